From an optimization exercise on the open Yosys and OpenROAD flow, aimed at small area, a short achievable clock period and few clock cycles per item; shortcuts taken in it are not production practice.
Where RTL was checked, it was by simulation tests only, not by an equivalence proof against the original.
Order is by start time. A run may have started before the one above it ended, and the first run may already hold edits.
The series may have gaps, and a smaller design here may also do less where the tests do not look.
No functional check of the RTL was part of runs 1, 2, 4, 7 and 8.
Power figures rest on the tool's default switching activity, not on a simulated workload.

**config.mk**
```make
export PLATFORM = sky130hd
export DESIGN_NAME = ahbm_dma
export DESIGN_NICKNAME = ahbm_dma
export VERILOG_FILES = /design/flow/design.v
export SDC_FILE = /design/flow/constraint.sdc
export NUM_CORES = 4
export LEC_CHECK = 0
export CAP_MARGIN = 20
export CORE_MARGIN = 2
export CORE_UTILIZATION = 40
export SLEW_MARGIN = 20
```
**run.sh**
```bash
#!/bin/bash
# synth_recipe.tcl (not shown) runs the flow's synth.tcl, then flattens the netlist and writes it again
# the make line also repeats each setting of config.mk as NAME=value (left out here)
make -C /OpenROAD-flow-scripts/flow DESIGN_CONFIG=/design/flow/config.mk WORK_HOME=/design/flow/orfs CLKGATE_MAP_FILE= SYNTH_SCRIPT=/design/flow/synth_recipe.tcl finish
```
**design.v**
```verilog
`default_nettype none
package ahbm_pkg;
   localparam int HADDR_W    = 32;
   localparam int HDATA_W    = 32;
   localparam int BUF_IDX_W  = 6;     
   localparam int BUF_DEPTH  = 64;
   localparam int BEAT_CNT_W = 4;     
   localparam logic [1:0] IDLE   = 2'b00;
   localparam logic [1:0] NONSEQ = 2'b10;
   localparam logic [1:0] SEQ    = 2'b11;
   localparam logic [2:0] WORD   = 3'b010;
endpackage
`default_nettype wire
`timescale 1ns/1ps
`default_nettype none
module ahbm_word_buffer (
   input  wire                             hclk,
   input  wire                             wr_en_i,
   input  wire [ahbm_pkg::BUF_IDX_W-1:0]   wr_idx_i,
   input  wire [ahbm_pkg::HDATA_W-1:0]     wr_data_i,
   input  wire [ahbm_pkg::BUF_IDX_W-1:0]   rd_idx_i,
   output logic [ahbm_pkg::HDATA_W-1:0]    rd_data_o
);
   logic [ahbm_pkg::HDATA_W-1:0] mem [ahbm_pkg::BUF_DEPTH];
   always_ff @(posedge hclk) begin
      if (wr_en_i) begin
         mem[wr_idx_i] <= wr_data_i;
      end
   end
   logic [ahbm_pkg::BUF_DEPTH-1:0] rd_sel;
   always_comb begin
      rd_sel = '0;
      rd_sel[rd_idx_i] = 1'b1;
      rd_data_o = '0;
      for (int i = 0; i < ahbm_pkg::BUF_DEPTH; i++) begin
         rd_data_o = rd_data_o | (mem[i] & {ahbm_pkg::HDATA_W{rd_sel[i]}});
      end
   end
endmodule
`default_nettype wire
`timescale 1ns/1ps
`default_nettype none
module ahbm_data_phase (
   input  wire                                hclk,
   input  wire                                hreset,
   input  wire                                cmd_accept_i,
   output logic                               busy_o,
   input  wire [1:0]                          htrans_i,
   input  wire                                hwrite_i,
   input  wire                                last_i,
   input  wire [ahbm_pkg::BUF_IDX_W-1:0]      idx_i,        
   input  wire                                hready_i,
   input  wire [ahbm_pkg::HDATA_W-1:0]        hrdata_i,
   output logic [ahbm_pkg::HDATA_W-1:0]       hwdata_o,
   output logic                               buf_wr_en_o,
   output logic [ahbm_pkg::BUF_IDX_W-1:0]     buf_wr_idx_o,
   output logic [ahbm_pkg::HDATA_W-1:0]       buf_wr_data_o,
   input  wire [ahbm_pkg::HDATA_W-1:0]        buf_rd_data_i
);
   logic                            dp_valid;
   logic                            dp_write;
   logic                            dp_last;
   logic [ahbm_pkg::BUF_IDX_W-1:0]  dp_idx;
   logic                            dp_done;
   assign dp_done = dp_valid && hready_i;
   always_ff @(posedge hclk) begin
      if (!hreset) begin
         dp_valid    <= 1'b0;
         busy_o      <= 1'b0;
         buf_wr_en_o <= 1'b0;
      end else begin
         if (hready_i) dp_valid <= htrans_i[1];
         if (cmd_accept_i)           busy_o <= 1'b1;
         else if (dp_done && dp_last) busy_o <= 1'b0;
         buf_wr_en_o <= dp_done && !dp_write;
      end
   end
   always_ff @(posedge hclk) begin
      if (hready_i) begin
         dp_write <= hwrite_i;
         dp_last  <= last_i;
         dp_idx   <= idx_i;
      end
      buf_wr_idx_o  <= dp_idx;
      buf_wr_data_o <= hrdata_i;
      if (htrans_i[1] && hwrite_i && hready_i) hwdata_o <= buf_rd_data_i;
   end
endmodule
`default_nettype wire
`timescale 1ns/1ps
`default_nettype none
module ahbm_sequencer (
   input  wire                                hclk,
   input  wire                                hreset,
   input  wire                                cmd_valid_i,
   input  wire                                cmd_write_i,
   input  wire [2:0]                          cmd_burst_i,
   input  wire [ahbm_pkg::HADDR_W-1:0]        cmd_addr_i,
   input  wire                                busy_i,
   input  wire                                hgrant_i,
   output logic                               hbusreq_o,
   input  wire                                hready_i,
   output logic [1:0]                         htrans_o,
   output logic                               hwrite_o,
   output logic [2:0]                         hburst_o,
   output logic [ahbm_pkg::HADDR_W-1:0]       haddr_o,
   output logic                               last_o       
);
   logic                               own_q;         
   logic                               own;           
   logic                               cmd_accept;
   logic                               beat_accept;
   logic [ahbm_pkg::BEAT_CNT_W-1:0]    beats_left;    
   function automatic logic [ahbm_pkg::BEAT_CNT_W-1:0] burst_left(input logic [2:0] burst);
      case (burst)
         3'b011:  burst_left = 4'd3;      
         3'b101:  burst_left = 4'd7;      
         3'b111:  burst_left = 4'd15;     
         default: burst_left = 4'd0;      
      endcase
   endfunction
   assign own         = hready_i ? hgrant_i : own_q;
   assign cmd_accept  = cmd_valid_i && !busy_i;
   assign beat_accept = htrans_o[1] && hready_i;
   assign last_o      = (beats_left == '0);
   always_ff @(posedge hclk) begin
      if (!hreset) own_q <= hready_i && hgrant_i;
      else         own_q <= own;
   end
   always_ff @(posedge hclk) begin
      if (cmd_accept) begin
         hwrite_o   <= cmd_write_i;
         hburst_o   <= cmd_burst_i;
         haddr_o    <= cmd_addr_i;
         beats_left <= burst_left(cmd_burst_i);
      end else if (beat_accept && !last_o) begin
         haddr_o    <= haddr_o + ahbm_pkg::HADDR_W'(4);
         beats_left <= beats_left - 1'b1;
      end
   end
   always_ff @(posedge hclk) begin
      if (!hreset) begin
         hbusreq_o <= 1'b0;
         htrans_o  <= ahbm_pkg::IDLE;
      end else if (cmd_accept) begin
         hbusreq_o <= !own;
         htrans_o  <= own ? ahbm_pkg::NONSEQ : ahbm_pkg::IDLE;
      end else if (hbusreq_o) begin
         if (own) begin
            hbusreq_o <= 1'b0;
            htrans_o  <= ahbm_pkg::NONSEQ;
         end
      end else if (beat_accept) begin
         htrans_o  <= last_o ? ahbm_pkg::IDLE : ahbm_pkg::SEQ;
      end
   end
endmodule
`default_nettype wire
`timescale 1ns/1ps
`default_nettype none
module ahbm_top (
   input  wire          hclk,
   input  wire          hreset,
   input  wire          cmd_write_i,
   input  wire [2:0]    cmd_burst_i,
   input  wire [31:0]   cmd_addr_i,
   input  wire          cmd_valid_i,
   output logic         busy_o,
   input  wire          hgrant_i,
   output logic         hbusreq_o,
   output logic [1:0]   htrans_o,
   output logic         hwrite_o,
   output logic [2:0]   hsize_o,
   output logic [2:0]   hburst_o,
   output logic [31:0]  haddr_o,
   input  wire          hready_i,
   output logic [31:0]  hwdata_o,
   input  wire [31:0]   hrdata_i
);
   logic                             last;
   logic                             buf_wr_en;
   logic [ahbm_pkg::BUF_IDX_W-1:0]   buf_wr_idx;
   logic [ahbm_pkg::HDATA_W-1:0]     buf_wr_data;
   logic [ahbm_pkg::HDATA_W-1:0]     buf_rd_data;
   assign hsize_o = ahbm_pkg::WORD;
   ahbm_sequencer sequencer_inst (
      .hclk        (hclk),
      .hreset      (hreset),
      .cmd_valid_i (cmd_valid_i),
      .cmd_write_i (cmd_write_i),
      .cmd_burst_i (cmd_burst_i),
      .cmd_addr_i  (cmd_addr_i),
      .busy_i      (busy_o),
      .hgrant_i    (hgrant_i),
      .hbusreq_o   (hbusreq_o),
      .hready_i    (hready_i),
      .htrans_o    (htrans_o),
      .hwrite_o    (hwrite_o),
      .hburst_o    (hburst_o),
      .haddr_o     (haddr_o),
      .last_o      (last)
   );
   ahbm_data_phase data_phase_inst (
      .hclk          (hclk),
      .hreset        (hreset),
      .cmd_accept_i  (cmd_valid_i && !busy_o),
      .busy_o        (busy_o),
      .htrans_i      (htrans_o),
      .hwrite_i      (hwrite_o),
      .last_i        (last),
      .idx_i         (haddr_o[ahbm_pkg::BUF_IDX_W+1:2]),
      .hready_i      (hready_i),
      .hrdata_i      (hrdata_i),
      .hwdata_o      (hwdata_o),
      .buf_wr_en_o   (buf_wr_en),
      .buf_wr_idx_o  (buf_wr_idx),
      .buf_wr_data_o (buf_wr_data),
      .buf_rd_data_i (buf_rd_data)
   );
   ahbm_word_buffer word_buffer_inst (
      .hclk      (hclk),
      .wr_en_i   (buf_wr_en),
      .wr_idx_i  (buf_wr_idx),
      .wr_data_i (buf_wr_data),
      .rd_idx_i  (haddr_o[ahbm_pkg::BUF_IDX_W+1:2]),
      .rd_data_o (buf_rd_data)
   );
endmodule
`default_nettype wire
`timescale 1ns/1ps
`default_nettype none
module ahbm_dma (
   input  wire          hclk,
   input  wire          hreset,         
   input  wire          cmd_write_i,
   input  wire [2:0]    cmd_burst_i,
   input  wire [31:0]   cmd_addr_i,
   input  wire          cmd_valid_i,
   output wire          busy_o,
   input  wire          hgrant_i,
   output wire          hbusreq_o,
   output wire [1:0]    htrans_o,
   output wire          hwrite_o,
   output wire [2:0]    hsize_o,
   output wire [2:0]    hburst_o,
   output wire [31:0]   haddr_o,
   input  wire          hready_i,
   input  wire [1:0]    hresp_i,
   output wire [31:0]   hwdata_o,
   input  wire [31:0]   hrdata_i
);
   ahbm_top ahbm_top_inst (
      .hclk        (hclk),
      .hreset      (hreset),
      .cmd_write_i (cmd_write_i),
      .cmd_burst_i (cmd_burst_i),
      .cmd_addr_i  (cmd_addr_i),
      .cmd_valid_i (cmd_valid_i),
      .busy_o      (busy_o),
      .hgrant_i    (hgrant_i),
      .hbusreq_o   (hbusreq_o),
      .htrans_o    (htrans_o),
      .hwrite_o    (hwrite_o),
      .hsize_o     (hsize_o),
      .hburst_o    (hburst_o),
      .haddr_o     (haddr_o),
      .hready_i    (hready_i),
      .hwdata_o    (hwdata_o),
      .hrdata_i    (hrdata_i)
   );
endmodule
`default_nettype wire
```
**constraint.sdc**
```tcl
create_clock -name core_clock -period 3.5 [get_ports {hclk}]
set_input_delay 0.7000 -clock core_clock [delete_from_list [all_inputs] [get_ports {hclk}]]
set_output_delay 0.7000 -clock core_clock [all_outputs]
set_load 0.01 [all_outputs]
```
==> results of run 1 <==
[worst register-to-register path, delay by kind of cell, from the launching register on]
kind / cells / cell delay, ns
AOI/OAI and AO/OA: 2 / 0.49
and+or+nand+nor: 5 / 2.31
DFF: 1 / 0.44
buffers and inverters: 4 / 0.64
[cells in the mapped netlist, drive strengths merged (6+ instances only)]
master	count	area share, %
edfxtp	2128	80
a22oi	601	5.6
nand2	193	0.91
nor2	179	0.87
clkbuf	140	0.66
a22o	136	1.5
a221oi	115	1.3
nand4	108	0.85
buf	103	0.66
nand3	87	0.55
o21ai	77	0.49
a21oi	61	0.38
nor3	47	0.30
dfxtp	45	1.1
o22ai	40	0.31
a221o	33	0.41
a222oi	33	0.41
mux2i	23	0.29
nor4	22	0.17
and3	21	0.16
xor2	21	0.23
a32oi	20	0.30
a211oi	17	0.16
a2111oi	16	0.18
or4	16	0.15
a31oi	15	0.14
xnor2	13	0.15
a2bb2oi	11	0.12
inv	11	0.052
or3	10	0.085
o211ai	9	0.091
o2bb2ai	9	0.099
nor3b	8	0.075
and2	7	0.055
nand2b	7	0.055
nor2b	7	0.055
o22a	7	0.077
o32ai	7	0.077
and4	6	0.066
ha	6	0.094
or2	6	0.047
[worst min-delay path by stage]
stage | from | to
final | hrdata_i[2] | ahbm_top_inst.data_phase_inst.buf_wr_data_o[2]$_DFF_P_
after global routing | hrdata_i[8] | ahbm_top_inst.data_phase_inst.buf_wr_data_o[8]$_DFF_P_
after CTS | hrdata_i[23] | ahbm_top_inst.data_phase_inst.buf_wr_data_o[23]$_DFF_P_
after detailed placement | ahbm_top_inst.data_phase_inst.dp_idx[0]$_DFFE_PP_ | ahbm_top_inst.data_phase_inst.buf_wr_idx_o[0]$_DFF_P_
after global placement | ahbm_top_inst.data_phase_inst.dp_idx[5]$_DFFE_PP_ | ahbm_top_inst.data_phase_inst.buf_wr_idx_o[5]$_DFF_P_
after floorplan | ahbm_top_inst.data_phase_inst.dp_idx[0]$_DFFE_PP_ | ahbm_top_inst.data_phase_inst.buf_wr_idx_o[0]$_DFF_P_
[final cells by class]
cell class,count,area share [%]
Tap cell,2656,3.22
Antenna cell,1,0.00243
Multi-Input combinational cell,2053,16.1
Timing Repair Buffer,1098,11.1
Clock inverter,114,1.06
Inverter,12,0.0485
Clock buffer,282,5.62
Sequential cell,2173,62.9
[registers in the layout, summed over array words and instances (netlist names), 2 cells and up]
signal,count
ahbm_top_inst.word_buffer_inst.mem,2048
ahbm_top_inst.data_phase_inst.hwdata_o,32
ahbm_top_inst.sequencer_inst.hburst_o,3
ahbm_top_inst.data_phase_inst.dp_idx,6
ahbm_top_inst.data_phase_inst.buf_wr_idx_o,6
ahbm_top_inst.data_phase_inst.buf_wr_data_o,32
ahbm_top_inst.sequencer_inst.beats_left,4
ahbm_top_inst.sequencer_inst.htrans_o,2
ahbm_top_inst.sequencer_inst.haddr_o,32
[routing by layer]
layer | GRT usage, % | share of wire, % | vias up
met4 | 17.3 | 7.1 | 18
li1 | - | - | 20964
met2 | 46.4 | 43 | 4935
met3 | 8.19 | 15 | 993
met5 | 0 | 0.060 | -
met1 | 41.7 | 35 | 27639
[stage by stage]
step / TNS [ns] / power [mW]
4_1_cts: -4.23 / 56.7
6_report: -6.78 / 57.2
5_1_grt: -8.38 / 58.1
3_3_place_gp: -13.56 / 34.1
2_1_floorplan: -0.166 / 31.1
3_5_place_dp: -12.59 / 34.2
[report_power, final]
group,internal (mW),switching [mW]
logic,2.10,3.17
clock network,12.7,10.2
registers,28.7,0.340
[kinds of logic after synthesis]
family	after synthesis	synth area share [%]
AOI/OAI and AO/OA	1239	12.0
muxes	27	0.345
buffers and inverters	255	1.38
xor gates and xnor gates	34	0.382
and+or+nand+nor	744	4.62
DFF	2173	81.1
adders and majority gates	6	0.0940
other	2	0.00940
[timing repair]
item                                    in CTS  in global routing
cloned                                       0                  2
endpoints found under the setup margin      32                 32
pin swaps                                   67                118
setup buffers                               54                 50
resized for setup                          222                215
==> results.ini, run 1 <==
[status]
status=finished with violations
so_faults=setup timing

[critical_path]
r2r_end=ahbm_top_inst.data_phase_inst.hwdata_o[18]$_DFFE_PP_
cpPeakStageDelay_ns=0.76
cpMaxStageDelayCell=or4_4
crit_chain=buf_6, buf_12, or3_4, a31oi_4, nor3_2, buf_4, buf_4, a22oi_1, nand4_1, or4_4, or4_4
r2r_start=ahbm_top_inst.sequencer_inst.haddr_o[3]$_DFFE_PP_
cp_max_fo=10
cp_num_buf_inv=4
rrSetupSlack_ns=-0.57
cp.arrival_ns=4.72
startpoint_type=flop
critical_path.top_delay_family=simple AND/OR/NAND/NOR gates
crit_required_ns=4.14
reg2regPathDepth=11
worst_setup_path_end_kind=flop
worst-path-stages=11
crit_type=reg -> reg
critPathLaunch=ahbm_top_inst.sequencer_inst.haddr_o[3]$_DFFE_PP_
crit_end=ahbm_top_inst.data_phase_inst.hwdata_o[18]$_DFFE_PP_

[yosys]
ys_ff_latch=2173
synth_area_um2=79900
postSynthCellCount=4480
ys.warnings.count=3
postSynthAreaPerCell_um2=17.8
yosysSeqAreaShare_pct=81.1
ys_types=85
synth-async-reset-ratio_pct=0
synthFlopType=edfxtp_1
synth_edf_count=2128

[die]
core_area_um2=199000
start_util_pct=40.1
num_rows=164
dieArea_um2=203000
top_level_ports=150
die_x_um=451
die_y_um=451

[placement]
place.gp.congestion=0.961
place_area_um2=93300
io_buffers=144
hpwl_mm=207
dpl_worst_slack_ns=-1.10
dp_cells=7893

[clock_tree]
cts_sinks=2173
cts-root-buf=clkbuf_16
clk_pin_slew_worst_paths_ns=0.06
clock_latency_ns=0.90
cts.htree.levels=4
cts_made_buffers=216
hold_buffers=0
cts_tree=done
clockBufferDepth=3

[detailed_routing]
drcViolationCount=0
first_iter_violations=10132
vias=54549
firstDrtPassIters=9
wl_mm=325
vias_per_cell=6.50
wl_per_cell_um=38.7
ant_nets=0

[timing]
max_freq_mhz=246
finalWorstSetupSlack_ns=-0.572
slew_violations=0
finClkSkew_ns=0.0736
slew_headroom_pct=21.5
min_period_ns=4.07
rsz0062_at_grt=yes
timing_hold_violations_final=0
whs_ns=0.245
fin_crit_sh_pct=116
tightest_slew_ns=1.17
finalSetupViolCount=31

[pwr]
power_density_nw_per_um2=554
leakage_nw=33.4
vdd_drop_max_mv=0.488

[cells_and_area]
seqCellArea_um2=64900
final_common_cell=edfxtp_1
nets=5635
post-route-util_pct=51.8
fin_cells=8389
layout-drive-gt1-share_pct=29.3
multi_input_area_um2=16600
fin_area_um2=103000
fill_cells=15950
area_growth_pct=29.1
final_cell_mix=2,128 x edfxtp_1, 662 x buf_4, 549 x a22oi_1

[worst_hold_path]
min_path_type=in -> reg
hold_path_depth=1

[global_route]
grtUsageTotal_pct=31.2
grt_max_degree=73
grt_pass1_wl_mm=433
grt_pass1_vias=50973
antenna_found_initial=12
grt_overflow_total=0

[run]
cap_violations=0

==> run 2, diff against run 1 <==
--- a/design.v
+++ b/design.v
@@ -13,28 +13,68 @@
 `default_nettype wire
 `timescale 1ns/1ps
 `default_nettype none
+module ahbm_aoi22 (
+   input  wire  a1,
+   input  wire  a2,
+   input  wire  b1,
+   input  wire  b2,
+   output wire  y
+);
+   assign y = ~((a1 & a2) | (b1 & b2));
+endmodule
+module ahbm_nand4 (
+   input  wire  a,
+   input  wire  b,
+   input  wire  c,
+   input  wire  d,
+   output wire  y
+);
+   assign y = ~(a & b & c & d);
+endmodule
+module ahbm_rd_bit (
+   input  wire [63:0]  d_i,
+   input  wire [7:0]   lo_i,      
+   input  wire [7:0]   hi_i,      
+   output wire         q_o
+);
+   wire [31:0] g_n;
+   wire [7:0]  g;
+   wire [3:0]  f_n;
+   for (genvar k = 0; k < 32; k++) begin : g_aoi
+      assign g_n[k] = ~((d_i[2*k] & lo_i[(2*k)%8]) | (d_i[2*k+1] & lo_i[(2*k+1)%8]));
+   end
+   for (genvar k = 0; k < 8; k++) begin : g_nand
+      assign g[k] = ~(g_n[4*k] & g_n[4*k+1] & g_n[4*k+2] & g_n[4*k+3]);
+   end
+   for (genvar k = 0; k < 4; k++) begin : f_aoi
+      assign f_n[k] = ~((g[2*k] & hi_i[2*k]) | (g[2*k+1] & hi_i[2*k+1]));
+   end
+   assign q_o = ~(f_n[0] & f_n[1] & f_n[2] & f_n[3]);
+endmodule
 module ahbm_word_buffer (
    input  wire                             hclk,
    input  wire                             wr_en_i,
    input  wire [ahbm_pkg::BUF_IDX_W-1:0]   wr_idx_i,
    input  wire [ahbm_pkg::HDATA_W-1:0]     wr_data_i,
-   input  wire [ahbm_pkg::BUF_IDX_W-1:0]   rd_idx_i,
+   input  wire [7:0]                       rd_lo_i,    
+   input  wire [7:0]                       rd_hi_i,    
    output logic [ahbm_pkg::HDATA_W-1:0]    rd_data_o
 );
-   logic [ahbm_pkg::HDATA_W-1:0] mem [ahbm_pkg::BUF_DEPTH];
-   always_ff @(posedge hclk) begin
-      if (wr_en_i) begin
-         mem[wr_idx_i] <= wr_data_i;
-      end
-   end
-   logic [ahbm_pkg::BUF_DEPTH-1:0] rd_sel;
-   always_comb begin
-      rd_sel = '0;
-      rd_sel[rd_idx_i] = 1'b1;
-      rd_data_o = '0;
+   logic [ahbm_pkg::HDATA_W-1:0]   mem [ahbm_pkg::BUF_DEPTH];
+   logic [7:0]                     wr_hi, wr_lo;
+   assign wr_hi = 8'b1 << wr_idx_i[5:3];
+   assign wr_lo = 8'b1 << wr_idx_i[2:0];
+   always_ff @(posedge hclk) begin
       for (int i = 0; i < ahbm_pkg::BUF_DEPTH; i++) begin
-         rd_data_o = rd_data_o | (mem[i] & {ahbm_pkg::HDATA_W{rd_sel[i]}});
-      end
+         if (wr_en_i && wr_hi[i/8] && wr_lo[i%8]) mem[i] <= wr_data_i;
+      end
+   end
+   for (genvar b = 0; b < ahbm_pkg::HDATA_W; b++) begin : g_rd
+      logic [63:0] col;
+      for (genvar i = 0; i < ahbm_pkg::BUF_DEPTH; i++) begin : g_col
+         assign col[i] = mem[i][b];
+      end
+      ahbm_rd_bit u_rd (.d_i(col), .lo_i(rd_lo_i), .hi_i(rd_hi_i), .q_o(rd_data_o[b]));
    end
 endmodule
 `default_nettype wire
@@ -63,16 +103,17 @@
    logic [ahbm_pkg::BUF_IDX_W-1:0]  dp_idx;
    logic                            dp_done;
    assign dp_done = dp_valid && hready_i;
+   assign buf_wr_en_o   = dp_done && !dp_write;
+   assign buf_wr_idx_o  = dp_idx;
+   assign buf_wr_data_o = hrdata_i;
    always_ff @(posedge hclk) begin
       if (!hreset) begin
          dp_valid    <= 1'b0;
          busy_o      <= 1'b0;
-         buf_wr_en_o <= 1'b0;
       end else begin
          if (hready_i) dp_valid <= htrans_i[1];
          if (cmd_accept_i)           busy_o <= 1'b1;
          else if (dp_done && dp_last) busy_o <= 1'b0;
-         buf_wr_en_o <= dp_done && !dp_write;
       end
    end
    always_ff @(posedge hclk) begin
@@ -81,8 +122,6 @@
          dp_last  <= last_i;
          dp_idx   <= idx_i;
       end
-      buf_wr_idx_o  <= dp_idx;
-      buf_wr_data_o <= hrdata_i;
       if (htrans_i[1] && hwrite_i && hready_i) hwdata_o <= buf_rd_data_i;
    end
 endmodule
@@ -104,7 +143,9 @@
    output logic                               hwrite_o,
    output logic [2:0]                         hburst_o,
    output logic [ahbm_pkg::HADDR_W-1:0]       haddr_o,
-   output logic                               last_o       
+   output logic                               last_o,      
+   output logic [7:0]                         idx_lo_o,    
+   output logic [7:0]                         idx_hi_o     
 );
    logic                               own_q;         
    logic                               own;           
@@ -133,9 +174,13 @@
          hburst_o   <= cmd_burst_i;
          haddr_o    <= cmd_addr_i;
          beats_left <= burst_left(cmd_burst_i);
+         idx_lo_o   <= 8'b1 << cmd_addr_i[4:2];
+         idx_hi_o   <= 8'b1 << cmd_addr_i[7:5];
       end else if (beat_accept && !last_o) begin
          haddr_o    <= haddr_o + ahbm_pkg::HADDR_W'(4);
          beats_left <= beats_left - 1'b1;
+         idx_lo_o   <= {idx_lo_o[6:0], idx_lo_o[7]};
+         if (idx_lo_o[7]) idx_hi_o <= {idx_hi_o[6:0], idx_hi_o[7]};
       end
    end
    always_ff @(posedge hclk) begin
@@ -178,6 +223,7 @@
    input  wire [31:0]   hrdata_i
 );
    logic                             last;
+   logic [7:0]                       idx_lo, idx_hi;
    logic                             buf_wr_en;
    logic [ahbm_pkg::BUF_IDX_W-1:0]   buf_wr_idx;
    logic [ahbm_pkg::HDATA_W-1:0]     buf_wr_data;
@@ -198,7 +244,9 @@
       .hwrite_o    (hwrite_o),
       .hburst_o    (hburst_o),
       .haddr_o     (haddr_o),
-      .last_o      (last)
+      .last_o      (last),
+      .idx_lo_o    (idx_lo),
+      .idx_hi_o    (idx_hi)
    );
    ahbm_data_phase data_phase_inst (
       .hclk          (hclk),
@@ -222,7 +270,8 @@
       .wr_en_i   (buf_wr_en),
       .wr_idx_i  (buf_wr_idx),
       .wr_data_i (buf_wr_data),
-      .rd_idx_i  (haddr_o[ahbm_pkg::BUF_IDX_W+1:2]),
+      .rd_lo_i   (idx_lo),
+      .rd_hi_i   (idx_hi),
       .rd_data_o (buf_rd_data)
    );
 endmodule
--- a/config.mk
+++ b/config.mk
@@ -8,4 +8,9 @@
 export CAP_MARGIN = 20
 export CORE_MARGIN = 2
 export CORE_UTILIZATION = 40
+export CTS_BUF_LIST = sky130_fd_sc_hd__clkbuf_8 sky130_fd_sc_hd__clkbuf_16
+export CTS_CLUSTER_SIZE = 30
+export SETUP_SLACK_MARGIN = 1.0
 export SLEW_MARGIN = 20
+export SYNTH_HIERARCHICAL = 1
+export SYNTH_MINIMUM_KEEP_SIZE = 0
==> run 2 against run 1 <==
  * Now clean on timing, DRC and antenna
  * Cell count down 12%
  * First-iteration DRC count down 47%
  * Sequential power down 2%
  * Non-clock buffer count down 652
  * Core utilization down 5.8 points
  * Global-route usage down 11 points
  * Combinational power down 29%
  * Wire length down 34%
  * Critical endpoint is now ahbm_top_inst.data_phase_inst.hwdata_o[30]$_DFFE_PP_
  * Largest cell class unchanged
==> results.ini, run 2 <==
[status]
status=timing/DRC/antenna clean

[run]
cap_violations=0  ; unchanged

[yosys]
synth_edf_count=2144  ; +0.75%
synth.largest_area_cell=edfxtp_1
synth_area_um2=79900  ; about the same
ys_types=52  ; -39%
ys.warnings.count=10  ; +7
ys_ff_latch=2150  ; -1.1%
synth_area_leaders=edfxtp_1 81%, a22oi_1 11%, buf_6 3.2%
postSynthCellCount=4227  ; -5.6%
ys_top_cells_by_count=2,144 x edfxtp_1, 1,152 x a22oi_1, 302 x nand4_1
synth-async-reset-ratio_pct=0  ; unchanged
yosysSeqAreaShare_pct=80.7  ; -0.42 points
synth_top_area_share_pct=80.6  ; +0.56 points
postSynthAreaPerCell_um2=18.9  ; +6.0%
yosysMostFrequentCell=edfxtp_1
synthFlopType=edfxtp_1

[pwr]
seqPwrFrac_pct=53.3  ; +2.5 points
leakage_nw=28.7  ; -14%
vdd_drop_max_mv=0.583  ; +20%
power_density_nw_per_um2=585  ; +5.5%
clock_power_share_pct=39.8  ; -0.2 points
p_sw_share_pct=22.7  ; -1.3 points
power.switching_mw=12.2  ; -11%
comb_power_share_pct=7.0  ; -2.2 points
power.internal_mw=41.4  ; -4.8%

[cells_and_area]
final_cell_mix=2,144 x edfxtp_1, 1,137 x a22oi_1, 302 x nand4_1
layout-drive-gt1-share_pct=14.9  ; -14 points
area_growth_pct=14.6
largest_reg_flops=2048  ; unchanged
final_common_cell=edfxtp_1
reg_top3=ahbm_top_inst.word_buffer_inst.mem (2048), ahbm_top_inst.data_phase_inst.hwdata_o (32), ahbm_top_inst.sequencer_inst.haddr_o (32)
nets=4637  ; -18%
top_register=ahbm_top_inst.word_buffer_inst.mem
fin_area_um2=91600  ; -11%

[timing]
max_freq_mhz=386  ; +57%
finalSetupTns_ns=0  ; +6.78 ns
finalWorstSetupSlack_ns=0.911  ; +1.48 ns
finClkSkew_ns=0.0415  ; -0.0321 ns
rsz0062_at_grt=yes
slew_violations=0  ; unchanged
fin_crit_sh_pct=74.0  ; -42 points
finalSetupViolCount=0  ; -100%
min_period_ns=2.59  ; -1.48 ns
timing_hold_violations_final=0  ; unchanged
slew_headroom_pct=19.1  ; -2.4 points
tightest_slew_ns=1.21  ; +0.0384 ns

[critical_path]
r2r_end=ahbm_top_inst.data_phase_inst.hwdata_o[30]$_DFFE_PP_
worst_setup_path_end_kind=flop
cp.arrival_ns=3.07  ; -1.65 ns
critPathLaunch=ahbm_top_inst.sequencer_inst.idx_lo_o[1]$_DFFE_PP_
r2r_start=ahbm_top_inst.sequencer_inst.idx_lo_o[1]$_DFFE_PP_
startpoint_type=flop
crit_type=reg -> reg
crit_end=ahbm_top_inst.data_phase_inst.hwdata_o[30]$_DFFE_PP_
cp_max_fo=62  ; +52
rrSetupSlack_ns=0.91  ; +1.48 ns
crit_required_ns=3.98  ; -0.16 ns
reg2regPathDepth=5  ; -6

[detailed_routing]
vias_per_cell=5.93  ; -8.9%
first_iter_violations=5330  ; -47%
wl_mm=214  ; -34%
ant_nets=0  ; unchanged
wl_per_cell_um=28.9  ; -25%
firstDrtPassIters=5  ; -4
drcViolationCount=0  ; unchanged
vias=43791  ; -20%

[worst_hold_path]
min_from=hrdata_i[18]
min_path_type=in -> reg

[clock_tree]
clock_latency_ns=0.85  ; -0.05 ns
cts-root-buf=clkbuf_16
clockBufferDepth=3  ; unchanged
cts.htree.levels=4  ; unchanged
clk_pin_slew_worst_paths_ns=0.06  ; about the same
cts_sinks=2150  ; -1.1%
cts_tree=done
cts_made_buffers=206  ; -4.6%

[die]
core_area_um2=199000  ; unchanged
die_y_um=451  ; about the same
top_level_ports=150  ; unchanged
start_util_pct=40.1  ; about the same
die_x_um=451  ; about the same
dieArea_um2=203000  ; about the same
num_rows=164  ; unchanged

[global_route]
grt_max_degree=125  ; +71%
antenna_found_initial=8  ; -4
grtUsageTotal_pct=20.5  ; -11 points
grt_overflow_total=0  ; unchanged
grt_pass1_wl_mm=304  ; -30%
grt_pass1_vias=42261  ; -17%

[placement]
hpwl_mm=122  ; -41%
place_area_um2=84700  ; -9.2%
place.gp.congestion=0.803  ; -16%
dpl_worst_slack_ns=0.283  ; +1.38 ns
io_buffers=144  ; unchanged

## run 2: changes by cell type in the layout (fill, tap and decap cells not counted), moves of 57 or more
cell,previous run,this run
buf_4,662,243
a22o_1,134,13
a22oi_1,549,1137
buf_12,185,69
nand3_1,72,15
nand2_1,184,29
clkdlybuf4s50_1,144,52
a221oi_1,71,0
buf_6,89,4
nand4_1,108,302
## run 2: cell type report
cell class                      instances  area (um2)
Clock buffer                          211        5280
Multi-Input combinational cell       1747       12800
Antenna cell                            1        2.50
Tap cell                             2656        3320
Inverter                                9        33.8
Fill cell                           16830      107000
Timing Repair Buffer                  446        4450
Sequential cell                      2150       64500
Clock inverter                        170        1190
## run 2: worst min-delay path by stage
| stage | slack [ns] | cells past startpoint | end |
|---|---|---|---|
| 2_1_floorplan | 0.45 | 1 | ahbm_top_inst.data_phase_inst.busy_o$_SDFFE_PN0P_ |
| 3_3_place_gp | 0.51 | 1 | ahbm_top_inst.data_phase_inst.busy_o$_SDFFE_PN0P_ |
| 3_5_place_dp | 0.48 | 1 | ahbm_top_inst.data_phase_inst.busy_o$_SDFFE_PN0P_ |
| 4_1_cts | 0.25 | 1 | ahbm_top_inst.word_buffer_inst.mem[13][18]$_DFFE_PP_ |
| 5_1_grt | 0.29 | 1 | ahbm_top_inst.word_buffer_inst.mem[13][18]$_DFFE_PP_ |
| 6_report | 0.30 | 1 | ahbm_top_inst.word_buffer_inst.mem[13][18]$_DFFE_PP_ |
## run 2: logic make-up (layout without fill, tap and decap cells)
group	count (synthesis)	count (layout)	synth area share (%)
other	2	4	0.00940
AO/OA/AOI/OAI	1227	1227	11.4
XOR/XNOR	15	15	0.164
multiplexers	1	1	0.0125
buffers and inverters	331	836	4.01
AND/OR/NAND/NOR	499	499	3.63
flip-flops	2150	2150	80.7
adder cells (fa/ha/maj)	2	2	0.0313
## run 2: timing repair
item	in CTS	in global routing
setup buffers	30	5
hold buffers	0	0
pin swaps	2	11
resized for setup	59	22
cloned	1	1
setup endpoints to repair	70	24
## run 2: stage by stage
stage / power, mW / hold slack [ns] / utilization [%] / std cells
after floorplan: 31.4 / 0.452 / - / 4228
after global placement: 32.6 / 0.511 / 42.5 / 6971
after detailed placement: 32.7 / 0.479 / 42.5 / 6971
after CTS: 53.8 / 0.246 / 45.9 / 7383
after global routing: 55.0 / 0.289 / 46.0 / 7389
final: 53.5 / 0.304 / 46.0 / 7390
## run 2: power groups by stage
stage               clock network [mW]  registers (mW)  logic [mW]
finish                            21.3            28.5        3.74
global placement                     0            29.1        3.53
CTS                               21.6            28.5        3.67
global route                      22.6            28.5        3.96
detailed placement                   0            29.1        3.58
floorplan                            0            29.2        2.18
## run 2: routing by layer
metal | GRT usage [%] | up-vias | wire length (um)
li1 | - | 18610 | -
met1 | 29.5 | 22901 | 90900
met2 | 32.0 | 1973 | 100000
met3 | 4.06 | 297 | 18400
met4 | 5.03 | 10 | 4280
met5 | 0 | - | 62
## run 2: critical path, cell delays in order, from the launching register on
cell and delay, ns:
edfxtp_1 0.50, clkbuf_16 0.28, a22oi_1 0.29, nand4_1 0.14, a22oi_1 0.46, nand4_1 0.37
## run 2: Yosys stat by module, one instance, submodules excluded, excerpt
module,cells inside,cell area (um2),flops+latches,copies in the design
ahbm_sequencer,300,3160,60,1
ahbm_top,6,43.8,0,1
ahbm_data_phase,82,1530,42,1
ahbm_rd_bit,53,413,0,32
ahbm_word_buffer,2143,62000,2048,1
==> run 3, diff against run 2 <==
--- a/design.v
+++ b/design.v
@@ -56,14 +56,15 @@
    input  wire                             wr_en_i,
    input  wire [ahbm_pkg::BUF_IDX_W-1:0]   wr_idx_i,
    input  wire [ahbm_pkg::HDATA_W-1:0]     wr_data_i,
-   input  wire [7:0]                       rd_lo_i,    
-   input  wire [7:0]                       rd_hi_i,    
+   input  wire [ahbm_pkg::BUF_IDX_W-1:0]   rd_idx_i,
    output logic [ahbm_pkg::HDATA_W-1:0]    rd_data_o
 );
    logic [ahbm_pkg::HDATA_W-1:0]   mem [ahbm_pkg::BUF_DEPTH];
-   logic [7:0]                     wr_hi, wr_lo;
+   logic [7:0]                     wr_hi, wr_lo, rd_hi, rd_lo;
    assign wr_hi = 8'b1 << wr_idx_i[5:3];
    assign wr_lo = 8'b1 << wr_idx_i[2:0];
+   assign rd_hi = 8'b1 << rd_idx_i[5:3];
+   assign rd_lo = 8'b1 << rd_idx_i[2:0];
    always_ff @(posedge hclk) begin
       for (int i = 0; i < ahbm_pkg::BUF_DEPTH; i++) begin
          if (wr_en_i && wr_hi[i/8] && wr_lo[i%8]) mem[i] <= wr_data_i;
@@ -74,7 +75,7 @@
       for (genvar i = 0; i < ahbm_pkg::BUF_DEPTH; i++) begin : g_col
          assign col[i] = mem[i][b];
       end
-      ahbm_rd_bit u_rd (.d_i(col), .lo_i(rd_lo_i), .hi_i(rd_hi_i), .q_o(rd_data_o[b]));
+      ahbm_rd_bit u_rd (.d_i(col), .lo_i(rd_lo), .hi_i(rd_hi), .q_o(rd_data_o[b]));
    end
 endmodule
 `default_nettype wire
@@ -143,9 +144,7 @@
    output logic                               hwrite_o,
    output logic [2:0]                         hburst_o,
    output logic [ahbm_pkg::HADDR_W-1:0]       haddr_o,
-   output logic                               last_o,      
-   output logic [7:0]                         idx_lo_o,    
-   output logic [7:0]                         idx_hi_o     
+   output logic                               last_o       
 );
    logic                               own_q;         
    logic                               own;           
@@ -174,13 +173,9 @@
          hburst_o   <= cmd_burst_i;
          haddr_o    <= cmd_addr_i;
          beats_left <= burst_left(cmd_burst_i);
-         idx_lo_o   <= 8'b1 << cmd_addr_i[4:2];
-         idx_hi_o   <= 8'b1 << cmd_addr_i[7:5];
       end else if (beat_accept && !last_o) begin
          haddr_o    <= haddr_o + ahbm_pkg::HADDR_W'(4);
          beats_left <= beats_left - 1'b1;
-         idx_lo_o   <= {idx_lo_o[6:0], idx_lo_o[7]};
-         if (idx_lo_o[7]) idx_hi_o <= {idx_hi_o[6:0], idx_hi_o[7]};
       end
    end
    always_ff @(posedge hclk) begin
@@ -223,7 +218,6 @@
    input  wire [31:0]   hrdata_i
 );
    logic                             last;
-   logic [7:0]                       idx_lo, idx_hi;
    logic                             buf_wr_en;
    logic [ahbm_pkg::BUF_IDX_W-1:0]   buf_wr_idx;
    logic [ahbm_pkg::HDATA_W-1:0]     buf_wr_data;
@@ -244,9 +238,7 @@
       .hwrite_o    (hwrite_o),
       .hburst_o    (hburst_o),
       .haddr_o     (haddr_o),
-      .last_o      (last),
-      .idx_lo_o    (idx_lo),
-      .idx_hi_o    (idx_hi)
+      .last_o      (last)
    );
    ahbm_data_phase data_phase_inst (
       .hclk          (hclk),
@@ -270,8 +262,7 @@
       .wr_en_i   (buf_wr_en),
       .wr_idx_i  (buf_wr_idx),
       .wr_data_i (buf_wr_data),
-      .rd_lo_i   (idx_lo),
-      .rd_hi_i   (idx_hi),
+      .rd_idx_i  (haddr_o[ahbm_pkg::BUF_IDX_W+1:2]),
       .rd_data_o (buf_rd_data)
    );
 endmodule
--- a/config.mk
+++ b/config.mk
@@ -8,8 +8,6 @@
 export CAP_MARGIN = 20
 export CORE_MARGIN = 2
 export CORE_UTILIZATION = 40
-export CTS_BUF_LIST = sky130_fd_sc_hd__clkbuf_8 sky130_fd_sc_hd__clkbuf_16
-export CTS_CLUSTER_SIZE = 30
 export SETUP_SLACK_MARGIN = 1.0
 export SLEW_MARGIN = 20
 export SYNTH_HIERARCHICAL = 1
==> run 3 against run 2 <==
  * Global-route usage grew 1.8 points
  * Worst hold slack worse by 0.0082 ns
  * Clock skew rose by 0.010 ns
  * Count of clock-buffer cells in the layout up 43
  * Clock power down 3%
  * Synthesized cell count fell by 1.2%
  * Die area decreased by 0.85%
  * Cell area is 1.4% higher
  * Cell count rose by 0.30%
  * Non-clock buffer count grew 97
  * Largest cell class unchanged
==> results.ini, run 3 <==
[timing]
max_freq_mhz=369  ; -4.5%
finalSetupViolCount=0  ; unchanged
fin_crit_sh_pct=77.4  ; +3.5 points
timing_hold_violations_final=0  ; unchanged
min_period_ns=2.71  ; +0.122 ns
whs_ns=0.296  ; -0.00822 ns
rsz0062_at_grt=yes
finalSetupTns_ns=0  ; unchanged
slew_headroom_pct=24.6  ; +5.4 points
finClkSkew_ns=0.0519  ; +0.0105 ns
tightest_slew_ns=1.13  ; -0.0817 ns
slew_violations=0  ; unchanged

[critical_path]
cp_max_fo=27  ; -56%
worst_setup_path_end_kind=flop
cp.arrival_ns=3.39  ; +0.32 ns
startpoint_type=flop
crit_required_ns=4.18  ; +0.20 ns
crit_type=reg -> reg

[detailed_routing]
first_iter_violations=5709  ; +7.1%
vias=44849  ; +2.4%
vias_per_cell=6.05  ; +2.1%
firstDrtPassIters=6  ; +1
ant_nets=0  ; unchanged
drcViolationCount=0  ; unchanged
wl_per_cell_um=31.0  ; +7.1%
wl_mm=230  ; +7.5%

[die]
num_rows=163  ; -0.61%
core_area_um2=197000  ; -1.0%
start_util_pct=40.2  ; +0.067 points
top_level_ports=150  ; unchanged
dieArea_um2=202000  ; -0.85%
die_y_um=449  ; -0.42%
die_x_um=449  ; -0.42%

[global_route]
grt_pass1_wl_mm=324  ; +6.5%
grt_max_degree=65  ; -48%
grt_pass1_vias=43851  ; +3.8%
grt_overflow_total=0  ; unchanged
antenna_found_initial=9  ; +1
grtUsageTotal_pct=22.3  ; +1.8 points

[cells_and_area]
multi_input_area_um2=13100  ; +2.5%
area_growth_pct=17.1
seqCellArea_um2=64000  ; -0.74%
fill_cells=16414  ; -2.5%
top_register=ahbm_top_inst.word_buffer_inst.mem
nets=4687  ; +1.1%
final_common_cell=edfxtp_1
largest_reg_flops=2048  ; unchanged
reg_top3=ahbm_top_inst.word_buffer_inst.mem (2048), ahbm_top_inst.data_phase_inst.hwdata_o (32), ahbm_top_inst.sequencer_inst.haddr_o (32)
final_cell_mix=2,128 x edfxtp_1, 1,069 x a22oi_1, 302 x nand4_1
layout-drive-gt1-share_pct=18.2  ; +3.3 points

[yosys]
synth.largest_area_cell=edfxtp_1
ys.warnings.count=10  ; unchanged
synthFlopType=edfxtp_1
ys_top_cells_by_count=2,128 x edfxtp_1, 1,152 x a22oi_1, 302 x nand4_1
synth_area_um2=79200  ; -0.85%
postSynthAreaPerCell_um2=19.0  ; +0.38%
synth_area_leaders=edfxtp_1 81%, a22oi_1 11%, buf_6 3.2%
yosysMostFrequentCell=edfxtp_1
synth_edf_count=2128  ; -0.75%
ys_types=45  ; -13%
synth_top_area_share_pct=80.7  ; +0.088 points
yosysSeqAreaShare_pct=80.8  ; +0.090 points
synth-async-reset-ratio_pct=0  ; unchanged
postSynthCellCount=4175  ; -1.2%
ys_ff_latch=2134  ; -0.74%

[pwr]
power.internal_mw=41.2  ; -0.39%
clock_power_share_pct=38.4  ; -1.4 points
power_density_nw_per_um2=578  ; -1.1%
p_sw_share_pct=23.2  ; +0.48 points
power.total_mw=53.7  ; +0.22%
power.switching_mw=12.4  ; +2.3%
seqPwrFrac_pct=52.7  ; -0.6 points
leakage_nw=28.4  ; -1.2%
vdd_drop_max_mv=0.404  ; -31%
comb_power_share_pct=8.8  ; +1.8 points

[status]
status=timing/DRC/antenna clean

[clock_tree]
clk_pin_slew_worst_paths_ns=0.06  ; about the same
hold_buffers=0  ; unchanged
cts-root-buf=clkbuf_16
cts_tree=done
clockBufferDepth=3  ; unchanged
clock_latency_ns=0.86  ; about the same
cts.htree.levels=4  ; unchanged
cts_sinks=2134  ; -0.74%
cts_made_buffers=201  ; -2.4%

[placement]
place.gp.congestion=0.811  ; +0.93%
io_buffers=144  ; unchanged
hpwl_mm=126  ; +3.0%

[run]
cap_violations=0  ; unchanged

[worst_hold_path]
min_path_type=in -> reg

run 3: timing repair:
item                       4_1_cts  5_1_grt
setup buffers                   62       10
pin swaps                       40       24
cloned                          13        2
setup endpoints to repair      217       35
resized for setup              165       32
run 3: stage by stage:
step / instances / instance area (um2) / setup slack (ns) / util, %
after floorplan: 4176 / 79500 / 0.486 / -
after global placement: 6958 / 85000 / 0.178 / 43.1
after detailed placement: 6960 / 85000 / 0.154 / 43.2
after CTS: 7398 / 92500 / 0.817 / 46.9
after global routing: 7411 / 92800 / 0.732 / 47.1
final: 7412 / 92800 / 0.789 / 47.1
run 3: cell type report:
| cell class | instances | area share, % |
|---|---|---|
| sequential | 2134 | 69.0 |
| multi-input combinational | 1723 | 14.1 |
| timing repair buffer | 543 | 6.71 |
| clock buffer | 254 | 5.63 |
| tap | 2640 | 3.56 |
| clock inverter | 109 | 0.967 |
| inverter | 7 | 0.0283 |
| antenna | 2 | 0.00539 |
run 3: worst paths after layout:
path | start | to | slack [ns] | cells past startpoint
min | hrdata_i[29] | ahbm_top_inst.word_buffer_inst.mem[15][29]$_DFFE_PP_ | 0.30 | 1
min reg2reg | ahbm_top_inst.data_phase_inst.dp_last$_DFFE_PP_ | ahbm_top_inst.data_phase_inst.busy_o$_SDFFE_PN0P_ | 0.48 | 1
max reg2reg | ahbm_top_inst.sequencer_inst.haddr_o[4]$_DFFE_PP_ | ahbm_top_inst.data_phase_inst.hwdata_o[5]$_DFFE_PP_ | 0.79 | 10
max | ahbm_top_inst.sequencer_inst.haddr_o[4]$_DFFE_PP_ | ahbm_top_inst.data_phase_inst.hwdata_o[5]$_DFFE_PP_ | 0.79 | 10
run 3: cell families after synthesis:
group / share of synthesized area [%]
flops: 80.8
compound gates: 11.2
simple gates: 3.61
buf+inv: 4.00
xor+xnor: 0.332
fa+ha+maj: 0.0316
other cells: 0.00948
mux: 0.0126
run 3: routing by layer:
| metal | vias up | GRT usage, % | part of all wire, % |
|---|---|---|---|
| met5 | - | 0 | 0.015 |
| met4 | 6 | 6.79 | 3.0 |
| met3 | 367 | 5.09 | 10 |
| met2 | 2438 | 35.3 | 47 |
| met1 | 23481 | 30.6 | 40 |
| li1 | 18557 | - | - |
run 3: power by group through the flow:
stage	logic, mW	registers, mW	clock network, mW
floorplan	2.59	28.9	0
global placement	4.10	28.9	0
detailed placement	4.14	28.9	0
CTS	4.62	28.3	20.8
global route	5.00	28.3	21.8
finish	4.74	28.3	20.6
run 3: critical path: stages (launching register included):
cell      delay (ns)
edfxtp_1        0.45
buf_12          0.16
buf_6           0.11
nor3b_4         0.58
buf_12          0.26
buf_12          0.22
buf_4           0.21
a22oi_1         0.10
nand4_1         0.12
a22oi_1         0.09
nand4_1         0.18
run 3: modules after synthesis, one instance, submodules excluded, a selection:
module            area (um2)  flip-flops and latches  copies in the design  cells
ahbm_data_phase         1530                      42                     1     82
ahbm_rd_bit              413                       0                    32     53
ahbm_sequencer          2360                      44                     1    230
ahbm_top                43.8                       0                     1      6
ahbm_word_buffer       62100                    2048                     1   2161
Testbench counts for the RTL of run 3, summed over its fixed seeds: cycles 30,663, beats 17,256.
==> run 4, diff against run 3 <==
--- a/design.v
+++ b/design.v
@@ -54,20 +54,17 @@
 module ahbm_word_buffer (
    input  wire                             hclk,
    input  wire                             wr_en_i,
-   input  wire [ahbm_pkg::BUF_IDX_W-1:0]   wr_idx_i,
+   input  wire [7:0]                       wr_lo_i,    
+   input  wire [7:0]                       wr_hi_i,    
    input  wire [ahbm_pkg::HDATA_W-1:0]     wr_data_i,
-   input  wire [ahbm_pkg::BUF_IDX_W-1:0]   rd_idx_i,
+   input  wire [31:0]                      rd_lo_i,    
+   input  wire [7:0]                       rd_hi_i,    
    output logic [ahbm_pkg::HDATA_W-1:0]    rd_data_o
 );
    logic [ahbm_pkg::HDATA_W-1:0]   mem [ahbm_pkg::BUF_DEPTH];
-   logic [7:0]                     wr_hi, wr_lo, rd_hi, rd_lo;
-   assign wr_hi = 8'b1 << wr_idx_i[5:3];
-   assign wr_lo = 8'b1 << wr_idx_i[2:0];
-   assign rd_hi = 8'b1 << rd_idx_i[5:3];
-   assign rd_lo = 8'b1 << rd_idx_i[2:0];
    always_ff @(posedge hclk) begin
       for (int i = 0; i < ahbm_pkg::BUF_DEPTH; i++) begin
-         if (wr_en_i && wr_hi[i/8] && wr_lo[i%8]) mem[i] <= wr_data_i;
+         if (wr_en_i && wr_hi_i[i/8] && wr_lo_i[i%8]) mem[i] <= wr_data_i;
       end
    end
    for (genvar b = 0; b < ahbm_pkg::HDATA_W; b++) begin : g_rd
@@ -75,7 +72,7 @@
       for (genvar i = 0; i < ahbm_pkg::BUF_DEPTH; i++) begin : g_col
          assign col[i] = mem[i][b];
       end
-      ahbm_rd_bit u_rd (.d_i(col), .lo_i(rd_lo), .hi_i(rd_hi), .q_o(rd_data_o[b]));
+      ahbm_rd_bit u_rd (.d_i(col), .lo_i(rd_lo_i[8*(b/8) +: 8]), .hi_i(rd_hi_i), .q_o(rd_data_o[b]));
    end
 endmodule
 `default_nettype wire
@@ -84,46 +81,60 @@
 module ahbm_data_phase (
    input  wire                                hclk,
    input  wire                                hreset,
-   input  wire                                cmd_accept_i,
+   input  wire                                cmd_valid_i,
    output logic                               busy_o,
+   output logic                               busy_q,       
    input  wire [1:0]                          htrans_i,
    input  wire                                hwrite_i,
    input  wire                                last_i,
-   input  wire [ahbm_pkg::BUF_IDX_W-1:0]      idx_i,        
+   input  wire [7:0]                          idx_lo_i,     
+   input  wire [7:0]                          idx_hi_i,     
    input  wire                                hready_i,
    input  wire [ahbm_pkg::HDATA_W-1:0]        hrdata_i,
    output logic [ahbm_pkg::HDATA_W-1:0]       hwdata_o,
    output logic                               buf_wr_en_o,
-   output logic [ahbm_pkg::BUF_IDX_W-1:0]     buf_wr_idx_o,
+   output logic [7:0]                         buf_wr_lo_o,
+   output logic [7:0]                         buf_wr_hi_o,
    output logic [ahbm_pkg::HDATA_W-1:0]       buf_wr_data_o,
    input  wire [ahbm_pkg::HDATA_W-1:0]        buf_rd_data_i
 );
    logic                            dp_valid;
-   logic                            dp_write;
    logic                            dp_last;
-   logic [ahbm_pkg::BUF_IDX_W-1:0]  dp_idx;
-   logic                            dp_done;
-   assign dp_done = dp_valid && hready_i;
-   assign buf_wr_en_o   = dp_done && !dp_write;
-   assign buf_wr_idx_o  = dp_idx;
+   logic [7:0]                      dp_lo;
+   logic [7:0]                      dp_rd_hi;      
+   logic [ahbm_pkg::HDATA_W-1:0]    hwdata_q;
+   logic                            fetch;         
+   assign fetch = htrans_i[1] && hwrite_i && hready_i;
+   assign buf_wr_en_o   = hready_i;
+   assign buf_wr_lo_o   = dp_lo;
+   assign buf_wr_hi_o   = dp_rd_hi;
    assign buf_wr_data_o = hrdata_i;
+   function automatic logic busy_next(input logic hold);
+      if (!hreset)                              busy_next = 1'b0;
+      else if (cmd_valid_i && !busy_q)          busy_next = 1'b1;
+      else if (dp_valid && hready_i && dp_last) busy_next = 1'b0;
+      else                                      busy_next = hold;
+   endfunction
+   always_ff @(posedge hclk) begin
+      busy_o   <= busy_next(busy_q);
+      busy_q   <= busy_next(busy_o);
+      hwdata_o <= fetch ? buf_rd_data_i : hwdata_q;
+      hwdata_q <= fetch ? buf_rd_data_i : hwdata_o;
+   end
    always_ff @(posedge hclk) begin
       if (!hreset) begin
-         dp_valid    <= 1'b0;
-         busy_o      <= 1'b0;
-      end else begin
-         if (hready_i) dp_valid <= htrans_i[1];
-         if (cmd_accept_i)           busy_o <= 1'b1;
-         else if (dp_done && dp_last) busy_o <= 1'b0;
+         dp_valid <= 1'b0;
+         dp_rd_hi <= '0;
+      end else if (hready_i) begin
+         dp_valid <= htrans_i[1];
+         dp_rd_hi <= (htrans_i[1] && !hwrite_i) ? idx_hi_i : 8'b0;
       end
    end
    always_ff @(posedge hclk) begin
       if (hready_i) begin
-         dp_write <= hwrite_i;
          dp_last  <= last_i;
-         dp_idx   <= idx_i;
+         dp_lo    <= idx_lo_i;
       end
-      if (htrans_i[1] && hwrite_i && hready_i) hwdata_o <= buf_rd_data_i;
    end
 endmodule
 `default_nettype wire
@@ -144,13 +155,23 @@
    output logic                               hwrite_o,
    output logic [2:0]                         hburst_o,
    output logic [ahbm_pkg::HADDR_W-1:0]       haddr_o,
-   output logic                               last_o       
+   output logic [1:0]                         htrans_q,    
+   output logic                               hwrite_q,
+   output logic                               last_o,      
+   output logic [7:0]                         idx_lo_o,    
+   output logic [7:0]                         idx_hi_o,    
+   output logic [31:0]                        rd_lo_o      
 );
    logic                               own_q;         
    logic                               own;           
    logic                               cmd_accept;
    logic                               beat_accept;
+   logic                               step;          
    logic [ahbm_pkg::BEAT_CNT_W-1:0]    beats_left;    
+   logic                               hbusreq_q;
+   logic [2:0]                         hburst_q;
+   logic [ahbm_pkg::HADDR_W-1:0]       haddr_q;
+   logic [ahbm_pkg::HADDR_W-1:0]       haddr_d;
    function automatic logic [ahbm_pkg::BEAT_CNT_W-1:0] burst_left(input logic [2:0] burst);
       case (burst)
          3'b011:  burst_left = 4'd3;      
@@ -161,37 +182,56 @@
    endfunction
    assign own         = hready_i ? hgrant_i : own_q;
    assign cmd_accept  = cmd_valid_i && !busy_i;
-   assign beat_accept = htrans_o[1] && hready_i;
+   assign beat_accept = htrans_q[1] && hready_i;
    assign last_o      = (beats_left == '0);
+   assign step        = beat_accept && !last_o;
    always_ff @(posedge hclk) begin
       if (!hreset) own_q <= hready_i && hgrant_i;
       else         own_q <= own;
    end
+   function automatic logic [1:0] htrans_next(input logic [1:0] hold);
+      if (!hreset)                     htrans_next = ahbm_pkg::IDLE;
+      else if (cmd_accept)             htrans_next = own ? ahbm_pkg::NONSEQ : ahbm_pkg::IDLE;
+      else if (hbusreq_q && own)       htrans_next = ahbm_pkg::NONSEQ;
+      else if (beat_accept)            htrans_next = last_o ? ahbm_pkg::IDLE : ahbm_pkg::SEQ;
+      else                             htrans_next = hold;
+   endfunction
+   function automatic logic hbusreq_next(input logic hold);
+      if (!hreset)                     hbusreq_next = 1'b0;
+      else if (cmd_accept)             hbusreq_next = !own;
+      else if (hbusreq_q && own)       hbusreq_next = 1'b0;
+      else                             hbusreq_next = hold;
+   endfunction
+   assign haddr_d = cmd_accept ? cmd_addr_i : haddr_q + ahbm_pkg::HADDR_W'(4);
    always_ff @(posedge hclk) begin
-      if (cmd_accept) begin
-         hwrite_o   <= cmd_write_i;
-         hburst_o   <= cmd_burst_i;
-         haddr_o    <= cmd_addr_i;
-         beats_left <= burst_left(cmd_burst_i);
-      end else if (beat_accept && !last_o) begin
-         haddr_o    <= haddr_o + ahbm_pkg::HADDR_W'(4);
-         beats_left <= beats_left - 1'b1;
+      htrans_o  <= htrans_next(htrans_q);
+      htrans_q  <= htrans_next(htrans_o);
+      hbusreq_o <= hbusreq_next(hbusreq_q);
+      hbusreq_q <= hbusreq_next(hbusreq_o);
+      hwrite_o  <= cmd_accept ? cmd_write_i : hwrite_q;
+      hwrite_q  <= cmd_accept ? cmd_write_i : hwrite_o;
+      hburst_o  <= cmd_accept ? cmd_burst_i : hburst_q;
+      hburst_q  <= cmd_accept ? cmd_burst_i : hburst_o;
+      haddr_o   <= (cmd_accept || step) ? haddr_d : haddr_q;
+      haddr_q   <= (cmd_accept || step) ? haddr_d : haddr_o;
+   end
+   for (genvar k = 0; k < 4; k++) begin : g_rd_lo
+      wire [7:0] src = rd_lo_o[8*((k+1)%4) +: 8];
+      always_ff @(posedge hclk) begin
+         if (cmd_accept)  rd_lo_o[8*k +: 8] <= 8'b1 << cmd_addr_i[4:2];
+         else if (step)   rd_lo_o[8*k +: 8] <= {src[6:0], src[7]};
+         else             rd_lo_o[8*k +: 8] <= src;
       end
    end
    always_ff @(posedge hclk) begin
-      if (!hreset) begin
-         hbusreq_o <= 1'b0;
-         htrans_o  <= ahbm_pkg::IDLE;
-      end else if (cmd_accept) begin
-         hbusreq_o <= !own;
-         htrans_o  <= own ? ahbm_pkg::NONSEQ : ahbm_pkg::IDLE;
-      end else if (hbusreq_o) begin
-         if (own) begin
-            hbusreq_o <= 1'b0;
-            htrans_o  <= ahbm_pkg::NONSEQ;
-         end
-      end else if (beat_accept) begin
-         htrans_o  <= last_o ? ahbm_pkg::IDLE : ahbm_pkg::SEQ;
+      if (cmd_accept) begin
+         beats_left <= burst_left(cmd_burst_i);
+         idx_lo_o   <= 8'b1 << cmd_addr_i[4:2];
+         idx_hi_o   <= 8'b1 << cmd_addr_i[7:5];
+      end else if (step) begin
+         beats_left <= beats_left - 1'b1;
+         idx_lo_o   <= {idx_lo_o[6:0], idx_lo_o[7]};
+         if (idx_lo_o[7]) idx_hi_o <= {idx_hi_o[6:0], idx_hi_o[7]};
       end
    end
 endmodule
@@ -218,8 +258,13 @@
    input  wire [31:0]   hrdata_i
 );
    logic                             last;
+   logic                             busy_q;
+   logic [1:0]                       htrans_q;
+   logic                             hwrite_q;
+   logic [7:0]                       idx_lo, idx_hi;
+   logic [31:0]                      rd_lo;
    logic                             buf_wr_en;
-   logic [ahbm_pkg::BUF_IDX_W-1:0]   buf_wr_idx;
+   logic [7:0]                       buf_wr_lo, buf_wr_hi;
    logic [ahbm_pkg::HDATA_W-1:0]     buf_wr_data;
    logic [ahbm_pkg::HDATA_W-1:0]     buf_rd_data;
    assign hsize_o = ahbm_pkg::WORD;
@@ -230,7 +275,7 @@
       .cmd_write_i (cmd_write_i),
       .cmd_burst_i (cmd_burst_i),
       .cmd_addr_i  (cmd_addr_i),
-      .busy_i      (busy_o),
+      .busy_i      (busy_q),
       .hgrant_i    (hgrant_i),
       .hbusreq_o   (hbusreq_o),
       .hready_i    (hready_i),
@@ -238,31 +283,41 @@
       .hwrite_o    (hwrite_o),
       .hburst_o    (hburst_o),
       .haddr_o     (haddr_o),
-      .last_o      (last)
+      .htrans_q    (htrans_q),
+      .hwrite_q    (hwrite_q),
+      .last_o      (last),
+      .idx_lo_o    (idx_lo),
+      .idx_hi_o    (idx_hi),
+      .rd_lo_o     (rd_lo)
    );
    ahbm_data_phase data_phase_inst (
       .hclk          (hclk),
       .hreset        (hreset),
-      .cmd_accept_i  (cmd_valid_i && !busy_o),
+      .cmd_valid_i   (cmd_valid_i),
       .busy_o        (busy_o),
-      .htrans_i      (htrans_o),
-      .hwrite_i      (hwrite_o),
+      .busy_q        (busy_q),
+      .htrans_i      (htrans_q),
+      .hwrite_i      (hwrite_q),
       .last_i        (last),
-      .idx_i         (haddr_o[ahbm_pkg::BUF_IDX_W+1:2]),
+      .idx_lo_i      (idx_lo),
+      .idx_hi_i      (idx_hi),
       .hready_i      (hready_i),
       .hrdata_i      (hrdata_i),
       .hwdata_o      (hwdata_o),
       .buf_wr_en_o   (buf_wr_en),
-      .buf_wr_idx_o  (buf_wr_idx),
+      .buf_wr_lo_o   (buf_wr_lo),
+      .buf_wr_hi_o   (buf_wr_hi),
       .buf_wr_data_o (buf_wr_data),
       .buf_rd_data_i (buf_rd_data)
    );
    ahbm_word_buffer word_buffer_inst (
       .hclk      (hclk),
       .wr_en_i   (buf_wr_en),
-      .wr_idx_i  (buf_wr_idx),
+      .wr_lo_i   (buf_wr_lo),
+      .wr_hi_i   (buf_wr_hi),
       .wr_data_i (buf_wr_data),
-      .rd_idx_i  (haddr_o[ahbm_pkg::BUF_IDX_W+1:2]),
+      .rd_lo_i   (rd_lo),
+      .rd_hi_i   (idx_hi),
       .rd_data_o (buf_rd_data)
    );
 endmodule
--- a/config.mk
+++ b/config.mk
@@ -7,8 +7,8 @@
 export LEC_CHECK = 0
 export CAP_MARGIN = 20
 export CORE_MARGIN = 2
-export CORE_UTILIZATION = 40
-export SETUP_SLACK_MARGIN = 1.0
+export CORE_UTILIZATION = 55
+export SETUP_SLACK_MARGIN = 1.5
 export SLEW_MARGIN = 20
 export SYNTH_HIERARCHICAL = 1
 export SYNTH_MINIMUM_KEEP_SIZE = 0
==> run 4 against run 3 <==
  * Still clean on timing, DRC and antenna
  * Area after synthesis rose by 6.3%
  * Cell area rose by 7.9%
  * Sequential share of layout area fell by 2.8 points
  * First-iteration DRC count rose by 9.0%
  * Flip-flop and latch count rose by 129
  * Wire length rose by 14%
  * Via count rose by 11%
  * Largest cell class unchanged
  * Highest routed layer unchanged
==> results.ini, run 4 <==
[status]
status=timing/DRC/antenna clean

[yosys]
synth_edf_count=2077  ; -2.4%
ys_top_cells_by_count=2,077 x edfxtp_1, 1,152 x a22oi_1, 307 x nand4_1
synthXorXnorAreaFrac_pct=0.468  ; +0.14 points
postSynthCellCount=4691  ; +12%
synth_area_um2=84300  ; +6.3%
synth_area_leaders=edfxtp_1 74%, a22oi_1 10%, dfxtp_1 4.4%
synth_fa_ha_area_share_pct=0.0446  ; +0.013 points
postSynthAreaPerCell_um2=18.0  ; -5.3%
ys_ff_latch=2263  ; +6.0%
yosysMostFrequentCell=edfxtp_1
synth.largest_area_cell=edfxtp_1
yosysSeqAreaShare_pct=78.4  ; -2.4 points
synthMuxAreaShare_pct=1.31  ; +1.3 points
synth-async-reset-ratio_pct=0  ; unchanged
synthFlopType=edfxtp_1
synth_comb_area_leader=compound AO/OA/AOI/OAI gates
synth_top_area_share_pct=74.0  ; -6.6 points
ys.warnings.count=10  ; unchanged
ys_types=53  ; +18%
synth_compound_area_share_pct=11.4  ; +0.21 points
synth-simple-area-share_pct=4.20  ; +0.60 points

[timing]
finalSetupTns_ns=0  ; unchanged
tightest_slew_ns=1.13  ; +0.000634 ns
finalSetupViolCount=0  ; unchanged
slew_headroom_pct=24.6  ; -0.042 points
timing_hold_violations_final=0  ; unchanged
max_freq_mhz=475  ; +29%
rsz0062_at_grt=yes
whs_ns=0.214  ; -0.0813 ns
fin_crit_sh_pct=60.1  ; -17 points
finClkSkew_ns=0.0329  ; -0.0191 ns
finalWorstSetupSlack_ns=1.40  ; +0.607 ns
min_period_ns=2.10  ; -0.607 ns
slew_violations=0  ; unchanged

[detailed_routing]
firstDrtPassIters=5  ; -1
drcViolationCount=0  ; unchanged
ant_nets=0  ; unchanged
first_iter_violations=6223  ; +9.0%
wl_per_cell_um=35.4  ; +14%
vias=49904  ; +11%
wl_mm=262  ; +14%
vias_per_cell=6.75  ; +12%

[die]
dieArea_um2=156000  ; -22%
start_util_pct=55.4  ; +15 points
top_level_ports=150  ; unchanged
die_x_um=395  ; -12%
die_y_um=395  ; -12%
num_rows=143  ; -12%
core_area_um2=152000  ; -23%

[critical_path]
crit_required_ns=4.25  ; +0.07 ns
startpoint_type=flop
cp.arrival_ns=2.86  ; -0.53 ns
crit_type=reg -> reg
cp_max_fo=8  ; -70%
worst_setup_path_end_kind=flop

[cells_and_area]
largest_reg_flops=2048  ; unchanged
seqCellArea_um2=66300  ; +3.6%
top_register=ahbm_top_inst.word_buffer_inst.mem
fin_cells=7395  ; -0.23%
multi_input_area_um2=16500  ; +26%
area_growth_pct=18.9
layout-drive-gt1-share_pct=27.0  ; +8.8 points
nets=5247  ; +12%
final_cell_mix=2,077 x edfxtp_1, 870 x a22oi_1, 307 x nand4_1
post-route-util_pct=65.8  ; +19 points
final_common_cell=edfxtp_1
fin_area_um2=100000  ; +7.9%
fill_cells=10307  ; -37%

[pwr]
vdd_drop_max_mv=0.570  ; +41%
leakage_nw=32.1  ; +13%
power_density_nw_per_um2=614  ; +6.2%
power.total_mw=61.5  ; +15%

[clock_tree]
cts.htree.levels=4  ; unchanged
cts_made_buffers=217  ; +8.0%
hold_buffers=0  ; unchanged
clk_pin_slew_worst_paths_ns=0.06  ; about the same
clockBufferDepth=3  ; unchanged
cts_sinks=2263  ; +6.0%
clock_latency_ns=0.87  ; about the same
cts-root-buf=clkbuf_16
cts_tree=done

[placement]
dpl_worst_slack_ns=0.705  ; +0.551 ns
place_area_um2=87000  ; +2.3%
io_buffers=144  ; unchanged
dp_cells=6719  ; -3.5%
place.gp.congestion=0.805  ; -0.67%
hpwl_mm=128  ; +1.4%

[global_route]
grtUsageTotal_pct=32.5  ; +10 points
grt_pass1_vias=47830  ; +9.1%
antenna_found_initial=8  ; -1
grt_max_degree=90  ; +38%
grt_pass1_wl_mm=358  ; +10%
grt_overflow_total=0  ; unchanged

[worst_hold_path]
min_path_type=in -> reg

[run]
cap_violations=0  ; unchanged

[run 4: area by class of cell]
class,instances,share of cell area (%)
antenna,4,0.0100
inverter,5,0.0187
sequential,2263,66.2
clock buffer,295,5.98
multi-input combinational,2068,16.5
clock inverter,116,0.963
tap,2030,2.54
timing repair buffer,614,7.81
[run 4: path summary, 6_finish.rpt]
kind / startpoint / to / slack [ns] / cells after the start
hold / removal: hready_i / ahbm_top_inst.data_phase_inst.dp_last$_DFFE_PP_ / 0.21 / 1
setup reg to reg: ahbm_top_inst.sequencer_inst.rd_lo_o[7]$_DFF_P_ / ahbm_top_inst.data_phase_inst.hwdata_q[3]$_DFF_P_ / 1.40 / 6
setup / recovery: ahbm_top_inst.sequencer_inst.rd_lo_o[7]$_DFF_P_ / ahbm_top_inst.data_phase_inst.hwdata_q[3]$_DFF_P_ / 1.40 / 6
hold reg to reg: ahbm_top_inst.sequencer_inst.hburst_q[0]$_DFF_P_ / ahbm_top_inst.sequencer_inst.hburst_o[0]$_DFF_P_ / 0.43 / 2
[run 4: cell families (layout without fill, tap and decap cells)]
group / count (synthesis) / count (layout)
mux: 100 / 100
other cells: 2 / 7
buf+inv: 361 / 1030
xor+xnor: 45 / 45
flops: 2263 / 2263
compound gates: 1319 / 1319
fa+ha+maj: 3 / 3
simple gates: 598 / 598
[run 4: what timing repair did]
item | in CTS | in global routing
endpoints found under the hold margin | 0 | 0
pin swaps | 104 | 207
setup buffers | 166 | 62
gates resized for setup | 671 | 291
endpoints found under the setup margin | 195 | 216
gates cloned | 10 | 23
[run 4: worst max-delay path: stages, from the launching register on]
cell and delay, ns:
dfxtp_4 0.43, buf_12 0.18, a22oi_2 0.16, nand4_1 0.24
a22oi_2 0.37, nand4_1 0.27, mux2_4 0.34
[run 4: metal layers]
metal  up-vias  share of wire (%)  global-route usage, %
met5         -              0.015                      0
met4         6                4.0                   11.2
met3       575                 11                   6.63
met2      2960                 47                   51.6
met1     25861                 38                   45.0
li1      20502                  -                      -
[run 4: Yosys stat by module, one instance, submodules excluded, excerpt]
module            times used  cells inside  area (um2)  flops+latches
ahbm_word_buffer           1          2119       62000           2048
ahbm_top                   1             5        30.0              0
ahbm_rd_bit               32            53         413              0
ahbm_data_phase            1           224        3110             84
ahbm_sequencer             1           647        5920            131
[run 4: where the power goes]
group | internal (mW) | switching, mW
Clock | 12.7 | 10.2
Sequential | 30.3 | 0.645
Combinational | 3.37 | 4.31
Total | 46.3 | 15.2
==> run 5, diff against run 4 <==
--- a/design.v
+++ b/design.v
@@ -81,9 +81,8 @@
 module ahbm_data_phase (
    input  wire                                hclk,
    input  wire                                hreset,
-   input  wire                                cmd_valid_i,
+   input  wire                                cmd_accept_i,
    output logic                               busy_o,
-   output logic                               busy_q,       
    input  wire [1:0]                          htrans_i,
    input  wire                                hwrite_i,
    input  wire                                last_i,
@@ -102,32 +101,24 @@
    logic                            dp_last;
    logic [7:0]                      dp_lo;
    logic [7:0]                      dp_rd_hi;      
-   logic [ahbm_pkg::HDATA_W-1:0]    hwdata_q;
-   logic                            fetch;         
-   assign fetch = htrans_i[1] && hwrite_i && hready_i;
+   logic                            dp_done;
+   assign dp_done = dp_valid && hready_i;
    assign buf_wr_en_o   = hready_i;
    assign buf_wr_lo_o   = dp_lo;
    assign buf_wr_hi_o   = dp_rd_hi;
    assign buf_wr_data_o = hrdata_i;
-   function automatic logic busy_next(input logic hold);
-      if (!hreset)                              busy_next = 1'b0;
-      else if (cmd_valid_i && !busy_q)          busy_next = 1'b1;
-      else if (dp_valid && hready_i && dp_last) busy_next = 1'b0;
-      else                                      busy_next = hold;
-   endfunction
-   always_ff @(posedge hclk) begin
-      busy_o   <= busy_next(busy_q);
-      busy_q   <= busy_next(busy_o);
-      hwdata_o <= fetch ? buf_rd_data_i : hwdata_q;
-      hwdata_q <= fetch ? buf_rd_data_i : hwdata_o;
-   end
    always_ff @(posedge hclk) begin
       if (!hreset) begin
-         dp_valid <= 1'b0;
-         dp_rd_hi <= '0;
-      end else if (hready_i) begin
-         dp_valid <= htrans_i[1];
-         dp_rd_hi <= (htrans_i[1] && !hwrite_i) ? idx_hi_i : 8'b0;
+         dp_valid    <= 1'b0;
+         dp_rd_hi    <= '0;
+         busy_o      <= 1'b0;
+      end else begin
+         if (hready_i) begin
+            dp_valid <= htrans_i[1];
+            dp_rd_hi <= (htrans_i[1] && !hwrite_i) ? idx_hi_i : 8'b0;
+         end
+         if (cmd_accept_i)           busy_o <= 1'b1;
+         else if (dp_done && dp_last) busy_o <= 1'b0;
       end
    end
    always_ff @(posedge hclk) begin
@@ -135,6 +126,7 @@
          dp_last  <= last_i;
          dp_lo    <= idx_lo_i;
       end
+      if (htrans_i[1] && hwrite_i && hready_i) hwdata_o <= buf_rd_data_i;
    end
 endmodule
 `default_nettype wire
@@ -155,8 +147,6 @@
    output logic                               hwrite_o,
    output logic [2:0]                         hburst_o,
    output logic [ahbm_pkg::HADDR_W-1:0]       haddr_o,
-   output logic [1:0]                         htrans_q,    
-   output logic                               hwrite_q,
    output logic                               last_o,      
    output logic [7:0]                         idx_lo_o,    
    output logic [7:0]                         idx_hi_o,    
@@ -166,11 +156,8 @@
    logic                               own;           
    logic                               cmd_accept;
    logic                               beat_accept;
-   logic                               step;          
    logic [ahbm_pkg::BEAT_CNT_W-1:0]    beats_left;    
-   logic                               hbusreq_q;
-   logic [2:0]                         hburst_q;
-   logic [ahbm_pkg::HADDR_W-1:0]       haddr_q;
+   logic [ahbm_pkg::HADDR_W-1:0]       haddr_q;       
    logic [ahbm_pkg::HADDR_W-1:0]       haddr_d;
    function automatic logic [ahbm_pkg::BEAT_CNT_W-1:0] burst_left(input logic [2:0] burst);
       case (burst)
@@ -182,58 +169,57 @@
    endfunction
    assign own         = hready_i ? hgrant_i : own_q;
    assign cmd_accept  = cmd_valid_i && !busy_i;
-   assign beat_accept = htrans_q[1] && hready_i;
+   assign beat_accept = htrans_o[1] && hready_i;
    assign last_o      = (beats_left == '0);
-   assign step        = beat_accept && !last_o;
    always_ff @(posedge hclk) begin
       if (!hreset) own_q <= hready_i && hgrant_i;
       else         own_q <= own;
    end
-   function automatic logic [1:0] htrans_next(input logic [1:0] hold);
-      if (!hreset)                     htrans_next = ahbm_pkg::IDLE;
-      else if (cmd_accept)             htrans_next = own ? ahbm_pkg::NONSEQ : ahbm_pkg::IDLE;
-      else if (hbusreq_q && own)       htrans_next = ahbm_pkg::NONSEQ;
-      else if (beat_accept)            htrans_next = last_o ? ahbm_pkg::IDLE : ahbm_pkg::SEQ;
-      else                             htrans_next = hold;
-   endfunction
-   function automatic logic hbusreq_next(input logic hold);
-      if (!hreset)                     hbusreq_next = 1'b0;
-      else if (cmd_accept)             hbusreq_next = !own;
-      else if (hbusreq_q && own)       hbusreq_next = 1'b0;
-      else                             hbusreq_next = hold;
-   endfunction
-   assign haddr_d = cmd_accept ? cmd_addr_i : haddr_q + ahbm_pkg::HADDR_W'(4);
+   always_comb begin
+      if (cmd_accept)                   haddr_d = cmd_addr_i;
+      else                              haddr_d = haddr_q + ahbm_pkg::HADDR_W'(4);
+   end
    always_ff @(posedge hclk) begin
-      htrans_o  <= htrans_next(htrans_q);
-      htrans_q  <= htrans_next(htrans_o);
-      hbusreq_o <= hbusreq_next(hbusreq_q);
-      hbusreq_q <= hbusreq_next(hbusreq_o);
-      hwrite_o  <= cmd_accept ? cmd_write_i : hwrite_q;
-      hwrite_q  <= cmd_accept ? cmd_write_i : hwrite_o;
-      hburst_o  <= cmd_accept ? cmd_burst_i : hburst_q;
-      hburst_q  <= cmd_accept ? cmd_burst_i : hburst_o;
-      haddr_o   <= (cmd_accept || step) ? haddr_d : haddr_q;
-      haddr_q   <= (cmd_accept || step) ? haddr_d : haddr_o;
+      haddr_o <= (cmd_accept || (beat_accept && !last_o)) ? haddr_d : haddr_q;
+      haddr_q <= (cmd_accept || (beat_accept && !last_o)) ? haddr_d : haddr_o;
    end
    for (genvar k = 0; k < 4; k++) begin : g_rd_lo
       wire [7:0] src = rd_lo_o[8*((k+1)%4) +: 8];
       always_ff @(posedge hclk) begin
-         if (cmd_accept)  rd_lo_o[8*k +: 8] <= 8'b1 << cmd_addr_i[4:2];
-         else if (step)   rd_lo_o[8*k +: 8] <= {src[6:0], src[7]};
-         else             rd_lo_o[8*k +: 8] <= src;
+         if (cmd_accept)                   rd_lo_o[8*k +: 8] <= 8'b1 << cmd_addr_i[4:2];
+         else if (beat_accept && !last_o)  rd_lo_o[8*k +: 8] <= {src[6:0], src[7]};
+         else                              rd_lo_o[8*k +: 8] <= src;
       end
    end
    always_ff @(posedge hclk) begin
       if (cmd_accept) begin
+         hwrite_o   <= cmd_write_i;
+         hburst_o   <= cmd_burst_i;
          beats_left <= burst_left(cmd_burst_i);
          idx_lo_o   <= 8'b1 << cmd_addr_i[4:2];
          idx_hi_o   <= 8'b1 << cmd_addr_i[7:5];
-      end else if (step) begin
+      end else if (beat_accept && !last_o) begin
          beats_left <= beats_left - 1'b1;
          idx_lo_o   <= {idx_lo_o[6:0], idx_lo_o[7]};
          if (idx_lo_o[7]) idx_hi_o <= {idx_hi_o[6:0], idx_hi_o[7]};
       end
    end
+   always_ff @(posedge hclk) begin
+      if (!hreset) begin
+         hbusreq_o <= 1'b0;
+         htrans_o  <= ahbm_pkg::IDLE;
+      end else if (cmd_accept) begin
+         hbusreq_o <= !own;
+         htrans_o  <= own ? ahbm_pkg::NONSEQ : ahbm_pkg::IDLE;
+      end else if (hbusreq_o) begin
+         if (own) begin
+            hbusreq_o <= 1'b0;
+            htrans_o  <= ahbm_pkg::NONSEQ;
+         end
+      end else if (beat_accept) begin
+         htrans_o  <= last_o ? ahbm_pkg::IDLE : ahbm_pkg::SEQ;
+      end
+   end
 endmodule
 `default_nettype wire
 `timescale 1ns/1ps
@@ -258,9 +244,6 @@
    input  wire [31:0]   hrdata_i
 );
    logic                             last;
-   logic                             busy_q;
-   logic [1:0]                       htrans_q;
-   logic                             hwrite_q;
    logic [7:0]                       idx_lo, idx_hi;
    logic [31:0]                      rd_lo;
    logic                             buf_wr_en;
@@ -275,7 +258,7 @@
       .cmd_write_i (cmd_write_i),
       .cmd_burst_i (cmd_burst_i),
       .cmd_addr_i  (cmd_addr_i),
-      .busy_i      (busy_q),
+      .busy_i      (busy_o),
       .hgrant_i    (hgrant_i),
       .hbusreq_o   (hbusreq_o),
       .hready_i    (hready_i),
@@ -283,8 +266,6 @@
       .hwrite_o    (hwrite_o),
       .hburst_o    (hburst_o),
       .haddr_o     (haddr_o),
-      .htrans_q    (htrans_q),
-      .hwrite_q    (hwrite_q),
       .last_o      (last),
       .idx_lo_o    (idx_lo),
       .idx_hi_o    (idx_hi),
@@ -293,11 +274,10 @@
    ahbm_data_phase data_phase_inst (
       .hclk          (hclk),
       .hreset        (hreset),
-      .cmd_valid_i   (cmd_valid_i),
+      .cmd_accept_i  (cmd_valid_i && !busy_o),
       .busy_o        (busy_o),
-      .busy_q        (busy_q),
-      .htrans_i      (htrans_q),
-      .hwrite_i      (hwrite_q),
+      .htrans_i      (htrans_o),
+      .hwrite_i      (hwrite_o),
       .last_i        (last),
       .idx_lo_i      (idx_lo),
       .idx_hi_i      (idx_hi),
--- a/config.mk
+++ b/config.mk
@@ -8,7 +8,10 @@
 export CAP_MARGIN = 20
 export CORE_MARGIN = 2
 export CORE_UTILIZATION = 55
-export SETUP_SLACK_MARGIN = 1.5
+export CTS_BUF_LIST = sky130_fd_sc_hd__clkbuf_16
+export CTS_CLUSTER_DIAMETER = 100
+export CTS_CLUSTER_SIZE = 25
+export SETUP_SLACK_MARGIN = 1.3
 export SLEW_MARGIN = 20
 export SYNTH_HIERARCHICAL = 1
 export SYNTH_MINIMUM_KEEP_SIZE = 0
==> run 5 against run 4 <==
  * Largest cell class unchanged
  * Flip-flop and latch count decreased by 40
  * Critical path type unchanged
  * Setup slack got worse by 0.24 ns
  * Worst hold slack improved by 0.093 ns
  * Count of clock-buffer cells in the layout decreased by 195
  * Die area decreased by 1.7%
  * Still clean on timing, DRC and antenna
  * Synthesized cell count decreased by 3.0%
  * Maximum frequency decreased by 10%
  * Sequential power decreased by 3%
  * Cell area decreased by 9.8%
  * Area after synthesis decreased by 1.7%
==> results.ini, run 5 <==
[placement]
place.gp.congestion=0.810  ; +0.66%
dp_cells=6600  ; -1.8%
hpwl_mm=136  ; +6.5%
io_buffers=144  ; unchanged

[timing]
whs_ns=0.307  ; +0.0931 ns
max_freq_mhz=427  ; -10%
timing_hold_violations_final=0  ; unchanged
finClkSkew_ns=0.0372  ; +0.00438 ns
fin_crit_sh_pct=66.9  ; +6.8 points
slew_violations=0  ; unchanged
rsz0062_at_grt=yes
slew_headroom_pct=23.1  ; -1.5 points
tightest_slew_ns=1.15  ; +0.0219 ns
finalSetupViolCount=0  ; unchanged
min_period_ns=2.34  ; +0.240 ns
finalSetupTns_ns=0  ; unchanged

[yosys]
ys_types=55  ; +3.8%
postSynthCellCount=4549  ; -3.0%
yosysSeqAreaShare_pct=79.2  ; +0.80 points
postSynthAreaPerCell_um2=18.2  ; +1.4%
synth_edf_count=2113  ; +1.7%
yosysMostFrequentCell=edfxtp_1
synth_area_um2=82800  ; -1.7%
ys_top_cells_by_count=2,113 x edfxtp_1, 1,152 x a22oi_1, 305 x nand4_1
ys_ff_latch=2223  ; -1.8%
synth_top_area_share_pct=76.6  ; +2.6 points
synthFlopType=edfxtp_1
synth-async-reset-ratio_pct=0  ; unchanged
synth_area_leaders=edfxtp_1 77%, a22oi_1 10%, buf_6 3.2%
ys.warnings.count=10  ; unchanged
synth.largest_area_cell=edfxtp_1

[clock_tree]
cts_made_buffers=99  ; -54%
clock_latency_ns=0.78  ; -0.09 ns
cts-root-buf=clkbuf_16
clockBufferDepth=3  ; unchanged
cts_tree=done
cts_sinks=2223  ; -1.8%
hold_buffers=0  ; unchanged
clk_pin_slew_worst_paths_ns=0.10  ; +0.04 ns
cts.htree.levels=3  ; -1

[global_route]
grt_max_degree=93  ; +3.3%
grtUsageTotal_pct=33.3  ; +0.82 points
antenna_found_initial=14  ; +6
grt_pass1_vias=44762  ; -6.4%
grt_pass1_wl_mm=352  ; -1.5%
grt_overflow_total=0  ; unchanged

[critical_path]
worst_setup_path_end_kind=flop
cpPeakStageDelay_ns=0.46  ; +0.03 ns
startpoint_type=flop
crit_chain=buf_6, a22oi_2, nand4_1, a22oi_2, nand4_1
reg2regPathDepth=5  ; -1
cp_max_fo=6  ; -2
cp.arrival_ns=2.68  ; -0.18 ns
crit_required_ns=3.83  ; -0.42 ns
crit_type=reg -> reg
cpMaxStageDelayCell=dfxtp_4

[cells_and_area]
post-route-util_pct=60.3  ; -5.5 points
fill_cells=10994  ; +6.7%
nets=4851  ; -7.5%
area_growth_pct=9.02
top_register=ahbm_top_inst.word_buffer_inst.mem
fin_cells=6822  ; -7.7%
final_common_cell=edfxtp_1
largest_reg_flops=2048  ; unchanged
layout-drive-gt1-share_pct=14.3  ; -13 points
final_cell_mix=2,113 x edfxtp_1, 1,075 x a22oi_1, 305 x nand4_1

[die]
die_y_um=392  ; -0.83%
core_area_um2=150000  ; -1.5%
num_rows=142  ; -0.70%
start_util_pct=55.3  ; -0.088 points
die_x_um=392  ; -0.83%
top_level_ports=150  ; unchanged
dieArea_um2=154000  ; -1.7%

[detailed_routing]
drcViolationCount=0  ; unchanged
wl_mm=259  ; -1.1%
vias_per_cell=7.00  ; +3.8%
vias=47765  ; -4.3%
firstDrtPassIters=6  ; +1
wl_per_cell_um=37.9  ; +7.2%
ant_nets=0  ; unchanged
first_iter_violations=7244  ; +16%

[run]
cap_violations=0  ; unchanged

[pwr]
power_density_nw_per_um2=533  ; -13%
leakage_nw=27.7  ; -14%
vdd_drop_max_mv=0.483  ; -15%

[status]
status=timing/DRC/antenna clean

[worst_hold_path]
min_path_type=in -> reg
hold_path_depth=2  ; +1

run 5: layer usage:
| metal | share of wire (%) | global-route usage [%] | up-vias |
|---|---|---|---|
| met4 | 3.9 | 12.7 | 12 |
| met2 | 46 | 50.8 | 3151 |
| met1 | 38 | 47.3 | 24812 |
| met5 | 0.034 | 0 | - |
| met3 | 12 | 7.12 | 478 |
| li1 | - | - | 19312 |
run 5: repair_timing:
| action | CTS | global route |
|---|---|---|
| pin swaps | 33 | 52 |
| gates cloned | 2 | 2 |
| setup endpoints to repair | 201 | 73 |
| gates resized for setup | 177 | 48 |
| setup buffers | 53 | 31 |
run 5: worst paths after layout:
kind	from	to	slack, ns
max reg2reg	ahbm_top_inst.sequencer_inst.rd_lo_o[13]$_DFF_P_	ahbm_top_inst.data_phase_inst.hwdata_o[11]$_DFFE_PP_	1.16
min reg2reg	ahbm_top_inst.sequencer_inst.haddr_q[0]$_DFF_P_	ahbm_top_inst.sequencer_inst.haddr_o[0]$_DFF_P_	0.45
min	hready_i	ahbm_top_inst.sequencer_inst.own_q$_DFF_P_	0.31
max	ahbm_top_inst.sequencer_inst.rd_lo_o[13]$_DFF_P_	ahbm_top_inst.data_phase_inst.hwdata_o[11]$_DFFE_PP_	1.16
run 5: cells by family after synthesis:
logic type	count (synthesis)	synth area share [%]
mux	36	0.438
flops	2223	79.2
xor+xnor	54	0.571
simple gates	581	4.17
buf+inv	353	4.07
fa+ha+maj	2	0.0302
other cells	2	0.00907
compound gates	1298	11.5
run 5: stage by stage:
stage                     cell area (um2)  power, mW  worst slack (ns)
after floorplan                     82900       33.1              1.34
after global placement              85900       34.9             0.618
after detailed placement            85900       34.9             0.590
after CTS                           89700       47.9              1.24
after global routing                90300       49.3              1.14
final                               90300       48.1              1.16
run 5: modules after synthesis, one instance, submodules excluded, excerpt:
| module | copies in the design | cells inside | area, um2 |
|---|---|---|---|
| ahbm_top | 1 | 6 | 43.8 |
| ahbm_rd_bit | 32 | 53 | 413 |
| ahbm_data_phase | 1 | 117 | 1950 |
| ahbm_sequencer | 1 | 611 | 5660 |
| ahbm_word_buffer | 1 | 2119 | 62000 |
run 5: power breakdown:
group          switching, mW  internal, mW  total [mW]  leakage (nW)
registers              0.633          29.4        30.0          19.9
clock network           7.92          5.20        13.1          1.37
logic                   3.28          1.71        4.98          6.37
run 5: final cells by class:
| type | instances | area [um2] | share of cell area [%] |
|---|---|---|---|
| Tap cell | 2016 | 2520 | 2.79 |
| Antenna cell | 7 | 17.5 | 0.0194 |
| Multi-Input combinational cell | 1976 | 14400 | 15.9 |
| Clock inverter | 26 | 163 | 0.180 |
| Sequential cell | 2223 | 65800 | 72.8 |
| Clock buffer | 100 | 2500 | 2.77 |
| Inverter | 8 | 31.3 | 0.0346 |
| Timing Repair Buffer | 466 | 4960 | 5.49 |
run 5: critical path: cells and delay by family (launching register included):
kind | cells | cell delay, ns
and+or+nand+nor | 2 | 0.81
DFF | 1 | 0.46
AOI/OAI and AO/OA | 2 | 0.44
buffers and inverters | 1 | 0.18
Testbench counts for the RTL of run 5, summed over its fixed seeds: cycles 30,663, beats 17,256.
==> run 6, diff against run 5 <==
--- a/design.v
+++ b/design.v
@@ -81,8 +81,9 @@
 module ahbm_data_phase (
    input  wire                                hclk,
    input  wire                                hreset,
-   input  wire                                cmd_accept_i,
+   input  wire                                cmd_valid_i,
    output logic                               busy_o,
+   output logic                               busy_q,       
    input  wire [1:0]                          htrans_i,
    input  wire                                hwrite_i,
    input  wire                                last_i,
@@ -101,24 +102,30 @@
    logic                            dp_last;
    logic [7:0]                      dp_lo;
    logic [7:0]                      dp_rd_hi;      
-   logic                            dp_done;
-   assign dp_done = dp_valid && hready_i;
+   logic                            fetch;         
+   assign fetch = htrans_i[1] && hwrite_i && hready_i;
    assign buf_wr_en_o   = hready_i;
    assign buf_wr_lo_o   = dp_lo;
    assign buf_wr_hi_o   = dp_rd_hi;
    assign buf_wr_data_o = hrdata_i;
+   function automatic logic busy_next(input logic hold);
+      if (!hreset)                              busy_next = 1'b0;
+      else if (cmd_valid_i && !busy_q)          busy_next = 1'b1;
+      else if (dp_valid && hready_i && dp_last) busy_next = 1'b0;
+      else                                      busy_next = hold;
+   endfunction
+   always_ff @(posedge hclk) begin
+      busy_o   <= busy_next(busy_q);
+      busy_q   <= busy_next(busy_o);
+      if (fetch) hwdata_o <= buf_rd_data_i;
+   end
    always_ff @(posedge hclk) begin
       if (!hreset) begin
-         dp_valid    <= 1'b0;
-         dp_rd_hi    <= '0;
-         busy_o      <= 1'b0;
-      end else begin
-         if (hready_i) begin
-            dp_valid <= htrans_i[1];
-            dp_rd_hi <= (htrans_i[1] && !hwrite_i) ? idx_hi_i : 8'b0;
-         end
-         if (cmd_accept_i)           busy_o <= 1'b1;
-         else if (dp_done && dp_last) busy_o <= 1'b0;
+         dp_valid <= 1'b0;
+         dp_rd_hi <= '0;
+      end else if (hready_i) begin
+         dp_valid <= htrans_i[1];
+         dp_rd_hi <= (htrans_i[1] && !hwrite_i) ? idx_hi_i : 8'b0;
       end
    end
    always_ff @(posedge hclk) begin
@@ -126,7 +133,6 @@
          dp_last  <= last_i;
          dp_lo    <= idx_lo_i;
       end
-      if (htrans_i[1] && hwrite_i && hready_i) hwdata_o <= buf_rd_data_i;
    end
 endmodule
 `default_nettype wire
@@ -147,8 +153,9 @@
    output logic                               hwrite_o,
    output logic [2:0]                         hburst_o,
    output logic [ahbm_pkg::HADDR_W-1:0]       haddr_o,
+   output logic [1:0]                         htrans_q,    
+   output logic                               hwrite_q,
    output logic                               last_o,      
-   output logic [7:0]                         idx_lo_o,    
    output logic [7:0]                         idx_hi_o,    
    output logic [31:0]                        rd_lo_o      
 );
@@ -156,8 +163,10 @@
    logic                               own;           
    logic                               cmd_accept;
    logic                               beat_accept;
+   logic                               step;          
    logic [ahbm_pkg::BEAT_CNT_W-1:0]    beats_left;    
-   logic [ahbm_pkg::HADDR_W-1:0]       haddr_q;       
+   logic                               hbusreq_q;
+   logic [ahbm_pkg::HADDR_W-1:0]       haddr_q;
    logic [ahbm_pkg::HADDR_W-1:0]       haddr_d;
    function automatic logic [ahbm_pkg::BEAT_CNT_W-1:0] burst_left(input logic [2:0] burst);
       case (burst)
@@ -169,55 +178,53 @@
    endfunction
    assign own         = hready_i ? hgrant_i : own_q;
    assign cmd_accept  = cmd_valid_i && !busy_i;
-   assign beat_accept = htrans_o[1] && hready_i;
+   assign beat_accept = htrans_q[1] && hready_i;
    assign last_o      = (beats_left == '0);
+   assign step        = beat_accept && !last_o;
    always_ff @(posedge hclk) begin
       if (!hreset) own_q <= hready_i && hgrant_i;
       else         own_q <= own;
    end
-   always_comb begin
-      if (cmd_accept)                   haddr_d = cmd_addr_i;
-      else                              haddr_d = haddr_q + ahbm_pkg::HADDR_W'(4);
-   end
+   function automatic logic [1:0] htrans_next(input logic [1:0] hold);
+      if (!hreset)                     htrans_next = ahbm_pkg::IDLE;
+      else if (cmd_accept)             htrans_next = own ? ahbm_pkg::NONSEQ : ahbm_pkg::IDLE;
+      else if (hbusreq_q && own)       htrans_next = ahbm_pkg::NONSEQ;
+      else if (beat_accept)            htrans_next = last_o ? ahbm_pkg::IDLE : ahbm_pkg::SEQ;
+      else                             htrans_next = hold;
+   endfunction
+   function automatic logic hbusreq_next(input logic hold);
+      if (!hreset)                     hbusreq_next = 1'b0;
+      else if (cmd_accept)             hbusreq_next = !own;
+      else if (hbusreq_q && own)       hbusreq_next = 1'b0;
+      else                             hbusreq_next = hold;
+   endfunction
+   assign haddr_d = cmd_accept ? cmd_addr_i : haddr_q + ahbm_pkg::HADDR_W'(4);
    always_ff @(posedge hclk) begin
-      haddr_o <= (cmd_accept || (beat_accept && !last_o)) ? haddr_d : haddr_q;
-      haddr_q <= (cmd_accept || (beat_accept && !last_o)) ? haddr_d : haddr_o;
+      htrans_o  <= htrans_next(htrans_q);
+      htrans_q  <= htrans_next(htrans_o);
+      hbusreq_o <= hbusreq_next(hbusreq_q);
+      hbusreq_q <= hbusreq_next(hbusreq_o);
+      hwrite_o  <= cmd_accept ? cmd_write_i : hwrite_q;
+      hwrite_q  <= cmd_accept ? cmd_write_i : hwrite_o;
+      if (cmd_accept) hburst_o <= cmd_burst_i;
+      haddr_o   <= (cmd_accept || step) ? haddr_d : haddr_q;
+      haddr_q   <= (cmd_accept || step) ? haddr_d : haddr_o;
    end
    for (genvar k = 0; k < 4; k++) begin : g_rd_lo
       wire [7:0] src = rd_lo_o[8*((k+1)%4) +: 8];
       always_ff @(posedge hclk) begin
-         if (cmd_accept)                   rd_lo_o[8*k +: 8] <= 8'b1 << cmd_addr_i[4:2];
-         else if (beat_accept && !last_o)  rd_lo_o[8*k +: 8] <= {src[6:0], src[7]};
-         else                              rd_lo_o[8*k +: 8] <= src;
+         if (cmd_accept)  rd_lo_o[8*k +: 8] <= 8'b1 << cmd_addr_i[4:2];
+         else if (step)   rd_lo_o[8*k +: 8] <= {src[6:0], src[7]};
+         else             rd_lo_o[8*k +: 8] <= src;
       end
    end
    always_ff @(posedge hclk) begin
       if (cmd_accept) begin
-         hwrite_o   <= cmd_write_i;
-         hburst_o   <= cmd_burst_i;
          beats_left <= burst_left(cmd_burst_i);
-         idx_lo_o   <= 8'b1 << cmd_addr_i[4:2];
          idx_hi_o   <= 8'b1 << cmd_addr_i[7:5];
-      end else if (beat_accept && !last_o) begin
+      end else if (step) begin
          beats_left <= beats_left - 1'b1;
-         idx_lo_o   <= {idx_lo_o[6:0], idx_lo_o[7]};
-         if (idx_lo_o[7]) idx_hi_o <= {idx_hi_o[6:0], idx_hi_o[7]};
-      end
-   end
-   always_ff @(posedge hclk) begin
-      if (!hreset) begin
-         hbusreq_o <= 1'b0;
-         htrans_o  <= ahbm_pkg::IDLE;
-      end else if (cmd_accept) begin
-         hbusreq_o <= !own;
-         htrans_o  <= own ? ahbm_pkg::NONSEQ : ahbm_pkg::IDLE;
-      end else if (hbusreq_o) begin
-         if (own) begin
-            hbusreq_o <= 1'b0;
-            htrans_o  <= ahbm_pkg::NONSEQ;
-         end
-      end else if (beat_accept) begin
-         htrans_o  <= last_o ? ahbm_pkg::IDLE : ahbm_pkg::SEQ;
+         if (rd_lo_o[7]) idx_hi_o <= {idx_hi_o[6:0], idx_hi_o[7]};
       end
    end
 endmodule
@@ -244,7 +251,10 @@
    input  wire [31:0]   hrdata_i
 );
    logic                             last;
-   logic [7:0]                       idx_lo, idx_hi;
+   logic                             busy_q;
+   logic [1:0]                       htrans_q;
+   logic                             hwrite_q;
+   logic [7:0]                       idx_hi;
    logic [31:0]                      rd_lo;
    logic                             buf_wr_en;
    logic [7:0]                       buf_wr_lo, buf_wr_hi;
@@ -258,7 +268,7 @@
       .cmd_write_i (cmd_write_i),
       .cmd_burst_i (cmd_burst_i),
       .cmd_addr_i  (cmd_addr_i),
-      .busy_i      (busy_o),
+      .busy_i      (busy_q),
       .hgrant_i    (hgrant_i),
       .hbusreq_o   (hbusreq_o),
       .hready_i    (hready_i),
@@ -266,20 +276,22 @@
       .hwrite_o    (hwrite_o),
       .hburst_o    (hburst_o),
       .haddr_o     (haddr_o),
+      .htrans_q    (htrans_q),
+      .hwrite_q    (hwrite_q),
       .last_o      (last),
-      .idx_lo_o    (idx_lo),
       .idx_hi_o    (idx_hi),
       .rd_lo_o     (rd_lo)
    );
    ahbm_data_phase data_phase_inst (
       .hclk          (hclk),
       .hreset        (hreset),
-      .cmd_accept_i  (cmd_valid_i && !busy_o),
+      .cmd_valid_i   (cmd_valid_i),
       .busy_o        (busy_o),
-      .htrans_i      (htrans_o),
-      .hwrite_i      (hwrite_o),
+      .busy_q        (busy_q),
+      .htrans_i      (htrans_q),
+      .hwrite_i      (hwrite_q),
       .last_i        (last),
-      .idx_lo_i      (idx_lo),
+      .idx_lo_i      (rd_lo[7:0]),
       .idx_hi_i      (idx_hi),
       .hready_i      (hready_i),
       .hrdata_i      (hrdata_i),
--- a/config.mk
+++ b/config.mk
@@ -11,7 +11,7 @@
 export CTS_BUF_LIST = sky130_fd_sc_hd__clkbuf_16
 export CTS_CLUSTER_DIAMETER = 100
 export CTS_CLUSTER_SIZE = 25
-export SETUP_SLACK_MARGIN = 1.3
+export SETUP_SLACK_MARGIN = 1.6
 export SLEW_MARGIN = 20
 export SYNTH_HIERARCHICAL = 1
 export SYNTH_MINIMUM_KEEP_SIZE = 0
==> run 6 against run 5 <==
  * Die area is 0.11% lower
  * Largest power group unchanged
  * Still clean
  * Sequential power about the same
  * Critical path type is now reg -> out
  * Area after synthesis shrank 0.11%
  * First-iteration DRC count shrank 13%
  * Power rose by 1.7%
  * Clock power is essentially flat
  * Non-clock buffer count grew 5
==> results.ini, run 6 <==
[status]
status=timing/DRC/antenna clean

[cells_and_area]
fin_area_um2=92300  ; +2.2%
nets=4866  ; +0.31%
largest_reg_flops=2048  ; unchanged
layout-drive-gt1-share_pct=18.4  ; +4.1 points
final_cell_mix=2,104 x edfxtp_1, 1,000 x a22oi_1, 311 x nand4_1
area_growth_pct=11.5
final_common_cell=edfxtp_1
top_register=ahbm_top_inst.word_buffer_inst.mem

[yosys]
yosysMostFrequentCell=edfxtp_1
synth_fa_ha_area_share_pct=0.0454  ; +0.015 points
yosysSeqAreaShare_pct=79.2  ; -0.093 points
synth-simple-area-share_pct=4.24  ; +0.065 points
synth_area_um2=82800  ; -0.11%
synthFlopType=edfxtp_1
ys_top_cells_by_count=2,104 x edfxtp_1, 1,152 x a22oi_1, 311 x nand4_1
synth-async-reset-ratio_pct=0  ; unchanged
synth_compound_area_share_pct=11.5  ; +0.037 points
synthXorXnorAreaFrac_pct=0.561  ; -0.0099 points
postSynthAreaPerCell_um2=18.2  ; -0.31%
synthMuxAreaShare_pct=0.426  ; -0.012 points
ys.warnings.count=10  ; unchanged
ys_types=59  ; +7.3%
postSynthCellCount=4558  ; +0.20%
ys_ff_latch=2220  ; -0.13%
synth_area_leaders=edfxtp_1 76%, a22oi_1 10%, buf_6 3.2%
synth.largest_area_cell=edfxtp_1
synth_comb_area_leader=compound AO/OA/AOI/OAI gates
synth_edf_count=2104  ; -0.43%
synth_top_area_share_pct=76.4  ; -0.24 points

[critical_path]
cpPeakStageDelay_ns=0.44  ; -0.02 ns
startpoint_type=flop
crit_type=reg -> out
cp_max_fo=1  ; -5
crit_chain=buf_2
worst_setup_path_end_kind=primary output
crit_required_ns=2.80  ; -1.03 ns
cp.arrival_ns=1.37  ; -1.31 ns
critical_path.top_delay_family=flip-flops
cpMaxStageDelayCell=edfxtp_1
cp_num_buf_inv=1  ; unchanged

[detailed_routing]
first_iter_violations=6269  ; -13%
wl_per_cell_um=36.4  ; -4.0%
firstDrtPassIters=6  ; unchanged
vias=47155  ; -1.3%
ant_nets=0  ; unchanged
vias_per_cell=6.88  ; -1.7%
drcViolationCount=0  ; unchanged
wl_mm=249  ; -3.6%

[global_route]
grt_pass1_wl_mm=343  ; -2.5%
grt_overflow_total=0  ; unchanged
grtUsageTotal_pct=32.0  ; -1.2 points
antenna_found_initial=6  ; -8
grt_max_degree=95  ; +2.2%
grt_pass1_vias=44798  ; +0.080%

[placement]
hpwl_mm=127  ; -6.7%
place_area_um2=85500  ; -0.45%
place.gp.congestion=0.812  ; +0.23%
io_buffers=144  ; unchanged

[pwr]
power_density_nw_per_um2=530  ; -0.41%
power.internal_mw=36.9  ; +1.6%
power.switching_mw=12.1  ; +2.1%
p_sw_share_pct=24.7  ; +0.090 points
leakage_nw=28.2  ; +2.0%
seqPwrFrac_pct=60.9  ; -1.5 points
vdd_drop_max_mv=0.636  ; +32%
comb_power_share_pct=12.0  ; +1.6 points
clock_power_share_pct=27.1  ; -0.2 points

[timing]
slew_violations=0  ; unchanged
rsz0062_at_grt=yes
max_freq_mhz=483  ; +13%
min_period_ns=2.07  ; -0.271 ns
finalSetupTns_ns=0  ; unchanged
finClkSkew_ns=0.0415  ; +0.00420 ns
finalSetupViolCount=0  ; unchanged
fin_crit_sh_pct=59.2  ; -7.8 points
tightest_slew_ns=1.11  ; -0.0447 ns
slew_headroom_pct=26.1  ; +3.0 points
timing_hold_violations_final=0  ; unchanged

[clock_tree]
cts_made_buffers=99  ; unchanged
cts_sinks=2220  ; -0.13%
clock_latency_ns=0.78  ; about the same
clockBufferDepth=3  ; unchanged
cts_tree=done
cts.htree.levels=3  ; unchanged
cts-root-buf=clkbuf_16
clk_pin_slew_worst_paths_ns=0.10  ; about the same

[die]
dieArea_um2=154000  ; -0.11%
top_level_ports=150  ; unchanged
core_area_um2=150000  ; -0.12%
num_rows=142  ; unchanged
die_x_um=392  ; about the same
die_y_um=392  ; about the same
start_util_pct=55.3  ; about the same

[worst_hold_path]
min_path_type=in -> reg

[run]
cap_violations=0  ; unchanged

-- run 6: logic make-up after synthesis --
group                      Yosys count
xor gates and xnor gates            53
adders and majority gates            3
and+or+nand+nor                    590
muxes                               35
DFF                               2220
buffers and inverters              354
other                                2
AOI/OAI and AO/OA                 1301
-- run 6: final timing paths --
kind	from	end	slack, ns	depth (start not counted)
worst max register to register	ahbm_top_inst.sequencer_inst.rd_lo_o[3]$_DFF_P_	ahbm_top_inst.data_phase_inst.hwdata_o[5]$_DFFE_PP_	1.53	5
worst min register to register	ahbm_top_inst.sequencer_inst.haddr_q[1]$_DFF_P_	ahbm_top_inst.sequencer_inst.haddr_o[1]$_DFF_P_	0.44	2
worst min-delay path	hready_i	ahbm_top_inst.data_phase_inst.dp_last$_DFFE_PP_	0.26	1
worst max-delay path	ahbm_top_inst.data_phase_inst.hwdata_o[19]$_DFFE_PP_	hwdata_o[19]	1.43	1
-- run 6: power by group through the flow --
stage / Clock (mW) / Sequential (mW) / Combinational, mW
floorplan: 0 / 30.3 / 3.06
global route: 14.1 / 29.9 / 6.15
CTS: 13.3 / 29.8 / 5.42
detailed placement: 0 / 30.8 / 4.05
finish: 13.2 / 29.8 / 5.87
global placement: 0 / 30.8 / 4.00
-- run 6: repair_timing --
item / in CTS / in global routing
setup buffers: 129 / 38
pin swaps: 47 / 95
hold endpoints to repair: 0 / 0
gates cloned: 13 / 6
hold buffers: 0 / 0
gates resized for setup: 507 / 197
setup endpoints to repair: 213 / 214
-- run 6: metrics by stage --
| stage | hold slack [ns] | power (mW) | std cells | setup slack (ns) | util, % |
|---|---|---|---|---|---|
| finish | 0.255 | 48.9 | 6851 | 1.43 | 61.7 |
| global route | 0.259 | 50.1 | 6850 | 1.41 | 61.7 |
| CTS | 0.205 | 48.6 | 6804 | 1.38 | 60.7 |
| detailed placement | 0.426 | 34.9 | 6516 | 0.791 | 57.1 |
| global placement | 0.426 | 34.8 | 6516 | 0.806 | 57.1 |
| floorplan | 0.413 | 33.3 | 4559 | 1.60 | - |
-- run 6: Yosys stat by module, one instance, submodules excluded, excerpt --
| module | cells inside | flip-flops and latches |
|---|---|---|
| ahbm_sequencer | 616 | 120 |
| ahbm_rd_bit | 53 | 0 |
| ahbm_top | 5 | 0 |
| ahbm_word_buffer | 2119 | 2048 |
| ahbm_data_phase | 122 | 52 |
-- run 6: final cells by class --
cell class / instances / area, um2
sequential: 2220 / 65700
fill: 10813 / 57300
multi-input combinational: 1986 / 15200
timing repair buffer: 471 / 6080
clock buffer: 101 / 2530
tap: 2016 / 2520
clock inverter: 45 / 203
inverter: 10 / 45.0
antenna: 2 / 5.00
-- run 6: layer usage --
| metal | wire length, um | GRT usage, % | up-vias |
|---|---|---|---|
| met3 | 23600 | 4.82 | 332 |
| met5 | 14 | 0 | - |
| met4 | 6980 | 8.99 | 2 |
| li1 | - | - | 19388 |
| met2 | 117000 | 50.2 | 2650 |
| met1 | 102000 | 47.3 | 24783 |
Testbench counts for the RTL of run 6, summed over its fixed seeds: cycles 30,663, beats 17,256.
==> run 7, diff against run 6 <==
--- a/design.v
+++ b/design.v
@@ -102,6 +102,7 @@
    logic                            dp_last;
    logic [7:0]                      dp_lo;
    logic [7:0]                      dp_rd_hi;      
+   logic [ahbm_pkg::HDATA_W-1:0]    hwdata_q;      
    logic                            fetch;         
    assign fetch = htrans_i[1] && hwrite_i && hready_i;
    assign buf_wr_en_o   = hready_i;
@@ -117,7 +118,8 @@
    always_ff @(posedge hclk) begin
       busy_o   <= busy_next(busy_q);
       busy_q   <= busy_next(busy_o);
-      if (fetch) hwdata_o <= buf_rd_data_i;
+      hwdata_o <= fetch ? buf_rd_data_i : hwdata_q;
+      hwdata_q <= fetch ? buf_rd_data_i : hwdata_o;
    end
    always_ff @(posedge hclk) begin
       if (!hreset) begin
@@ -166,6 +168,7 @@
    logic                               step;          
    logic [ahbm_pkg::BEAT_CNT_W-1:0]    beats_left;    
    logic                               hbusreq_q;
+   logic [2:0]                         hburst_q;
    logic [ahbm_pkg::HADDR_W-1:0]       haddr_q;
    logic [ahbm_pkg::HADDR_W-1:0]       haddr_d;
    function automatic logic [ahbm_pkg::BEAT_CNT_W-1:0] burst_left(input logic [2:0] burst);
@@ -206,7 +209,8 @@
       hbusreq_q <= hbusreq_next(hbusreq_o);
       hwrite_o  <= cmd_accept ? cmd_write_i : hwrite_q;
       hwrite_q  <= cmd_accept ? cmd_write_i : hwrite_o;
-      if (cmd_accept) hburst_o <= cmd_burst_i;
+      hburst_o  <= cmd_accept ? cmd_burst_i : hburst_q;
+      hburst_q  <= cmd_accept ? cmd_burst_i : hburst_o;
       haddr_o   <= (cmd_accept || step) ? haddr_d : haddr_q;
       haddr_q   <= (cmd_accept || step) ? haddr_d : haddr_o;
    end
--- a/config.mk
+++ b/config.mk
@@ -11,7 +11,7 @@
 export CTS_BUF_LIST = sky130_fd_sc_hd__clkbuf_16
 export CTS_CLUSTER_DIAMETER = 100
 export CTS_CLUSTER_SIZE = 25
-export SETUP_SLACK_MARGIN = 1.6
+export SETUP_SLACK_MARGIN = 1.8
 export SLEW_MARGIN = 20
 export SYNTH_HIERARCHICAL = 1
 export SYNTH_MINIMUM_KEEP_SIZE = 0
==> run 7 against run 6 <==
  * Sequential share of layout area fell by 5.1 points
  * Wire length up 6.9%
  * Critical path depth increased by 6
  * Setup slack worse by 0.067 ns
  * Die area rose by 1.4%
  * Worst hold slack improved by 0.045 ns
  * Clock skew down 0.011 ns
  * First-iteration DRC count increased by 22%
  * Power rose by 7.6%
  * Count of clock-buffer cells in the layout grew 3
==> results.ini, run 7 <==
[yosys]
ys_ff_latch=2255  ; +1.6%
ys_types=61  ; +3.4%
yosysMostFrequentCell=edfxtp_1
synth-simple-area-share_pct=4.25  ; +0.018 points
synth_top_area_share_pct=74.0  ; -2.4 points
synth.largest_area_cell=edfxtp_1
synth_edf_count=2069  ; -1.7%
ys_top_cells_by_count=2,069 x edfxtp_1, 1,152 x a22oi_1, 306 x nand4_1
postSynthCellCount=4674  ; +2.5%
synthFlopType=edfxtp_1
ys.warnings.count=10  ; unchanged
synthXorXnorAreaFrac_pct=0.490  ; -0.071 points
synth_area_um2=84000  ; +1.5%
yosysSeqAreaShare_pct=78.4  ; -0.72 points
postSynthAreaPerCell_um2=18.0  ; -1.1%
synth_compound_area_share_pct=11.4  ; -0.11 points
synthMuxAreaShare_pct=1.30  ; +0.87 points
synth_area_leaders=edfxtp_1 74%, a22oi_1 10%, dfxtp_1 4.4%
synth_fa_ha_area_share_pct=0.0447  ; -0.00065 points
synth-async-reset-ratio_pct=0  ; unchanged
synth_comb_area_leader=compound AO/OA/AOI/OAI gates

[clock_tree]
cts.htree.levels=3  ; unchanged
cts_sinks=2255  ; +1.6%
clock_latency_ns=0.77  ; about the same
cts_made_buffers=100  ; +1.0%
clockBufferDepth=3  ; unchanged
cts-root-buf=clkbuf_16
cts_tree=done
clk_pin_slew_worst_paths_ns=0.10  ; about the same

[timing]
finClkSkew_ns=0.0303  ; -0.0111 ns
fin_crit_sh_pct=61.1  ; +1.9 points
slew_violations=0  ; unchanged
rsz0062_at_grt=yes
slew_headroom_pct=24.3  ; -1.7 points
tightest_slew_ns=1.13  ; +0.0261 ns
finalSetupViolCount=0  ; unchanged
timing_hold_violations_final=0  ; unchanged
min_period_ns=2.14  ; +0.0667 ns
finalSetupTns_ns=0  ; unchanged
max_freq_mhz=468  ; -3.1%

[global_route]
grtUsageTotal_pct=33.1  ; +1.1 points
grt.busiest_layer=met2
grt_pass1_vias=46938  ; +4.8%
antenna_found_initial=6  ; unchanged
gr-usage-met3_pct=5.85  ; +1.0 points
grt_overflow_total=0  ; unchanged
grt_pass1_wl_mm=363  ; +5.6%
met1_usage_pct=48.1  ; +0.81 points
grt.met2_usage_pct=50.9  ; +0.76 points
grt_max_degree=107  ; +13%

[pwr]
leakage_nw=31.5  ; +12%
power_density_nw_per_um2=526  ; -0.83%
power.total_mw=52.7  ; +7.6%
vdd_drop_max_mv=0.394  ; -38%

[worst_hold_path]
min_path_type=in -> reg
min_from=hready_i

[critical_path]
crit_chain=buf_12, buf_16, a22oi_2, nand4_1, a22oi_2, nand4_1, mux2_4
critical_path.top_delay_family=compound AO/OA/AOI/OAI gates
startpoint_type=flop
critPathLaunch=ahbm_top_inst.sequencer_inst.rd_lo_o[1]$_DFF_P_
cpMaxStageDelayCell=dfxtp_4
r2r_start=ahbm_top_inst.sequencer_inst.rd_lo_o[1]$_DFF_P_
worst_setup_path_end_kind=flop
cp_max_fo=6  ; +5
crit_required_ns=4.15  ; +1.35 ns
cp_num_buf_inv=2  ; +1
crit_type=reg -> reg
cp.arrival_ns=2.78  ; +1.41 ns
cpPeakStageDelay_ns=0.41  ; -0.03 ns

[cells_and_area]
final_common_cell=edfxtp_1
layout-drive-gt1-share_pct=29.3  ; +11 points
area_growth_pct=19.2
nets=5234  ; +7.6%
final_cell_mix=2,069 x edfxtp_1, 782 x a22oi_1, 370 x a22oi_2
fill_cells=10270  ; -5.0%
multi_input_area_um2=17800  ; +17%
top_register=ahbm_top_inst.word_buffer_inst.mem
seqCellArea_um2=66100  ; +0.67%
largest_reg_flops=2048  ; unchanged

[die]
die_x_um=395  ; +0.72%
num_rows=143  ; +0.70%
core_area_um2=152000  ; +1.4%
top_level_ports=150  ; unchanged
die_y_um=395  ; +0.72%
start_util_pct=55.3  ; about the same
dieArea_um2=156000  ; +1.4%

[status]
status=timing/DRC/antenna clean

[placement]
hpwl_mm=126  ; -0.90%
place.gp.congestion=0.821  ; +1.1%
io_buffers=144  ; unchanged

[detailed_routing]
vias_per_cell=6.86  ; -0.30%
wl_mm=267  ; +6.9%
first_iter_violations=7669  ; +22%
vias=49903  ; +5.8%
drcViolationCount=0  ; unchanged
wl_per_cell_um=36.7  ; +0.73%
firstDrtPassIters=7  ; +1
ant_nets=0  ; unchanged

[run]
cap_violations=0  ; unchanged

[run 7: per-module statistics from Yosys (local to each module, per instance), excerpt]
module            copies in the design  area (um2)  flip-flops and latches
ahbm_data_phase                      1        3110                      84
ahbm_rd_bit                         32         413                       0
ahbm_word_buffer                     1       62000                    2048
ahbm_sequencer                       1        5630                     123
ahbm_top                             1        30.0                       0
[run 7: timing repair]
action / 4_1_cts / 5_1_grt
pin swaps: 273 / 284
hold buffers: 0 / 0
setup endpoints to repair: 660 / 1213
setup buffers: 215 / 136
cloned: 74 / 14
resized for setup: 1006 / 299
[run 7: per-layer routing]
metal	up-vias	part of all wire, %
li1	20358	-
met3	440	11
met1	25995	39
met5	-	0
met2	3110	46
met4	0	4.2
[run 7: final timing paths]
kind                                                        to  cells after the start  slack, ns
min reg2reg   ahbm_top_inst.sequencer_inst.hburst_o[1]$_DFF_P_                      2       0.42
min                 ahbm_top_inst.sequencer_inst.own_q$_DFF_P_                      2       0.30
max          ahbm_top_inst.data_phase_inst.hwdata_o[0]$_DFF_P_                      7       1.36
max reg2reg  ahbm_top_inst.data_phase_inst.hwdata_o[0]$_DFF_P_                      7       1.36
[run 7: worst reg2reg max path, delay by kind of cell, from the launching register on]
family / cells / cell delay [ns]
flops: 1 / 0.41
simple gates: 2 / 0.43
mux: 1 / 0.35
buf+inv: 2 / 0.34
compound gates: 2 / 0.48
[run 7: power by group]
part,leakage (nW),internal (mW),switching (mW)
clock network,1.73,5.53,8.16
logic,9.61,3.72,4.47
registers,20.2,30.1,0.657
total,31.5,39.4,13.3
[run 7: kinds of logic after synthesis]
| family | count (synthesis) |
|---|---|
| adder cells (fa/ha/maj) | 3 |
| other | 2 |
| flip-flops | 2255 |
| buffers and inverters | 358 |
| AO/OA/AOI/OAI | 1309 |
| AND/OR/NAND/NOR | 601 |
| multiplexers | 99 |
| XOR/XNOR | 47 |
[run 7: final cells by class]
type	count	area share [%]
sequential	2255	66.1
multi-input combinational	2077	17.8
timing repair buffer	714	10.6
clock buffer	104	2.60
tap	2030	2.54
clock inverter	83	0.382
inverter	8	0.0300
antenna	1	0.00250
[run 7: metrics by stage]
stage               std cells  utilization (%)  setup WS [ns]  cell area, um2  hold slack, ns
floorplan                4675                -           1.74           84400           0.399
global placement         6643             57.2          0.837           86800           0.417
detailed placement       6643             57.2          0.806           86800           0.415
CTS                      7119             63.6           1.44           96600           0.265
global route             7272             66.0           1.32          100000           0.308
finish                   7272             66.0           1.36          100000           0.300
==> run 8, diff against run 7 <==
--- a/design.v
+++ b/design.v
@@ -35,21 +35,29 @@
    input  wire [63:0]  d_i,
    input  wire [7:0]   lo_i,      
    input  wire [7:0]   hi_i,      
-   output wire         q_o
+   input  wire         keep_i,    
+   input  wire         hold_a_i,
+   input  wire         hold_b_i,
+   output wire         q_a_o,
+   output wire         q_b_o
 );
    wire [31:0] g_n;
    wire [7:0]  g;
-   wire [3:0]  f_n;
+   wire [2:0]  f_n;
+   wire        f_a_n, f_b_n;
    for (genvar k = 0; k < 32; k++) begin : g_aoi
       assign g_n[k] = ~((d_i[2*k] & lo_i[(2*k)%8]) | (d_i[2*k+1] & lo_i[(2*k+1)%8]));
    end
    for (genvar k = 0; k < 8; k++) begin : g_nand
       assign g[k] = ~(g_n[4*k] & g_n[4*k+1] & g_n[4*k+2] & g_n[4*k+3]);
    end
-   for (genvar k = 0; k < 4; k++) begin : f_aoi
+   for (genvar k = 0; k < 3; k++) begin : f_aoi
       assign f_n[k] = ~((g[2*k] & hi_i[2*k]) | (g[2*k+1] & hi_i[2*k+1]));
    end
-   assign q_o = ~(f_n[0] & f_n[1] & f_n[2] & f_n[3]);
+   assign f_a_n = ~((g[6] & hi_i[6]) | (g[7] & hi_i[7]) | (hold_a_i & keep_i));
+   assign f_b_n = ~((g[6] & hi_i[6]) | (g[7] & hi_i[7]) | (hold_b_i & keep_i));
+   assign q_a_o = ~(f_n[0] & f_n[1] & f_n[2] & f_a_n);
+   assign q_b_o = ~(f_n[0] & f_n[1] & f_n[2] & f_b_n);
 endmodule
 module ahbm_word_buffer (
    input  wire                             hclk,
@@ -59,9 +67,18 @@
    input  wire [ahbm_pkg::HDATA_W-1:0]     wr_data_i,
    input  wire [31:0]                      rd_lo_i,    
    input  wire [7:0]                       rd_hi_i,    
-   output logic [ahbm_pkg::HDATA_W-1:0]    rd_data_o
+   input  wire                             fetch_i,    
+   output logic [ahbm_pkg::HDATA_W-1:0]    hwdata_o
 );
    logic [ahbm_pkg::HDATA_W-1:0]   mem [ahbm_pkg::BUF_DEPTH];
+   logic [ahbm_pkg::HDATA_W-1:0]   hwdata_q;      
+   logic [ahbm_pkg::HDATA_W-1:0]   next_a, next_b;
+   logic [7:0]                     rd_hi;
+   assign rd_hi = rd_hi_i & {8{fetch_i}};
+   always_ff @(posedge hclk) begin
+      hwdata_o <= next_a;
+      hwdata_q <= next_b;
+   end
    always_ff @(posedge hclk) begin
       for (int i = 0; i < ahbm_pkg::BUF_DEPTH; i++) begin
          if (wr_en_i && wr_hi_i[i/8] && wr_lo_i[i%8]) mem[i] <= wr_data_i;
@@ -72,7 +89,16 @@
       for (genvar i = 0; i < ahbm_pkg::BUF_DEPTH; i++) begin : g_col
          assign col[i] = mem[i][b];
       end
-      ahbm_rd_bit u_rd (.d_i(col), .lo_i(rd_lo_i[8*(b/8) +: 8]), .hi_i(rd_hi_i), .q_o(rd_data_o[b]));
+      ahbm_rd_bit u_rd (
+         .d_i      (col),
+         .lo_i     (rd_lo_i[8*(b/8) +: 8]),
+         .hi_i     (rd_hi),
+         .keep_i   (!fetch_i),
+         .hold_a_i (hwdata_q[b]),
+         .hold_b_i (hwdata_o[b]),
+         .q_a_o    (next_a[b]),
+         .q_b_o    (next_b[b])
+      );
    end
 endmodule
 `default_nettype wire
@@ -91,20 +117,19 @@
    input  wire [7:0]                          idx_hi_i,     
    input  wire                                hready_i,
    input  wire [ahbm_pkg::HDATA_W-1:0]        hrdata_i,
-   output logic [ahbm_pkg::HDATA_W-1:0]       hwdata_o,
+   output logic                               fetch_o,      
    output logic                               buf_wr_en_o,
    output logic [7:0]                         buf_wr_lo_o,
    output logic [7:0]                         buf_wr_hi_o,
-   output logic [ahbm_pkg::HDATA_W-1:0]       buf_wr_data_o,
-   input  wire [ahbm_pkg::HDATA_W-1:0]        buf_rd_data_i
+   output logic [ahbm_pkg::HDATA_W-1:0]       buf_wr_data_o
 );
    logic                            dp_valid;
    logic                            dp_last;
    logic [7:0]                      dp_lo;
+   logic [7:0]                      dp_lo_q;       
    logic [7:0]                      dp_rd_hi;      
-   logic [ahbm_pkg::HDATA_W-1:0]    hwdata_q;      
-   logic                            fetch;         
-   assign fetch = htrans_i[1] && hwrite_i && hready_i;
+   logic [7:0]                      dp_rd_hi_q;    
+   assign fetch_o = htrans_i[1] && hwrite_i && hready_i;
    assign buf_wr_en_o   = hready_i;
    assign buf_wr_lo_o   = dp_lo;
    assign buf_wr_hi_o   = dp_rd_hi;
@@ -116,24 +141,27 @@
       else                                      busy_next = hold;
    endfunction
    always_ff @(posedge hclk) begin
+      dp_lo    <= hready_i ? idx_lo_i : dp_lo_q;
+      dp_lo_q  <= hready_i ? idx_lo_i : dp_lo;
       busy_o   <= busy_next(busy_q);
       busy_q   <= busy_next(busy_o);
-      hwdata_o <= fetch ? buf_rd_data_i : hwdata_q;
-      hwdata_q <= fetch ? buf_rd_data_i : hwdata_o;
+   end
+   function automatic logic [7:0] rd_hi_next(input logic [7:0] hold);
+      if (!hreset)        rd_hi_next = '0;
+      else if (hready_i)  rd_hi_next = (htrans_i[1] && !hwrite_i) ? idx_hi_i : 8'b0;
+      else                rd_hi_next = hold;
+   endfunction
+   always_ff @(posedge hclk) begin
+      dp_rd_hi   <= rd_hi_next(dp_rd_hi_q);
+      dp_rd_hi_q <= rd_hi_next(dp_rd_hi);
    end
    always_ff @(posedge hclk) begin
-      if (!hreset) begin
-         dp_valid <= 1'b0;
-         dp_rd_hi <= '0;
-      end else if (hready_i) begin
-         dp_valid <= htrans_i[1];
-         dp_rd_hi <= (htrans_i[1] && !hwrite_i) ? idx_hi_i : 8'b0;
-      end
+      if (!hreset)        dp_valid <= 1'b0;
+      else if (hready_i)  dp_valid <= htrans_i[1];
    end
    always_ff @(posedge hclk) begin
       if (hready_i) begin
          dp_last  <= last_i;
-         dp_lo    <= idx_lo_i;
       end
    end
 endmodule
@@ -182,7 +210,6 @@
    assign own         = hready_i ? hgrant_i : own_q;
    assign cmd_accept  = cmd_valid_i && !busy_i;
    assign beat_accept = htrans_q[1] && hready_i;
-   assign last_o      = (beats_left == '0);
    assign step        = beat_accept && !last_o;
    always_ff @(posedge hclk) begin
       if (!hreset) own_q <= hready_i && hgrant_i;
@@ -225,9 +252,11 @@
    always_ff @(posedge hclk) begin
       if (cmd_accept) begin
          beats_left <= burst_left(cmd_burst_i);
+         last_o     <= (burst_left(cmd_burst_i) == '0);
          idx_hi_o   <= 8'b1 << cmd_addr_i[7:5];
       end else if (step) begin
          beats_left <= beats_left - 1'b1;
+         last_o     <= (beats_left == ahbm_pkg::BEAT_CNT_W'(1));
          if (rd_lo_o[7]) idx_hi_o <= {idx_hi_o[6:0], idx_hi_o[7]};
       end
    end
@@ -263,7 +292,7 @@
    logic                             buf_wr_en;
    logic [7:0]                       buf_wr_lo, buf_wr_hi;
    logic [ahbm_pkg::HDATA_W-1:0]     buf_wr_data;
-   logic [ahbm_pkg::HDATA_W-1:0]     buf_rd_data;
+   logic                             fetch;
    assign hsize_o = ahbm_pkg::WORD;
    ahbm_sequencer sequencer_inst (
       .hclk        (hclk),
@@ -299,12 +328,11 @@
       .idx_hi_i      (idx_hi),
       .hready_i      (hready_i),
       .hrdata_i      (hrdata_i),
-      .hwdata_o      (hwdata_o),
+      .fetch_o       (fetch),
       .buf_wr_en_o   (buf_wr_en),
       .buf_wr_lo_o   (buf_wr_lo),
       .buf_wr_hi_o   (buf_wr_hi),
-      .buf_wr_data_o (buf_wr_data),
-      .buf_rd_data_i (buf_rd_data)
+      .buf_wr_data_o (buf_wr_data)
    );
    ahbm_word_buffer word_buffer_inst (
       .hclk      (hclk),
@@ -314,7 +342,8 @@
       .wr_data_i (buf_wr_data),
       .rd_lo_i   (rd_lo),
       .rd_hi_i   (idx_hi),
-      .rd_data_o (buf_rd_data)
+      .fetch_i   (fetch),
+      .hwdata_o  (hwdata_o)
    );
 endmodule
 `default_nettype wire
--- a/config.mk
+++ b/config.mk
@@ -7,11 +7,11 @@
 export LEC_CHECK = 0
 export CAP_MARGIN = 20
 export CORE_MARGIN = 2
-export CORE_UTILIZATION = 55
+export CORE_UTILIZATION = 68
 export CTS_BUF_LIST = sky130_fd_sc_hd__clkbuf_16
 export CTS_CLUSTER_DIAMETER = 100
 export CTS_CLUSTER_SIZE = 25
-export SETUP_SLACK_MARGIN = 1.8
+export SETUP_SLACK_MARGIN = 1.6
 export SLEW_MARGIN = 20
 export SYNTH_HIERARCHICAL = 1
 export SYNTH_MINIMUM_KEEP_SIZE = 0
==> run 8 against run 7 <==
  * Still clean on timing, DRC and antenna
  * Flip-flop and latch count rose by 17
  * Maximum frequency grew 7.8%
  * Register-to-register slack better by 0.15 ns
  * Setup slack better by 0.15 ns
  * Synthesized cell count up 4.0%
  * Die area shrank 18%
  * Core utilization is 10 points higher
  * Combinational power decreased by 34%
  * Largest power group unchanged
==> results.ini, run 8 <==
[critical_path]
crit_chain=buf_2
crit_required_ns=2.80  ; -1.35 ns
cp_num_buf_inv=1  ; -1
worst_setup_path_end_kind=primary output
cpPeakStageDelay_ns=0.37  ; -0.04 ns
cp.arrival_ns=1.28  ; -1.50 ns
crit_type=reg -> out
startpoint_type=flop
cp_max_fo=2  ; -4
critical_path.top_delay_family=flip-flops
cpMaxStageDelayCell=dfxtp_2

[cells_and_area]
largest_reg_flops=2048  ; unchanged
final_cell_mix=2,062 x edfxtp_1, 1,038 x a22oi_1, 243 x nand4_1
layout-drive-gt1-share_pct=19.2  ; -10 points
fill_cells=7158  ; -30%
area_growth_pct=11.5
final_common_cell=edfxtp_1
post-route-util_pct=76.3  ; +10 points
top_register=ahbm_top_inst.word_buffer_inst.mem
nets=5232  ; -0.038%

[global_route]
grt_overflow_total=0  ; unchanged
antenna_found_initial=4  ; -2
grt_pass1_vias=46942  ; +0.0085%
grt_pass1_wl_mm=343  ; -5.3%
grtUsageTotal_pct=38.4  ; +5.2 points
grt_max_degree=108  ; +0.93%

[timing]
finalWorstSetupSlack_ns=1.52  ; +0.154 ns
min_period_ns=1.98  ; -0.154 ns
slew_violations=0  ; unchanged
timing_hold_violations_final=0  ; unchanged
max_freq_mhz=504  ; +7.8%
whs_ns=0.382  ; +0.0819 ns
rsz0062_at_grt=yes
finalSetupViolCount=0  ; unchanged
slew_headroom_pct=22.8  ; -1.6 points
fin_crit_sh_pct=56.7  ; -4.4 points
finClkSkew_ns=0.0209  ; -0.00937 ns
tightest_slew_ns=1.16  ; +0.0234 ns
finalSetupTns_ns=0  ; unchanged

[clock_tree]
cts.htree.levels=3  ; unchanged
cts_made_buffers=100  ; unchanged
clk_pin_slew_worst_paths_ns=0.10  ; about the same
clock_latency_ns=0.74  ; -0.03 ns
clockBufferDepth=3  ; unchanged
cts-root-buf=clkbuf_16
cts_sinks=2272  ; +0.75%
cts_tree=done
hold_buffers=0  ; unchanged

[yosys]
synth_area_um2=84600  ; +0.82%
ys_ff_latch=2272  ; +0.75%
synth_compound_area_share_pct=12.4  ; +1.0 points
ys_types=55  ; -9.8%
synthXorXnorAreaFrac_pct=0.538  ; +0.048 points
ys_top_cells_by_count=2,062 x edfxtp_1, 1,088 x a22oi_1, 243 x nand4_1
synth_edf_count=2062  ; -0.34%
synth_comb_area_leader=compound AO/OA/AOI/OAI gates
synthFlopType=edfxtp_1
yosysMostFrequentCell=edfxtp_1
synth.largest_area_cell=edfxtp_1
postSynthAreaPerCell_um2=17.4  ; -3.1%
ys.warnings.count=10  ; unchanged
postSynthCellCount=4862  ; +4.0%
synth_fa_ha_area_share_pct=0.0443  ; -0.00036 points
synth-simple-area-share_pct=4.17  ; -0.086 points
synthMuxAreaShare_pct=0.418  ; -0.88 points
yosysSeqAreaShare_pct=78.1  ; -0.32 points
synth_top_area_share_pct=73.1  ; -0.85 points
synth_area_leaders=edfxtp_1 73%, a22oi_1 9.6%, dfxtp_1 5.0%
synth-async-reset-ratio_pct=0  ; unchanged

[placement]
dpl_worst_slack_ns=0.634  ; -0.173 ns
io_buffers=144  ; unchanged
hpwl_mm=126  ; -0.30%
place.gp.congestion=0.822  ; about the same

[detailed_routing]
ant_nets=0  ; unchanged
drcViolationCount=0  ; unchanged
vias_per_cell=7.30  ; +6.4%
firstDrtPassIters=6  ; -1
wl_per_cell_um=36.1  ; -1.7%
vias=50206  ; +0.61%
wl_mm=248  ; -7.0%
first_iter_violations=8448  ; +10%

[pwr]
power_density_nw_per_um2=526  ; about the same
leakage_nw=29.3  ; -7.1%
vdd_drop_max_mv=0.452  ; +15%
power.total_mw=49.7  ; -5.7%

[die]
num_rows=129  ; -9.8%
dieArea_um2=127000  ; -18%
die_y_um=357  ; -9.6%
die_x_um=357  ; -9.6%
start_util_pct=68.5  ; +13 points
core_area_um2=124000  ; -19%
top_level_ports=150  ; unchanged

[status]
status=timing/DRC/antenna clean

[run]
cap_violations=0  ; unchanged

[worst_hold_path]
min_path_type=in -> reg

## run 8: cell types whose count changed in the layout (fill, tap and decap cells not counted), moves of 40 or more
| cell | before | now |
|---|---|---|
| a41oi_2 | 0 | 45 |
| inv_1 | 82 | 173 |
| buf_6 | 146 | 106 |
| a22oi_2 | 370 | 50 |
| buf_12 | 219 | 106 |
| a22oi_1 | 782 | 1038 |
| nand2_1 | 71 | 163 |
| o21ai_1 | 63 | 8 |
| mux2_4 | 42 | 1 |
| nand4_1 | 306 | 243 |
| buf_16 | 78 | 7 |
| o21ai_0 | 14 | 102 |
| and3_2 | 0 | 65 |
| and3_4 | 82 | 2 |
## run 8: final timing paths
path | from | end | slack [ns] | cells past startpoint
worst min-delay path | hrdata_i[24] | ahbm_top_inst.word_buffer_inst.mem[13][24]$_DFFE_PP_ | 0.38 | 1
worst max-delay path | ahbm_top_inst.word_buffer_inst.hwdata_o[12]$_DFF_P_ | hwdata_o[12] | 1.52 | 1
worst max register to register | ahbm_top_inst.sequencer_inst.htrans_q[1]$_SDFF_PN0_ | ahbm_top_inst.word_buffer_inst.hwdata_q[4]$_DFF_P_ | 1.52 | 9
worst min register to register | ahbm_top_inst.sequencer_inst.hburst_q[0]$_DFF_P_ | ahbm_top_inst.sequencer_inst.hburst_o[0]$_DFF_P_ | 0.43 | 2
## run 8: final cells by class
class                      count  area, um2  share of cell area (%)
timing repair inverter         1       7.51                 0.00796
antenna                        3       7.51                 0.00796
multi-input combinational   2125      16400                    17.4
sequential                  2272      66400                    70.4
tap                         1637       2050                    2.17
inverter                     121        510                   0.541
clock buffer                 101       2530                    2.68
timing repair buffer         533       6110                    6.48
clock inverter                84        327                   0.346
## run 8: timing repair
| item | CTS | global route |
|---|---|---|
| resized for setup | 605 | 190 |
| pin swaps | 46 | 84 |
| endpoints found under the setup margin | 235 | 182 |
| gates cloned | 9 | 3 |
| setup buffers | 112 | 75 |
| endpoints found under the hold margin | 0 | 0 |
## run 8: report_power, final
part	switching, mW	internal (mW)	total, mW	leakage (nW)
Sequential	0.739	30.3	31.0	20.3
Clock	7.98	5.30	13.3	1.69
Combinational	3.16	2.20	5.36	7.28
## run 8: cell families after synthesis
kind of cell / count (synthesis)
buf+inv: 474
mux: 35
flops: 2272
simple gates: 632
fa+ha+maj: 3
xor+xnor: 52
compound gates: 1392
other cells: 2
## run 8: routing by layer
layer  wire length, um  global-route usage [%]  vias to the layer above  share of wire, %
li1                  -                       -                    20461                 -
met1             91200                    56.2                    25545                37
met2            114000                    58.9                     3681                46
met3             33800                    8.16                      517                14
met4              9190                    12.1                        2               3.7
met5                16                       0                        -            0.0065
## run 8: metrics by stage
stage               instance area, um2  instances
finish                           94400       6877
global route                     94400       6875
CTS                              92500       6792
detailed placement               87200       6486
global placement                 87200       6486
floorplan                        84800       4863
## run 8: per-module statistics from Yosys, one instance, submodules excluded, excerpt
module / cells inside / flops+latches
ahbm_data_phase: 166 / 36
ahbm_rd_bit: 58 / 0
ahbm_sequencer: 644 / 124
ahbm_top: 5 / 0
ahbm_word_buffer: 2191 / 2112
==> run 9, diff against run 8 <==
==> design.v: back to that of run 6 <==
==> run 9 against run 8 <==
  * Still clean on timing, DRC and antenna
  * Area after synthesis shrank 2.2%
  * Clock skew grew 0.0030 ns
  * Critical path depth is the same
  * Register-to-register slack is essentially flat
  * Power shrank 3.0%
  * Worst hold slack gained 0.0034 ns
  * Synthesized cell count shrank 6.3%
  * Die area shrank 2.2%
  * Count of clock-buffer cells in the layout shrank 1
  * Setup slack lost 0.069 ns
  * Highest routed layer unchanged
==> results.ini, run 9 <==
[status]
status=timing/DRC/antenna clean

[die]
num_rows=127  ; -1.6%
core_area_um2=120000  ; -2.7%
dieArea_um2=125000  ; -2.2%
start_util_pct=68.8  ; +0.33 points
die_x_um=353  ; -1.1%
top_level_ports=150  ; unchanged
die_y_um=353  ; -1.1%

[yosys]
postSynthCellCount=4558  ; -6.3%
yosysSeqAreaShare_pct=79.2  ; +1.0 points
synth_edf_count=2104  ; +2.0%
ys.warnings.count=10  ; unchanged
synth_area_leaders=edfxtp_1 76%, a22oi_1 10%, buf_6 3.2%
postSynthAreaPerCell_um2=18.2  ; +4.3%
ys_top_cells_by_count=2,104 x edfxtp_1, 1,152 x a22oi_1, 311 x nand4_1
synth_top_area_share_pct=76.4  ; +3.2 points
ys_ff_latch=2220  ; -2.3%
ys_types=59  ; +7.3%
synthFlopType=edfxtp_1
synth.largest_area_cell=edfxtp_1
synth-async-reset-ratio_pct=0  ; unchanged
synth_area_um2=82800  ; -2.2%
yosysMostFrequentCell=edfxtp_1

[clock_tree]
cts.htree.levels=3  ; unchanged
cts_tree=done
cts-root-buf=clkbuf_16
hold_buffers=0  ; unchanged
clockBufferDepth=3  ; unchanged
cts_made_buffers=98  ; -2.0%
cts_sinks=2220  ; -2.3%
clock_latency_ns=0.74  ; about the same
clk_pin_slew_worst_paths_ns=0.10  ; about the same

[timing]
finalSetupViolCount=0  ; unchanged
whs_ns=0.385  ; +0.00337 ns
timing_hold_violations_final=0  ; unchanged
finalSetupTns_ns=0  ; unchanged
min_period_ns=2.05  ; +0.0692 ns
tightest_slew_ns=1.14  ; -0.0214 ns
max_freq_mhz=487  ; -3.4%
slew_headroom_pct=24.2  ; +1.4 points
slew_violations=0  ; unchanged
fin_crit_sh_pct=58.7  ; +2.0 points
finClkSkew_ns=0.0239  ; +0.00300 ns
rsz0062_at_grt=yes

[cells_and_area]
post-route-util_pct=75.5  ; -0.85 points
final_cell_mix=2,104 x edfxtp_1, 1,076 x a22oi_1, 311 x nand4_1
nets=4849  ; -7.3%
final_common_cell=edfxtp_1
layout-drive-gt1-share_pct=16.3  ; -2.9 points
area_growth_pct=9.72
fin_area_um2=90800  ; -3.8%
top_register=ahbm_top_inst.word_buffer_inst.mem
largest_reg_flops=2048  ; unchanged

[placement]
hpwl_mm=125  ; -0.77%
io_buffers=144  ; unchanged
place.gp.congestion=0.836  ; +1.8%
place_area_um2=85300  ; -2.1%

[worst_hold_path]
hold_path_depth=1  ; unchanged
min_from=hrdata_i[3]
worstHoldEndpoint=ahbm_top_inst.word_buffer_inst.mem[56][3]$_DFFE_PP_
min_path_type=in -> reg

[critical_path]
cpPeakStageDelay_ns=0.45  ; +0.08 ns
reg2regPathDepth=5  ; -4
rrSetupSlack_ns=1.53  ; about the same
cp.arrival_ns=1.35  ; +0.07 ns
worst_setup_path_end_kind=primary output
r2r_start=ahbm_top_inst.sequencer_inst.rd_lo_o[15]$_DFF_P_
crit_chain=buf_2
startpoint_type=flop
cp_num_buf_inv=1  ; unchanged
critical_path.top_delay_family=flip-flops
cp_max_fo=1  ; -1
crit_required_ns=2.80  ; about the same
r2r_end=ahbm_top_inst.data_phase_inst.hwdata_o[13]$_DFFE_PP_
crit_type=reg -> out
cpMaxStageDelayCell=edfxtp_1

[global_route]
grt_pass1_wl_mm=321  ; -6.5%
grt_overflow_total=0  ; unchanged
antenna_found_initial=8  ; +4
grt_pass1_vias=44471  ; -5.3%
grtUsageTotal_pct=36.2  ; -2.2 points
grt_max_degree=97  ; -10%

[pwr]
leakage_nw=28.0  ; -4.4%
power_density_nw_per_um2=531  ; +0.85%
power.total_mw=48.2  ; -3.0%
vdd_drop_max_mv=0.550  ; +22%

[detailed_routing]
first_iter_violations=8490  ; +0.50%
drcViolationCount=0  ; unchanged
ant_nets=0  ; unchanged
vias_per_cell=7.38  ; +1.1%
vias=47573  ; -5.2%
firstDrtPassIters=7  ; +1
wl_per_cell_um=35.8  ; -0.61%
wl_mm=231  ; -6.8%

[run]
cap_violations=0  ; unchanged

==> run 9: cell types whose count changed after synthesis, sizes merged, moves of 6 or more <==
cell,change
a2111oi,-32
a21boi,-8
a22oi,+64
a41oi,-96
and3,+7
buf,+7
clkbuf,-16
dfxtp,-94
edfxtp,+42
inv,-111
nand2,-95
nand2b,-6
nand4,+69
o21ai,-22
==> run 9: area by class of cell <==
type	instances	area (um2)
Sequential cell	2220	65700
Fill cell	6847	29500
Multi-Input combinational cell	1985	14800
Timing Repair Buffer	456	5490
Clock buffer	100	2500
Tap cell	1612	2020
Clock inverter	64	288
Inverter	10	40.0
Antenna cell	1	2.50
==> run 9: what timing repair did <==
| action | in CTS | in global routing |
|---|---|---|
| setup endpoints to repair | 211 | 197 |
| setup buffers | 93 | 42 |
| resized for setup | 485 | 123 |
| pin swaps | 19 | 57 |
| gates cloned | 3 | 9 |
==> run 9: stage by stage <==
stage	std cells	setup WS (ns)
final	6448	1.45
after global routing	6447	1.40
after CTS	6394	1.40
after detailed placement	6134	0.780
after global placement	6134	0.808
after floorplan	4559	1.60
==> run 9: how the worst max path moves through the flow <==
stage                                                                    start                                                 end  slack (ns)  cells past startpoint
after detailed placement                                           cmd_valid_i     ahbm_top_inst.sequencer_inst.rd_lo_o[4]$_DFF_P_        0.78                      5
final                     ahbm_top_inst.data_phase_inst.hwdata_o[31]$_DFFE_PP_                                        hwdata_o[31]        1.45                      1
after CTS                 ahbm_top_inst.data_phase_inst.hwdata_o[31]$_DFFE_PP_                                        hwdata_o[31]        1.40                      1
after global placement                                             cmd_valid_i    ahbm_top_inst.sequencer_inst.rd_lo_o[12]$_DFF_P_        0.81                      5
after floorplan                                                    cmd_valid_i  ahbm_top_inst.sequencer_inst.idx_hi_o[0]$_DFFE_PP_        1.60                      4
after global routing      ahbm_top_inst.data_phase_inst.hwdata_o[31]$_DFFE_PP_                                        hwdata_o[31]        1.40                      1
==> run 9: power by group <==
| part | internal [mW] | total, mW | switching [mW] |
|---|---|---|---|
| combinational | 2.00 | 5.32 | 3.31 |
| sequential | 29.4 | 29.9 | 0.496 |
| clock | 5.24 | 13.0 | 7.77 |
==> run 9: routing by layer <==
metal  part of all wire (%)  track usage [%]
met1                     37             54.3
met2                     46             55.2
met3                     13             6.84
met4                    3.6             10.8
met5                  0.045                0
==> run 9: per-module statistics from Yosys, one instance, submodules excluded, excerpt <==
module	cells	flip-flops and latches	copies in the design	cell area [um2]
ahbm_sequencer	616	120	1	5530
ahbm_top	5	0	1	30.0
ahbm_rd_bit	53	0	32	413
ahbm_data_phase	122	52	1	2000
ahbm_word_buffer	2119	2048	1	62000
==> run 9: kinds of logic (layout without fill, tap and decap cells) <==
family | count (synthesis) | count (layout) | synth area share [%]
AOI/OAI and AO/OA | 1301 | 1301 | 11.5
DFF | 2220 | 2220 | 79.2
xor gates and xnor gates | 53 | 53 | 0.561
adders and majority gates | 3 | 3 | 0.0454
other | 2 | 4 | 0.00908
and+or+nand+nor | 590 | 590 | 4.24
buffers and inverters | 354 | 630 | 4.07
muxes | 35 | 35 | 0.426
Testbench counts for the RTL of run 9, summed over its fixed seeds: cycles 30,663, beats 17,256.
==> run 10, diff against run 9 <==
--- a/config.mk
+++ b/config.mk
@@ -11,6 +11,7 @@
 export CTS_BUF_LIST = sky130_fd_sc_hd__clkbuf_16
 export CTS_CLUSTER_DIAMETER = 100
 export CTS_CLUSTER_SIZE = 25
+export PLACE_DENSITY = 0.8
 export SETUP_SLACK_MARGIN = 1.6
 export SLEW_MARGIN = 20
 export SYNTH_HIERARCHICAL = 1
==> run 10 against run 9 <==
  * Wire length down 2.0%
  * Core utilization down 1.4 points
  * Power down 0.13%
  * Register-to-register slack worse by 0.04 ns
  * Worst hold slack worse by 0.031 ns
  * Cell area down 1.9%
  * Die area unchanged
  * Combinational power down 3%
  * Critical path depth unchanged
  * Flip-flop and latch count unchanged
  * First-iteration DRC count up 4.7%
  * Critical endpoint is now hwdata_o[7]
  * Highest routed layer unchanged
==> results.ini, run 10 <==
[yosys]
synth_top_area_share_pct=76.4  ; unchanged
postSynthAreaPerCell_um2=18.2  ; unchanged
postSynthCellCount=4558  ; unchanged
yosysMostFrequentCell=edfxtp_1
ys_top_cells_by_count=2,104 x edfxtp_1, 1,152 x a22oi_1, 311 x nand4_1
ys_ff_latch=2220  ; unchanged
synthFlopType=edfxtp_1
yosysSeqAreaShare_pct=79.2  ; unchanged
synth_area_um2=82800  ; unchanged
ys_types=59  ; unchanged
synth_edf_count=2104  ; unchanged
synth.largest_area_cell=edfxtp_1
synth-async-reset-ratio_pct=0  ; unchanged
synth_area_leaders=edfxtp_1 76%, a22oi_1 10%, buf_6 3.2%
ys.warnings.count=10  ; unchanged

[run]
cap_violations=0  ; unchanged

[die]
top_level_ports=150  ; unchanged
num_rows=127  ; unchanged
die_x_um=353  ; unchanged
dieArea_um2=125000  ; unchanged
die_y_um=353  ; unchanged
start_util_pct=68.8  ; unchanged
core_area_um2=120000  ; unchanged

[cells_and_area]
multi_input_area_um2=14700  ; -0.29%
area_growth_pct=7.63
top_register=ahbm_top_inst.word_buffer_inst.mem
layout-drive-gt1-share_pct=14.6  ; -1.7 points
seqCellArea_um2=65700  ; about the same
fin_cells=6334  ; -1.8%
fill_cells=6492  ; -5.2%
nets=4751  ; -2.0%
largest_reg_flops=2048  ; unchanged
final_common_cell=edfxtp_1
final_cell_mix=2,104 x edfxtp_1, 1,078 x a22oi_1, 311 x nand4_1

[status]
status=timing/DRC/antenna clean

[placement]
place.gp.congestion=0.859  ; +2.7%
hpwl_mm=110  ; -12%
dpl_worst_slack_ns=0.547  ; -0.233 ns
io_buffers=144  ; unchanged
dp_cells=6063  ; -1.2%

[pwr]
leakage_nw=27.2  ; -3.0%
vdd_drop_max_mv=0.391  ; -29%
power_density_nw_per_um2=540  ; +1.8%

[detailed_routing]
firstDrtPassIters=8  ; +1
wl_per_cell_um=35.7  ; -0.26%
ant_nets=0  ; unchanged
wl_met1_mm=75.2  ; -12%
vias_per_cell=7.56  ; +2.4%
met2WireLength_mm=103  ; -3.9%
met3_wirelength_mm=34.1  ; +16%
first_iter_violations=8890  ; +4.7%
highest_layer=met5
wl_mm=226  ; -2.0%
vias=47874  ; +0.63%
drcViolationCount=0  ; unchanged

[global_route]
grt_pass1_wl_mm=316  ; -1.6%
grtUsageTotal_pct=35.3  ; -0.89 points
antenna_found_initial=2  ; -6
grt_pass1_vias=46503  ; +4.6%
grt_max_degree=91  ; -6.2%
grt_overflow_total=0  ; unchanged

[timing]
timing_hold_violations_final=0  ; unchanged
finalSetupViolCount=0  ; unchanged
rsz0062_at_grt=yes
tightest_slew_ns=1.15  ; +0.0102 ns
max_freq_mhz=461  ; -5.3%
finalWorstSetupSlack_ns=1.33  ; -0.115 ns
slew_headroom_pct=23.5  ; -0.68 points
slew_violations=0  ; unchanged
min_period_ns=2.17  ; +0.115 ns
finalSetupTns_ns=0  ; unchanged
finClkSkew_ns=0.0390  ; +0.0151 ns
fin_crit_sh_pct=61.9  ; +3.3 points

[critical_path]
crit_end=hwdata_o[7]
crit_required_ns=2.80  ; about the same
critical_path.top_delay_family=flip-flops
crit_type=reg -> out
critPathLaunch=ahbm_top_inst.data_phase_inst.hwdata_o[7]$_DFFE_PP_
r2r_end=ahbm_top_inst.sequencer_inst.rd_lo_o[11]$_DFF_P_
worst_setup_path_end_kind=primary output
crit_chain=buf_2
cpPeakStageDelay_ns=0.55  ; +0.10 ns
worst-path-stages=1  ; unchanged
cp_num_buf_inv=1  ; unchanged
reg2regPathDepth=9  ; +4
r2r_start=ahbm_top_inst.sequencer_inst.beats_left[0]$_DFFE_PN_
cpMaxStageDelayCell=edfxtp_1
cp.arrival_ns=1.47  ; +0.12 ns
rrSetupSlack_ns=1.49  ; -0.04 ns
cp_max_fo=1  ; unchanged
startpoint_type=flop

[clock_tree]
cts_sinks=2220  ; unchanged
cts.htree.levels=3  ; unchanged
clockBufferDepth=3  ; unchanged
cts_tree=done
clock_latency_ns=0.74  ; about the same
cts_made_buffers=99  ; +1.0%
hold_buffers=0  ; unchanged
clk_pin_slew_worst_paths_ns=0.10  ; about the same
cts-root-buf=clkbuf_16

[worst_hold_path]
min_path_type=in -> reg

==> run 10: where the power goes <==
part           switching [mW]  internal, mW
Sequential              0.491          29.4
Combinational            3.27          1.90
Clock                    7.75          5.34
Total                    11.5          36.6
==> run 10: cells by family after synthesis <==
| kind of cell | count (synthesis) | share of synthesized area (%) |
|---|---|---|
| buf+inv | 354 | 4.07 |
| fa+ha+maj | 3 | 0.0454 |
| other cells | 2 | 0.00908 |
| simple gates | 590 | 4.24 |
| mux | 35 | 0.426 |
| compound gates | 1301 | 11.5 |
| xor+xnor | 53 | 0.561 |
| flops | 2220 | 79.2 |
==> run 10: Yosys stat by module, one instance, submodules excluded, a selection <==
module / cell area (um2) / cells inside / copies in the design / flip-flops and latches
ahbm_word_buffer: 62000 / 2119 / 1 / 2048
ahbm_sequencer: 5530 / 616 / 1 / 120
ahbm_data_phase: 2000 / 122 / 1 / 52
ahbm_rd_bit: 413 / 53 / 32 / 0
ahbm_top: 30.0 / 5 / 1 / 0
==> run 10: metal layers <==
layer | vias up | global-route usage (%)
met4 | 2 | 17.9
met1 | 23471 | 48.3
li1 | 19130 | -
met5 | - | 0
met3 | 776 | 8.38
met2 | 4495 | 54.0
==> run 10: final cells by class <==
type / count / share of cell area, %
multi-input cells: 1987 / 16.5
flip-flops and latches: 2220 / 73.8
clock inverters: 44 / 0.226
repair buffers: 355 / 4.26
inverters: 10 / 0.0506
clock buffers: 103 / 2.89
diodes: 3 / 0.00843
well taps: 1612 / 2.26
==> run 10: per-stage QoR <==
stage / cell area, um2 / utilization [%] / total power, mW / hold WS (ns)
detailed placement: 84100 / 69.9 / 34.7 / 0.436
CTS: 88000 / 73.2 / 47.4 / 0.333
floorplan: 83100 / - / 33.3 / 0.413
finish: 89100 / 74.0 / 48.1 / 0.355
global route: 89100 / 74.0 / 49.0 / 0.341
global placement: 84100 / 69.9 / 34.6 / 0.427
==> run 10: how the worst min path moves through the flow <==
| stage | slack, ns | end | cells after the start | start |
|---|---|---|---|---|
| global placement | 0.43 | ahbm_top_inst.sequencer_inst.htrans_o[0]$_SDFF_PP0_ | 1 | ahbm_top_inst.sequencer_inst.htrans_q[0]$_SDFF_PP0_ |
| global route | 0.34 | ahbm_top_inst.data_phase_inst.dp_last$_DFFE_PP_ | 1 | hready_i |
| finish | 0.35 | ahbm_top_inst.data_phase_inst.dp_last$_DFFE_PP_ | 1 | hready_i |
| floorplan | 0.41 | ahbm_top_inst.sequencer_inst.haddr_o[0]$_DFF_P_ | 2 | ahbm_top_inst.sequencer_inst.haddr_q[0]$_DFF_P_ |
| detailed placement | 0.44 | ahbm_top_inst.sequencer_inst.htrans_o[0]$_SDFF_PP0_ | 1 | ahbm_top_inst.sequencer_inst.htrans_q[0]$_SDFF_PP0_ |
| CTS | 0.33 | ahbm_top_inst.data_phase_inst.dp_last$_DFFE_PP_ | 1 | hready_i |
==> run 10: what timing repair did <==
action | in CTS | in global routing
cloned | 4 | 6
endpoints found under the setup margin | 248 | 179
setup buffers | 57 | 53
resized for setup | 460 | 111
pin swaps | 14 | 36
==> run 11, diff against run 10 <==
--- a/config.mk
+++ b/config.mk
@@ -11,8 +11,7 @@
 export CTS_BUF_LIST = sky130_fd_sc_hd__clkbuf_16
 export CTS_CLUSTER_DIAMETER = 100
 export CTS_CLUSTER_SIZE = 25
-export PLACE_DENSITY = 0.8
-export SETUP_SLACK_MARGIN = 1.6
+export SETUP_SLACK_MARGIN = 1.5
 export SLEW_MARGIN = 20
 export SYNTH_HIERARCHICAL = 1
 export SYNTH_MINIMUM_KEEP_SIZE = 0
==> run 11 against run 10 <==
  * Sequential share of layout area down 1.0 points
  * Combinational power increased by 3%
  * Via count down 1.2%
  * Clock power about the same
  * Worst hold slack got worse by 0.029 ns
  * Register-to-register slack worse by 0.07 ns
  * Global-route usage grew 1.8 points
  * Cell count grew 1.9%
  * Critical path depth did not move
==> results.ini, run 11 <==
[global_route]
grt_pass1_vias=45370  ; -2.4%
grt.met2_usage_pct=57.0  ; +3.0 points
antenna_found_initial=7  ; +5
met1_usage_pct=53.5  ; +5.2 points
grt_overflow_total=0  ; unchanged
grt_max_degree=94  ; +3.3%
gr-usage-met3_pct=7.47  ; -0.91 points
grtUsageTotal_pct=37.1  ; +1.8 points
grt_pass1_wl_mm=327  ; +3.5%
grt.busiest_layer=met2

[detailed_routing]
wl_per_cell_um=36.2  ; +1.3%
wl_mm=234  ; +3.3%
vias=47287  ; -1.2%
drcViolationCount=0  ; unchanged
vias_per_cell=7.33  ; -3.1%
firstDrtPassIters=8  ; unchanged
ant_nets=0  ; unchanged
first_iter_violations=7992  ; -10%

[die]
top_level_ports=150  ; unchanged
dieArea_um2=125000  ; unchanged
core_area_um2=120000  ; unchanged
num_rows=127  ; unchanged
die_x_um=353  ; unchanged
start_util_pct=68.8  ; unchanged
die_y_um=353  ; unchanged

[critical_path]
cp.arrival_ns=1.38  ; -0.09 ns
startpoint_type=flop
critPathLaunch=ahbm_top_inst.data_phase_inst.hwdata_o[7]$_DFFE_PP_
cpPeakStageDelay_ns=0.47  ; -0.08 ns
worst_setup_path_end_kind=primary output
crit_required_ns=2.80  ; about the same
cp_num_buf_inv=1  ; unchanged
cpMaxStageDelayCell=edfxtp_1
critical_path.top_delay_family=flip-flops
cp_max_fo=1  ; unchanged
crit_chain=buf_2
crit_type=reg -> out
r2r_start=ahbm_top_inst.sequencer_inst.rd_lo_o[3]$_DFF_P_

[yosys]
ys_top_cells_by_count=2,104 x edfxtp_1, 1,152 x a22oi_1, 311 x nand4_1
synth.largest_area_cell=edfxtp_1
ys.warnings.count=10  ; unchanged
synth_area_um2=82800  ; unchanged
yosysMostFrequentCell=edfxtp_1
ys_ff_latch=2220  ; unchanged
postSynthAreaPerCell_um2=18.2  ; unchanged
postSynthCellCount=4558  ; unchanged
synth_edf_count=2104  ; unchanged
synth-async-reset-ratio_pct=0  ; unchanged
synthFlopType=edfxtp_1
yosysSeqAreaShare_pct=79.2  ; unchanged
synth_top_area_share_pct=76.4  ; unchanged
synth_area_leaders=edfxtp_1 76%, a22oi_1 10%, buf_6 3.2%
ys_types=59  ; unchanged

[run]
cap_violations=0  ; unchanged

[timing]
max_freq_mhz=481  ; +4.2%
min_period_ns=2.08  ; -0.0877 ns
finalWorstSetupSlack_ns=1.42  ; +0.0877 ns
rsz0062_at_grt=yes
finalSetupTns_ns=0  ; unchanged
finClkSkew_ns=0.0412  ; +0.00218 ns
slew_headroom_pct=23.5  ; about the same
finalSetupViolCount=0  ; unchanged
slew_violations=0  ; unchanged
timing_hold_violations_final=0  ; unchanged
tightest_slew_ns=1.15  ; +0.00000656 ns
fin_crit_sh_pct=59.4  ; -2.5 points

[cells_and_area]
largest_reg_flops=2048  ; unchanged
nets=4885  ; +2.8%
top_register=ahbm_top_inst.word_buffer_inst.mem
final_common_cell=edfxtp_1
layout-drive-gt1-share_pct=16.3  ; +1.7 points
fin_area_um2=90300  ; +1.3%
final_cell_mix=2,104 x edfxtp_1, 1,077 x a22oi_1, 311 x nand4_1
area_growth_pct=9.07

[clock_tree]
hold_buffers=0  ; unchanged
cts_sinks=2220  ; unchanged
clock_latency_ns=0.75  ; about the same
cts_tree=done
clk_pin_slew_worst_paths_ns=0.10  ; about the same
cts-root-buf=clkbuf_16
cts.htree.levels=3  ; unchanged
clockBufferDepth=3  ; unchanged
cts_made_buffers=98  ; -1.0%

[pwr]
vdd_drop_max_mv=0.505  ; +29%
power_density_nw_per_um2=531  ; -1.6%
leakage_nw=28.0  ; +3.0%

[status]
status=timing/DRC/antenna clean

[placement]
hpwl_mm=131  ; +19%
io_buffers=144  ; unchanged
place.gp.congestion=0.859  ; +0.10%
dpl_worst_slack_ns=0.972  ; +0.425 ns
place_area_um2=85700  ; +1.9%

[worst_hold_path]
min_from=hready_i
min_path_type=in -> reg

[run 11: cell families (layout without fill, tap and decap cells)]
kind of cell	count (synthesis)	in the layout	synth area share, %
mux	35	35	0.426
flops	2220	2220	79.2
xor+xnor	53	53	0.561
other cells	2	7	0.00908
compound gates	1301	1301	11.5
fa+ha+maj	3	3	0.0454
buf+inv	354	633	4.07
simple gates	590	590	4.24
[run 11: routing by layer]
layer  part of all wire (%)  up-vias
met3                     12      473
met1                     37    23967
met4                    4.3        8
li1                       -    19408
met2                     47     3431
met5                  0.034        -
[run 11: modules after synthesis (local to each module, per instance), a selection]
module,flops+latches,times used,cell area (um2)
ahbm_data_phase,52,1,2000
ahbm_rd_bit,0,32,413
ahbm_sequencer,120,1,5530
ahbm_top,0,1,30.0
ahbm_word_buffer,2048,1,62000
[run 11: repair_timing]
item                                    CTS  global route
pin swaps                                18            31
gates cloned                              6             3
gates resized for setup                 400            87
setup buffers                            87            31
endpoints found under the setup margin  192           118
[run 11: per-stage QoR]
step | util (%) | power (mW) | hold WS [ns] | cells
6_report | 75.0 | 48.0 | 0.325 | 6454
3_5_place_dp | 71.2 | 35.0 | 0.440 | 6192
4_1_cts | 74.4 | 47.6 | 0.298 | 6416
3_3_place_gp | 71.2 | 34.9 | 0.423 | 6192
2_1_floorplan | - | 33.3 | 0.413 | 4559
5_1_grt | 75.0 | 49.1 | 0.315 | 6452
[run 11: final timing paths]
path                                                         end  slack (ns)  cells past startpoint
max reg2reg  ahbm_top_inst.data_phase_inst.hwdata_o[6]$_DFFE_PP_        1.42                      5
max                                                  hwdata_o[7]        1.42                      1
min reg2reg      ahbm_top_inst.sequencer_inst.haddr_o[1]$_DFF_P_        0.45                      2
min                   ahbm_top_inst.sequencer_inst.own_q$_DFF_P_        0.33                      2
[run 11: power breakdown]
group	leakage (nW)	switching [mW]	total (mW)	internal [mW]
Combinational	6.69	3.40	5.33	1.93
Sequential	19.9	0.465	29.8	29.4
Clock	1.39	7.65	12.8	5.16
[run 11: area by class of cell]
type / instances / area [um2]
diodes: 4 / 10.0
clock buffers: 100 / 2500
clock inverters: 31 / 138
fillers: 7014 / 30000
inverters: 10 / 38.8
multi-input cells: 1985 / 14400
flip-flops and latches: 2220 / 65700
well taps: 1612 / 2020
repair buffers: 492 / 5470

-- separate check: timing with driven ports --
In the flow no input, the clock included, has a driving cell. The finished layouts below were timed again as built, in two steps.
Step 1: set_driving_cell puts a clkbuf_16 on hclk and a buf_2 on each other input, an assumption about the parent block.
Step 2, shift: input delay + t, output delay - t, t = (earliest + latest rising clock arrival at the registers) / 2. This alone moves slack from input paths to output paths.
Slacks: no drivers / after step 1 / after step 2; pairs: no drivers / after step 1.
| run | shift t [ns] | slack for setup (ns) | worst setup path after step 2 | slew at the worst register clock pin (ns) |
|---|---|---|---|---|
| run 1 | 0.955 | -0.572 / -0.572 / -0.572 | register to register | 0.07 / 0.07 |
| run 2 | 0.911 | 0.911 / 0.911 / 0.278 | input to register | 0.07 / 0.07 |
| run 3 | 0.919 | 0.789 / 0.789 / 0.213 | input to register | 0.07 / 0.07 |
| run 4 | 0.935 | 1.397 / 1.347 / 0.853 | input to register | 0.07 / 0.07 |
| run 5 | 0.845 | 1.157 / 1.157 / 0.880 | input to register | 0.10 / 0.10 |
| run 6 | 0.839 | 1.429 / 1.348 / 0.919 | input to register | 0.11 / 0.11 |
| run 7 | 0.839 | 1.362 / 1.362 / 0.959 | input to register | 0.11 / 0.11 |
| run 8 | 0.811 | 1.516 / 1.431 / 0.818 | input to register | 0.11 / 0.11 |
| run 9 | 0.816 | 1.447 / 1.362 / 0.864 | input to register | 0.11 / 0.11 |
| run 10 | 0.796 | 1.332 / 1.252 / 0.818 | input to register | 0.11 / 0.11 |
| run 11 | 0.809 | 1.420 / 1.338 / 0.780 | input to register | 0.11 / 0.11 |
The setup slack of run 8, which loses most, moves by -0.085 ns with the drivers and by -0.698 ns with both steps.
